Source: an optimization exercise on an open RTL-to-GDS flow (aim: small area, a short achievable clock period and few clock cycles per item). Production flows keep margins and buffers that such runs may drop. RTL that was checked went through simulation tests only; none was proved equivalent to the original. Order is by start time. A run may have started before the one above it ended, and the first run may already hold edits. The series may have gaps, and a smaller design here may also do less where the tests do not look. No functional check of the RTL was part of runs 2, 4 to 7, 9, 11 and 12. Power is estimated from default activity; no workload was simulated.

File: run.sh
#!/bin/bash
# synth_recipe.tcl (not shown) runs the flow's synth.tcl, then flattens the netlist and writes it again
# the make line also repeats each setting of config.mk as NAME=value (left out here)
make -C /OpenROAD-flow-scripts/flow DESIGN_CONFIG=/design/flow/config.mk WORK_HOME=/design/flow/orfs CLKGATE_MAP_FILE= SYNTH_SCRIPT=/design/flow/synth_recipe.tcl finish
File: config.mk
export PLATFORM = sky130hd
export DESIGN_NAME = blob_slot_tracker
export DESIGN_NICKNAME = blob_slot_tracker
export VERILOG_FILES = /design/flow/design.v
export SDC_FILE = /design/flow/constraint.sdc
export NUM_CORES = 4
export LEC_CHECK = 0
export CAP_MARGIN = 20
export CORE_MARGIN = 2
export CORE_UTILIZATION = 40
export SLEW_MARGIN = 20
File: constraint.sdc
create_clock -name core_clock -period 13.0 [get_ports {clk}]
set_input_delay 2.6000 -clock core_clock [delete_from_list [all_inputs] [get_ports {clk}]]
set_output_delay 2.6000 -clock core_clock [all_outputs]
set_load 0.01 [all_outputs]
File: design.v
package bst_pkg;
  localparam int MAX_SLOTS   = 16;
  localparam int COORD_W     = 12;
  localparam int SLOT_W      = (MAX_SLOTS > 1) ? $clog2(MAX_SLOTS) : 1;
  localparam int CNT_W       = $clog2(MAX_SLOTS + 1);
  localparam int CFG_SLOTS_W = 5;
  localparam int N_W         = (CNT_W > CFG_SLOTS_W) ? CNT_W : CFG_SLOTS_W;
  localparam int RADIUS_W    = 8;
  localparam int CAP_W       = 6;
  localparam int ENERGY_W    = 8;
  localparam int IDX_OUT_W   = 4;
  localparam int STATUS_W    = 2;
  localparam int CFG_IDX_W   = 2;
  localparam int CFG_DATA_W  = 8;
  localparam int R2_W        = 2 * RADIUS_W;
  localparam int D2_W        = 2 * COORD_W + 1;
  localparam logic [STATUS_W-1:0] ST_TICK  = 2'd0;
  localparam logic [STATUS_W-1:0] ST_MATCH = 2'd1;
  localparam logic [STATUS_W-1:0] ST_CLAIM = 2'd2;
  localparam logic [STATUS_W-1:0] ST_DROP  = 2'd3;
  localparam logic [CFG_IDX_W-1:0] REG_SLOTS  = 2'd0;
  localparam logic [CFG_IDX_W-1:0] REG_RADIUS = 2'd1;
  localparam logic [CFG_IDX_W-1:0] REG_CAP    = 2'd2;
  localparam logic [CFG_SLOTS_W-1:0] RST_SLOTS  = 5'd16;
  localparam logic [RADIUS_W-1:0]    RST_RADIUS = 8'd5;
  localparam logic [CAP_W-1:0]       RST_CAP    = 6'd20;
  localparam logic signed [ENERGY_W-1:0] ENERGY_GAIN  = 8'sd2;
  localparam logic signed [ENERGY_W-1:0] ENERGY_DECAY = 8'sd1;
  typedef struct packed {
    logic start;
    logic tick_step;
    logic det_step;
    logic claim;
    logic load_out;
  } bst_cmd_t;
  typedef struct packed {
    logic empty;
    logic last;
    logic hit;
    logic out_free;
  } bst_stat_t;
endpackage
import bst_pkg::*;
module bst_ctrl (
  input  logic      clk,
  input  logic      rst,
  input  logic      req_valid,
  input  logic      req_type,
  output logic      req_ready,
  input  bst_pkg::bst_stat_t stat,
  output bst_pkg::bst_cmd_t  cmd
);
  localparam logic [2:0] S_IDLE  = 3'd0;
  localparam logic [2:0] S_TICK  = 3'd1;
  localparam logic [2:0] S_DET   = 3'd2;
  localparam logic [2:0] S_CLAIM = 3'd3;
  localparam logic [2:0] S_FIN   = 3'd4;
  logic [2:0] state;
  logic [2:0] state_next;
  always_comb begin
    cmd        = '0;
    req_ready  = 1'b0;
    state_next = state;
    unique case (state)
      S_IDLE: begin
        req_ready = 1'b1;
        if (req_valid) begin
          cmd.start = 1'b1;
          if (stat.empty) begin
            state_next = S_FIN;
          end else if (req_type) begin
            state_next = S_DET;
          end else begin
            state_next = S_TICK;
          end
        end
      end
      S_TICK: begin
        cmd.tick_step = 1'b1;
        if (stat.last) begin
          state_next = S_FIN;
        end
      end
      S_DET: begin
        cmd.det_step = 1'b1;
        if (stat.hit) begin
          state_next = S_FIN;
        end else if (stat.last) begin
          state_next = S_CLAIM;
        end
      end
      S_CLAIM: begin
        cmd.claim  = 1'b1;
        state_next = S_FIN;
      end
      S_FIN: begin
        if (stat.out_free) begin
          cmd.load_out = 1'b1;
          state_next   = S_IDLE;
        end
      end
      default: begin
        state_next = S_IDLE;
      end
    endcase
  end
  always_ff @(posedge clk) begin
    if (rst) begin
      state <= S_IDLE;
    end else begin
      state <= state_next;
    end
  end
endmodule
import bst_pkg::*;
module bst_dp (
  input  logic                       clk,
  input  logic                       rst,
  input  logic                       cfg_we,
  input  logic [CFG_IDX_W-1:0]       cfg_index,
  input  logic [CFG_DATA_W-1:0]      cfg_data,
  input  logic                       req_type,
  input  logic [COORD_W-1:0]         det_x,
  input  logic [COORD_W-1:0]         det_y,
  input  bst_pkg::bst_cmd_t                   cmd,
  output bst_pkg::bst_stat_t                  stat,
  input  logic                       rsp_ready,
  output logic                       rsp_valid,
  output logic [STATUS_W-1:0]        rsp_status,
  output logic [IDX_OUT_W-1:0]       rsp_slot_index,
  output logic signed [ENERGY_W-1:0] rsp_slot_energy
);
  logic [CFG_SLOTS_W-1:0] slots_in_use;
  logic [RADIUS_W-1:0]    match_radius;
  logic [CAP_W-1:0]       energy_cap_halves;
  logic [MAX_SLOTS-1:0]       slot_active;
  logic [COORD_W-1:0]         slot_x [MAX_SLOTS];
  logic [COORD_W-1:0]         slot_y [MAX_SLOTS];
  logic signed [ENERGY_W-1:0] slot_energy [MAX_SLOTS];
  logic [SLOT_W-1:0]          idx;
  logic [SLOT_W-1:0]          free_idx;
  logic                       free_found;
  logic [COORD_W-1:0]         cur_x;
  logic [COORD_W-1:0]         cur_y;
  logic [R2_W-1:0]            r2;
  logic [STATUS_W-1:0]        res_status;
  logic [SLOT_W-1:0]          res_idx;
  logic signed [ENERGY_W-1:0] res_energy;
  logic [N_W-1:0]             n;
  logic                       last;
  logic                       cur_active;
  logic signed [ENERGY_W-1:0] cur_energy;
  logic [COORD_W:0]           dx_s;
  logic [COORD_W:0]           dy_s;
  logic [COORD_W-1:0]         adx;
  logic [COORD_W-1:0]         ady;
  logic [2*COORD_W-1:0]       dx2;
  logic [2*COORD_W-1:0]       dy2;
  logic [D2_W-1:0]            d2;
  logic                       hit;
  logic signed [ENERGY_W-1:0] cap_s;
  logic signed [ENERGY_W-1:0] hit_energy;
  logic signed [ENERGY_W-1:0] claim_energy;
  logic                       decay_kill;
  assign n = (N_W'(slots_in_use) > N_W'(MAX_SLOTS)) ? N_W'(MAX_SLOTS) : N_W'(slots_in_use);
  assign last = (N_W'(idx) + N_W'(1)) == n;
  assign cur_active = slot_active[idx];
  assign cur_energy = slot_energy[idx];
  assign dx_s = {1'b0, cur_x} - {1'b0, slot_x[idx]};
  assign dy_s = {1'b0, cur_y} - {1'b0, slot_y[idx]};
  assign adx  = dx_s[COORD_W] ? COORD_W'(-dx_s) : dx_s[COORD_W-1:0];
  assign ady  = dy_s[COORD_W] ? COORD_W'(-dy_s) : dy_s[COORD_W-1:0];
  assign dx2  = (2*COORD_W)'(adx) * (2*COORD_W)'(adx);
  assign dy2  = (2*COORD_W)'(ady) * (2*COORD_W)'(ady);
  assign d2   = D2_W'(dx2) + D2_W'(dy2);
  assign hit  = cur_active && (d2 < D2_W'(r2));
  assign cap_s        = $signed({{(ENERGY_W-CAP_W){1'b0}}, energy_cap_halves});
  assign hit_energy   = (cur_energy < cap_s) ? cur_energy + ENERGY_GAIN : cur_energy;
  assign claim_energy = (cap_s > 0) ? ENERGY_GAIN : '0;
  assign decay_kill   = cur_energy < 0;
  assign stat.empty    = (n == '0);
  assign stat.last     = last;
  assign stat.hit      = hit;
  assign stat.out_free = !rsp_valid || rsp_ready;
  always_ff @(posedge clk) begin
    if (rst) begin
      slots_in_use      <= RST_SLOTS;
      match_radius      <= RST_RADIUS;
      energy_cap_halves <= RST_CAP;
    end else if (cfg_we) begin
      unique case (cfg_index)
        REG_SLOTS:  slots_in_use      <= cfg_data[CFG_SLOTS_W-1:0];
        REG_RADIUS: match_radius      <= cfg_data[RADIUS_W-1:0];
        REG_CAP:    energy_cap_halves <= cfg_data[CAP_W-1:0];
        default: begin
        end
      endcase
    end
  end
  always_ff @(posedge clk) begin
    if (rst) begin
      slot_active <= '0;
    end else begin
      if (cfg_we && cfg_index == REG_SLOTS) begin
        slot_active <= '0;
      end
      if (cmd.tick_step && cur_active && decay_kill) begin
        slot_active[idx] <= 1'b0;
      end
      if (cmd.claim && free_found) begin
        slot_active[free_idx] <= 1'b1;
      end
    end
  end
  always_ff @(posedge clk) begin
    if (cmd.tick_step && cur_active) begin
      slot_energy[idx] <= decay_kill ? '0 : cur_energy - ENERGY_DECAY;
    end
    if (cmd.det_step && hit) begin
      slot_x[idx]      <= cur_x;
      slot_y[idx]      <= cur_y;
      slot_energy[idx] <= hit_energy;
    end
    if (cmd.claim && free_found) begin
      slot_x[free_idx]      <= cur_x;
      slot_y[free_idx]      <= cur_y;
      slot_energy[free_idx] <= claim_energy;
    end
  end
  always_ff @(posedge clk) begin
    if (rst) begin
      free_found <= 1'b0;
    end else if (cmd.start) begin
      free_found <= 1'b0;
    end else if (cmd.det_step && !hit && !cur_active && !free_found) begin
      free_found <= 1'b1;
    end
  end
  always_ff @(posedge clk) begin
    if (cmd.start) begin
      idx        <= '0;
      cur_x      <= det_x;
      cur_y      <= det_y;
      r2         <= R2_W'(match_radius) * R2_W'(match_radius);
      res_status <= req_type ? ST_DROP : ST_TICK;
      res_idx    <= '0;
      res_energy <= '0;
    end
    if (cmd.tick_step && !last) begin
      idx <= idx + SLOT_W'(1);
    end
    if (cmd.det_step) begin
      if (hit) begin
        res_status <= ST_MATCH;
        res_idx    <= idx;
        res_energy <= hit_energy;
      end else begin
        if (!cur_active && !free_found) begin
          free_idx <= idx;
        end
        if (!last) begin
          idx <= idx + SLOT_W'(1);
        end
      end
    end
    if (cmd.claim && free_found) begin
      res_status <= ST_CLAIM;
      res_idx    <= free_idx;
      res_energy <= claim_energy;
    end
  end
  always_ff @(posedge clk) begin
    if (rst) begin
      rsp_valid <= 1'b0;
    end else if (cmd.load_out) begin
      rsp_valid <= 1'b1;
    end else if (rsp_ready) begin
      rsp_valid <= 1'b0;
    end
  end
  always_ff @(posedge clk) begin
    if (cmd.load_out) begin
      rsp_status      <= res_status;
      rsp_slot_index  <= IDX_OUT_W'(res_idx);
      rsp_slot_energy <= res_energy;
    end
  end
endmodule
import bst_pkg::*;
module blob_slot_tracker (
  input  logic                       clk,
  input  logic                       rst,
  input  logic                       req_valid,
  output logic                       req_ready,
  input  logic                       req_type,
  input  logic [COORD_W-1:0]         req_det_x,
  input  logic [COORD_W-1:0]         req_det_y,
  output logic                       rsp_valid,
  input  logic                       rsp_ready,
  output logic [STATUS_W-1:0]        rsp_status,
  output logic [IDX_OUT_W-1:0]       rsp_slot_index,
  output logic signed [ENERGY_W-1:0] rsp_slot_energy,
  input  logic                       cfg_valid,
  output logic                       cfg_ready,
  input  logic [CFG_IDX_W-1:0]       cfg_index,
  input  logic [CFG_DATA_W-1:0]      cfg_data
);
  bst_pkg::bst_cmd_t  cmd;
  bst_pkg::bst_stat_t stat;
  assign cfg_ready = 1'b1;
  bst_ctrl u_ctrl (
    .clk       (clk),
    .rst       (rst),
    .req_valid (req_valid),
    .req_type  (req_type),
    .req_ready (req_ready),
    .stat      (stat),
    .cmd       (cmd)
  );
  bst_dp u_dp (
    .clk             (clk),
    .rst             (rst),
    .cfg_we          (cfg_valid),
    .cfg_index       (cfg_index),
    .cfg_data        (cfg_data),
    .req_type        (req_type),
    .det_x           (req_det_x),
    .det_y           (req_det_y),
    .cmd             (cmd),
    .stat            (stat),
    .rsp_ready       (rsp_ready),
    .rsp_valid       (rsp_valid),
    .rsp_status      (rsp_status),
    .rsp_slot_index  (rsp_slot_index),
    .rsp_slot_energy (rsp_slot_energy)
  );
endmodule
==> flow_summary.ini, run 1 <==
[logic_synthesis]
synth-edff-count = 569
synthDistinctLibCells = 79
synth_warnings = 2
ys_ff_latch = 627
synth_area_sq_um = 36380
synth_fp_nets = 3108
synthArstFlopShare = 0
synth-seq-area-share = 0.5015
postSynthCellCount = 2645
syn_area_per_cell_sq_um = 13.76
ys.flop_type = edfxtp_1

[final_layout]
fin_util = 0.4592
area_delta_synth_final_pct = 13.60
finalNetCount = 3254
n_antenna_cell = 0
stdcell_count = 4015
drive_gt1_frac = 0.1518

[clock_tree]
numCtsBuffers = 61
cts_tree = built
clk_path_buf_depth = 3
root_buffer = clkbuf_16
cts_num_sinks = 627
clk_latency_ns = 0.63
postCtsHoldBufs = 0
h-tree-depth = 2
clk_pin_slew_ns = 0.06

[floorplan]
die_h_um = 305.6
num_rows = 110
coreArea_sq_um = 90010
start_util = 0.4042
die_x_um = 305.6
ioPinCount = 57
die-area_sq_um = 93390

[sta]
min_period_ns = 12.27
finClkSkew_ns = 0.02215
slew_headroom = 0.4162
timing.final.max_slew_violations = 0
fmax_ghz = 0.08149
setup_viol = 0
hold_viol = 0
fin_crit_sh = 0.9439
worst_pin_slew_ns = 0.8757

[place]
place_congestion = 0.8843
numPortBuffers = 55
dp_hpwl_um = 58500
dp.cells = 3896

[setup_path]
crit_path_top_delay_cell = or4b_4
reg2reg_depth = 44
path_max_fanout = 28
r2r_slack_ns = 0.73
reg2reg_from = u_dp.idx[0]
critPathRequiredTime_ns = 13.46
critPathLaunchType = flip-flop
arrival_ns = 12.73
crit_type = reg -> reg
crit_path_start = u_dp.idx[0]
worstReg2RegEnd = u_dp.slot_energy[3][4]
cp-end-kind = flip-flop
max_stage_delay_ns = 0.63
cp_common_cell = fa_1

[grt]
grt-ovfl-total = 0
grt_pass1_vias = 22905
grt_first_pass_wirelength_um = 131400
grt_max_degree = 50
antenna_found_initial = 0
gr-usage-all-layers = 0.1814

[detailed_routing]
num_vias = 21377
wl_per_cell_um = 20.58
drt_iter0_markers = 1711
vias_per_cell = 5.324
drt_pre_antenna_iters = 5
ant_nets = 0
drc_errors = 0
totalWireLength_um = 82650

[min_path]
hold_path_class = reg -> reg
min_path_cells = 0
min_to = u_dp.rsp_slot_energy[2]
hp-start = u_dp.res_energy[2]

[status]
status = complete, no violations

[run]
drv_cap = 0
==> metal layers <==
| metal | wire length (um) | up-vias | GRT usage |
|---|---|---|---|
| met2 | 42570 | 519 | 0.3223 |
| li1 | - | 9724 | - |
| met3 | 3431 | 90 | 0.01893 |
| met5 | 0 | - | 0 |
| met1 | 34970 | 11044 | 0.2379 |
| met4 | 1671 | 0 | 0.04514 |
==> through the flow <==
step           hold WS (ns)  setup WS (ns)  instance area, sq um   TNS [ns]
2_1_floorplan        0.4000        -0.2276                 36470     -24.05
3_3_place_gp         0.4077         0.2431                 39240          0
3_5_place_dp         0.4150         0.2531                 39240          0
4_1_cts              0.4336         0.2370                 41160          0
5_1_grt              0.4421      -0.001087                 41330  -0.001087
6_report             0.4369         0.7287                 41330          0
==> flip-flops by register name, summed over array words and instances (netlist names), 6 cells and up <==
signal	flops
u_dp.cur_x	12
u_dp.cur_y	12
u_dp.energy_cap_halves	6
u_dp.match_radius	8
u_dp.r2	15
u_dp.res_energy	8
u_dp.rsp_slot_energy	8
u_dp.slot_active	16
u_dp.slot_energy	128
u_dp.slot_x	192
u_dp.slot_y	192
==> cell type report <==
| class | count | area (sq um) |
|---|---|---|
| flip-flops and latches | 627 | 18260 |
| repair buffers | 171 | 1699 |
| inverters | 378 | 1419 |
| fillers | 7988 | 48680 |
| well taps | 1176 | 1471 |
| multi-input cells | 1552 | 16570 |
| clock buffers | 76 | 1634 |
| clock inverters | 35 | 287.8 |
==> synth_stat cells (46+ instances only) <==
library cell	instances	area (sq um)
o21ai_0	46	230.2
xnor2_1	54	473.0
clkbuf_1	60	225.2
fa_1	226	4524
a21oi_1	82	410.4
edfxtp_1	569	17090
nand3_1	50	250.2
dfxtp_1	58	1161
mux4_2	153	3446
nand2_1	122	457.9
nor2_1	198	743.2
inv_1	371	1393
nand2b_1	48	300.3
ha_1	197	2465
==> kinds of logic (layout without fill, tap and decap cells) <==
kind of cell	count (synthesis)	after routing	synth area share
mux	196	196	0.1112
compound gates	273	273	0.04863
buf+inv	466	660	0.04942
other cells	1	1	0.0001031
flops	627	627	0.5015
simple gates	565	565	0.07401
fa+ha+maj	423	423	0.1921
xor+xnor	94	94	0.02301
==> worst max-delay path by stage <==
stage	to	slack, ns	depth (start not counted)
2_1_floorplan	u_dp.slot_x[0][0]	-0.23	46
3_3_place_gp	u_dp.slot_energy[14][3]	0.24	43
3_5_place_dp	u_dp.slot_energy[14][3]	0.25	44
4_1_cts	u_dp.slot_energy[13][4]	0.24	45
5_1_grt	u_dp.idx[1]	-0.001	42
6_report	u_dp.slot_energy[3][4]	0.73	44
==> cells in the final DEF (no fill, tap or decap), types with 6 or more instances in the layout <==
master / Yosys / layout
nand3b_1: 7 / 7
and3_1: 11 / 11
nor4_1: 7 / 6
and2_1: 21 / 21
a21oi_1: 82 / 80
mux4_2: 153 / 153
clkbuf_16: 0 / 62
o21a_1: 19 / 19
o211ai_1: 9 / 9
nor3_1: 29 / 29
buf_4: 3 / 93
mux2i_1: 27 / 27
clkinv_1: 5 / 13
nor2b_1: 19 / 19
dfxtp_1: 58 / 55
nand4_1: 10 / 10
or2_2: 15 / 15
clkinv_2: 0 / 13
clkbuf_1: 60 / 11
a31oi_1: 22 / 21
nor2_4: 0 / 16
a211oi_1: 11 / 11
or3_1: 7 / 7
a21o_1: 19 / 19
ha_1: 197 / 197
o21ai_0: 46 / 46
mux2_2: 6 / 6
fa_1: 226 / 226
edfxtp_1: 569 / 569
nand3_1: 50 / 50
clkdlybuf4s50_1: 0 / 55
nor2_1: 198 / 182
xnor2_1: 54 / 52
nand2_1: 122 / 122
buf_12: 1 / 20
xor2_1: 39 / 36
mux4_1: 10 / 10
inv_1: 371 / 370
nand2b_1: 48 / 48
==> worst max-delay path: cells and delay by family (launching register included) <==
| family | cells | cell delay, ns |
|---|---|---|
| AOI/OAI and AO/OA | 11 | 2.34 |
| xor gates and xnor gates | 2 | 0.51 |
| adders and majority gates | 10 | 4.35 |
| buffers and inverters | 10 | 1.51 |
| DFF | 1 | 0.43 |
| muxes | 4 | 1.46 |
| and+or+nand+nor | 7 | 1.42 |
==> repair_timing <==
action,CTS,global route
setup endpoints to repair,0,657
hold endpoints to repair,0,0
setup buffers,0,8
resized for setup,0,23
Testbench counts, summed over its fixed seeds: cycles 77,156, items 5,802.
Power of run 1 is not shown: default switching activity piles up to over one toggle a cycle in this logic, so the estimate is an artifact.
==> inputs of run 2 (changes only) <==
==> design.v (replaced) <==
package bst_pkg;
  localparam int MAX_SLOTS   = 16;
  localparam int COORD_W     = 12;
  localparam int SLOT_W      = (MAX_SLOTS > 1) ? $clog2(MAX_SLOTS) : 1;
  localparam int CNT_W       = $clog2(MAX_SLOTS + 1);
  localparam int CFG_SLOTS_W = 5;
  localparam int N_W         = (CNT_W > CFG_SLOTS_W) ? CNT_W : CFG_SLOTS_W;
  localparam int RADIUS_W    = 8;
  localparam int CAP_W       = 6;
  localparam int ENERGY_W    = 8;
  localparam int IDX_OUT_W   = 4;
  localparam int STATUS_W    = 2;
  localparam int CFG_IDX_W   = 2;
  localparam int CFG_DATA_W  = 8;
  localparam int R2_W        = 2 * RADIUS_W;
  localparam int D2_W        = 2 * COORD_W + 1;
  localparam logic [STATUS_W-1:0] ST_TICK  = 2'd0;
  localparam logic [STATUS_W-1:0] ST_MATCH = 2'd1;
  localparam logic [STATUS_W-1:0] ST_CLAIM = 2'd2;
  localparam logic [STATUS_W-1:0] ST_DROP  = 2'd3;
  localparam logic [CFG_IDX_W-1:0] REG_SLOTS  = 2'd0;
  localparam logic [CFG_IDX_W-1:0] REG_RADIUS = 2'd1;
  localparam logic [CFG_IDX_W-1:0] REG_CAP    = 2'd2;
  localparam logic [CFG_SLOTS_W-1:0] RST_SLOTS  = 5'd16;
  localparam logic [RADIUS_W-1:0]    RST_RADIUS = 8'd5;
  localparam logic [CAP_W-1:0]       RST_CAP    = 6'd20;
  localparam logic signed [ENERGY_W-1:0] ENERGY_GAIN  = 8'sd2;
  localparam logic signed [ENERGY_W-1:0] ENERGY_DECAY = 8'sd1;
  typedef struct packed {
    logic start;
    logic tick_step;
    logic det_step;
    logic claim;
    logic load_out;
  } bst_cmd_t;
  typedef struct packed {
    logic empty;
    logic last;
    logic hit;
    logic out_free;
  } bst_stat_t;
endpackage
import bst_pkg::*;
module blob_slot_tracker (
  input  logic                       clk,
  input  logic                       rst,
  input  logic                       req_valid,
  output logic                       req_ready,
  input  logic                       req_type,
  input  logic [COORD_W-1:0]         req_det_x,
  input  logic [COORD_W-1:0]         req_det_y,
  output logic                       rsp_valid,
  input  logic                       rsp_ready,
  output logic [STATUS_W-1:0]        rsp_status,
  output logic [IDX_OUT_W-1:0]       rsp_slot_index,
  output logic signed [ENERGY_W-1:0] rsp_slot_energy,
  input  logic                       cfg_valid,
  output logic                       cfg_ready,
  input  logic [CFG_IDX_W-1:0]       cfg_index,
  input  logic [CFG_DATA_W-1:0]      cfg_data
);
  localparam int S = MAX_SLOTS;
  assign cfg_ready = 1'b1;
  logic [CFG_SLOTS_W-1:0] slots_in_use;
  logic [RADIUS_W-1:0]    radius;
  logic [CAP_W-1:0]       cap;
  logic [R2_W-1:0]        r2;
  always_ff @(posedge clk) begin
    if (rst) begin
      slots_in_use <= RST_SLOTS;
      radius       <= RST_RADIUS;
      cap          <= RST_CAP;
    end else if (cfg_valid) begin
      unique case (cfg_index)
        REG_SLOTS:  slots_in_use <= cfg_data[CFG_SLOTS_W-1:0];
        REG_RADIUS: radius       <= cfg_data[RADIUS_W-1:0];
        REG_CAP:    cap          <= cfg_data[CAP_W-1:0];
        default: begin
        end
      endcase
    end
  end
  always_ff @(posedge clk) begin
    r2 <= R2_W'(radius) * R2_W'(radius);
  end
  logic [S-1:0] slot_en;
  always_comb begin
    for (int j = 0; j < S; j++) slot_en[j] = (N_W'(slots_in_use) > N_W'(j));
  end
  logic                        rnz;
  logic [RADIUS_W-1:0]         rm1;
  logic signed [ENERGY_W-1:0]  cap_s;
  logic signed [ENERGY_W-1:0]  claim_e;
  assign rnz     = |radius;
  assign rm1     = radius - RADIUS_W'(1);
  assign cap_s   = $signed({{(ENERGY_W-CAP_W){1'b0}}, cap});
  assign claim_e = (|cap) ? ENERGY_GAIN : '0;
  logic [S-1:0]                     act;
  logic [S-1:0][COORD_W-1:0]        sx;
  logic [S-1:0][COORD_W-1:0]        sy;
  logic [S-1:0][ENERGY_W-1:0]       se;
  function automatic logic [2*COORD_W-1:0] window(input logic [COORD_W-1:0] c,
                                                  input logic [RADIUS_W-1:0] rr);
    logic [COORD_W:0] lo, hi;
    lo = {1'b0, c} - {{(COORD_W-RADIUS_W+1){1'b0}}, rr};
    hi = {1'b0, c} + {{(COORD_W-RADIUS_W+1){1'b0}}, rr};
    window[2*COORD_W-1:COORD_W] = lo[COORD_W] ? '0 : lo[COORD_W-1:0];
    window[COORD_W-1:0]         = hi[COORD_W] ? '1 : hi[COORD_W-1:0];
  endfunction
  function automatic logic [COORD_W-1:0] absdiff(input logic [COORD_W-1:0] a,
                                                 input logic [COORD_W-1:0] b);
    logic [COORD_W:0] d;
    d = {1'b0, a} - {1'b0, b};
    absdiff = d[COORD_W] ? COORD_W'(-d) : d[COORD_W-1:0];
  endfunction
  function automatic logic [7:0] absdiff8(input logic [8:0] a, input logic [8:0] b);
    logic [8:0] d;
    d = a - b;
    absdiff8 = d[8] ? 8'(-d) : d[7:0];
  endfunction
  function automatic logic [S-1:0] lowest(input logic [S-1:0] m);
    lowest = m & (~m + S'(1));
  endfunction
  function automatic logic [SLOT_W-1:0] enc(input logic [S-1:0] oh);
    enc = '0;
    for (int j = 0; j < S; j++) if (oh[j]) enc = enc | SLOT_W'(j);
  endfunction
  logic               p1_v, p1_t;
  logic [COORD_W-1:0] p1_x, p1_y;
  logic               p2_v, p2_t;
  logic [COORD_W-1:0] p2_x, p2_y;
  logic [S-1:0]       p2_m;
  logic               p3_v, p3_t, p3_rp;
  logic [COORD_W-1:0] p3_x, p3_y;
  logic [S-1:0]       p3_m;       
  logic [S-1:0]       p3_c;       
  logic               p3_multi;   
  logic [7:0]         p3_ax, p3_ay;
  logic               p3_fb;      
  logic [7:0]         p3_fx, p3_fy;
  logic [S-1:0]       last_upd;   
  logic               osk_v;
  logic [STATUS_W-1:0]  osk_st;
  logic [IDX_OUT_W-1:0] osk_idx;
  logic [ENERGY_W-1:0]  osk_en;
  logic adv2, adv1;
  assign adv2      = !p3_v || (!p3_rp && !p3_multi && !osk_v);
  assign adv1      = !p2_v || adv2;
  assign req_ready = !p1_v || adv1;
  logic [2*COORD_W-1:0] wx1, wy1;
  logic [S-1:0]         box1;
  logic                 box13;    
  assign wx1 = window(p1_x, rm1);
  assign wy1 = window(p1_y, rm1);
  function automatic logic inwin(input logic [2*COORD_W-1:0] w, input logic [COORD_W-1:0] c);
    inwin = (c >= w[2*COORD_W-1:COORD_W]) && (c <= w[COORD_W-1:0]);
  endfunction
  always_comb begin
    for (int j = 0; j < S; j++)
      box1[j] = p1_t && rnz && act[j] && inwin(wx1, sx[j]) && inwin(wy1, sy[j]);
  end
  assign box13 = p1_t && rnz && inwin(wx1, p3_x) && inwin(wy1, p3_y);
  logic [S-1:0]       pk_m, pk_c;
  logic [8:0]         pk_x, pk_y, pk_cx, pk_cy;
  logic [7:0]         pk_ax, pk_ay;
  logic               pk_multi;
  assign pk_m  = p3_rp ? p3_m : p2_m;
  assign pk_x  = p3_rp ? p3_x[8:0] : p2_x[8:0];
  assign pk_y  = p3_rp ? p3_y[8:0] : p2_y[8:0];
  assign pk_c  = lowest(pk_m);
  assign pk_multi = |(pk_m & ~pk_c);
  always_comb begin
    pk_cx = '0;
    pk_cy = '0;
    for (int j = 0; j < S; j++) begin
      pk_cx = pk_cx | ({9{pk_c[j]}} & sx[j][8:0]);
      pk_cy = pk_cy | ({9{pk_c[j]}} & sy[j][8:0]);
    end
  end
  assign pk_ax = absdiff8(pk_x, pk_cx);
  assign pk_ay = absdiff8(pk_y, pk_cy);
  logic [COORD_W-1:0] fdx, fdy;
  logic               fb2;
  assign fdx = absdiff(p2_x, p3_x);
  assign fdy = absdiff(p2_y, p3_y);
  assign fb2 = p2_t && (fdx < COORD_W'(radius)) && (fdy < COORD_W'(radius));
  logic [R2_W:0] dc2, df2;
  logic          exc, exf;
  function automatic logic [R2_W:0] sumsq(input logic [7:0] a, input logic [7:0] b);
    logic [R2_W:0] aw, bw;
    aw = {{(R2_W-7){1'b0}}, a};
    bw = {{(R2_W-7){1'b0}}, b};
    sumsq = aw * aw + bw * bw;
  endfunction
  assign dc2 = sumsq(p3_ax, p3_ay);
  assign df2 = sumsq(p3_fx, p3_fy);
  assign exc = dc2 < (R2_W+1)'(r2);
  assign exf = p3_fb && (df2 < (R2_W+1)'(r2));
  logic [S-1:0] s_oh, below_c, below_s, rem, free_oh;
  logic         sv, hs, cs, cv, act_c, hc, s_below_c, rem_below_s, rem_any;
  logic         sel_s, sel_c, nomatch, has_free, replay, base, complete, tick_done;
  logic signed [ENERGY_W-1:0] e_c, e_s, he_c, he_s, new_e;
  assign s_oh = last_upd;
  assign sv   = |last_upd;
  assign cv   = |p3_c;
  always_comb begin
    for (int j = 0; j < S; j++) begin
      below_c[j] = !cv;
      below_s[j] = 1'b0;
      for (int k = j + 1; k < S; k++) begin
        below_c[j] = below_c[j] | p3_c[k];
        below_s[j] = below_s[j] | s_oh[k];
      end
    end
    e_c = '0;
    e_s = '0;
    for (int j = 0; j < S; j++) begin
      e_c = e_c | ({ENERGY_W{p3_c[j]}} & se[j]);
      e_s = e_s | ({ENERGY_W{s_oh[j]}} & se[j]);
    end
  end
  assign hs          = sv && exf;
  assign cs          = |(p3_c & s_oh);
  assign act_c       = |(p3_c & act);
  assign hc          = cv && !cs && act_c && exc;
  assign s_below_c   = |(s_oh & below_c);
  assign rem         = p3_m & ~p3_c & ~s_oh & act;
  assign rem_any     = |rem;
  assign rem_below_s = |(rem & below_s);
  assign sel_s    = hs && (s_below_c || cs || (!hc && !rem_below_s));
  assign sel_c    = hc && !(hs && (s_below_c || cs));
  assign nomatch  = !sel_s && !sel_c && !rem_any;
  assign replay   = !sel_s && !sel_c && rem_any;
  assign free_oh  = lowest(~act & slot_en);
  assign has_free = |(~act & slot_en);
  assign base      = p3_v && !p3_rp && !osk_v;
  assign complete  = base && !(p3_t && replay);
  assign tick_done = base && !p3_t;
  assign he_c  = (e_c < cap_s) ? e_c + ENERGY_GAIN : e_c;
  assign he_s  = (e_s < cap_s) ? e_s + ENERGY_GAIN : e_s;
  assign new_e = sel_s ? he_s : (sel_c ? he_c : claim_e);
  logic [S-1:0] upd;
  assign upd = (base && p3_t) ? (({S{sel_s}} & s_oh) | ({S{sel_c}} & p3_c) |
                                 ({S{nomatch}} & free_oh)) : '0;
  logic [S-1:0] kill;
  always_comb begin
    for (int j = 0; j < S; j++) kill[j] = tick_done && act[j] && se[j][ENERGY_W-1];
  end
  logic [STATUS_W-1:0]  r_st;
  logic [IDX_OUT_W-1:0] r_idx;
  logic [ENERGY_W-1:0]  r_en;
  always_comb begin
    if (!p3_t) begin
      r_st = ST_TICK;  r_idx = '0;                      r_en = '0;
    end else if (sel_s) begin
      r_st = ST_MATCH; r_idx = IDX_OUT_W'(enc(s_oh));   r_en = he_s;
    end else if (sel_c) begin
      r_st = ST_MATCH; r_idx = IDX_OUT_W'(enc(p3_c));   r_en = he_c;
    end else if (has_free) begin
      r_st = ST_CLAIM; r_idx = IDX_OUT_W'(enc(free_oh)); r_en = claim_e;
    end else begin
      r_st = ST_DROP;  r_idx = '0;                      r_en = '0;
    end
  end
  always_ff @(posedge clk) begin
    if (rst) begin
      p1_v <= 1'b0;
      p2_v <= 1'b0;
      p3_v <= 1'b0;
      p3_rp <= 1'b0;
      last_upd <= '0;
    end else begin
      if (req_ready) p1_v <= req_valid;
      if (adv1) p2_v <= p1_v;
      if (adv2) begin
        p3_v  <= p2_v;
        p3_rp <= 1'b0;
      end else if (p3_rp) begin
        p3_rp <= 1'b0;
      end else if (complete) begin
        p3_v <= 1'b0;
      end else if (base) begin
        p3_rp <= 1'b1;
      end
      if (adv2) last_upd <= upd;
      else if (p3_rp || complete) last_upd <= '0;
    end
  end
  always_ff @(posedge clk) begin
    if (req_ready) begin
      p1_t <= req_type;
      p1_x <= req_det_x;
      p1_y <= req_det_y;
    end
    if (adv1) begin
      p2_t <= p1_t;
      p2_x <= p1_x;
      p2_y <= p1_y;
      for (int j = 0; j < S; j++) p2_m[j] <= upd[j] ? box13 : (box1[j] && !kill[j]);
    end else begin
      for (int j = 0; j < S; j++) p2_m[j] <= upd[j] ? fb2 : (p2_m[j] && !kill[j]);
    end
    if (adv2) begin
      p3_t  <= p2_t;
      p3_x  <= p2_x;
      p3_y  <= p2_y;
      p3_fb <= fb2;
      p3_fx <= fdx[7:0];
      p3_fy <= fdy[7:0];
    end
    if (adv2 || p3_rp) begin
      p3_m     <= pk_m;
      p3_c     <= pk_c;
      p3_multi <= pk_multi;
      p3_ax    <= pk_ax;
      p3_ay    <= pk_ay;
    end else if (base && p3_t && replay) begin
      p3_m <= rem | (hs ? s_oh : '0);
    end
  end
  always_ff @(posedge clk) begin
    if (rst) begin
      act <= '0;
    end else begin
      for (int j = 0; j < S; j++) begin
        if (kill[j]) act[j] <= 1'b0;
        if (upd[j])  act[j] <= 1'b1;
      end
      if (cfg_valid && cfg_index == REG_SLOTS) act <= '0;
    end
  end
  always_ff @(posedge clk) begin
    for (int j = 0; j < S; j++) begin
      if (tick_done && act[j]) se[j] <= se[j][ENERGY_W-1] ? '0 : se[j] - ENERGY_W'(1);
      if (upd[j]) begin
        sx[j] <= p3_x;
        sy[j] <= p3_y;
        se[j] <= new_e;
      end
    end
  end
  always_ff @(posedge clk) begin
    if (rst) begin
      rsp_valid <= 1'b0;
      osk_v     <= 1'b0;
    end else if (osk_v) begin
      if (rsp_ready) begin
        rsp_status      <= osk_st;
        rsp_slot_index  <= osk_idx;
        rsp_slot_energy <= osk_en;
        osk_v           <= 1'b0;
      end
    end else if (complete) begin
      if (!rsp_valid || rsp_ready) begin
        rsp_valid       <= 1'b1;
        rsp_status      <= r_st;
        rsp_slot_index  <= r_idx;
        rsp_slot_energy <= r_en;
      end else begin
        osk_v   <= 1'b1;
        osk_st  <= r_st;
        osk_idx <= r_idx;
        osk_en  <= r_en;
      end
    end else if (rsp_ready) begin
      rsp_valid <= 1'b0;
    end
  end
endmodule
==> flow_summary.ini, run 2 <==
[final_layout]
multiInputGateArea_sq_um = 40360
finalNetCount = 7678
final_common_cell = ha_1
drive_gt1_frac = 0.08101
final_cell_mix = ha_1 (1112), edfxtp_1 (681), inv_1 (435)
area_delta_synth_final_pct = 11.27
register_area_sq_um = 22210
layout_top_registers = sx (192), sy (192), se (128)
fillCellCount = 14902

[logic_synthesis]
ys_ff_latch = 769
yosys-top-cells-count = ha_1 (1112), edfxtp_1 (681), inv_1 (437), nor2_1 (367), nand2_1 (358)
synth_area_sq_um = 64700
ys.flop_type = edfxtp_1
synth_fp_nets = 7538
yosysTopAreaCellShare = 0.3160
postSynthCellCount = 6201
synthMostInstantiatedCell = ha_1
synthArstFlopShare = 0
yosys.area.top_type = edfxtp_1
synth_warnings = 1
syn_area_per_cell_sq_um = 10.43
synth-seq-area-share = 0.3433
synth-edff-count = 681
ys_top_cells_by_area = edfxtp_1 (32%), ha_1 (22%), fa_1 (5.7%), dfxtp_1 (2.7%), a21o_1 (2.6%)
synthDistinctLibCells = 106

[setup_path]
cp_common_cell = fa_1
critPathRequiredTime_ns = 13.13
arrival_ns = 10.89
cp_top_family = adder cells
crit_path_top_delay_cell = clkinv_1
crit_buf_inv = 4
crit_type = reg -> reg
max_stage_delay_ns = 1.10
path_max_fanout = 24
cp-end-kind = flip-flop
critPathLaunchType = flip-flop

[sta]
fin_setup_tns_ns = 0
rsz0062_at_grt = false
timing.final.max_slew_violations = 0
setup_viol = 0
worst_pin_slew_ns = 1.195
slew_headroom = 0.1928
fin_crit_sh = 0.8282
hold_ws_ns = 0.4743
hold_viol = 0
finClkSkew_ns = 0.03269
min_period_ns = 10.77
fmax_ghz = 0.09288

[clock_tree]
root_buffer = clkbuf_16
clk_latency_ns = 0.73
cts_resized = 0
clk_pin_slew_ns = 0.07
cts_num_sinks = 769
h-tree-depth = 3
post_cts.repair.setup_buffers = 0
cts_tree = built
clk_path_buf_depth = 3
numCtsBuffers = 95
postCtsHoldBufs = 0

[floorplan]
ioPinCount = 57
num_rows = 147
die_x_um = 406.2
die-area_sq_um = 165000
coreArea_sq_um = 160600
die_h_um = 406.2
start_util = 0.4030

[detailed_routing]
drt_iter0_markers = 5839
ant_nets = 0
vias_per_cell = 6.110
drt_pre_antenna_iters = 7
totalWireLength_um = 231500
num_vias = 52433
drc_errors = 0
wl_per_cell_um = 26.97

[place]
numPortBuffers = 55
place_congestion = 0.9761
dp_hpwl_um = 170700

[grt]
grt_max_degree = 48
gr-usage-all-layers = 0.2779
grt_pass1_vias = 51222
antenna_found_initial = 7
grt_first_pass_wirelength_um = 341100
grt-ovfl-total = 0

[min_path]
hold_path_class = reg -> reg

[status]
status = complete, no violations

[run]
drv_cap = 0
run 2: cell types whose count changed in the layout (fill, tap and decap cells not counted), sizes merged, moves of 71 or more:
cell / previous run / this run
o21ai: 49 / 277
xnor2: 54 / 171
nor3: 29 / 134
nor2: 198 / 369
edfxtp: 569 / 681
nand4: 10 / 147
mux2: 6 / 77
a21o: 19 / 220
nand2b: 48 / 130
nand2: 122 / 358
ha: 197 / 1112
mux4: 163 / 0
a21oi: 83 / 314
a221oi: 0 / 133
run 2: path summary, 6_finish.rpt:
kind	startpoint	to	slack, ns	cells past startpoint
worst max register to register	p3_ay[2]	sx[139]	2.23	28
worst min register to register	p2_x[10]	p3_x[10]	0.47	0
worst min-delay path	p2_x[10]	p3_x[10]	0.47	0
worst max-delay path	p3_ay[2]	sx[139]	2.23	28
run 2: cell families (layout without fill, tap and decap cells):
family,Yosys count,in the layout,synth area share
AO/OA/AOI/OAI,1543,1543,0.1641
XOR/XNOR,210,210,0.02843
adder cells (fa/ha/maj),1297,1297,0.2723
buffers and inverters,625,843,0.03833
flip-flops,769,769,0.3433
multiplexers,167,167,0.02732
other,1,3,0.00005796
AND/OR/NAND/NOR,1589,1589,0.1263
run 2: final cells by class:
cell class,count,share of cell area
multi-input cells,4807,0.5605
flip-flops and latches,769,0.3085
well taps,2160,0.03754
clock buffers,122,0.03585
repair buffers,226,0.02581
inverters,442,0.02304
clock inverters,53,0.008620
diodes,2,0.00006952
run 2: routing by layer:
metal,share of wire,GRT usage
met1,0.42,0.3680
met2,0.44,0.4384
met3,0.088,0.05643
met4,0.051,0.1215
met5,0.00013,0
run 2: stage by stage:
| step | area [sq um] | std cells | setup slack [ns] | utilization |
|---|---|---|---|---|
| after CTS | 71930 | 8576 | 2.727 | 0.4480 |
| after global routing | 71990 | 8579 | 1.578 | 0.4483 |
| final | 71990 | 8581 | 2.233 | 0.4484 |
| after global placement | 68720 | 8400 | 2.881 | 0.4280 |
| after floorplan | 64700 | 6201 | 2.705 | - |
| after detailed placement | 68730 | 8401 | 2.775 | 0.4280 |
Power of run 2 is not shown: the default activity estimate is doubtful for this run.
==> inputs of run 3 (changes only) <==
==> design.v (replaced) <==
package bst_pkg;
  localparam int MAX_SLOTS   = 16;
  localparam int COORD_W     = 12;
  localparam int SLOT_W      = (MAX_SLOTS > 1) ? $clog2(MAX_SLOTS) : 1;
  localparam int CNT_W       = $clog2(MAX_SLOTS + 1);
  localparam int CFG_SLOTS_W = 5;
  localparam int N_W         = (CNT_W > CFG_SLOTS_W) ? CNT_W : CFG_SLOTS_W;
  localparam int RADIUS_W    = 8;
  localparam int CAP_W       = 6;
  localparam int ENERGY_W    = 8;
  localparam int IDX_OUT_W   = 4;
  localparam int STATUS_W    = 2;
  localparam int CFG_IDX_W   = 2;
  localparam int CFG_DATA_W  = 8;
  localparam int R2_W        = 2 * RADIUS_W;
  localparam int D2_W        = 2 * COORD_W + 1;
  localparam logic [STATUS_W-1:0] ST_TICK  = 2'd0;
  localparam logic [STATUS_W-1:0] ST_MATCH = 2'd1;
  localparam logic [STATUS_W-1:0] ST_CLAIM = 2'd2;
  localparam logic [STATUS_W-1:0] ST_DROP  = 2'd3;
  localparam logic [CFG_IDX_W-1:0] REG_SLOTS  = 2'd0;
  localparam logic [CFG_IDX_W-1:0] REG_RADIUS = 2'd1;
  localparam logic [CFG_IDX_W-1:0] REG_CAP    = 2'd2;
  localparam logic [CFG_SLOTS_W-1:0] RST_SLOTS  = 5'd16;
  localparam logic [RADIUS_W-1:0]    RST_RADIUS = 8'd5;
  localparam logic [CAP_W-1:0]       RST_CAP    = 6'd20;
  localparam logic signed [ENERGY_W-1:0] ENERGY_GAIN  = 8'sd2;
  localparam logic signed [ENERGY_W-1:0] ENERGY_DECAY = 8'sd1;
  typedef struct packed {
    logic start;
    logic tick_step;
    logic det_step;
    logic claim;
    logic load_out;
  } bst_cmd_t;
  typedef struct packed {
    logic empty;
    logic last;
    logic hit;
    logic out_free;
  } bst_stat_t;
endpackage
import bst_pkg::*;
module blob_slot_tracker (
  input  logic                       clk,
  input  logic                       rst,
  input  logic                       req_valid,
  output logic                       req_ready,
  input  logic                       req_type,
  input  logic [COORD_W-1:0]         req_det_x,
  input  logic [COORD_W-1:0]         req_det_y,
  output logic                       rsp_valid,
  input  logic                       rsp_ready,
  output logic [STATUS_W-1:0]        rsp_status,
  output logic [IDX_OUT_W-1:0]       rsp_slot_index,
  output logic signed [ENERGY_W-1:0] rsp_slot_energy,
  input  logic                       cfg_valid,
  output logic                       cfg_ready,
  input  logic [CFG_IDX_W-1:0]       cfg_index,
  input  logic [CFG_DATA_W-1:0]      cfg_data
);
  localparam int S  = MAX_SLOTS;
  localparam int TW = R2_W + 2;    
  localparam int CB = 5;           
  assign cfg_ready = 1'b1;
  function automatic logic [2*COORD_W-1:0] window(input logic [COORD_W-1:0] c,
                                                  input logic [RADIUS_W-1:0] rr);
    logic [COORD_W:0] lo, hi;
    lo = {1'b0, c} - {{(COORD_W-RADIUS_W+1){1'b0}}, rr};
    hi = {1'b0, c} + {{(COORD_W-RADIUS_W+1){1'b0}}, rr};
    window[2*COORD_W-1:COORD_W] = lo[COORD_W] ? '0 : lo[COORD_W-1:0];
    window[COORD_W-1:0]         = hi[COORD_W] ? '1 : hi[COORD_W-1:0];
  endfunction
  function automatic logic inwin(input logic [2*COORD_W-1:0] w, input logic [COORD_W-1:0] c);
    inwin = (c[COORD_W-1:CB] >= w[2*COORD_W-1:COORD_W+CB]) && (c[COORD_W-1:CB] <= w[COORD_W-1:CB]);
  endfunction
  function automatic logic [7:0] absdiff8(input logic [9:0] a, input logic [9:0] b);
    logic [9:0] d, e, m;
    d = a - b;
    e = b - a;
    m = d[9] ? e : d;
    absdiff8 = m[8] ? 8'hff : m[7:0];
  endfunction
  function automatic logic [S-1:0] lowest(input logic [S-1:0] m);
    logic [S-1:0] seen;
    seen[0] = 1'b0;
    for (int j = 1; j < S; j++) seen[j] = seen[j-1] | m[j-1];
    lowest = m & ~seen;
  endfunction
  function automatic logic [SLOT_W-1:0] enc(input logic [S-1:0] oh);
    enc = '0;
    for (int j = 0; j < S; j++) if (oh[j]) enc = enc | SLOT_W'(j);
  endfunction
  function automatic logic [5*TW-1:0] sq_rows(input logic [7:0] a);
    logic [TW-1:0] row [5];
    int            h [TW];
    for (int r = 0; r < 5; r++) row[r] = '0;
    for (int k = 0; k < TW; k++) h[k] = 0;
    for (int i = 0; i < 8; i++) begin
      row[h[2*i]][2*i] = a[i];
      h[2*i]++;
      for (int j = i + 1; j < 8; j++) begin
        row[h[i+j+1]][i+j+1] = a[i] & a[j];
        h[i+j+1]++;
      end
    end
    sq_rows = {row[4], row[3], row[2], row[1], row[0]};
  endfunction
  function automatic logic circle(input logic [7:0] a, input logic [7:0] b,
                                  input logic [TW-1:0] k);
    logic [5*TW-1:0] ra, rb;
    logic [TW-1:0]   t;
    ra = sq_rows(a);
    rb = sq_rows(b);
    t  = ra[0*TW +: TW] + ra[1*TW +: TW] + ra[2*TW +: TW] + ra[3*TW +: TW] + ra[4*TW +: TW]
       + rb[0*TW +: TW] + rb[1*TW +: TW] + rb[2*TW +: TW] + rb[3*TW +: TW] + rb[4*TW +: TW]
       + k;
    circle = !t[TW-1];
  endfunction
  function automatic logic octagon(input logic [7:0] a, input logic [7:0] b,
                                   input logic [RADIUS_W-1:0] rr);
    logic [8:0] u, v;
    u = {1'b0, a} + {2'b0, b[7:1]};
    v = {1'b0, b} + {2'b0, a[7:1]};
    octagon = (u < {1'b0, rr}) && (v < {1'b0, rr});
  endfunction
  logic [CFG_SLOTS_W-1:0] slots_in_use;
  logic [RADIUS_W-1:0]    radius;
  logic [CAP_W-1:0]       cap;
  logic [TW-1:0]          kr2;     
  always_ff @(posedge clk) begin
    if (rst) begin
      slots_in_use <= RST_SLOTS;
      radius       <= RST_RADIUS;
      cap          <= RST_CAP;
    end else if (cfg_valid) begin
      unique case (cfg_index)
        REG_SLOTS:  slots_in_use <= cfg_data[CFG_SLOTS_W-1:0];
        REG_RADIUS: radius       <= cfg_data[RADIUS_W-1:0];
        REG_CAP:    cap          <= cfg_data[CAP_W-1:0];
        default: begin
        end
      endcase
    end
  end
  logic [5*TW-1:0] rr_rows;
  assign rr_rows = sq_rows(radius);
  always_ff @(posedge clk) begin
    kr2 <= TW'(1 << (TW - 1)) - (rr_rows[0*TW +: TW] + rr_rows[1*TW +: TW] + rr_rows[2*TW +: TW]
                                 + rr_rows[3*TW +: TW] + rr_rows[4*TW +: TW]);
  end
  logic [S-1:0] slot_en;
  always_comb begin
    for (int j = 0; j < S; j++) slot_en[j] = (N_W'(slots_in_use) > N_W'(j));
  end
  logic                        rnz;
  logic [RADIUS_W-1:0]         rm1;
  logic signed [ENERGY_W-1:0]  cap_s;
  logic signed [ENERGY_W-1:0]  claim_e;
  logic [RADIUS_W-1:0]         tin;     
  always_ff @(posedge clk) begin
    rnz <= |radius;
    rm1 <= radius - RADIUS_W'(1);
    tin <= RADIUS_W'(({4'b0, radius} + {3'b0, radius, 1'b0} + {1'b0, radius, 3'b0}) >> 4);
  end
  assign cap_s   = $signed({{(ENERGY_W-CAP_W){1'b0}}, cap});
  assign claim_e = (|cap) ? ENERGY_GAIN : '0;
  logic [S-1:0]                     act;
  logic [S-1:0][COORD_W-1:0]        sx;
  logic [S-1:0][COORD_W-1:0]        sy;
  logic [S-1:0][ENERGY_W-1:0]       se;
  logic               sk_v, sk_t;
  logic [COORD_W-1:0] sk_x, sk_y;
  logic               p1_v, p1_t;
  logic [COORD_W-1:0] p1_x, p1_y;
  logic               p2_v, p2_t;
  logic [COORD_W-1:0] p2_x, p2_y;
  logic [S-1:0]       p2_m;
  logic               p3_v, p3_t, p3_rp, p3_w;
  logic [COORD_W-1:0] p3_x, p3_y;
  logic [S-1:0]       p3_m;       
  logic [S-1:0]       p3_c;       
  logic [7:0]         p3_ax, p3_ay;
  logic               p3_fb;      
  logic               p3_of;      
  logic               exc_q;      
  logic [S-1:0]       last_upd;   
  logic               osk_v;
  logic [STATUS_W-1:0]  osk_st;
  logic [IDX_OUT_W-1:0] osk_idx;
  logic [ENERGY_W-1:0]  osk_en;
  logic complete, adv2, adv1, p1_ld;
  assign adv2      = !p3_v || complete;
  assign adv1      = !p2_v || adv2;
  assign p1_ld     = !p1_v || adv1;
  assign req_ready = !sk_v;
  logic [2*COORD_W-1:0] wx1, wy1;
  logic [S-1:0]         box1;
  logic                 box13;    
  assign wx1 = window(p1_x, rm1);
  assign wy1 = window(p1_y, rm1);
  always_comb begin
    for (int j = 0; j < S; j++)
      box1[j] = p1_t && rnz && act[j] && inwin(wx1, sx[j]) && inwin(wy1, sy[j]);
  end
  assign box13 = p1_t && rnz && inwin(wx1, p3_x) && inwin(wy1, p3_y);
  logic [S-1:0]       pk_m, pk_c;
  logic [9:0]         pk_x, pk_y, pk_cx, pk_cy;
  logic [7:0]         pk_ax, pk_ay;
  assign pk_m  = p3_rp ? p3_m : p2_m;
  assign pk_x  = p3_rp ? p3_x[9:0] : p2_x[9:0];
  assign pk_y  = p3_rp ? p3_y[9:0] : p2_y[9:0];
  assign pk_c  = lowest(pk_m);
  always_comb begin
    pk_cx = '0;
    pk_cy = '0;
    for (int j = 0; j < S; j++) begin
      pk_cx = pk_cx | ({10{pk_c[j]}} & sx[j][9:0]);
      pk_cy = pk_cy | ({10{pk_c[j]}} & sy[j][9:0]);
    end
  end
  assign pk_ax = absdiff8(pk_x, pk_cx);
  assign pk_ay = absdiff8(pk_y, pk_cy);
  logic [2*COORD_W-1:0] wx2, wy2;
  logic                 fb2;
  assign wx2 = window(p2_x, rm1);
  assign wy2 = window(p2_y, rm1);
  assign fb2 = p2_t && rnz && inwin(wx2, p3_x) && inwin(wy2, p3_y);
  logic [7:0]           fx2, fy2;
  assign fx2 = absdiff8(p2_x[9:0], p3_x[9:0]);
  assign fy2 = absdiff8(p2_y[9:0], p3_y[9:0]);
  always_ff @(posedge clk) begin
    exc_q <= circle(p3_ax, p3_ay, kr2);
  end
  logic [S-1:0] s_oh, below_c, below_s, rem, free_oh;
  logic         sv, cs, cv, act_c, crel, s_below_c, c_below_s, rem_below_s, rem_any;
  logic         oc, kc, vc, hs, su, hc, rsu, unc;
  logic         sel_s, sel_c, nomatch, has_free, rpl, base, tick_done;
  logic [ENERGY_W-1:0]        b_c, b_s, nb_c, nb_s, new_b, claim_b;
  logic signed [ENERGY_W-1:0] e_c, e_s, he_c, he_s;
  logic [ENERGY_W-1:0] tcnt, tm1;
  assign s_oh = last_upd;
  assign sv   = |last_upd;
  assign cv   = |p3_c;
  always_comb begin
    for (int j = 0; j < S; j++) begin
      below_c[j] = !cv;
      below_s[j] = 1'b0;
      for (int k = j + 1; k < S; k++) begin
        below_c[j] = below_c[j] | p3_c[k];
        below_s[j] = below_s[j] | s_oh[k];
      end
    end
    b_c = '0;
    b_s = '0;
    for (int j = 0; j < S; j++) begin
      b_c = b_c | ({ENERGY_W{p3_c[j]}} & se[j]);
      b_s = b_s | ({ENERGY_W{s_oh[j]}} & se[j]);
    end
  end
  assign cs        = |(p3_c & s_oh);
  assign act_c     = |(p3_c & act);
  assign crel      = cv && !cs && act_c;       
  assign s_below_c = |(s_oh & below_c);
  assign c_below_s = cv && !cs && !s_below_c;
  assign oc        = (p3_ax <= tin) && (p3_ay <= tin);
  assign kc        = oc || p3_w;
  assign vc        = oc || exc_q;
  assign hc        = crel && vc;
  assign hs        = sv && p3_fb && p3_of;
  assign su        = sv && p3_fb && !p3_of;
  assign rsu       = su && !(crel && kc && vc && c_below_s);
  assign unc       = !rsu && crel && !kc;
  assign rem         = p3_m & ~p3_c & ~s_oh & act;
  assign rem_any     = |rem;
  assign rem_below_s = |(rem & below_s);
  assign sel_s    = hs && (s_below_c || cs || (!hc && !rem_below_s));
  assign sel_c    = hc && !(hs && (s_below_c || cs));
  assign nomatch  = !sel_s && !sel_c && !rem_any;
  assign rpl      = !sel_s && !sel_c && rem_any;
  assign free_oh  = lowest(~act & slot_en);
  assign has_free = |(~act & slot_en);
  assign base      = p3_v && !p3_rp && !osk_v;
  assign complete  = base && !(p3_t && (rsu || unc || rpl));
  assign tick_done = base && !p3_t;
  assign e_c     = $signed(b_c - tcnt);
  assign e_s     = $signed(b_s - tcnt);
  assign he_c    = (e_c < cap_s) ? e_c + ENERGY_GAIN : e_c;
  assign he_s    = (e_s < cap_s) ? e_s + ENERGY_GAIN : e_s;
  assign nb_c    = (e_c < cap_s) ? b_c + ENERGY_W'(ENERGY_GAIN) : b_c;
  assign nb_s    = (e_s < cap_s) ? b_s + ENERGY_W'(ENERGY_GAIN) : b_s;
  assign claim_b = tcnt + claim_e;
  assign new_b   = sel_s ? nb_s : (sel_c ? nb_c : claim_b);
  logic [S-1:0] upd;
  assign upd = (base && p3_t && !rsu && !unc) ? (({S{sel_s}} & s_oh) | ({S{sel_c}} & p3_c) |
                                                 ({S{nomatch}} & free_oh)) : '0;
  logic [S-1:0] kill;
  always_comb begin
    for (int j = 0; j < S; j++) kill[j] = tick_done && act[j] && (se[j] == tm1);
  end
  logic [STATUS_W-1:0]  r_st;
  logic [IDX_OUT_W-1:0] r_idx;
  logic [ENERGY_W-1:0]  r_en;
  always_comb begin
    if (!p3_t) begin
      r_st = ST_TICK;  r_idx = '0;                       r_en = '0;
    end else if (sel_s) begin
      r_st = ST_MATCH; r_idx = IDX_OUT_W'(enc(s_oh));    r_en = he_s;
    end else if (sel_c) begin
      r_st = ST_MATCH; r_idx = IDX_OUT_W'(enc(p3_c));    r_en = he_c;
    end else if (has_free) begin
      r_st = ST_CLAIM; r_idx = IDX_OUT_W'(enc(free_oh)); r_en = claim_e;
    end else begin
      r_st = ST_DROP;  r_idx = '0;                       r_en = '0;
    end
  end
  always_ff @(posedge clk) begin
    if (rst) begin
      sk_v <= 1'b0;
      p1_v <= 1'b0;
      p2_v <= 1'b0;
      p3_v <= 1'b0;
      p3_rp <= 1'b0;
      p3_w <= 1'b0;
      last_upd <= '0;
    end else begin
      if (p1_ld) begin
        p1_v <= sk_v || req_valid;
        sk_v <= 1'b0;
      end else if (req_valid && !sk_v) begin
        sk_v <= 1'b1;
      end
      if (adv1) p2_v <= p1_v;
      if (adv2) begin
        p3_v  <= p2_v;
        p3_rp <= 1'b0;
        p3_w  <= 1'b0;
      end else if (p3_rp) begin
        p3_rp <= 1'b0;
      end else if (base && p3_t && (rsu || (!unc && rpl))) begin
        p3_rp <= 1'b1;
        p3_w  <= 1'b0;
      end else if (base && p3_t && unc) begin
        p3_w  <= 1'b1;
      end
      if (adv2) last_upd <= upd;
      else if (p3_rp) last_upd <= '0;
    end
  end
  always_ff @(posedge clk) begin
    if (!sk_v) begin
      sk_t <= req_type;
      sk_x <= req_det_x;
      sk_y <= req_det_y;
    end
    if (p1_ld) begin
      p1_t <= sk_v ? sk_t : req_type;
      p1_x <= sk_v ? sk_x : req_det_x;
      p1_y <= sk_v ? sk_y : req_det_y;
    end
    if (adv1) begin
      p2_t <= p1_t;
      p2_x <= p1_x;
      p2_y <= p1_y;
      for (int j = 0; j < S; j++) p2_m[j] <= upd[j] ? box13 : (box1[j] && !kill[j]);
    end else begin
      for (int j = 0; j < S; j++) p2_m[j] <= upd[j] ? fb2 : (p2_m[j] && !kill[j]);
    end
    if (adv2) begin
      p3_t  <= p2_t;
      p3_x  <= p2_x;
      p3_y  <= p2_y;
      p3_fb <= fb2;
      p3_of <= octagon(fx2, fy2, radius);
    end
    if (adv2 || p3_rp) begin
      p3_m  <= pk_m;
      p3_c  <= pk_c;
      p3_ax <= pk_ax;
      p3_ay <= pk_ay;
    end else if (base && p3_t && rsu) begin
      p3_m <= (p3_m & act & ~s_oh) | s_oh;
    end else if (base && p3_t && !unc && rpl) begin
      p3_m <= rem | (hs ? s_oh : '0);
    end
  end
  always_ff @(posedge clk) begin
    if (rst) begin
      tcnt <= '0;
      tm1  <= '1;
    end else if (tick_done) begin
      tcnt <= tcnt + ENERGY_W'(1);
      tm1  <= tcnt;
    end
  end
  always_ff @(posedge clk) begin
    if (rst) begin
      act <= '0;
    end else begin
      for (int j = 0; j < S; j++) begin
        if (kill[j]) act[j] <= 1'b0;
        if (upd[j])  act[j] <= 1'b1;
      end
      if (cfg_valid && cfg_index == REG_SLOTS) act <= '0;
    end
  end
  always_ff @(posedge clk) begin
    for (int j = 0; j < S; j++) begin
      if (upd[j]) begin
        sx[j] <= p3_x;
        sy[j] <= p3_y;
        se[j] <= new_b;
      end
    end
  end
  always_ff @(posedge clk) begin
    if (rst) begin
      rsp_valid <= 1'b0;
      osk_v     <= 1'b0;
    end else if (osk_v) begin
      if (rsp_ready) begin
        rsp_status      <= osk_st;
        rsp_slot_index  <= osk_idx;
        rsp_slot_energy <= osk_en;
        osk_v           <= 1'b0;
      end
    end else if (complete) begin
      if (!rsp_valid || rsp_ready) begin
        rsp_valid       <= 1'b1;
        rsp_status      <= r_st;
        rsp_slot_index  <= r_idx;
        rsp_slot_energy <= r_en;
      end else begin
        osk_v   <= 1'b1;
        osk_st  <= r_st;
        osk_idx <= r_idx;
        osk_en  <= r_en;
      end
    end else if (rsp_ready) begin
      rsp_valid <= 1'b0;
    end
  end
endmodule
==> flow_summary.ini, run 3 <==
[sta]
worst_pin_slew_ns = 1.296
finClkSkew_ns = 0.05930
rsz0062_at_grt = false
min_period_ns = 7.269
fin_setup_tns_ns = 0
fmax_ghz = 0.1376
hold_viol = 0
slew_headroom = 0.1359
setup_viol = 0
fin_crit_sh = 0.5592
timing.final.max_slew_violations = 0

[logic_synthesis]
synth_warnings = 7
yosys.area.top_type = edfxtp_1
synthDistinctLibCells = 109
synthArstFlopShare = 0
yosys-top-cells-count = ha_1 (791), edfxtp_1 (665), nand2_1 (303), a21oi_1 (295), inv_1 (289)
syn_area_per_cell_sq_um = 10.54
synth_area_sq_um = 57480
ys_top_cells_by_area = edfxtp_1 (35%), ha_1 (17%), dfxtp_1 (5.3%), fa_1 (3.2%), xnor2_1 (2.7%)
synthAdderAreaFrac = 0.2039
synth-seq-area-share = 0.4000
yosysTopAreaCellShare = 0.3474
synth_compound_area_frac = 0.1672
ys_ff_latch = 816
synth.mux.area_fraction = 0.01567
synth_fp_nets = 6376
synth_xor_area_frac = 0.03733
postSynthCellCount = 5454
synthSimpleGateAreaFrac = 0.1389
synth-edff-count = 665
synthMostInstantiatedCell = ha_1
synth_comb_area_leader = adder cells
ys.flop_type = edfxtp_1

[floorplan]
start_util = 0.4015
ioPinCount = 57
die_x_um = 383.1
coreArea_sq_um = 143100
die-area_sq_um = 146700
num_rows = 139
die_h_um = 383.1

[grt]
grt_max_degree = 52
antenna_found_initial = 4
grt-ovfl-total = 0
grt_pass1_vias = 44410
gr-usage-all-layers = 0.2638
grt_first_pass_wirelength_um = 291700

[power]
switching_share = 0.3681
p_clk_frac = 0.278
p_seq_frac = 0.287
leakagePower_nw = 25.15
pwr_density_cell_nw_per_um2 = 166.9
power_frac_comb = 0.435
ir_worst_vdd_mv = 0.3024
power.internal_mw = 6.783
p_switching_mw = 3.951

[setup_path]
crit_chain = clkinv_1 -> buf_4 -> nand2_1 -> a211oi_4 -> buf_4 -> a221oi_1 -> nand3_1 -> a221oi_1 -> nand3_1 -> a221o_1 -> ha_1 -> o21ai_0 -> nand2b_1 -> o21a_1 -> a31o_2 -> nand4_1 -> a41oi_1 -> nor4_1 -> buf_4 -> o21bai_1
path_max_fanout = 39
arrival_ns = 7.82
critPathRequiredTime_ns = 13.55
cp-end-kind = flip-flop
critPathLaunchType = flip-flop
cp_common_cell = buf_4
crit_path_top_delay_cell = nor4_1
max_stage_delay_ns = 0.89
cp_top_family = compound AO/OA/AOI/OAI gates
crit_type = reg -> reg
crit_buf_inv = 4

[detailed_routing]
drc_errors = 0
vias_per_cell = 6.125
drt_pre_antenna_iters = 9
wl_per_cell_um = 26.23
totalWireLength_um = 197300
ant_nets = 0
num_vias = 46067
drt_iter0_markers = 5156

[clock_tree]
postCtsHoldBufs = 0
numCtsBuffers = 98
root_buffer = clkbuf_16
h-tree-depth = 3
post_cts.repair.setup_buffers = 0
clk_latency_ns = 0.75
clk_pin_slew_ns = 0.06
cts_tree = built
clk_path_buf_depth = 3
cts_resized = 0
cts_num_sinks = 816

[final_layout]
layout_top_registers = sx (192), sy (192), se (128)
area_delta_synth_final_pct = 11.89
multiInputGateArea_sq_um = 32590
final_common_cell = ha_1
stdcell_count = 7521
fillCellCount = 13309
drive_gt1_frac = 0.08226
fin_util = 0.4493
finalNetCount = 6452
register_area_sq_um = 22990
final_cell_mix = ha_1 (791), edfxtp_1 (665), nand2_1 (303)

[place]
dp_hpwl_um = 140100
dp.cells = 7331
place_congestion = 0.9671
numPortBuffers = 55

[min_path]
hold_path_class = reg -> reg

[run]
drv_cap = 0

[status]
status = complete, no violations
-- run 3: final timing paths --
path / start / slack [ns] / depth (start not counted) / end
min reg2reg: sk_x[2] / 0.47 / 1 / sk_x[2]
max reg2reg: p3_rp / 5.73 / 20 / p3_ax[4]
min: sk_x[2] / 0.47 / 1 / sk_x[2]
max: p3_rp / 5.73 / 20 / p3_ax[4]
-- run 3: kinds of logic after synthesis --
kind of cell    after synthesis
flops                       816
mux                          85
compound gates             1377
buf+inv                     533
simple gates               1515
fa+ha+maj                   882
xor+xnor                    245
other cells                   1
-- run 3: metrics by stage --
stage / power [mW] / area [sq um] / hold WS, ns / setup slack, ns
floorplan: 6.459 / 57480 / 0.4244 / 7.308
global placement: 7.676 / 60790 / 0.4440 / 6.224
detailed placement: 7.823 / 60790 / 0.4569 / 5.977
CTS: 10.85 / 64290 / 0.4741 / 5.931
global route: 11.62 / 64300 / 0.4822 / 5.280
finish: 10.73 / 64310 / 0.4700 / 5.731
-- run 3: routing by layer --
metal,vias to the layer above,part of all wire,GRT usage
li1,20861,-,-
met2,2283,0.45,0.4137
met4,0,0.047,0.1113
met5,-,0,0
met3,511,0.084,0.04338
met1,22412,0.42,0.3597
-- run 3: layout make-up --
cell class / count / area share
Antenna cell: 2 / 0.00007783
Clock buffer: 128 / 0.04243
Clock inverter: 58 / 0.01208
Inverter: 296 / 0.01728
Multi-Input combinational cell: 4105 / 0.5067
Sequential cell: 816 / 0.3576
Tap cell: 1903 / 0.03703
Timing Repair Buffer: 213 / 0.02685
-- run 3: power by group through the flow --
stage | sequential (mW) | clock [mW] | combinational [mW]
final | 3.08 | 2.98 | 4.67
after CTS | 3.08 | 3.03 | 4.74
after global placement | 3.13 | 0 | 4.54
after detailed placement | 3.13 | 0 | 4.69
after floorplan | 3.06 | 0 | 3.40
after global routing | 3.09 | 3.12 | 5.41
Testbench counts for the RTL of run 3, summed over its fixed seeds: cycles 5,855, items 5,802.
==> inputs of run 4 (changes only) <==
--- a/design.v
+++ b/design.v
@@ -71,8 +71,15 @@
     window[2*COORD_W-1:COORD_W] = lo[COORD_W] ? '0 : lo[COORD_W-1:0];
     window[COORD_W-1:0]         = hi[COORD_W] ? '1 : hi[COORD_W-1:0];
   endfunction
+  function automatic logic geq(input logic [COORD_W-1:0] a, input logic [COORD_W-1:0] b);
+    logic ge;
+    ge = 1'b1;
+    for (int i = 0; i < COORD_W; i++) ge = (a[i] == b[i]) ? ge : a[i];
+    geq = ge;
+  endfunction
   function automatic logic inwin(input logic [2*COORD_W-1:0] w, input logic [COORD_W-1:0] c);
-    inwin = (c[COORD_W-1:CB] >= w[2*COORD_W-1:COORD_W+CB]) && (c[COORD_W-1:CB] <= w[COORD_W-1:CB]);
+    inwin = geq(COORD_W'(c[COORD_W-1:CB]), COORD_W'(w[2*COORD_W-1:COORD_W+CB])) &&
+            geq(COORD_W'(w[COORD_W-1:CB]), COORD_W'(c[COORD_W-1:CB]));
   endfunction
   function automatic logic [7:0] absdiff8(input logic [9:0] a, input logic [9:0] b);
     logic [9:0] d, e, m;
@@ -117,13 +124,6 @@
        + k;
     circle = !t[TW-1];
   endfunction
-  function automatic logic octagon(input logic [7:0] a, input logic [7:0] b,
-                                   input logic [RADIUS_W-1:0] rr);
-    logic [8:0] u, v;
-    u = {1'b0, a} + {2'b0, b[7:1]};
-    v = {1'b0, b} + {2'b0, a[7:1]};
-    octagon = (u < {1'b0, rr}) && (v < {1'b0, rr});
-  endfunction
   logic [CFG_SLOTS_W-1:0] slots_in_use;
   logic [RADIUS_W-1:0]    radius;
   logic [CAP_W-1:0]       cap;
@@ -263,7 +263,7 @@
   assign crel      = cv && !cs && act_c;       
   assign s_below_c = |(s_oh & below_c);
   assign c_below_s = cv && !cs && !s_below_c;
-  assign oc        = (p3_ax <= tin) && (p3_ay <= tin);
+  assign oc        = geq(COORD_W'(tin), COORD_W'(p3_ax)) && geq(COORD_W'(tin), COORD_W'(p3_ay));
   assign kc        = oc || p3_w;
   assign vc        = oc || exc_q;
   assign hc        = crel && vc;
@@ -371,7 +371,7 @@
       p3_x  <= p2_x;
       p3_y  <= p2_y;
       p3_fb <= fb2;
-      p3_of <= octagon(fx2, fy2, radius);
+      p3_of <= geq(COORD_W'(tin), COORD_W'(fx2)) && geq(COORD_W'(tin), COORD_W'(fy2));
     end
     if (adv2 || p3_rp) begin
       p3_m  <= pk_m;
==> flow_summary.ini, run 4 <==
[setup_path]
reg2reg_from = p3_rp
r2r_slack_ns = 6.31
critPathRequiredTime_ns = 13.45
critPathLaunchType = flip-flop
path_max_fanout = 39
crit_path_start = p3_rp
reg2reg_depth = 21
crit_type = reg -> reg
arrival_ns = 7.14
cp-end-kind = flip-flop

[detailed_routing]
wl_per_cell_um = 29.38
num_vias = 45667
totalWireLength_um = 206700
drt_pre_antenna_iters = 9
ant_nets = 0
vias_per_cell = 6.491
drc_errors = 0
drt_iter0_markers = 6627

[floorplan]
die_h_um = 366.7
num_rows = 133
die_x_um = 366.7
coreArea_sq_um = 131000
die-area_sq_um = 134400
start_util = 0.4017
ioPinCount = 57

[logic_synthesis]
postSynthCellCount = 5214
ys_top_cells_by_area = edfxtp_1 (38%), ha_1 (5.8%), dfxtp_1 (5.7%), fa_1 (3.4%), nand2_1 (2.8%)
syn_area_per_cell_sq_um = 10.09
ys.flop_type = edfxtp_1
yosys.area.top_type = edfxtp_1
synth-seq-area-share = 0.4370
synth_warnings = 7
synthMostInstantiatedCell = edfxtp_1
ys_ff_latch = 816
synth_fp_nets = 5586
yosysTopAreaCellShare = 0.3796
synthDistinctLibCells = 117
synth_area_sq_um = 52610
yosys-top-cells-count = edfxtp_1 (665), nand2_1 (393), nor2_1 (335), inv_1 (324), a21oi_1 (268)
synthArstFlopShare = 0
synth-edff-count = 665

[sta]
worst_pin_slew_ns = 1.199
setup_viol = 0
fmax_ghz = 0.1495
rsz0062_at_grt = false
fin_crit_sh = 0.5145
timing.final.max_slew_violations = 0
hold_viol = 0
fin_setup_tns_ns = 0
min_period_ns = 6.689
finClkSkew_ns = 0.04297
slew_headroom = 0.1943

[final_layout]
final_common_cell = edfxtp_1
final_cell_mix = edfxtp_1 (665), nand2_1 (393), nor2_1 (328)
drive_gt1_frac = 0.08733
area_delta_synth_final_pct = 11.43
design_area_sq_um = 58630
finalNetCount = 5572
layout_top_registers = sx (192), sy (192), se (128)

[grt]
grt_pass1_vias = 42811
grt-ovfl-total = 0
grt_first_pass_wirelength_um = 296400
grt_max_degree = 57
gr-usage-all-layers = 0.2968
antenna_found_initial = 12

[clock_tree]
numCtsBuffers = 92
root_buffer = clkbuf_16
postCtsHoldBufs = 0
cts_resized = 0
clk_pin_slew_ns = 0.06
h-tree-depth = 3
clk_latency_ns = 0.74
post_cts.repair.setup_buffers = 0
cts_num_sinks = 816
cts_tree = built
clk_path_buf_depth = 3

[place]
numPortBuffers = 55
place_area_sq_um = 55500
dp_hpwl_um = 144200
place_congestion = 1.008

[status]
status = complete, no violations

[power]
ir_worst_vdd_mv = 0.1514
power.internal_mw = 5.417
pwr_density_cell_nw_per_um2 = 135.1
leakagePower_nw = 21.44
p_switching_mw = 2.506
power_frac_comb = 0.282
p_seq_frac = 0.375
p_clk_frac = 0.342
switching_share = 0.3163

[min_path]
hp-start = p1_t
min_path_cells = 0
hold_path_class = reg -> reg

[run]
drv_cap = 0
==> run 4: changes by cell type after synthesis, moves of 59 or more <==
cell and delta:
nand2_1 +90, nor2_1 +82, nor2b_1 -72, ha_1 -548, clkbuf_1 +59, nand2b_1 -77
==> run 4: cell families after synthesis <==
family                   after synthesis  synth area share
multiplexers                         110           0.02212
adder cells (fa/ha/maj)              383            0.1016
buffers and inverters                634           0.04671
XOR/XNOR                             222           0.03710
flip-flops                           816            0.4370
other                                  1        0.00007128
AND/OR/NAND/NOR                     1459            0.1382
AO/OA/AOI/OAI                       1589            0.2172
==> run 4: layout make-up <==
| cell class | count | area, sq um |
|---|---|---|
| Sequential cell | 816 | 23000 |
| Antenna cell | 1 | 2.502 |
| Clock buffer | 133 | 2586 |
| Tap cell | 1755 | 2196 |
| Inverter | 329 | 1235 |
| Multi-Input combinational cell | 3764 | 27480 |
| Timing Repair Buffer | 197 | 1612 |
| Fill cell | 12373 | 72340 |
| Clock inverter | 40 | 521.8 |
==> run 4: path summary, 6_finish.rpt <==
check             endpoint
hold reg to reg       p2_t
setup / recovery  p3_ax[7]
hold / removal        p2_t
setup reg to reg  p3_ax[7]
==> run 4: critical path, stage by stage, from the launching register on <==
cell and delay (ns):
dfxtp_4 0.61, mux2i_1 0.45, o211ai_1 0.33, nor4b_2 0.44, nand4_1 0.22, a21oi_2 0.15, buf_4 0.34, a22o_1 0.19
a211o_1 0.21, ha_1 0.28, nor2b_1 0.14, o21ai_0 0.22, a21oi_1 0.11, o21ai_0 0.25, a21oi_1 0.11, o21ai_0 0.22
a21boi_0 0.12, o21ai_0 0.21, nor3b_2 0.79, a2111oi_0 0.21, o21ai_1 0.59, nand4_1 0.18
==> run 4: through the flow <==
stage | total power [mW] | worst slack (ns) | instances | hold WS, ns | utilization
5_1_grt | 8.404 | 5.762 | 7034 | 0.4871 | 0.4476
6_report | 7.923 | 6.311 | 7035 | 0.4621 | 0.4476
3_3_place_gp | 5.221 | 6.608 | 6861 | 0.4243 | 0.4237
2_1_floorplan | 4.617 | 7.725 | 5214 | 0.4181 | -
3_5_place_dp | 5.269 | 6.512 | 6861 | 0.4552 | 0.4238
4_1_cts | 7.974 | 6.485 | 7034 | 0.4686 | 0.4475
==> run 4: power by group through the flow <==
stage                     Sequential [mW]  Clock, mW  Combinational [mW]
final                                2.97       2.71                2.24
after global routing                 2.98       2.84                2.58
after CTS                            2.97       2.74                2.27
after detailed placement             3.03          0                2.24
after global placement               3.03          0                2.20
after floorplan                      2.98          0                1.64
==> run 4: metal layers <==
layer | GRT usage | part of all wire | vias to the layer above
met5 | 0 | 0.00021 | -
met4 | 0.1392 | 0.054 | 6
met3 | 0.06898 | 0.12 | 600
li1 | - | - | 19785
met2 | 0.4449 | 0.43 | 2960
met1 | 0.4048 | 0.40 | 22316
==> inputs of run 5 (changes only) <==
--- a/design.v
+++ b/design.v
@@ -60,32 +60,34 @@
   input  logic [CFG_DATA_W-1:0]      cfg_data
 );
   localparam int S  = MAX_SLOTS;
-  localparam int TW = R2_W + 2;    
-  localparam int CB = 5;           
+  localparam int TW = R2_W + 2;       
+  localparam int CB = 6;              
+  localparam int GW = COORD_W - CB;   
+  localparam int DW = 10;             
   assign cfg_ready = 1'b1;
-  function automatic logic [2*COORD_W-1:0] window(input logic [COORD_W-1:0] c,
-                                                  input logic [RADIUS_W-1:0] rr);
-    logic [COORD_W:0] lo, hi;
-    lo = {1'b0, c} - {{(COORD_W-RADIUS_W+1){1'b0}}, rr};
-    hi = {1'b0, c} + {{(COORD_W-RADIUS_W+1){1'b0}}, rr};
-    window[2*COORD_W-1:COORD_W] = lo[COORD_W] ? '0 : lo[COORD_W-1:0];
-    window[COORD_W-1:0]         = hi[COORD_W] ? '1 : hi[COORD_W-1:0];
-  endfunction
   function automatic logic geq(input logic [COORD_W-1:0] a, input logic [COORD_W-1:0] b);
     logic ge;
     ge = 1'b1;
     for (int i = 0; i < COORD_W; i++) ge = (a[i] == b[i]) ? ge : a[i];
     geq = ge;
   endfunction
-  function automatic logic inwin(input logic [2*COORD_W-1:0] w, input logic [COORD_W-1:0] c);
-    inwin = geq(COORD_W'(c[COORD_W-1:CB]), COORD_W'(w[2*COORD_W-1:COORD_W+CB])) &&
-            geq(COORD_W'(w[COORD_W-1:CB]), COORD_W'(c[COORD_W-1:CB]));
+  function automatic logic [2*GW-1:0] window(input logic [COORD_W-1:0] c,
+                                             input logic [RADIUS_W-1:0] rr);
+    logic [COORD_W:0] lo, hi;
+    lo = {1'b0, c} - {{(COORD_W-RADIUS_W+1){1'b0}}, rr};
+    hi = {1'b0, c} + {{(COORD_W-RADIUS_W+1){1'b0}}, rr};
+    window[2*GW-1:GW] = lo[COORD_W] ? '0 : lo[COORD_W-1:CB];
+    window[GW-1:0]    = hi[COORD_W] ? '1 : hi[COORD_W-1:CB];
+  endfunction
+  function automatic logic inwin(input logic [2*GW-1:0] w, input logic [COORD_W-1:0] c);
+    inwin = geq(COORD_W'(c[COORD_W-1:CB]), COORD_W'(w[2*GW-1:GW])) &&
+            geq(COORD_W'(w[GW-1:0]), COORD_W'(c[COORD_W-1:CB]));
   endfunction
-  function automatic logic [7:0] absdiff8(input logic [9:0] a, input logic [9:0] b);
-    logic [9:0] d, e, m;
+  function automatic logic [7:0] absdiff8(input logic [DW-1:0] a, input logic [DW-1:0] b);
+    logic [DW-1:0] d, e, m;
     d = a - b;
     e = b - a;
-    m = d[9] ? e : d;
+    m = d[DW-1] ? e : d;
     absdiff8 = m[8] ? 8'hff : m[7:0];
   endfunction
   function automatic logic [S-1:0] lowest(input logic [S-1:0] m);
@@ -94,6 +96,12 @@
     for (int j = 1; j < S; j++) seen[j] = seen[j-1] | m[j-1];
     lowest = m & ~seen;
   endfunction
+  function automatic logic [S-1:0] below(input logic [S-1:0] oh);
+    for (int j = 0; j < S; j++) begin
+      below[j] = !(|oh);
+      for (int k = j + 1; k < S; k++) below[j] = below[j] | oh[k];
+    end
+  endfunction
   function automatic logic [SLOT_W-1:0] enc(input logic [S-1:0] oh);
     enc = '0;
     for (int j = 0; j < S; j++) if (oh[j]) enc = enc | SLOT_W'(j);
@@ -127,7 +135,6 @@
   logic [CFG_SLOTS_W-1:0] slots_in_use;
   logic [RADIUS_W-1:0]    radius;
   logic [CAP_W-1:0]       cap;
-  logic [TW-1:0]          kr2;     
   always_ff @(posedge clk) begin
     if (rst) begin
       slots_in_use <= RST_SLOTS;
@@ -143,9 +150,16 @@
       endcase
     end
   end
-  logic [5*TW-1:0] rr_rows;
+  logic                rnz;
+  logic [RADIUS_W-1:0] rm1;     
+  assign rm1 = radius - RADIUS_W'(1);
+  logic [RADIUS_W-1:0] tin;     
+  logic [TW-1:0]       kr2;     
+  logic [5*TW-1:0]     rr_rows;
   assign rr_rows = sq_rows(radius);
   always_ff @(posedge clk) begin
+    rnz <= |radius;
+    tin <= RADIUS_W'(({4'b0, radius} + {3'b0, radius, 1'b0} + {1'b0, radius, 3'b0}) >> 4);
     kr2 <= TW'(1 << (TW - 1)) - (rr_rows[0*TW +: TW] + rr_rows[1*TW +: TW] + rr_rows[2*TW +: TW]
                                  + rr_rows[3*TW +: TW] + rr_rows[4*TW +: TW]);
   end
@@ -153,36 +167,34 @@
   always_comb begin
     for (int j = 0; j < S; j++) slot_en[j] = (N_W'(slots_in_use) > N_W'(j));
   end
-  logic                        rnz;
-  logic [RADIUS_W-1:0]         rm1;
-  logic signed [ENERGY_W-1:0]  cap_s;
-  logic signed [ENERGY_W-1:0]  claim_e;
-  logic [RADIUS_W-1:0]         tin;     
-  always_ff @(posedge clk) begin
-    rnz <= |radius;
-    rm1 <= radius - RADIUS_W'(1);
-    tin <= RADIUS_W'(({4'b0, radius} + {3'b0, radius, 1'b0} + {1'b0, radius, 3'b0}) >> 4);
-  end
+  logic signed [ENERGY_W-1:0] cap_s;
+  logic signed [ENERGY_W-1:0] claim_e;
   assign cap_s   = $signed({{(ENERGY_W-CAP_W){1'b0}}, cap});
   assign claim_e = (|cap) ? ENERGY_GAIN : '0;
   logic [S-1:0]                     act;
   logic [S-1:0][COORD_W-1:0]        sx;
   logic [S-1:0][COORD_W-1:0]        sy;
-  logic [S-1:0][ENERGY_W-1:0]       se;
+  logic [S-1:0][ENERGY_W-1:0]       se;      
+  logic [ENERGY_W-1:0]              tcnt, tm1;
   logic               sk_v, sk_t;
   logic [COORD_W-1:0] sk_x, sk_y;
   logic               p1_v, p1_t;
   logic [COORD_W-1:0] p1_x, p1_y;
-  logic               p2_v, p2_t;
+  logic [2*GW-1:0]    p1_wx, p1_wy;
+  logic               p2_v, p2_t, p2_pst;
   logic [COORD_W-1:0] p2_x, p2_y;
-  logic [S-1:0]       p2_m;
-  logic               p3_v, p3_t, p3_rp, p3_w;
+  logic [2*GW-1:0]    p2_wx, p2_wy;
+  logic [S-1:0]       p2_m, p2_c;
+  logic [DW-1:0]      p2_cx, p2_cy;
+  logic               p3_v, p3_t, p3_pst, p3_ra, p3_rb, p3_w;
   logic [COORD_W-1:0] p3_x, p3_y;
   logic [S-1:0]       p3_m;       
   logic [S-1:0]       p3_c;       
   logic [7:0]         p3_ax, p3_ay;
+  logic               p3_oc;      
   logic               p3_fb;      
   logic               p3_of;      
+  logic [DW-1:0]      rcx, rcy;   
   logic               exc_q;      
   logic [S-1:0]       last_upd;   
   logic               osk_v;
@@ -191,66 +203,64 @@
   logic [ENERGY_W-1:0]  osk_en;
   logic complete, adv2, adv1, p1_ld;
   assign adv2      = !p3_v || complete;
-  assign adv1      = !p2_v || adv2;
+  assign adv1      = (!p2_v || adv2) && !p3_ra;
   assign p1_ld     = !p1_v || adv1;
   assign req_ready = !sk_v;
-  logic [2*COORD_W-1:0] wx1, wy1;
-  logic [S-1:0]         box1;
-  logic                 box13;    
-  assign wx1 = window(p1_x, rm1);
-  assign wy1 = window(p1_y, rm1);
+  logic               in_t;
+  logic [COORD_W-1:0] in_x, in_y;
+  assign in_t = sk_v ? sk_t : req_type;
+  assign in_x = sk_v ? sk_x : req_det_x;
+  assign in_y = sk_v ? sk_y : req_det_y;
+  logic [S-1:0]       box1, pk_m, pk_c;
+  logic               box13;    
+  logic [DW-1:0]      pk_cx, pk_cy;
   always_comb begin
     for (int j = 0; j < S; j++)
-      box1[j] = p1_t && rnz && act[j] && inwin(wx1, sx[j]) && inwin(wy1, sy[j]);
+      box1[j] = p1_t && rnz && act[j] && inwin(p1_wx, sx[j]) && inwin(p1_wy, sy[j]);
   end
-  assign box13 = p1_t && rnz && inwin(wx1, p3_x) && inwin(wy1, p3_y);
-  logic [S-1:0]       pk_m, pk_c;
-  logic [9:0]         pk_x, pk_y, pk_cx, pk_cy;
-  logic [7:0]         pk_ax, pk_ay;
-  assign pk_m  = p3_rp ? p3_m : p2_m;
-  assign pk_x  = p3_rp ? p3_x[9:0] : p2_x[9:0];
-  assign pk_y  = p3_rp ? p3_y[9:0] : p2_y[9:0];
-  assign pk_c  = lowest(pk_m);
+  assign box13 = p1_t && rnz && inwin(p1_wx, p3_x) && inwin(p1_wy, p3_y);
+  assign pk_m = p3_ra ? p3_m : box1;
+  assign pk_c = lowest(pk_m);
   always_comb begin
     pk_cx = '0;
     pk_cy = '0;
     for (int j = 0; j < S; j++) begin
-      pk_cx = pk_cx | ({10{pk_c[j]}} & sx[j][9:0]);
-      pk_cy = pk_cy | ({10{pk_c[j]}} & sy[j][9:0]);
+      pk_cx = pk_cx | ({DW{pk_c[j]}} & sx[j][DW-1:0]);
+      pk_cy = pk_cy | ({DW{pk_c[j]}} & sy[j][DW-1:0]);
     end
   end
-  assign pk_ax = absdiff8(pk_x, pk_cx);
-  assign pk_ay = absdiff8(pk_y, pk_cy);
-  logic [2*COORD_W-1:0] wx2, wy2;
-  logic                 fb2;
-  assign wx2 = window(p2_x, rm1);
-  assign wy2 = window(p2_y, rm1);
-  assign fb2 = p2_t && rnz && inwin(wx2, p3_x) && inwin(wy2, p3_y);
-  logic [7:0]           fx2, fy2;
-  assign fx2 = absdiff8(p2_x[9:0], p3_x[9:0]);
-  assign fy2 = absdiff8(p2_y[9:0], p3_y[9:0]);
+  logic [COORD_W-1:0] d_x, d_y;
+  logic [DW-1:0]      d_cx, d_cy;
+  logic [7:0]         d_ax, d_ay;
+  logic               d_oc;
+  assign d_x  = p3_rb ? p3_x : p2_x;
+  assign d_y  = p3_rb ? p3_y : p2_y;
+  assign d_cx = p3_rb ? rcx : p2_cx;
+  assign d_cy = p3_rb ? rcy : p2_cy;
+  assign d_ax = absdiff8(d_x[DW-1:0], d_cx);
+  assign d_ay = absdiff8(d_y[DW-1:0], d_cy);
+  assign d_oc = geq(COORD_W'(tin), COORD_W'(d_ax)) && geq(COORD_W'(tin), COORD_W'(d_ay));
+  logic       fb2, of2;
+  logic [7:0] fx2, fy2;
+  assign fb2 = p2_t && rnz && inwin(p2_wx, p3_x) && inwin(p2_wy, p3_y);
+  assign fx2 = absdiff8(p2_x[DW-1:0], p3_x[DW-1:0]);
+  assign fy2 = absdiff8(p2_y[DW-1:0], p3_y[DW-1:0]);
+  assign of2 = geq(COORD_W'(tin), COORD_W'(fx2)) && geq(COORD_W'(tin), COORD_W'(fy2));
   always_ff @(posedge clk) begin
     exc_q <= circle(p3_ax, p3_ay, kr2);
   end
   logic [S-1:0] s_oh, below_c, below_s, rem, free_oh;
   logic         sv, cs, cv, act_c, crel, s_below_c, c_below_s, rem_below_s, rem_any;
-  logic         oc, kc, vc, hs, su, hc, rsu, unc;
+  logic         kc, vc, hs, su, hc, rsu, unc, rfull;
   logic         sel_s, sel_c, nomatch, has_free, rpl, base, tick_done;
   logic [ENERGY_W-1:0]        b_c, b_s, nb_c, nb_s, new_b, claim_b;
   logic signed [ENERGY_W-1:0] e_c, e_s, he_c, he_s;
-  logic [ENERGY_W-1:0] tcnt, tm1;
-  assign s_oh = last_upd;
-  assign sv   = |last_upd;
-  assign cv   = |p3_c;
+  assign s_oh    = last_upd;
+  assign sv      = |last_upd;
+  assign cv      = |p3_c;
+  assign below_c = below(p3_c);
+  assign below_s = below(s_oh) & {S{sv}};
   always_comb begin
-    for (int j = 0; j < S; j++) begin
-      below_c[j] = !cv;
-      below_s[j] = 1'b0;
-      for (int k = j + 1; k < S; k++) begin
-        below_c[j] = below_c[j] | p3_c[k];
-        below_s[j] = below_s[j] | s_oh[k];
-      end
-    end
     b_c = '0;
     b_s = '0;
     for (int j = 0; j < S; j++) begin
@@ -263,14 +273,14 @@
   assign crel      = cv && !cs && act_c;       
   assign s_below_c = |(s_oh & below_c);
   assign c_below_s = cv && !cs && !s_below_c;
-  assign oc        = geq(COORD_W'(tin), COORD_W'(p3_ax)) && geq(COORD_W'(tin), COORD_W'(p3_ay));
-  assign kc        = oc || p3_w;
-  assign vc        = oc || exc_q;
+  assign kc        = p3_oc || p3_w;
+  assign vc        = p3_oc || exc_q;
   assign hc        = crel && vc;
   assign hs        = sv && p3_fb && p3_of;
   assign su        = sv && p3_fb && !p3_of;
   assign rsu       = su && !(crel && kc && vc && c_below_s);
-  assign unc       = !rsu && crel && !kc;
+  assign rfull     = rsu || p3_pst;
+  assign unc       = !rfull && crel && !kc;
   assign rem         = p3_m & ~p3_c & ~s_oh & act;
   assign rem_any     = |rem;
   assign rem_below_s = |(rem & below_s);
@@ -280,8 +290,8 @@
   assign rpl      = !sel_s && !sel_c && rem_any;
   assign free_oh  = lowest(~act & slot_en);
   assign has_free = |(~act & slot_en);
-  assign base      = p3_v && !p3_rp && !osk_v;
-  assign complete  = base && !(p3_t && (rsu || unc || rpl));
+  assign base      = p3_v && !p3_ra && !p3_rb && !osk_v;
+  assign complete  = base && !(p3_t && (rfull || unc || rpl));
   assign tick_done = base && !p3_t;
   assign e_c     = $signed(b_c - tcnt);
   assign e_s     = $signed(b_s - tcnt);
@@ -292,8 +302,8 @@
   assign claim_b = tcnt + claim_e;
   assign new_b   = sel_s ? nb_s : (sel_c ? nb_c : claim_b);
   logic [S-1:0] upd;
-  assign upd = (base && p3_t && !rsu && !unc) ? (({S{sel_s}} & s_oh) | ({S{sel_c}} & p3_c) |
-                                                 ({S{nomatch}} & free_oh)) : '0;
+  assign upd = (base && p3_t && !rfull && !unc) ? (({S{sel_s}} & s_oh) | ({S{sel_c}} & p3_c) |
+                                                   ({S{nomatch}} & free_oh)) : '0;
   logic [S-1:0] kill;
   always_comb begin
     for (int j = 0; j < S; j++) kill[j] = tick_done && act[j] && (se[j] == tm1);
@@ -314,14 +324,20 @@
       r_st = ST_DROP;  r_idx = '0;                       r_en = '0;
     end
   end
+  logic [S-1:0] f_m;
+  logic         f_take_s, f_stale;
+  assign f_m      = (box1 & ~kill & ~upd) | (upd & {S{box13}});
+  assign f_take_s = box13 && |(upd & (below(pk_c) | pk_c));
+  assign f_stale  = !box13 && |(upd & pk_c);
   always_ff @(posedge clk) begin
     if (rst) begin
-      sk_v <= 1'b0;
-      p1_v <= 1'b0;
-      p2_v <= 1'b0;
-      p3_v <= 1'b0;
-      p3_rp <= 1'b0;
-      p3_w <= 1'b0;
+      sk_v     <= 1'b0;
+      p1_v     <= 1'b0;
+      p2_v     <= 1'b0;
+      p3_v     <= 1'b0;
+      p3_ra    <= 1'b0;
+      p3_rb    <= 1'b0;
+      p3_w     <= 1'b0;
       last_upd <= '0;
     end else begin
       if (p1_ld) begin
@@ -333,18 +349,22 @@
       if (adv1) p2_v <= p1_v;
       if (adv2) begin
         p3_v  <= p2_v;
-        p3_rp <= 1'b0;
+        p3_ra <= 1'b0;
+        p3_rb <= 1'b0;
         p3_w  <= 1'b0;
-      end else if (p3_rp) begin
-        p3_rp <= 1'b0;
-      end else if (base && p3_t && (rsu || (!unc && rpl))) begin
-        p3_rp <= 1'b1;
+      end else if (p3_ra) begin
+        p3_ra <= 1'b0;
+        p3_rb <= 1'b1;
+      end else if (p3_rb) begin
+        p3_rb <= 1'b0;
+      end else if (base && p3_t && (rfull || (!unc && rpl))) begin
+        p3_ra <= 1'b1;
         p3_w  <= 1'b0;
       end else if (base && p3_t && unc) begin
         p3_w  <= 1'b1;
       end
       if (adv2) last_upd <= upd;
-      else if (p3_rp) last_upd <= '0;
+      else if (p3_ra) last_upd <= '0;
     end
   end
   always_ff @(posedge clk) begin
@@ -354,32 +374,47 @@
       sk_y <= req_det_y;
     end
     if (p1_ld) begin
-      p1_t <= sk_v ? sk_t : req_type;
-      p1_x <= sk_v ? sk_x : req_det_x;
-      p1_y <= sk_v ? sk_y : req_det_y;
+      p1_t  <= in_t;
+      p1_x  <= in_x;
+      p1_y  <= in_y;
+      p1_wx <= window(in_x, rm1);
+      p1_wy <= window(in_y, rm1);
     end
     if (adv1) begin
-      p2_t <= p1_t;
-      p2_x <= p1_x;
-      p2_y <= p1_y;
-      for (int j = 0; j < S; j++) p2_m[j] <= upd[j] ? box13 : (box1[j] && !kill[j]);
-    end else begin
-      for (int j = 0; j < S; j++) p2_m[j] <= upd[j] ? fb2 : (p2_m[j] && !kill[j]);
+      p2_t   <= p1_t;
+      p2_x   <= p1_x;
+      p2_y   <= p1_y;
+      p2_wx  <= p1_wx;
+      p2_wy  <= p1_wy;
+      p2_m   <= f_m;
+      p2_c   <= f_take_s ? upd : pk_c;
+      p2_cx  <= f_take_s ? p3_x[DW-1:0] : pk_cx;
+      p2_cy  <= f_take_s ? p3_y[DW-1:0] : pk_cy;
+      p2_pst <= f_stale;
     end
     if (adv2) begin
-      p3_t  <= p2_t;
-      p3_x  <= p2_x;
-      p3_y  <= p2_y;
-      p3_fb <= fb2;
-      p3_of <= geq(COORD_W'(tin), COORD_W'(fx2)) && geq(COORD_W'(tin), COORD_W'(fy2));
-    end
-    if (adv2 || p3_rp) begin
-      p3_m  <= pk_m;
-      p3_c  <= pk_c;
-      p3_ax <= pk_ax;
-      p3_ay <= pk_ay;
-    end else if (base && p3_t && rsu) begin
-      p3_m <= (p3_m & act & ~s_oh) | s_oh;
+      p3_t   <= p2_t;
+      p3_x   <= p2_x;
+      p3_y   <= p2_y;
+      p3_m   <= p2_m;
+      p3_c   <= p2_c;
+      p3_pst <= p2_pst;
+      p3_ax  <= d_ax;
+      p3_ay  <= d_ay;
+      p3_oc  <= d_oc;
+      p3_fb  <= fb2;
+      p3_of  <= of2;
+    end else if (p3_ra) begin
+      p3_c   <= pk_c;
+      rcx    <= pk_cx;
+      rcy    <= pk_cy;
+    end else if (p3_rb) begin
+      p3_pst <= 1'b0;
+      p3_ax  <= d_ax;
+      p3_ay  <= d_ay;
+      p3_oc  <= d_oc;
+    end else if (base && p3_t && rfull) begin
+      p3_m <= (p3_m & act & ~s_oh) | ((sv && p3_fb) ? s_oh : '0);
     end else if (base && p3_t && !unc && rpl) begin
       p3_m <= rem | (hs ? s_oh : '0);
     end
==> flow_summary.ini, run 5 <==
[status]
status = complete, no violations

[floorplan]
coreArea_sq_um = 133300
die-area_sq_um = 136900
num_rows = 134
die_x_um = 370.0
ioPinCount = 57
start_util = 0.4020
die_h_um = 370.0

[grt]
grt_first_pass_wirelength_um = 278100
grt-ovfl-total = 0
grt_pass1_vias = 39676
gr-usage-all-layers = 0.2771
grt_max_degree = 76
antenna_found_initial = 4

[sta]
timing.final.max_slew_violations = 0
setup_viol = 0
hold_viol = 0
fin_crit_sh = 0.5411
worst_pin_slew_ns = 1.221
rsz0062_at_grt = false
slew_headroom = 0.1786
hold_ws_ns = 0.4190
finClkSkew_ns = 0.07681
fin_setup_tns_ns = 0
min_period_ns = 7.034
fmax_ghz = 0.1422

[logic_synthesis]
ys_top_cells_by_area = edfxtp_1 (44%), ha_1 (5.0%), dfxtp_1 (4.8%), fa_1 (3.3%), maj3_1 (2.6%)
synth-edff-count = 788
synthArstFlopShare = 0
postSynthCellCount = 4868
yosys-top-cells-count = edfxtp_1 (788), nand2_1 (347), inv_1 (314), nor2_1 (273), ha_1 (216)
synth-seq-area-share = 0.4894
ys_ff_latch = 916
synth_warnings = 7
synthMostInstantiatedCell = edfxtp_1
yosys.area.top_type = edfxtp_1
ys.flop_type = edfxtp_1
yosysTopAreaCellShare = 0.4416
synth_fp_nets = 5213
synth_area_sq_um = 53580
syn_area_per_cell_sq_um = 11.01
synthDistinctLibCells = 111

[setup_path]
reg2reg_depth = 13
critPathLaunchType = flip-flop
cp-end-kind = flip-flop
critPathRequiredTime_ns = 13.49
path_max_fanout = 36
reg2reg_from = p3_c[13]
r2r_slack_ns = 5.97
crit_type = reg -> reg
arrival_ns = 7.52
worstReg2RegEnd = p2_cy[5]

[clock_tree]
clk_pin_slew_ns = 0.07
cts_tree = built
clk_path_buf_depth = 3
cts_num_sinks = 916
cts_resized = 0
postCtsHoldBufs = 0
post_cts.repair.setup_buffers = 0
h-tree-depth = 3
clk_latency_ns = 0.78
root_buffer = clkbuf_16
numCtsBuffers = 102

[power]
finalPower_mw = 9.584
power.internal_mw = 6.444
pwr_density_cell_nw_per_um2 = 160.3
ir_worst_vdd_mv = 0.3039
power_frac_comb = 0.320
leakagePower_nw = 21.79
p_switching_mw = 3.140
p_clk_frac = 0.316
switching_share = 0.3276
p_seq_frac = 0.365

[final_layout]
finalNetCount = 5225
area_delta_synth_final_pct = 11.61
final_cell_mix = edfxtp_1 (788), nand2_1 (347), inv_1 (307)
fillCellCount = 12411
n_antenna_cell = 0
design_area_sq_um = 59800
layout_top_registers = sx (192), sy (192), se (128)
register_area_sq_um = 26230
stdcell_count = 6737
multiInputGateArea_sq_um = 25280
final_common_cell = edfxtp_1
drive_gt1_frac = 0.09257

[place]
place_congestion = 1.028
dp_hpwl_um = 134900
dp.cells = 6543
numPortBuffers = 55
place_area_sq_um = 56280

[detailed_routing]
totalWireLength_um = 193000
drt_pre_antenna_iters = 9
vias_per_cell = 6.132
drc_errors = 0
wl_met3_um = 18030
wl_met2_um = 84110
ant_nets = 0
num_vias = 41314
top_layer = met5
drt_iter0_markers = 5301
wl_met1_um = 81610
wl_per_cell_um = 28.65

[min_path]
min_path_cells = 0
hold_path_class = reg -> reg
min_to = p2_x[10]
hp-start = p1_x[10]

[run]
drv_cap = 0
-- run 5: final cells by class --
cell class | instances | area share
Clock buffer | 127 | 0.04546
Clock inverter | 66 | 0.01299
Inverter | 320 | 0.02008
Multi-Input combinational cell | 3373 | 0.4227
Sequential cell | 916 | 0.4385
Tap cell | 1768 | 0.03699
Timing Repair Buffer | 167 | 0.02324
-- run 5: how the worst max path moves through the flow --
stage	slack, ns	endpoint	cells past startpoint	startpoint
after floorplan	3.03	p1_t	12	p3_c[5]
after global placement	6.34	p2_cy[7]	13	p3_c[13]
after detailed placement	6.25	p2_cy[8]	13	p3_c[13]
after CTS	6.21	p2_cy[5]	13	p3_c[13]
after global routing	5.89	p2_cy[5]	13	p3_c[12]
final	5.97	p2_cy[5]	13	p3_c[13]
-- run 5: cells by family after synthesis --
| kind of cell | share of synthesized area |
|---|---|
| AND/OR/NAND/NOR | 0.1337 |
| adder cells (fa/ha/maj) | 0.1115 |
| other | 0.00006998 |
| AO/OA/AOI/OAI | 0.1530 |
| multiplexers | 0.03332 |
| flip-flops | 0.4894 |
| XOR/XNOR | 0.03678 |
| buffers and inverters | 0.04224 |
-- run 5: power by group through the flow --
stage               Clock [mW]  Combinational (mW)  Sequential, mW
finish                    3.03                3.06            3.50
global route              3.18                3.61            3.51
CTS                       3.07                3.11            3.49
detailed placement           0                3.08            3.55
global placement             0                3.01            3.55
floorplan                    0                2.35            3.45
-- run 5: worst max-delay path, stage by stage, from the launching register on --
cell      delay, ns
edfxtp_1       0.84
a22o_1         0.36
a221oi_1       0.23
nand4_1        0.36
nor3_2         0.87
nand2b_1       0.28
o41ai_2        0.56
nand2_2        0.56
a21oi_4        0.95
buf_4          0.45
o311ai_0       0.18
a41o_2         0.32
buf_4          0.34
mux2_4         0.39
-- run 5: through the flow --
step                      setup slack [ns]    util
after floorplan                      3.027       -
after global placement               6.339  0.4222
after detailed placement             6.250  0.4223
after CTS                            6.210  0.4485
after global routing                 5.888  0.4487
final                                5.966  0.4487
-- run 5: routing by layer --
metal / track usage / vias to the layer above
met5: 0 / -
met1: 0.3835 / 20462
met4: 0.1168 / 2
met3: 0.05622 / 497
met2: 0.4219 / 2225
li1: - / 18128
==> inputs of run 6 (changes only) <==
--- a/design.v
+++ b/design.v
@@ -182,8 +182,8 @@
   logic [COORD_W-1:0] p1_x, p1_y;
   logic [2*GW-1:0]    p1_wx, p1_wy;
   logic               p2_v, p2_t, p2_pst;
+  logic               p2_fb;      
   logic [COORD_W-1:0] p2_x, p2_y;
-  logic [2*GW-1:0]    p2_wx, p2_wy;
   logic [S-1:0]       p2_m, p2_c;
   logic [DW-1:0]      p2_cx, p2_cy;
   logic               p3_v, p3_t, p3_pst, p3_ra, p3_rb, p3_w;
@@ -219,6 +219,8 @@
       box1[j] = p1_t && rnz && act[j] && inwin(p1_wx, sx[j]) && inwin(p1_wy, sy[j]);
   end
   assign box13 = p1_t && rnz && inwin(p1_wx, p3_x) && inwin(p1_wy, p3_y);
+  logic box12;
+  assign box12 = p1_t && rnz && inwin(p1_wx, p2_x) && inwin(p1_wy, p2_y);
   assign pk_m = p3_ra ? p3_m : box1;
   assign pk_c = lowest(pk_m);
   always_comb begin
@@ -242,7 +244,7 @@
   assign d_oc = geq(COORD_W'(tin), COORD_W'(d_ax)) && geq(COORD_W'(tin), COORD_W'(d_ay));
   logic       fb2, of2;
   logic [7:0] fx2, fy2;
-  assign fb2 = p2_t && rnz && inwin(p2_wx, p3_x) && inwin(p2_wy, p3_y);
+  assign fb2 = p2_fb;
   assign fx2 = absdiff8(p2_x[DW-1:0], p3_x[DW-1:0]);
   assign fy2 = absdiff8(p2_y[DW-1:0], p3_y[DW-1:0]);
   assign of2 = geq(COORD_W'(tin), COORD_W'(fx2)) && geq(COORD_W'(tin), COORD_W'(fy2));
@@ -384,8 +386,7 @@
       p2_t   <= p1_t;
       p2_x   <= p1_x;
       p2_y   <= p1_y;
-      p2_wx  <= p1_wx;
-      p2_wy  <= p1_wy;
+      p2_fb  <= p2_v ? box12 : box13;
       p2_m   <= f_m;
       p2_c   <= f_take_s ? upd : pk_c;
       p2_cx  <= f_take_s ? p3_x[DW-1:0] : pk_cx;
--- a/config.mk
+++ b/config.mk
@@ -7,5 +7,6 @@
 export LEC_CHECK = 0
 export CAP_MARGIN = 20
 export CORE_MARGIN = 2
-export CORE_UTILIZATION = 40
+export CORE_UTILIZATION = 55
+export PLACE_DENSITY = 0.8
 export SLEW_MARGIN = 20
==> flow_summary.ini, run 6 <==
[logic_synthesis]
synthArstFlopShare = 0
postSynthCellCount = 4794
synth_fp_nets = 5138
ys_ff_latch = 893
ys.flop_type = edfxtp_1
yosysTopAreaCellShare = 0.4374
ys_top_cells_by_area = edfxtp_1 (44%), ha_1 (5.1%), dfxtp_1 (4.9%), fa_1 (3.4%), maj3_1 (2.7%)
synth_area_sq_um = 52510
synth-seq-area-share = 0.4862
synth_warnings = 7
yosys.area.top_type = edfxtp_1
yosys-top-cells-count = edfxtp_1 (765), nand2_1 (357), inv_1 (343), nor2_1 (258), o21ai_0 (227)
synth-edff-count = 765
synthDistinctLibCells = 110
synthMostInstantiatedCell = edfxtp_1
syn_area_per_cell_sq_um = 10.95

[min_path]
min_path_cells = 0
hold_path_class = reg -> reg
hp-start = p1_y[10]

[setup_path]
crit_chain = a22o_1 -> a221oi_1 -> nand3_1 -> nor2_1 -> inv_1 -> ha_1 -> nor2b_1 -> o21ai_0 -> nand2b_1 -> xor2_1 -> ha_1 -> nor2b_1 -> o21ai_0 -> nand2b_1 -> a21oi_1 -> a21oi_1 -> or4b_2 -> nor3_1 -> xnor2_1 -> a211oi_1 -> a21oi_2
critPathRequiredTime_ns = 13.32
arrival_ns = 7.14
max_stage_delay_ns = 0.83
reg2reg_from = p3_c[0]
critPathLaunchType = flip-flop
path_max_fanout = 16
crit_path_top_delay_cell = a21oi_2
crit_type = reg -> reg
reg2reg_depth = 21
cp-end-kind = flip-flop
crit_path_start = p3_c[0]

[clock_tree]
postCtsHoldBufs = 0
clk_pin_slew_ns = 0.06
clk_path_buf_depth = 3
root_buffer = clkbuf_16
numCtsBuffers = 93
post_cts.repair.setup_buffers = 0
cts_resized = 0
h-tree-depth = 3
clk_latency_ns = 0.71
cts_tree = built
cts_num_sinks = 893

[detailed_routing]
wl_met1_um = 70130
drc_errors = 0
drt_pre_antenna_iters = 11
totalWireLength_um = 186900
wl_met3_um = 22900
ant_nets = 0
num_vias = 41500
wl_met2_um = 81560
top_layer = met5
drt_iter0_markers = 6476
wl_per_cell_um = 30.43
vias_per_cell = 6.759

[grt]
grt-ovfl-total = 0
antenna_found_initial = 4
grt_pass1_vias = 40326
grt_first_pass_wirelength_um = 270600
gr-usage-all-layers = 0.3762
grt_max_degree = 83

[floorplan]
start_util = 0.5535
die-area_sq_um = 97970
die_x_um = 313
coreArea_sq_um = 94870
ioPinCount = 57
num_rows = 113
die_h_um = 313

[sta]
rsz0062_at_grt = false
fin_crit_sh = 0.5244
min_period_ns = 6.817
worst_pin_slew_ns = 1.158
setup_viol = 0
fin_setup_tns_ns = 0
hold_viol = 0
timing.final.max_slew_violations = 0
finClkSkew_ns = 0.03104
hold_ws_ns = 0.3951
slew_headroom = 0.2222
fmax_ghz = 0.1467

[power]
pwr_density_cell_nw_per_um2 = 157.4
finalPower_mw = 9.092
ir_worst_vdd_mv = 0.2360
leakagePower_nw = 21.30

[status]
status = complete, no violations

[place]
place_congestion = 1.014
dp.cells = 5959
dp_hpwl_um = 130300
numPortBuffers = 55

[run]
drv_cap = 0

[final_layout]
layout_top_registers = sx (192), sy (192), se (128)
drive_gt1_frac = 0.09322
final_common_cell = edfxtp_1
fin_util = 0.6087
final_cell_mix = edfxtp_1 (765), nand2_1 (357), inv_1 (335)
finalNetCount = 5133
area_delta_synth_final_pct = 9.966
stdcell_count = 6140
run 6: cell count changes in the layout (fill, tap and decap cells not counted), sizes merged, moves of 18 or more:
cell,previous run,this run
o21ai,191,235
o211ai,9,52
nand3,106,68
a22oi,153,125
inv,322,348
a31o,5,29
edfxtp,788,765
maj3,148,170
nor2b,131,111
mux2,82,63
o22ai,26,45
a21oi,209,191
run 6: report_power, final:
group | internal, mW | switching [mW] | total [mW]
sequential | 3.21 | 0.172 | 3.38
clock | 1.63 | 1.18 | 2.81
combinational | 1.37 | 1.53 | 2.90
total | 6.21 | 2.89 | 9.09
run 6: through the flow:
stage	setup slack (ns)	area [sq um]
6_report	6.183	57750
3_3_place_gp	6.402	54440
3_5_place_dp	6.374	54480
2_1_floorplan	3.994	52510
5_1_grt	6.004	57740
4_1_cts	6.311	57730
run 6: final cells by class:
| class | instances | area [sq um] |
|---|---|---|
| diodes | 5 | 12.51 |
| clock buffers | 126 | 2699 |
| clock inverters | 50 | 546.8 |
| fillers | 7543 | 37120 |
| inverters | 349 | 1313 |
| multi-input cells | 3301 | 24780 |
| flip-flops and latches | 893 | 25540 |
| well taps | 1265 | 1583 |
| repair buffers | 151 | 1279 |
run 6: kinds of logic (layout without fill, tap and decap cells):
family | after synthesis | in the layout | share of synthesized area
AND/OR/NAND/NOR | 1253 | 1253 | 0.1207
AO/OA/AOI/OAI | 1188 | 1188 | 0.1593
flip-flops | 893 | 893 | 0.4862
buffers and inverters | 600 | 676 | 0.04465
adder cells (fa/ha/maj) | 474 | 474 | 0.1182
XOR/XNOR | 232 | 232 | 0.03869
multiplexers | 153 | 153 | 0.03209
other | 1 | 6 | 0.00007141
run 6: critical path, delay by kind of cell, from the launching register on:
kind,cells,cell delay [ns]
flip-flops,1,0.78
buffers and inverters,1,0.16
AO/OA/AOI/OAI,8,2.22
adder cells (fa/ha/maj),2,0.61
AND/OR/NAND/NOR,8,2.13
XOR/XNOR,2,0.48
run 6: final timing paths:
check / endpoint / slack, ns
hold / removal: p2_y[10] / 0.40
setup / recovery: se[102] / 6.18
hold reg to reg: p2_y[10] / 0.40
setup reg to reg: se[102] / 6.18
run 6: per-layer routing:
| metal | global-route usage | vias up |
|---|---|---|
| met5 | 0 | - |
| met4 | 0.2117 | 6 |
| met3 | 0.09005 | 665 |
| met2 | 0.5708 | 3006 |
| met1 | 0.4975 | 20090 |
| li1 | - | 17733 |
==> inputs of run 7 (changes only) <==
==> flow/run.sh (new file) <==
#!/bin/bash
set -o pipefail
cp standard.sh standard.sh.txt 2>/dev/null
export SETUP_SLACK_MARGIN=8.5
bash standard.sh > standard.log 2>&1
==> standard.sh (new file) <==
#!/bin/bash
# synth_recipe.tcl (not shown) runs the flow's synth.tcl, then flattens the netlist and writes it again
# the make line also repeats each setting of config.mk as NAME=value (left out here)
make -C /OpenROAD-flow-scripts/flow DESIGN_CONFIG=/design/flow/config.mk WORK_HOME=/design/flow/orfs CLKGATE_MAP_FILE= SYNTH_SCRIPT=/design/flow/synth_recipe.tcl "${@:-finish}"
--- a/config.mk
+++ b/config.mk
@@ -7,6 +7,5 @@
 export LEC_CHECK = 0
 export CAP_MARGIN = 20
 export CORE_MARGIN = 2
-export CORE_UTILIZATION = 55
-export PLACE_DENSITY = 0.8
+export CORE_UTILIZATION = 40
 export SLEW_MARGIN = 20
removed: run.sh
==> flow_summary.ini, run 7 <==
[detailed_routing]
drt_iter0_markers = 6590
vias_per_cell = 6.258
drc_errors = 0
totalWireLength_um = 224300
wl_per_cell_um = 31.47
ant_nets = 0
drt_pre_antenna_iters = 10
num_vias = 44598

[sta]
finClkSkew_ns = 0.06163
fmax_ghz = 0.1946
slew_headroom = 0.2167
worst_pin_slew_ns = 1.167
min_period_ns = 5.139
hold_viol = 0
fin_crit_sh = 0.3953
setup_viol = 0
rsz0062_at_grt = true
fin_setup_tns_ns = 0
timing.final.max_slew_violations = 0

[setup_path]
cp-end-kind = flip-flop
crit_type = reg -> reg
arrival_ns = 5.60
critPathLaunchType = flip-flop
crit_path_start = p1_wy[1]
path_max_fanout = 7
critPathRequiredTime_ns = 13.47
reg2reg_from = p1_wy[1]

[logic_synthesis]
synthArstFlopShare = 0
yosys.area.top_type = edfxtp_1
synthDistinctLibCells = 110
postSynthCellCount = 4794
synthMostInstantiatedCell = edfxtp_1
synth-edff-count = 765
synth_area_sq_um = 52510
yosys-top-cells-count = edfxtp_1 (765), nand2_1 (357), inv_1 (343), nor2_1 (258), o21ai_0 (227)
ys_ff_latch = 893
ys_top_cells_by_area = edfxtp_1 (44%), ha_1 (5.1%), dfxtp_1 (4.9%), fa_1 (3.4%), maj3_1 (2.7%)
ys.flop_type = edfxtp_1
yosysTopAreaCellShare = 0.4374
synth_warnings = 7
synth-seq-area-share = 0.4862
syn_area_per_cell_sq_um = 10.95
synth_fp_nets = 5138

[clock_tree]
clk_latency_ns = 0.74
cts_num_sinks = 893
root_buffer = clkbuf_16
clk_pin_slew_ns = 0.06
cts_tree = built
postCtsHoldBufs = 0
clk_path_buf_depth = 3
h-tree-depth = 3
numCtsBuffers = 98

[final_layout]
multiInputGateArea_sq_um = 27830
fillCellCount = 11159
finalNetCount = 5641
layout_top_registers = sx (192), sy (192), se (128)
final_cell_mix = edfxtp_1 (765), buf_4 (398), nand2_1 (313)
register_area_sq_um = 25570
drive_gt1_frac = 0.2612
final_common_cell = edfxtp_1
area_delta_synth_final_pct = 27.47
design_area_sq_um = 66940

[grt]
antenna_found_initial = 8
grt-ovfl-total = 0
grt_max_degree = 63
gr-usage-all-layers = 0.3138
grt_pass1_vias = 42343
grt_first_pass_wirelength_um = 306200

[min_path]
hp-start = p1_x[11]
hold_path_class = reg -> reg

[run]
drv_cap = 0

[place]
place_congestion = 0.9579
place_area_sq_um = 55370
dp_hpwl_um = 137600
numPortBuffers = 55

[power]
ir_worst_vdd_mv = 0.2562
pwr_density_cell_nw_per_um2 = 146.3
leakagePower_nw = 25.08

[floorplan]
die-area_sq_um = 134200
die_x_um = 366.3
start_util = 0.4040
num_rows = 132
ioPinCount = 57
coreArea_sq_um = 130000
die_h_um = 366.3

[status]
status = complete, no violations
-- run 7: cell counts after synthesis --
No cell type changed its count.
-- run 7: routing by layer --
metal / track usage / vias to the layer above / wire [um]
met5: 0 / - / 60
met4: 0.1664 / 8 / 15530
met3: 0.05831 / 804 / 23160
met2: 0.4899 / 2906 / 98980
met1: 0.4143 / 22052 / 86540
li1: - / 18828 / -
-- run 7: worst paths after layout --
path	slack (ns)	cells past startpoint	endpoint
max	7.86	18	p2_c[0]
min	0.42	0	p2_x[11]
max reg2reg	7.86	18	p2_c[0]
min reg2reg	0.42	0	p2_x[11]
-- run 7: what timing repair did --
item                        CTS  global route
gates cloned                 37            26
setup endpoints to repair  1022           723
setup buffers               332            95
pin swaps                   172           182
gates resized for setup     528           358
-- run 7: cell families (layout without fill, tap and decap cells) --
family | count (synthesis) | in the layout | synth area share
compound gates | 1188 | 1195 | 0.1593
xor+xnor | 232 | 232 | 0.03869
fa+ha+maj | 474 | 474 | 0.1182
buf+inv | 600 | 1171 | 0.04465
flops | 893 | 893 | 0.4862
mux | 153 | 154 | 0.03209
other cells | 1 | 5 | 0.00007141
simple gates | 1253 | 1260 | 0.1207
-- run 7: metrics by stage --
stage	std cells	utilization	hold slack (ns)	setup slack, ns	power, mW
3_3_place_gp	6449	0.4260	0.4016	6.709	6.357
2_1_floorplan	4794	-	0.4003	7.330	5.612
6_report	7126	0.5150	0.4171	7.861	9.793
5_1_grt	7122	0.5149	0.4211	7.662	10.43
4_1_cts	7001	0.4945	0.4179	7.853	9.502
3_5_place_dp	6449	0.4260	0.4045	6.646	6.387
-- run 7: final cells by class --
| cell class | instances | share of cell area |
|---|---|---|
| clock buffers | 131 | 0.03953 |
| repair inverters | 11 | 0.001570 |
| multi-input cells | 3316 | 0.4158 |
| repair buffers | 628 | 0.09867 |
| diodes | 4 | 0.0001495 |
| well taps | 1742 | 0.03256 |
| inverters | 349 | 0.02138 |
| flip-flops and latches | 893 | 0.3820 |
| clock inverters | 52 | 0.008318 |
-- run 7: critical path: stages, from the launching register on --
cell and delay, ns:
edfxtp_1 0.53, inv_4 0.11, maj3_2 0.34, maj3_2 0.31
maj3_2 0.33, maj3_2 0.34, a2111o_1 0.47, o21ai_4 0.26
or4b_4 0.22, buf_6 0.12, nor4b_4 0.05, clkbuf_16 0.15
a222oi_1 0.45, o21ai_2 0.15, a211oi_4 0.30, a21oi_4 0.12
buf_12 0.17, buf_12 0.15, mux2_4 0.30
-- run 7: power by group --
part / switching (mW) / internal (mW) / total (mW) / leakage, nW
clock network: 1.24 / 1.58 / 2.83 / 1.56
logic: 1.86 / 1.78 / 3.64 / 15.1
registers: 0.120 / 3.21 / 3.33 / 8.44
total: 3.22 / 6.57 / 9.79 / 25.1
==> inputs of run 8 (changes only) <==
--- a/design.v
+++ b/design.v
@@ -121,17 +121,6 @@
     end
     sq_rows = {row[4], row[3], row[2], row[1], row[0]};
   endfunction
-  function automatic logic circle(input logic [7:0] a, input logic [7:0] b,
-                                  input logic [TW-1:0] k);
-    logic [5*TW-1:0] ra, rb;
-    logic [TW-1:0]   t;
-    ra = sq_rows(a);
-    rb = sq_rows(b);
-    t  = ra[0*TW +: TW] + ra[1*TW +: TW] + ra[2*TW +: TW] + ra[3*TW +: TW] + ra[4*TW +: TW]
-       + rb[0*TW +: TW] + rb[1*TW +: TW] + rb[2*TW +: TW] + rb[3*TW +: TW] + rb[4*TW +: TW]
-       + k;
-    circle = !t[TW-1];
-  endfunction
   logic [CFG_SLOTS_W-1:0] slots_in_use;
   logic [RADIUS_W-1:0]    radius;
   logic [CAP_W-1:0]       cap;
@@ -186,16 +175,20 @@
   logic [COORD_W-1:0] p2_x, p2_y;
   logic [S-1:0]       p2_m, p2_c;
   logic [DW-1:0]      p2_cx, p2_cy;
-  logic               p3_v, p3_t, p3_pst, p3_ra, p3_rb, p3_w;
+  logic               p3_v, p3_t, p3_pst, p3_ra, p3_rb;
   logic [COORD_W-1:0] p3_x, p3_y;
   logic [S-1:0]       p3_m;       
   logic [S-1:0]       p3_c;       
   logic [7:0]         p3_ax, p3_ay;
   logic               p3_oc;      
+  logic               p3_sm;      
   logic               p3_fb;      
   logic               p3_of;      
   logic [DW-1:0]      rcx, rcy;   
-  logic               exc_q;      
+  logic               xb, xd, xph;
+  logic [TW-1:0]      xacc;
+  logic [15:0]        xsh;
+  logic [7:0]         xmq;
   logic [S-1:0]       last_upd;   
   logic               osk_v;
   logic [STATUS_W-1:0]  osk_st;
@@ -234,7 +227,7 @@
   logic [COORD_W-1:0] d_x, d_y;
   logic [DW-1:0]      d_cx, d_cy;
   logic [7:0]         d_ax, d_ay;
-  logic               d_oc;
+  logic               d_oc, d_sm;
   assign d_x  = p3_rb ? p3_x : p2_x;
   assign d_y  = p3_rb ? p3_y : p2_y;
   assign d_cx = p3_rb ? rcx : p2_cx;
@@ -242,15 +235,13 @@
   assign d_ax = absdiff8(d_x[DW-1:0], d_cx);
   assign d_ay = absdiff8(d_y[DW-1:0], d_cy);
   assign d_oc = geq(COORD_W'(tin), COORD_W'(d_ax)) && geq(COORD_W'(tin), COORD_W'(d_ay));
+  assign d_sm = geq(COORD_W'(d_ax), COORD_W'(radius)) || geq(COORD_W'(d_ay), COORD_W'(radius));
   logic       fb2, of2;
   logic [7:0] fx2, fy2;
   assign fb2 = p2_fb;
   assign fx2 = absdiff8(p2_x[DW-1:0], p3_x[DW-1:0]);
   assign fy2 = absdiff8(p2_y[DW-1:0], p3_y[DW-1:0]);
   assign of2 = geq(COORD_W'(tin), COORD_W'(fx2)) && geq(COORD_W'(tin), COORD_W'(fy2));
-  always_ff @(posedge clk) begin
-    exc_q <= circle(p3_ax, p3_ay, kr2);
-  end
   logic [S-1:0] s_oh, below_c, below_s, rem, free_oh;
   logic         sv, cs, cv, act_c, crel, s_below_c, c_below_s, rem_below_s, rem_any;
   logic         kc, vc, hs, su, hc, rsu, unc, rfull;
@@ -275,8 +266,8 @@
   assign crel      = cv && !cs && act_c;       
   assign s_below_c = |(s_oh & below_c);
   assign c_below_s = cv && !cs && !s_below_c;
-  assign kc        = p3_oc || p3_w;
-  assign vc        = p3_oc || exc_q;
+  assign kc        = p3_oc || p3_sm || xd;
+  assign vc        = p3_oc || (xd && !xacc[TW-1]);
   assign hc        = crel && vc;
   assign hs        = sv && p3_fb && p3_of;
   assign su        = sv && p3_fb && !p3_of;
@@ -339,7 +330,6 @@
       p3_v     <= 1'b0;
       p3_ra    <= 1'b0;
       p3_rb    <= 1'b0;
-      p3_w     <= 1'b0;
       last_upd <= '0;
     end else begin
       if (p1_ld) begin
@@ -353,7 +343,6 @@
         p3_v  <= p2_v;
         p3_ra <= 1'b0;
         p3_rb <= 1'b0;
-        p3_w  <= 1'b0;
       end else if (p3_ra) begin
         p3_ra <= 1'b0;
         p3_rb <= 1'b1;
@@ -361,9 +350,6 @@
         p3_rb <= 1'b0;
       end else if (base && p3_t && (rfull || (!unc && rpl))) begin
         p3_ra <= 1'b1;
-        p3_w  <= 1'b0;
-      end else if (base && p3_t && unc) begin
-        p3_w  <= 1'b1;
       end
       if (adv2) last_upd <= upd;
       else if (p3_ra) last_upd <= '0;
@@ -403,6 +389,7 @@
       p3_ax  <= d_ax;
       p3_ay  <= d_ay;
       p3_oc  <= d_oc;
+      p3_sm  <= d_sm;
       p3_fb  <= fb2;
       p3_of  <= of2;
     end else if (p3_ra) begin
@@ -414,6 +401,7 @@
       p3_ax  <= d_ax;
       p3_ay  <= d_ay;
       p3_oc  <= d_oc;
+      p3_sm  <= d_sm;
     end else if (base && p3_t && rfull) begin
       p3_m <= (p3_m & act & ~s_oh) | ((sv && p3_fb) ? s_oh : '0);
     end else if (base && p3_t && !unc && rpl) begin
@@ -421,6 +409,34 @@
     end
   end
   always_ff @(posedge clk) begin
+    if (rst) begin
+      xb <= 1'b0;
+      xd <= 1'b0;
+    end else if (adv2 || p3_ra || p3_rb) begin
+      xb <= 1'b0;
+      xd <= 1'b0;
+    end else if (xb) begin
+      if (xmq[0]) xacc <= xacc + TW'(xsh);
+      if (|xmq[7:1]) begin
+        xsh <= {xsh[14:0], 1'b0};
+        xmq <= {1'b0, xmq[7:1]};
+      end else if (!xph) begin
+        xph <= 1'b1;
+        xsh <= {8'b0, p3_ay};
+        xmq <= p3_ay;
+      end else begin
+        xb <= 1'b0;
+        xd <= 1'b1;
+      end
+    end else if (base && p3_t && unc && !xd) begin
+      xb   <= 1'b1;
+      xph  <= 1'b0;
+      xacc <= kr2;
+      xsh  <= {8'b0, p3_ax};
+      xmq  <= p3_ax;
+    end
+  end
+  always_ff @(posedge clk) begin
     if (rst) begin
       tcnt <= '0;
       tm1  <= '1;
==> flow/run.sh (replaced) <==
#!/bin/bash
# The standard layout (standard.sh); timing repair aims for a setup slack of 8.5 ns
# at the design's own clock and constraints. Output goes to standard.log.
set -o pipefail
export SETUP_SLACK_MARGIN=8.5
bash standard.sh > standard.log 2>&1
==> flow_summary.ini, run 8 <==
[floorplan]
num_rows = 134
die_x_um = 370.7
die-area_sq_um = 137400
die_h_um = 370.7
coreArea_sq_um = 133500
ioPinCount = 57
start_util = 0.4029

[setup_path]
path_max_fanout = 7
reg2reg_from = p3_c[5]
critPathLaunchType = flip-flop
reg2reg_depth = 17
cp_num_cells = 17
arrival_ns = 5.35
crit_path_start = p3_c[5]
r2r_slack_ns = 8.14
worstReg2RegEnd = p2_cx[4]
crit_type = reg -> reg
crit_chain = nor4_4 -> nand2_1 -> o41ai_2 -> o211ai_1 -> buf_4 -> nor4_4 -> a21oi_4 -> buf_12 -> buf_8 -> a222oi_1 -> buf_4 -> o2111ai_1 -> a221o_1 -> o41a_4 -> buf_12 -> clkbuf_16 -> mux2_4
max_stage_delay_ns = 0.56
critPathRequiredTime_ns = 13.49
cp-end-kind = flip-flop
crit_path_top_delay_cell = edfxtp_1
crit_buf_inv = 6
cp_top_family = compound AO/OA/AOI/OAI gates

[sta]
setup_viol = 0
worst_pin_slew_ns = 1.158
fmax_ghz = 0.2059
fin_setup_tns_ns = 0
slew_headroom = 0.2269
rsz0062_at_grt = true
min_period_ns = 4.857
timing.final.max_slew_violations = 0
hold_viol = 0
finClkSkew_ns = 0.04050
fin_crit_sh = 0.3736

[logic_synthesis]
synth.mux.area_fraction = 0.03418
yosysTopAreaCellShare = 0.4518
synth-seq-area-share = 0.4994
synth_compound_area_frac = 0.1661
synthDistinctLibCells = 97
synth_area_sq_um = 53770
synthAdderAreaFrac = 0.07902
syn_area_per_cell_sq_um = 10.63
yosys.area.top_type = edfxtp_1
postSynthCellCount = 5059
ys_ff_latch = 937
synth_fp_nets = 5321
synth_warnings = 3
yosys-top-cells-count = edfxtp_1 (809), nand2_1 (448), inv_1 (356), nor2_1 (277), a21oi_1 (245)
synthSimpleGateAreaFrac = 0.1377
synthMostInstantiatedCell = edfxtp_1
ys_top_cells_by_area = edfxtp_1 (45%), dfxtp_1 (4.8%), ha_1 (4.4%), nand2_1 (3.1%), xnor2_1 (3.1%)
synthArstFlopShare = 0
ys.flop_type = edfxtp_1
synth_xor_area_frac = 0.03762
synth_comb_area_leader = compound AO/OA/AOI/OAI gates
synth-edff-count = 809

[detailed_routing]
drt_iter0_markers = 6252
vias_per_cell = 6.276
drt_pre_antenna_iters = 9
drc_errors = 0
wl_per_cell_um = 31.02
ant_nets = 0
num_vias = 46399
totalWireLength_um = 229300

[grt]
gr-usage-all-layers = 0.3156
grt_first_pass_wirelength_um = 312500
grt-ovfl-total = 0
grt_pass1_vias = 42984
antenna_found_initial = 1
grt_max_degree = 56

[place]
numPortBuffers = 55
place_congestion = 1.001
dp_hpwl_um = 143400
place_area_sq_um = 56820

[run]
drv_cap = 0

[min_path]
min_to = p2_y[4]
min_path_cells = 0
hp-start = p1_y[4]
hold_path_class = reg -> reg

[final_layout]
layout_top_registers = sx (192), sy (192), se (128)
drive_gt1_frac = 0.2404
area_delta_synth_final_pct = 26.84
final_cell_mix = edfxtp_1 (809), nand2_1 (425), buf_4 (380)
finalNetCount = 5793
design_area_sq_um = 68210
final_common_cell = edfxtp_1

[power]
ir_worst_vdd_mv = 0.1175
finalPower_mw = 7.942
leakagePower_nw = 25.07
pwr_density_cell_nw_per_um2 = 116.4

[clock_tree]
postCtsHoldBufs = 0
numCtsBuffers = 102
clk_latency_ns = 0.75
clk_path_buf_depth = 3
root_buffer = clkbuf_16
cts_tree = built
cts_num_sinks = 937
h-tree-depth = 3
clk_pin_slew_ns = 0.06

[status]
status = complete, no violations
run 8: cell count changes in the layout (fill, tap and decap cells not counted), sizes merged, moves of 44 or more:
cell and delta:
a21oi +54, a31oi +49, edfxtp +44, fa -55, maj3 -49, nand2 +91
o2111ai +45, xnor2 +71, xor2 -72
run 8: metal layers:
metal | routed length, um | global-route usage | vias to the layer above | part of all wire
met5 | 0 | 0 | - | 0
li1 | - | - | 19863 | -
met1 | 88590 | 0.4192 | 22788 | 0.39
met4 | 17860 | 0.1791 | 0 | 0.078
met2 | 100800 | 0.4863 | 2995 | 0.44
met3 | 22090 | 0.05530 | 753 | 0.096
run 8: worst max-delay path by stage:
stage	endpoint
2_1_floorplan	p1_t
3_3_place_gp	p2_cx[9]
6_report	p2_cx[4]
4_1_cts	p2_cx[5]
3_5_place_dp	p2_cx[6]
5_1_grt	p2_cx[5]
run 8: power breakdown:
part	internal [mW]	switching (mW)	total [mW]
clock	1.69	1.27	2.96
sequential	3.36	0.0819	3.44
combinational	0.638	0.902	1.54
total	5.69	2.25	7.94
run 8: area by class of cell:
cell class | count | area (sq um)
antenna | 5 | 12.51
inverter | 367 | 1481
tap | 1768 | 2212
sequential | 937 | 26900
clock buffer | 144 | 2877
timing repair buffer | 623 | 6620
clock inverter | 49 | 489.2
multi-input combinational | 3495 | 27590
fill | 11777 | 65250
timing repair inverter | 5 | 35.03
run 8: per-stage QoR:
step	hold slack [ns]	std cells	utilization	worst slack, ns
2_1_floorplan	0.4003	5059	-	7.468
3_3_place_gp	0.4017	6734	0.4257	6.001
3_5_place_dp	0.4045	6734	0.4257	6.040
4_1_cts	0.4179	7253	0.4899	8.219
5_1_grt	0.4235	7388	0.5110	7.990
6_report	0.4114	7393	0.5111	8.143
run 8: logic make-up (layout without fill, tap and decap cells):
group | Yosys count | in the layout
simple gates | 1463 | 1466
compound gates | 1278 | 1281
flops | 937 | 937
buf+inv | 633 | 1188
fa+ha+maj | 343 | 343
xor+xnor | 231 | 231
mux | 173 | 173
other cells | 1 | 6
run 8: repair_timing:
action                                  in CTS  in global routing
setup buffers                              304                 99
resized for setup                          538                307
cloned                                      22                 36
endpoints found under the setup margin    1063                564
pin swaps                                  147                132
Testbench counts for the RTL of run 8, summed over its fixed seeds: cycles 5,913, items 5,802.
==> inputs of run 9 (changes only) <==
--- a/design.v
+++ b/design.v
@@ -242,29 +242,27 @@
   assign fx2 = absdiff8(p2_x[DW-1:0], p3_x[DW-1:0]);
   assign fy2 = absdiff8(p2_y[DW-1:0], p3_y[DW-1:0]);
   assign of2 = geq(COORD_W'(tin), COORD_W'(fx2)) && geq(COORD_W'(tin), COORD_W'(fy2));
-  logic [S-1:0] s_oh, below_c, below_s, rem, free_oh;
+  logic [S-1:0] s_oh, rem, free_oh;
   logic         sv, cs, cv, act_c, crel, s_below_c, c_below_s, rem_below_s, rem_any;
+  logic         q_sv, q_cv, q_cs, q_actc, q_sbc, q_rany, q_rbs;
+  logic [ENERGY_W-1:0] q_bc, q_bs;
   logic         kc, vc, hs, su, hc, rsu, unc, rfull;
   logic         sel_s, sel_c, nomatch, has_free, rpl, base, tick_done;
-  logic [ENERGY_W-1:0]        b_c, b_s, nb_c, nb_s, new_b, claim_b;
-  logic signed [ENERGY_W-1:0] e_c, e_s, he_c, he_s;
-  assign s_oh    = last_upd;
-  assign sv      = |last_upd;
-  assign cv      = |p3_c;
-  assign below_c = below(p3_c);
-  assign below_s = below(s_oh) & {S{sv}};
+  logic [ENERGY_W-1:0]        b_c, b_s, nb_c, nb_s, new_b, claim_b, b_rc;
   always_comb begin
-    b_c = '0;
-    b_s = '0;
-    for (int j = 0; j < S; j++) begin
-      b_c = b_c | ({ENERGY_W{p3_c[j]}} & se[j]);
-      b_s = b_s | ({ENERGY_W{s_oh[j]}} & se[j]);
-    end
+    b_rc = '0;
+    for (int j = 0; j < S; j++) b_rc = b_rc | ({ENERGY_W{p3_c[j]}} & se[j]);
   end
-  assign cs        = |(p3_c & s_oh);
-  assign act_c     = |(p3_c & act);
+  logic signed [ENERGY_W-1:0] e_c, e_s, he_c, he_s;
+  assign s_oh      = last_upd;
+  assign sv        = q_sv;
+  assign cv        = q_cv;
+  assign b_c       = q_bc;
+  assign b_s       = q_bs;
+  assign cs        = q_cs;
+  assign act_c     = q_actc;
   assign crel      = cv && !cs && act_c;       
-  assign s_below_c = |(s_oh & below_c);
+  assign s_below_c = q_sbc;
   assign c_below_s = cv && !cs && !s_below_c;
   assign kc        = p3_oc || p3_sm || xd;
   assign vc        = p3_oc || (xd && !xacc[TW-1]);
@@ -275,8 +273,8 @@
   assign rfull     = rsu || p3_pst;
   assign unc       = !rfull && crel && !kc;
   assign rem         = p3_m & ~p3_c & ~s_oh & act;
-  assign rem_any     = |rem;
-  assign rem_below_s = |(rem & below_s);
+  assign rem_any     = q_rany;
+  assign rem_below_s = q_rbs;
   assign sel_s    = hs && (s_below_c || cs || (!hc && !rem_below_s));
   assign sel_c    = hc && !(hs && (s_below_c || cs));
   assign nomatch  = !sel_s && !sel_c && !rem_any;
@@ -295,6 +293,8 @@
   assign claim_b = tcnt + claim_e;
   assign new_b   = sel_s ? nb_s : (sel_c ? nb_c : claim_b);
   logic [S-1:0] upd;
+  logic         g_upd;
+  assign g_upd = base && p3_t && !rfull && !unc;
   assign upd = (base && p3_t && !rfull && !unc) ? (({S{sel_s}} & s_oh) | ({S{sel_c}} & p3_c) |
                                                    ({S{nomatch}} & free_oh)) : '0;
   logic [S-1:0] kill;
@@ -317,11 +317,57 @@
       r_st = ST_DROP;  r_idx = '0;                       r_en = '0;
     end
   end
+  logic         w_s, w_c, w_f;
+  logic [S-1:0] n_a0, n_r0, n_bc;
+  logic         n_cs, n_sbc, n_rany, n_rbs;
+  logic [ENERGY_W-1:0] n_b;
+  assign w_s  = g_upd && sel_s;
+  assign w_c  = g_upd && sel_c;
+  assign w_f  = g_upd && nomatch && has_free;
+  assign n_a0 = act & ~kill;
+  assign n_r0 = p2_m & ~p2_c & n_a0;
+  assign n_bc = below(p2_c);
+  assign n_cs   = (w_s && |(p2_c & s_oh)) || (w_c && |(p2_c & p3_c)) || (w_f && |(p2_c & free_oh));
+  assign n_sbc  = (w_s && |(s_oh & n_bc)) || (w_c && |(p3_c & n_bc)) || (w_f && |(free_oh & n_bc));
+  assign n_rany = (w_s ? |(n_r0 & ~s_oh) : 1'b0) || (w_c ? |(n_r0 & ~p3_c) : 1'b0) ||
+                  (w_f ? |(n_r0 & ~free_oh) : 1'b0) || (!w_s && !w_c && !w_f && |n_r0);
+  assign n_rbs  = (w_s && |(n_r0 & ~s_oh & below(s_oh))) || (w_c && |(n_r0 & ~p3_c & below(p3_c))) ||
+                  (w_f && |(n_r0 & ~free_oh & below(free_oh)));
+  always_comb begin
+    n_b = '0;
+    for (int j = 0; j < S; j++) n_b = n_b | ({ENERGY_W{p2_c[j]}} & se[j]);
+  end
+  always_ff @(posedge clk) begin
+    if (adv2) begin
+      q_sv   <= w_s || w_c || w_f;
+      q_cv   <= |p2_c;
+      q_cs   <= n_cs;
+      q_actc <= |(p2_c & n_a0) || n_cs;
+      q_sbc  <= n_sbc;
+      q_rany <= n_rany;
+      q_rbs  <= n_rbs;
+      q_bc   <= n_b;
+      q_bs   <= new_b;
+    end else if (p3_rb) begin
+      q_sv   <= 1'b0;
+      q_cv   <= |p3_c;
+      q_cs   <= 1'b0;
+      q_actc <= |(p3_c & act);
+      q_sbc  <= 1'b0;
+      q_rany <= |(p3_m & ~p3_c & act);
+      q_rbs  <= 1'b0;
+      q_bc   <= b_rc;
+    end
+  end
   logic [S-1:0] f_m;
   logic         f_take_s, f_stale;
   assign f_m      = (box1 & ~kill & ~upd) | (upd & {S{box13}});
-  assign f_take_s = box13 && |(upd & (below(pk_c) | pk_c));
-  assign f_stale  = !box13 && |(upd & pk_c);
+  logic [S-1:0] pk_cb;
+  assign pk_cb    = below(pk_c) | pk_c;
+  assign f_take_s = box13 && g_upd && ((sel_s && |(s_oh & pk_cb)) || (sel_c && |(p3_c & pk_cb)) ||
+                                       (nomatch && |(free_oh & pk_cb)));
+  assign f_stale  = !box13 && g_upd && ((sel_s && |(s_oh & pk_c)) || (sel_c && |(p3_c & pk_c)) ||
+                                        (nomatch && |(free_oh & pk_c)));
   always_ff @(posedge clk) begin
     if (rst) begin
       sk_v     <= 1'b0;
==> flow_summary.ini, run 9 <==
[sta]
slew_headroom = 0.1648
hold_ws_ns = 0.4171
setup_slack_ns = 8.217
min_period_ns = 4.783
worst_pin_slew_ns = 1.244
fin_setup_tns_ns = 0
hold_viol = 0
fmax_ghz = 0.2091
setup_viol = 0
fin_crit_sh = 0.3679
finClkSkew_ns = 0.06870
rsz0062_at_grt = true
timing.final.max_slew_violations = 0

[final_layout]
area_delta_synth_final_pct = 19.55
fillCellCount = 12839
final_cell_mix = edfxtp_1 (832), nand2_1 (440), inv_1 (324)
finalNetCount = 5902
final_common_cell = edfxtp_1
register_area_sq_um = 27580
design_area_sq_um = 66880
layout_top_registers = sx (192), sy (192), se (128)
drive_gt1_frac = 0.1763
multiInputGateArea_sq_um = 27520

[power]
switching_share = 0.2922
pwr_density_cell_nw_per_um2 = 121.1
ir_worst_vdd_mv = 0.1130
p_seq_frac = 0.439
p_switching_mw = 2.366
power_frac_comb = 0.178
leakagePower_nw = 24.61
power.internal_mw = 5.731
p_clk_frac = 0.382
finalPower_mw = 8.098

[place]
place_area_sq_um = 59300
numPortBuffers = 55
pre_cts_ws_ns = 6.721
place_congestion = 1.065
dp_hpwl_um = 162300

[detailed_routing]
drt_pre_antenna_iters = 9
num_vias = 48922
totalWireLength_um = 243200
ant_nets = 0
drt_iter0_markers = 7049
wl_per_cell_um = 31.94
vias_per_cell = 6.425
drc_errors = 0

[grt]
grt_pass1_vias = 45408
grt_max_degree = 60
grt_first_pass_wirelength_um = 337600
grt-ovfl-total = 0
gr-usage-all-layers = 0.3305
antenna_found_initial = 10

[min_path]
hold_path_class = reg -> reg
hp-start = p1_y[2]

[clock_tree]
root_buffer = clkbuf_16
postCtsHoldBufs = 0
h-tree-depth = 3
clk_pin_slew_ns = 0.06
numCtsBuffers = 107
clk_path_buf_depth = 3
clk_latency_ns = 0.81
cts_tree = built
cts_num_sinks = 960

[logic_synthesis]
synth_area_sq_um = 55940
syn_area_per_cell_sq_um = 10.43
ys_top_cells_by_area = edfxtp_1 (45%), dfxtp_1 (4.6%), ha_1 (4.2%), nand2_1 (3.0%), a22oi_1 (2.6%)
synth-edff-count = 832
synthArstFlopShare = 0
yosys.area.top_type = edfxtp_1
postSynthCellCount = 5362
synth_fp_nets = 5623
synth_warnings = 3
synthDistinctLibCells = 96
ys_ff_latch = 960
ys.flop_type = edfxtp_1
synthMostInstantiatedCell = edfxtp_1
yosys-top-cells-count = edfxtp_1 (832), nand2_1 (443), inv_1 (360), nor2_1 (322), o21ai_0 (254)
synth-seq-area-share = 0.4924
yosysTopAreaCellShare = 0.4466

[setup_path]
max_stage_delay_ns = 0.46
crit_path_start = p3_rb
crit_path_top_delay_cell = dfxtp_4
crit_type = reg -> reg
arrival_ns = 5.30
cp_common_cell = maj3_2
path_max_fanout = 6
critPathRequiredTime_ns = 13.52
cp-end-kind = flip-flop
cp_top_family = adder cells
critPathLaunchType = flip-flop
reg2reg_from = p3_rb
crit_buf_inv = 2
crit_chain = buf_16 -> buf_16 -> mux2i_4 -> ha_4 -> and3_4 -> a311oi_4 -> mux2_4 -> nand2_4 -> mux2i_2 -> o221a_2 -> maj3_2 -> maj3_2 -> maj3_2 -> maj3_2 -> maj3_2 -> a32o_1

[floorplan]
ioPinCount = 57
die_h_um = 378.0
coreArea_sq_um = 139200
start_util = 0.4019
die_x_um = 378.0
num_rows = 137
die-area_sq_um = 142900

[status]
status = complete, no violations

[run]
drv_cap = 0
run 9: stage by stage:
stage | utilization | cells
detailed placement | 0.4260 | 7153
finish | 0.4805 | 7614
global route | 0.4804 | 7611
CTS | 0.4708 | 7522
floorplan | - | 5362
global placement | 0.4258 | 7151
run 9: layer usage:
metal,GRT usage,vias to the layer above,wire length [um]
met4,0.1652,10,14640
li1,-,20679,-
met3,0.09660,840,30050
met2,0.4837,3484,102300
met5,0,-,65
met1,0.4443,23909,96190
run 9: kinds of logic (layout without fill, tap and decap cells):
family | after synthesis | in the layout | share of synthesized area
AND/OR/NAND/NOR | 1583 | 1583 | 0.1412
XOR/XNOR | 236 | 236 | 0.03695
buffers and inverters | 666 | 1038 | 0.04581
flip-flops | 960 | 960 | 0.4924
AO/OA/AOI/OAI | 1428 | 1429 | 0.1790
adder cells (fa/ha/maj) | 329 | 329 | 0.07354
other | 1 | 4 | 0.00006703
multiplexers | 159 | 159 | 0.03100
run 9: power by group through the flow:
stage | Clock (mW) | Combinational (mW) | Sequential [mW]
detailed placement | 0 | 1.17 | 3.66
CTS | 3.12 | 1.32 | 3.56
floorplan | 0 | 0.800 | 3.58
global route | 3.24 | 1.54 | 3.56
global placement | 0 | 1.16 | 3.66
finish | 3.10 | 1.44 | 3.56
run 9: worst register-to-register path: cells and delay by family (launching register included):
kind	cells	cell delay, ns
AO/OA/AOI/OAI	3	0.91
adder cells (fa/ha/maj)	6	1.80
buffers and inverters	2	0.36
flip-flops	1	0.46
multiplexers	3	0.77
AND/OR/NAND/NOR	2	0.25
run 9: repair_timing:
item,CTS,global route
cloned,12,3
resized for setup,266,166
pin swaps,92,92
setup buffers,154,85
endpoints found under the setup margin,432,366
run 9: worst paths after layout:
check | endpoint | slack [ns] | cells past startpoint
worst max-delay path | p3_oc | 8.22 | 16
worst min register to register | p2_y[2] | 0.42 | 0
worst min-delay path | p2_y[2] | 0.42 | 0
worst max register to register | p3_oc | 8.22 | 16
run 9: final cells by class:
cell class | instances | share of cell area
flip-flops and latches | 960 | 0.4123
inverters | 373 | 0.02284
clock inverters | 71 | 0.01048
repair inverters | 3 | 0.0002619
well taps | 1876 | 0.03510
multi-input cells | 3737 | 0.4116
diodes | 3 | 0.0001123
clock buffers | 132 | 0.04221
repair buffers | 459 | 0.06509
==> inputs of run 10 (changes only) <==
==> design.v: back to that of run 8 <==
==> flow/run.sh (replaced) <==
#!/bin/bash
# The standard layout (standard.sh); timing repair aims for a setup slack of 7.8 ns
# at the design's own clock and constraints. Output goes to standard.log.
set -o pipefail
export SETUP_SLACK_MARGIN=7.8
bash standard.sh > standard.log 2>&1
==> flow_summary.ini, run 10 <==
[sta]
fmax_ghz = 0.1914
setup_slack_ns = 7.775
rsz0062_at_grt = true
finClkSkew_ns = 0.04946
fin_crit_sh = 0.4019
setup_viol = 0
timing.final.max_slew_violations = 0
min_period_ns = 5.225
slew_headroom = 0.2384
worst_pin_slew_ns = 1.139
fin_setup_tns_ns = 0
hold_viol = 0

[final_layout]
fillCellCount = 12369
area_delta_synth_final_pct = 15.45
final_cell_mix = edfxtp_1 (809), nand2_1 (447), inv_1 (336)
layout_top_registers = sx (192), sy (192), se (128)
fin_util = 0.4652
finalNetCount = 5464
final_common_cell = edfxtp_1
drive_gt1_frac = 0.1393

[detailed_routing]
wl_per_cell_um = 30.03
num_vias = 43657
drt_pre_antenna_iters = 6
vias_per_cell = 6.176
totalWireLength_um = 212300
drt_iter0_markers = 5055
ant_nets = 0
drc_errors = 0

[grt]
antenna_found_initial = 5
grt_max_degree = 54
grt_first_pass_wirelength_um = 300400
grt_pass1_vias = 41335
grt-ovfl-total = 0
gr-usage-all-layers = 0.3018

[setup_path]
arrival_ns = 5.72
critPathLaunchType = flip-flop
critPathRequiredTime_ns = 13.50
cp-end-kind = flip-flop
path_max_fanout = 22
crit_type = reg -> reg

[logic_synthesis]
synthMostInstantiatedCell = edfxtp_1
synthArstFlopShare = 0
ys_ff_latch = 937
synthDistinctLibCells = 97
synth_warnings = 3
syn_area_per_cell_sq_um = 10.63
postSynthCellCount = 5059
synth_area_sq_um = 53770
synth.mux.area_fraction = 0.03418
synthAdderAreaFrac = 0.07902
yosys.area.top_type = edfxtp_1
synth-edff-count = 809
synth_comb_area_leader = compound AO/OA/AOI/OAI gates
yosys-top-cells-count = edfxtp_1 (809), nand2_1 (448), inv_1 (356), nor2_1 (277), a21oi_1 (245)
ys_top_cells_by_area = edfxtp_1 (45%), dfxtp_1 (4.8%), ha_1 (4.4%), nand2_1 (3.1%), xnor2_1 (3.1%)
synth_xor_area_frac = 0.03762
synth_fp_nets = 5321
yosysTopAreaCellShare = 0.4518
synth_compound_area_frac = 0.1661
ys.flop_type = edfxtp_1
synthSimpleGateAreaFrac = 0.1377
synth-seq-area-share = 0.4994

[run]
drv_cap = 0

[clock_tree]
root_buffer = clkbuf_16
clk_pin_slew_ns = 0.06
clk_latency_ns = 0.76
numCtsBuffers = 107
cts_tree = built
clk_path_buf_depth = 3
h-tree-depth = 3
cts_num_sinks = 937
postCtsHoldBufs = 0

[floorplan]
num_rows = 134
ioPinCount = 57
die_x_um = 370.7
die-area_sq_um = 137400
die_h_um = 370.7
start_util = 0.4029
coreArea_sq_um = 133500

[place]
place_congestion = 0.9797
pre_cts_ws_ns = 6.625
numPortBuffers = 55
dp_hpwl_um = 142500

[power]
ir_worst_vdd_mv = 0.1180
pwr_density_cell_nw_per_um2 = 124.6
finalPower_mw = 7.735
leakagePower_nw = 22.44

[status]
status = complete, no violations

[min_path]
hold_path_class = reg -> reg
-- run 10: timing repair --
| item | 4_1_cts | 5_1_grt |
|---|---|---|
| setup endpoints to repair | 537 | 424 |
| pin swaps | 12 | 20 |
| gates resized for setup | 99 | 105 |
| setup buffers | 77 | 33 |
| cloned | 6 | 2 |
-- run 10: cells by family after synthesis --
kind of cell             count (synthesis)
AND/OR/NAND/NOR                       1463
multiplexers                           173
AO/OA/AOI/OAI                         1278
XOR/XNOR                               231
adder cells (fa/ha/maj)                343
flip-flops                             937
buffers and inverters                  633
other                                    1
-- run 10: per-stage QoR --
stage / hold slack [ns] / instances / area [sq um]
6_report: 0.4062 / 7069 / 62080
5_1_grt: 0.4267 / 7065 / 62070
4_1_cts: 0.4114 / 7030 / 61330
3_5_place_dp: 0.4045 / 6743 / 56710
3_3_place_gp: 0.4009 / 6742 / 56680
2_1_floorplan: 0.4003 / 5059 / 53880
-- run 10: layout make-up --
class | count | area [sq um] | area share
repair buffers | 292 | 2505 | 0.04035
repair inverters | 4 | 20.02 | 0.0003225
multi-input cells | 3493 | 25510 | 0.4109
clock inverters | 69 | 664.4 | 0.01070
clock buffers | 135 | 2854 | 0.04597
well taps | 1768 | 2212 | 0.03563
diodes | 4 | 10.01 | 0.0001612
flip-flops and latches | 937 | 26870 | 0.4328
inverters | 367 | 1434 | 0.02310
-- run 10: worst paths after layout --
check | start | to | slack, ns | depth (start not counted)
max | p1_wx[1] | p2_cx[7] | 7.78 | 14
min | p1_y[8] | p2_y[8] | 0.41 | 0
max reg2reg | p1_wx[1] | p2_cx[7] | 7.78 | 14
min reg2reg | p1_y[8] | p2_y[8] | 0.41 | 0
-- run 10: layer usage --
metal	vias to the layer above	track usage	wire length (um)
met5	-	0	13
met4	2	0.1555	12590
met3	600	0.05961	18680
met2	2372	0.4740	95560
met1	21494	0.3951	85420
li1	19189	-	-
-- run 10: worst max-delay path, stage by stage, from the launching register on --
cell and delay (ns):
edfxtp_1 0.53, inv_2 0.22, maj3_1 0.43, maj3_1 0.37, maj3_1 0.44, o221a_2 0.20, nor4_1 0.74, o31ai_4 0.11
buf_4 0.34, a22o_1 0.31, nand2_1 0.07, o2111ai_1 0.21, a2111oi_4 0.39, o2111ai_2 0.27, mux2_1 0.35
-- run 10: report_power, final --
group / leakage (nW) / internal [mW] / total, mW / switching (mW)
sequential: 8.82 / 3.36 / 3.46 / 0.0956
combinational: 11.9 / 0.464 / 1.22 / 0.753
clock: 1.71 / 1.73 / 3.06 / 1.33
Testbench counts for the RTL of run 10, summed over its fixed seeds: cycles 5,913, items 5,802.
==> inputs of run 11 (changes only) <==
--- a/design.v
+++ b/design.v
@@ -106,21 +106,6 @@
     enc = '0;
     for (int j = 0; j < S; j++) if (oh[j]) enc = enc | SLOT_W'(j);
   endfunction
-  function automatic logic [5*TW-1:0] sq_rows(input logic [7:0] a);
-    logic [TW-1:0] row [5];
-    int            h [TW];
-    for (int r = 0; r < 5; r++) row[r] = '0;
-    for (int k = 0; k < TW; k++) h[k] = 0;
-    for (int i = 0; i < 8; i++) begin
-      row[h[2*i]][2*i] = a[i];
-      h[2*i]++;
-      for (int j = i + 1; j < 8; j++) begin
-        row[h[i+j+1]][i+j+1] = a[i] & a[j];
-        h[i+j+1]++;
-      end
-    end
-    sq_rows = {row[4], row[3], row[2], row[1], row[0]};
-  endfunction
   logic [CFG_SLOTS_W-1:0] slots_in_use;
   logic [RADIUS_W-1:0]    radius;
   logic [CAP_W-1:0]       cap;
@@ -143,14 +128,9 @@
   logic [RADIUS_W-1:0] rm1;     
   assign rm1 = radius - RADIUS_W'(1);
   logic [RADIUS_W-1:0] tin;     
-  logic [TW-1:0]       kr2;     
-  logic [5*TW-1:0]     rr_rows;
-  assign rr_rows = sq_rows(radius);
   always_ff @(posedge clk) begin
     rnz <= |radius;
     tin <= RADIUS_W'(({4'b0, radius} + {3'b0, radius, 1'b0} + {1'b0, radius, 3'b0}) >> 4);
-    kr2 <= TW'(1 << (TW - 1)) - (rr_rows[0*TW +: TW] + rr_rows[1*TW +: TW] + rr_rows[2*TW +: TW]
-                                 + rr_rows[3*TW +: TW] + rr_rows[4*TW +: TW]);
   end
   logic [S-1:0] slot_en;
   always_comb begin
@@ -185,7 +165,8 @@
   logic               p3_fb;      
   logic               p3_of;      
   logic [DW-1:0]      rcx, rcy;   
-  logic               xb, xd, xph;
+  logic               xb, xd;
+  logic [1:0]         xph;
   logic [TW-1:0]      xacc;
   logic [15:0]        xsh;
   logic [7:0]         xmq;
@@ -242,29 +223,27 @@
   assign fx2 = absdiff8(p2_x[DW-1:0], p3_x[DW-1:0]);
   assign fy2 = absdiff8(p2_y[DW-1:0], p3_y[DW-1:0]);
   assign of2 = geq(COORD_W'(tin), COORD_W'(fx2)) && geq(COORD_W'(tin), COORD_W'(fy2));
-  logic [S-1:0] s_oh, below_c, below_s, rem, free_oh;
+  logic [S-1:0] s_oh, rem, free_oh;
   logic         sv, cs, cv, act_c, crel, s_below_c, c_below_s, rem_below_s, rem_any;
+  logic         q_sv, q_cv, q_cs, q_actc, q_sbc, q_rany, q_rbs;
+  logic [ENERGY_W-1:0] q_bc, q_bs;
   logic         kc, vc, hs, su, hc, rsu, unc, rfull;
   logic         sel_s, sel_c, nomatch, has_free, rpl, base, tick_done;
-  logic [ENERGY_W-1:0]        b_c, b_s, nb_c, nb_s, new_b, claim_b;
-  logic signed [ENERGY_W-1:0] e_c, e_s, he_c, he_s;
-  assign s_oh    = last_upd;
-  assign sv      = |last_upd;
-  assign cv      = |p3_c;
-  assign below_c = below(p3_c);
-  assign below_s = below(s_oh) & {S{sv}};
+  logic [ENERGY_W-1:0]        b_c, b_s, nb_c, nb_s, new_b, claim_b, b_rc;
   always_comb begin
-    b_c = '0;
-    b_s = '0;
-    for (int j = 0; j < S; j++) begin
-      b_c = b_c | ({ENERGY_W{p3_c[j]}} & se[j]);
-      b_s = b_s | ({ENERGY_W{s_oh[j]}} & se[j]);
-    end
+    b_rc = '0;
+    for (int j = 0; j < S; j++) b_rc = b_rc | ({ENERGY_W{p3_c[j]}} & se[j]);
   end
-  assign cs        = |(p3_c & s_oh);
-  assign act_c     = |(p3_c & act);
+  logic signed [ENERGY_W-1:0] e_c, e_s, he_c, he_s;
+  assign s_oh      = last_upd;
+  assign sv        = q_sv;
+  assign cv        = q_cv;
+  assign b_c       = q_bc;
+  assign b_s       = q_bs;
+  assign cs        = q_cs;
+  assign act_c     = q_actc;
   assign crel      = cv && !cs && act_c;       
-  assign s_below_c = |(s_oh & below_c);
+  assign s_below_c = q_sbc;
   assign c_below_s = cv && !cs && !s_below_c;
   assign kc        = p3_oc || p3_sm || xd;
   assign vc        = p3_oc || (xd && !xacc[TW-1]);
@@ -275,8 +254,8 @@
   assign rfull     = rsu || p3_pst;
   assign unc       = !rfull && crel && !kc;
   assign rem         = p3_m & ~p3_c & ~s_oh & act;
-  assign rem_any     = |rem;
-  assign rem_below_s = |(rem & below_s);
+  assign rem_any     = q_rany;
+  assign rem_below_s = q_rbs;
   assign sel_s    = hs && (s_below_c || cs || (!hc && !rem_below_s));
   assign sel_c    = hc && !(hs && (s_below_c || cs));
   assign nomatch  = !sel_s && !sel_c && !rem_any;
@@ -295,11 +274,13 @@
   assign claim_b = tcnt + claim_e;
   assign new_b   = sel_s ? nb_s : (sel_c ? nb_c : claim_b);
   logic [S-1:0] upd;
+  logic         g_upd;
+  assign g_upd = base && p3_t && !rfull && !unc;
   assign upd = (base && p3_t && !rfull && !unc) ? (({S{sel_s}} & s_oh) | ({S{sel_c}} & p3_c) |
                                                    ({S{nomatch}} & free_oh)) : '0;
   logic [S-1:0] kill;
   always_comb begin
-    for (int j = 0; j < S; j++) kill[j] = tick_done && act[j] && (se[j] == tm1);
+    for (int j = 0; j < S; j++) kill[j] = tick_done && act[j] && (se[j][6:0] == tm1[6:0]);
   end
   logic [STATUS_W-1:0]  r_st;
   logic [IDX_OUT_W-1:0] r_idx;
@@ -317,11 +298,57 @@
       r_st = ST_DROP;  r_idx = '0;                       r_en = '0;
     end
   end
+  logic         w_s, w_c, w_f;
+  logic [S-1:0] n_a0, n_r0, n_bc;
+  logic         n_cs, n_sbc, n_rany, n_rbs;
+  logic [ENERGY_W-1:0] n_b;
+  assign w_s  = g_upd && sel_s;
+  assign w_c  = g_upd && sel_c;
+  assign w_f  = g_upd && nomatch && has_free;
+  assign n_a0 = act & ~kill;
+  assign n_r0 = p2_m & ~p2_c & n_a0;
+  assign n_bc = below(p2_c);
+  assign n_cs   = (w_s && |(p2_c & s_oh)) || (w_c && |(p2_c & p3_c)) || (w_f && |(p2_c & free_oh));
+  assign n_sbc  = (w_s && |(s_oh & n_bc)) || (w_c && |(p3_c & n_bc)) || (w_f && |(free_oh & n_bc));
+  assign n_rany = (w_s ? |(n_r0 & ~s_oh) : 1'b0) || (w_c ? |(n_r0 & ~p3_c) : 1'b0) ||
+                  (w_f ? |(n_r0 & ~free_oh) : 1'b0) || (!w_s && !w_c && !w_f && |n_r0);
+  assign n_rbs  = (w_s && |(n_r0 & ~s_oh & below(s_oh))) || (w_c && |(n_r0 & ~p3_c & below(p3_c))) ||
+                  (w_f && |(n_r0 & ~free_oh & below(free_oh)));
+  always_comb begin
+    n_b = '0;
+    for (int j = 0; j < S; j++) n_b = n_b | ({ENERGY_W{p2_c[j]}} & se[j]);
+  end
+  always_ff @(posedge clk) begin
+    if (adv2) begin
+      q_sv   <= w_s || w_c || w_f;
+      q_cv   <= |p2_c;
+      q_cs   <= n_cs;
+      q_actc <= |(p2_c & n_a0) || n_cs;
+      q_sbc  <= n_sbc;
+      q_rany <= n_rany;
+      q_rbs  <= n_rbs;
+      q_bc   <= n_b;
+      q_bs   <= new_b;
+    end else if (p3_rb) begin
+      q_sv   <= 1'b0;
+      q_cv   <= |p3_c;
+      q_cs   <= 1'b0;
+      q_actc <= |(p3_c & act);
+      q_sbc  <= 1'b0;
+      q_rany <= |(p3_m & ~p3_c & act);
+      q_rbs  <= 1'b0;
+      q_bc   <= b_rc;
+    end
+  end
   logic [S-1:0] f_m;
   logic         f_take_s, f_stale;
   assign f_m      = (box1 & ~kill & ~upd) | (upd & {S{box13}});
-  assign f_take_s = box13 && |(upd & (below(pk_c) | pk_c));
-  assign f_stale  = !box13 && |(upd & pk_c);
+  logic [S-1:0] pk_cb;
+  assign pk_cb    = below(pk_c) | pk_c;
+  assign f_take_s = box13 && g_upd && ((sel_s && |(s_oh & pk_cb)) || (sel_c && |(p3_c & pk_cb)) ||
+                                       (nomatch && |(free_oh & pk_cb)));
+  assign f_stale  = !box13 && g_upd && ((sel_s && |(s_oh & pk_c)) || (sel_c && |(p3_c & pk_c)) ||
+                                        (nomatch && |(free_oh & pk_c)));
   always_ff @(posedge clk) begin
     if (rst) begin
       sk_v     <= 1'b0;
@@ -416,22 +443,26 @@
       xb <= 1'b0;
       xd <= 1'b0;
     end else if (xb) begin
-      if (xmq[0]) xacc <= xacc + TW'(xsh);
+      if (xmq[0]) xacc <= xacc + (TW'(xsh) ^ {TW{xph[1]}}) + TW'(xph[1]);
       if (|xmq[7:1]) begin
         xsh <= {xsh[14:0], 1'b0};
         xmq <= {1'b0, xmq[7:1]};
-      end else if (!xph) begin
-        xph <= 1'b1;
+      end else if (xph == 2'd0) begin
+        xph <= 2'd1;
         xsh <= {8'b0, p3_ay};
         xmq <= p3_ay;
+      end else if (xph == 2'd1) begin
+        xph <= 2'd2;
+        xsh <= {8'b0, radius};
+        xmq <= radius;
       end else begin
         xb <= 1'b0;
         xd <= 1'b1;
       end
     end else if (base && p3_t && unc && !xd) begin
       xb   <= 1'b1;
-      xph  <= 1'b0;
-      xacc <= kr2;
+      xph  <= 2'd0;
+      xacc <= TW'(1 << (TW - 1));
       xsh  <= {8'b0, p3_ax};
       xmq  <= p3_ax;
     end
==> flow_summary.ini, run 11 <==
[logic_synthesis]
ys.flop_type = edfxtp_1
ys_ff_latch = 943
synth-seq-area-share = 0.5106
syn_area_per_cell_sq_um = 10.68
synth-edff-count = 833
yosys.area.top_type = edfxtp_1
ys_top_cells_by_area = edfxtp_1 (47%), dfxtp_1 (4.1%), ha_1 (3.7%), nand2_1 (2.9%), maj3_1 (2.6%)
synth_area_sq_um = 53310
yosys-top-cells-count = edfxtp_1 (833), nand2_1 (414), inv_1 (301), nor2_1 (271), o21ai_0 (243)
synthDistinctLibCells = 105
postSynthCellCount = 4993
synthMostInstantiatedCell = edfxtp_1
synth_warnings = 1
synthArstFlopShare = 0
yosysTopAreaCellShare = 0.4693
synth_fp_nets = 5206

[clock_tree]
root_buffer = clkbuf_16
clk_pin_slew_ns = 0.06
numCtsBuffers = 106
clk_path_buf_depth = 3
clk_latency_ns = 0.75
postCtsHoldBufs = 0
cts_num_sinks = 943
cts_tree = built
h-tree-depth = 3

[setup_path]
crit_type = reg -> reg
critPathRequiredTime_ns = 13.47
arrival_ns = 5.65
path_max_fanout = 7
cp-end-kind = flip-flop
critPathLaunchType = flip-flop

[min_path]
hold_path_class = reg -> reg

[final_layout]
area_delta_synth_final_pct = 16.42
design_area_sq_um = 62060
fin_util = 0.4709
final_common_cell = edfxtp_1
drive_gt1_frac = 0.1446
final_cell_mix = edfxtp_1 (833), nand2_1 (414), inv_1 (276)
finalNetCount = 5389
stdcell_count = 7024
layout_top_registers = sx (192), sy (192), se (128)

[sta]
slew_headroom = 0.1995
hold_viol = 0
fmax_ghz = 0.1930
min_period_ns = 5.181
finClkSkew_ns = 0.04387
fin_crit_sh = 0.3985
setup_viol = 0
rsz0062_at_grt = true
timing.final.max_slew_violations = 0
worst_pin_slew_ns = 1.196
hold_ws_ns = 0.4004
fin_setup_tns_ns = 0

[detailed_routing]
ant_nets = 0
drt_iter0_markers = 6490
num_vias = 44714
wl_per_cell_um = 31.11
totalWireLength_um = 218500
drt_pre_antenna_iters = 12
vias_per_cell = 6.366
drc_errors = 0

[place]
place_congestion = 1.003
place_area_sq_um = 56270
numPortBuffers = 55
dp.cells = 6680
dp_hpwl_um = 147900

[status]
status = complete, no violations

[grt]
gr-usage-all-layers = 0.3089
grt_pass1_vias = 42193
antenna_found_initial = 8
grt_first_pass_wirelength_um = 305700
grt-ovfl-total = 0
grt_max_degree = 62

[floorplan]
coreArea_sq_um = 131800
num_rows = 133
ioPinCount = 57
start_util = 0.4045
die_h_um = 369.1
die_x_um = 369.1
die-area_sq_um = 136200

[power]
pwr_density_cell_nw_per_um2 = 127.4
ir_worst_vdd_mv = 0.1253
leakagePower_nw = 22.20

[run]
drv_cap = 0
-- run 11: repair_timing --
action / 4_1_cts / 5_1_grt
cloned: 3 / 6
resized for setup: 65 / 120
pin swaps: 10 / 50
endpoints found under the setup margin: 125 / 125
setup buffers: 63 / 69
-- run 11: cell families after synthesis --
| family | synth area share |
|---|---|
| xor+xnor | 0.03582 |
| buf+inv | 0.04293 |
| mux | 0.02812 |
| simple gates | 0.1321 |
| flops | 0.5106 |
| compound gates | 0.1765 |
| fa+ha+maj | 0.07389 |
| other cells | 0.00007035 |
-- run 11: where the power goes --
part           switching (mW)  total, mW  internal [mW]
sequential             0.0959       3.48           3.38
combinational           0.738       1.18          0.443
clock                    1.34       3.24           1.90
-- run 11: area by class of cell --
cell class	instances	area (sq um)
Fill cell	12182	69740
Clock inverter	76	900.9
Tap cell	1755	2196
Multi-Input combinational cell	3456	24530
Timing Repair Buffer	355	3141
Antenna cell	1	2.502
Clock buffer	124	2834
Inverter	311	1212
Sequential cell	943	27220
Timing Repair inverter	3	17.52
-- run 11: critical path, cell delays in order, from the launching register on --
cell and delay [ns]:
edfxtp_1 0.46, nand2b_4 0.17, maj3_2 0.30, maj3_2 0.31, maj3_2 0.31, maj3_2 0.37, o2111ai_4 0.26, o31ai_4 0.11
or3_4 0.40, or3b_4 0.45, buf_12 0.15, nor3_4 0.22, nand2_1 0.09, a31o_1 0.28, a311oi_4 0.34, buf_6 0.22
buf_12 0.16, mux2_4 0.30
-- run 11: layer usage --
metal  vias to the layer above  global-route usage  wire length, um  part of all wire
met3                       742             0.07308            23040              0.11
met5                         -                   0               84           0.00038
met2                      2832              0.4669            93880              0.43
met1                     21872              0.4119            87860              0.40
met4                         6              0.1600            13640             0.062
li1                      19262                   -                -                 -
-- run 11: final timing paths --
check,start,endpoint,slack (ns),cells after the start
hold reg to reg,p2_t,p3_t,0.40,0
hold / removal,p2_t,p3_t,0.40,0
setup reg to reg,sx[138],p2_cx[5],7.82,17
setup / recovery,sx[138],p2_cx[5],7.82,17
-- run 11: through the flow --
step           worst slack [ns]  total power, mW
4_1_cts                   7.803            7.857
5_1_grt                   7.707            8.128
3_5_place_dp              6.631            4.587
2_1_floorplan             7.879            4.214
6_report                  7.819            7.904
3_3_place_gp              6.806            4.574
==> inputs of run 12 (changes only) <==
--- a/design.v
+++ b/design.v
@@ -215,14 +215,14 @@
   assign d_cy = p3_rb ? rcy : p2_cy;
   assign d_ax = absdiff8(d_x[DW-1:0], d_cx);
   assign d_ay = absdiff8(d_y[DW-1:0], d_cy);
-  assign d_oc = geq(COORD_W'(tin), COORD_W'(d_ax)) && geq(COORD_W'(tin), COORD_W'(d_ay));
-  assign d_sm = geq(COORD_W'(d_ax), COORD_W'(radius)) || geq(COORD_W'(d_ay), COORD_W'(radius));
+  assign d_oc = (d_ax <= tin) && (d_ay <= tin);
+  assign d_sm = (d_ax >= radius) || (d_ay >= radius);
   logic       fb2, of2;
   logic [7:0] fx2, fy2;
   assign fb2 = p2_fb;
   assign fx2 = absdiff8(p2_x[DW-1:0], p3_x[DW-1:0]);
   assign fy2 = absdiff8(p2_y[DW-1:0], p3_y[DW-1:0]);
-  assign of2 = geq(COORD_W'(tin), COORD_W'(fx2)) && geq(COORD_W'(tin), COORD_W'(fy2));
+  assign of2 = (fx2 <= tin) && (fy2 <= tin);
   logic [S-1:0] s_oh, rem, free_oh;
   logic         sv, cs, cv, act_c, crel, s_below_c, c_below_s, rem_below_s, rem_any;
   logic         q_sv, q_cv, q_cs, q_actc, q_sbc, q_rany, q_rbs;
@@ -341,14 +341,13 @@
     end
   end
   logic [S-1:0] f_m;
-  logic         f_take_s, f_stale;
+  logic         f_stale;
   assign f_m      = (box1 & ~kill & ~upd) | (upd & {S{box13}});
   logic [S-1:0] pk_cb;
   assign pk_cb    = below(pk_c) | pk_c;
-  assign f_take_s = box13 && g_upd && ((sel_s && |(s_oh & pk_cb)) || (sel_c && |(p3_c & pk_cb)) ||
-                                       (nomatch && |(free_oh & pk_cb)));
-  assign f_stale  = !box13 && g_upd && ((sel_s && |(s_oh & pk_c)) || (sel_c && |(p3_c & pk_c)) ||
-                                        (nomatch && |(free_oh & pk_c)));
+  assign f_stale  = g_upd && ((sel_s && ((box13 && |(s_oh & pk_cb)) || |(s_oh & pk_c))) ||
+                              (sel_c && ((box13 && |(p3_c & pk_cb)) || |(p3_c & pk_c))) ||
+                              (nomatch && ((box13 && |(free_oh & pk_cb)) || |(free_oh & pk_c))));
   always_ff @(posedge clk) begin
     if (rst) begin
       sk_v     <= 1'b0;
@@ -401,9 +400,9 @@
       p2_y   <= p1_y;
       p2_fb  <= p2_v ? box12 : box13;
       p2_m   <= f_m;
-      p2_c   <= f_take_s ? upd : pk_c;
-      p2_cx  <= f_take_s ? p3_x[DW-1:0] : pk_cx;
-      p2_cy  <= f_take_s ? p3_y[DW-1:0] : pk_cy;
+      p2_c   <= pk_c;
+      p2_cx  <= pk_cx;
+      p2_cy  <= pk_cy;
       p2_pst <= f_stale;
     end
     if (adv2) begin
==> flow/run.sh (replaced) <==
#!/bin/bash
# The standard layout (standard.sh); timing repair aims for a setup slack of 8.0 ns
# at the design's own clock and constraints. Output goes to standard.log.
set -o pipefail
export SETUP_SLACK_MARGIN=8.0
bash standard.sh > standard.log 2>&1
==> flow_summary.ini, run 12 <==
[power]
ir_worst_vdd_mv = 0.1186
finalPower_mw = 7.711
pwr_density_cell_nw_per_um2 = 123.2
leakagePower_nw = 22.54

[final_layout]
final_cell_mix = edfxtp_1 (833), nand2_1 (356), nor2_1 (283)
layout_top_registers = sx (192), sy (192), se (128)
final_common_cell = edfxtp_1
fin_util = 0.4685
design_area_sq_um = 62610
drive_gt1_frac = 0.1318
fillCellCount = 12175
finalNetCount = 5507
area_delta_synth_final_pct = 16.21

[sta]
hold_viol = 0
worst_pin_slew_ns = 1.208
fmax_ghz = 0.2000
fin_setup_tns_ns = 0
fin_crit_sh = 0.3845
rsz0062_at_grt = true
setup_viol = 0
timing.final.max_slew_violations = 0
finClkSkew_ns = 0.03208
hold_ws_ns = 0.4127
slew_headroom = 0.1950
min_period_ns = 4.999

[logic_synthesis]
ys_ff_latch = 943
postSynthCellCount = 5075
synth_area_sq_um = 53880
ys_top_cells_by_area = edfxtp_1 (46%), ha_1 (4.8%), dfxtp_1 (4.1%), xnor2_1 (2.5%), nand2_1 (2.5%)
syn_area_per_cell_sq_um = 10.62
yosys.area.top_type = edfxtp_1
synth-seq-area-share = 0.5052
yosys-top-cells-count = edfxtp_1 (833), nand2_1 (357), nor2_1 (289), inv_1 (283), o21ai_0 (249)
synth_fp_nets = 5337
synthDistinctLibCells = 100
synth-edff-count = 833
synthMostInstantiatedCell = edfxtp_1
synthArstFlopShare = 0
ys.flop_type = edfxtp_1
synth_warnings = 1
yosysTopAreaCellShare = 0.4643

[setup_path]
crit_buf_inv = 2
critPathRequiredTime_ns = 13.47
max_stage_delay_ns = 0.50
crit_path_top_delay_cell = dfxtp_4
critPathLaunchType = flip-flop
reg2reg_from = p3_rb
path_max_fanout = 8
crit_type = reg -> reg
cp_top_family = compound AO/OA/AOI/OAI gates
cp-end-kind = flip-flop
arrival_ns = 5.47
crit_path_start = p3_rb

[floorplan]
start_util = 0.4032
die_h_um = 371
die_x_um = 371
ioPinCount = 57
die-area_sq_um = 137600
num_rows = 134
coreArea_sq_um = 133600

[clock_tree]
h-tree-depth = 3
clk_latency_ns = 0.75
numCtsBuffers = 102
clk_path_buf_depth = 3
cts_num_sinks = 943
cts_tree = built
root_buffer = clkbuf_16
clk_pin_slew_ns = 0.06
postCtsHoldBufs = 0

[detailed_routing]
drt_pre_antenna_iters = 7
drc_errors = 0
ant_nets = 0
num_vias = 46093
vias_per_cell = 6.484
drt_iter0_markers = 7034
wl_per_cell_um = 31.70
totalWireLength_um = 225300

[place]
numPortBuffers = 55
place_area_sq_um = 57090
dp_hpwl_um = 150800
place_congestion = 1.016

[grt]
grt_first_pass_wirelength_um = 316100
grt-ovfl-total = 0
grt_max_degree = 60
grt_pass1_vias = 43267
antenna_found_initial = 7
gr-usage-all-layers = 0.3190

[run]
drv_cap = 0

[status]
status = complete, no violations

[min_path]
hold_path_class = reg -> reg
hp-start = p1_y[9]
==> run 12: changes by cell type after synthesis, moves of 33 or more <==
cell	before	now
a21o_1	24	64
a221oi_1	91	124
ha_1	157	206
maj3_1	136	99
nand2_1	414	357
nand2b_1	81	150
nor3_1	88	121
==> run 12: worst register-to-register path: cells and delay by family (launching register included) <==
kind                     cells  cell delay (ns)
AO/OA/AOI/OAI               15             2.31
AND/OR/NAND/NOR              9             1.24
flip-flops                   1             0.50
adder cells (fa/ha/maj)      2             0.47
buffers and inverters        2             0.24
==> run 12: cell families (layout without fill, tap and decap cells) <==
group                    Yosys count  in the layout  share of synthesized area
XOR/XNOR                         200            200                    0.03251
buffers and inverters            569            829                    0.04043
adder cells (fa/ha/maj)          329            329                    0.07385
multiplexers                     102            102                    0.01981
AND/OR/NAND/NOR                 1547           1547                     0.1472
AO/OA/AOI/OAI                   1384           1384                     0.1810
flip-flops                       943            943                     0.5052
other                              1              7                 0.00006961
==> run 12: layer usage <==
metal	track usage	vias to the layer above	wire length, um
met5	0.001049	-	26
met4	0.1809	4	16090
met3	0.07858	810	24890
met2	0.4722	3107	95200
met1	0.4255	22501	89130
li1	-	19671	-
==> run 12: timing repair <==
action,4_1_cts,5_1_grt
cloned,3,0
setup endpoints to repair,345,236
endpoints found under the hold margin,0,0
pin swaps,33,63
gates resized for setup,89,95
setup buffers,70,58
==> run 12: through the flow <==
step,cells,setup WS [ns]
after CTS,7044,8.003
after floorplan,5075,8.003
after detailed placement,6777,6.765
after global routing,7103,7.680
final,7109,8.001
after global placement,6776,6.788
==> run 12: layout make-up <==
type / instances / area (sq um) / area share
tap: 1768 / 2212 / 0.03533
antenna: 6 / 15.01 / 0.0002398
multi-input combinational: 3563 / 25640 / 0.4095
clock inverter: 56 / 621.8 / 0.009932
sequential: 943 / 27220 / 0.4348
timing repair buffer: 341 / 2938 / 0.04692
clock buffer: 138 / 2820 / 0.04505
inverter: 294 / 1140 / 0.01821
==> run 12: report_power, final <==
| part | total (mW) | switching [mW] | leakage [nW] | internal, mW |
|---|---|---|---|---|
| logic | 1.23 | 0.773 | 12.0 | 0.452 |
| registers | 3.47 | 0.0890 | 8.88 | 3.38 |
| clock network | 3.01 | 1.30 | 1.67 | 1.71 |
==> run 12: worst paths after layout <==
path | end | slack, ns | cells after the start
setup / recovery | p3_sm | 8.00 | 28
hold / removal | p2_y[9] | 0.41 | 0
setup reg to reg | p3_sm | 8.00 | 28
hold reg to reg | p2_y[9] | 0.41 | 0
==> inputs of run 13 (changes only) <==
--- a/design.v
+++ b/design.v
@@ -71,11 +71,50 @@
     for (int i = 0; i < COORD_W; i++) ge = (a[i] == b[i]) ? ge : a[i];
     geq = ge;
   endfunction
+  function automatic logic [COORD_W:0] ksadd(input logic [COORD_W:0] a, input logic [COORD_W:0] b,
+                                             input logic cin);
+    logic [COORD_W:0] g, p, gg, pp, gn, pn;
+    g = a & b;
+    p = a ^ b;
+    gg = g;
+    gg[0] = g[0] | (p[0] & cin);
+    pp = p;
+    for (int k = 0; k < 4; k++) begin
+      gn = gg;
+      pn = pp;
+      for (int i = 0; i <= COORD_W; i++) begin
+        if (i >= (1 << k)) begin
+          gn[i] = gg[i] | (pp[i] & gg[i - (1 << k)]);
+          pn[i] = pp[i] & pp[i - (1 << k)];
+        end
+      end
+      gg = gn;
+      pp = pn;
+    end
+    ksadd = p ^ {gg[COORD_W-1:0], cin};
+  endfunction
+  function automatic logic ge8(input logic [7:0] a, input logic [7:0] b);
+    logic [COORD_W:0] t;
+    t = ksadd({5'b0, a}, ~{5'b0, b}, 1'b1);
+    ge8 = !t[COORD_W];
+  endfunction
+  function automatic logic [1:0] dclass(input logic [DW-1:0] a, input logic [DW-1:0] b,
+                                        input logic [7:0] t8, input logic [7:0] r8);
+    logic [COORD_W:0] dd, ee;
+    logic             in_d, in_e, out_d, out_e;
+    dd = ksadd((COORD_W+1)'(a), (COORD_W+1)'(~b), 1'b1);
+    ee = ksadd((COORD_W+1)'(b), (COORD_W+1)'(~a), 1'b1);
+    in_d  = !dd[8] && ge8(t8, dd[7:0]);
+    in_e  = !ee[8] && ge8(t8, ee[7:0]);
+    out_d = dd[8] || ge8(dd[7:0], r8);
+    out_e = ee[8] || ge8(ee[7:0], r8);
+    dclass = dd[DW-1] ? {out_e, in_e} : {out_d, in_d};
+  endfunction
   function automatic logic [2*GW-1:0] window(input logic [COORD_W-1:0] c,
                                              input logic [RADIUS_W-1:0] rr);
     logic [COORD_W:0] lo, hi;
-    lo = {1'b0, c} - {{(COORD_W-RADIUS_W+1){1'b0}}, rr};
-    hi = {1'b0, c} + {{(COORD_W-RADIUS_W+1){1'b0}}, rr};
+    lo = ksadd({1'b0, c}, ~{{(COORD_W-RADIUS_W+1){1'b0}}, rr}, 1'b1);
+    hi = ksadd({1'b0, c}, {{(COORD_W-RADIUS_W+1){1'b0}}, rr}, 1'b0);
     window[2*GW-1:GW] = lo[COORD_W] ? '0 : lo[COORD_W-1:CB];
     window[GW-1:0]    = hi[COORD_W] ? '1 : hi[COORD_W-1:CB];
   endfunction
@@ -85,8 +124,11 @@
   endfunction
   function automatic logic [7:0] absdiff8(input logic [DW-1:0] a, input logic [DW-1:0] b);
     logic [DW-1:0] d, e, m;
-    d = a - b;
-    e = b - a;
+    logic [COORD_W:0] dd, ee;
+    dd = ksadd((COORD_W+1)'(a), (COORD_W+1)'(~b), 1'b1);
+    ee = ksadd((COORD_W+1)'(b), (COORD_W+1)'(~a), 1'b1);
+    d = dd[DW-1:0];
+    e = ee[DW-1:0];
     m = d[DW-1] ? e : d;
     absdiff8 = m[8] ? 8'hff : m[7:0];
   endfunction
@@ -209,20 +251,23 @@
   logic [DW-1:0]      d_cx, d_cy;
   logic [7:0]         d_ax, d_ay;
   logic               d_oc, d_sm;
+  logic [1:0]         d_kx, d_ky;
   assign d_x  = p3_rb ? p3_x : p2_x;
   assign d_y  = p3_rb ? p3_y : p2_y;
   assign d_cx = p3_rb ? rcx : p2_cx;
   assign d_cy = p3_rb ? rcy : p2_cy;
   assign d_ax = absdiff8(d_x[DW-1:0], d_cx);
   assign d_ay = absdiff8(d_y[DW-1:0], d_cy);
-  assign d_oc = (d_ax <= tin) && (d_ay <= tin);
-  assign d_sm = (d_ax >= radius) || (d_ay >= radius);
+  assign d_kx = dclass(d_x[DW-1:0], d_cx, tin, radius);
+  assign d_ky = dclass(d_y[DW-1:0], d_cy, tin, radius);
+  assign d_oc = d_kx[0] && d_ky[0];
+  assign d_sm = d_kx[1] || d_ky[1];
   logic       fb2, of2;
-  logic [7:0] fx2, fy2;
   assign fb2 = p2_fb;
-  assign fx2 = absdiff8(p2_x[DW-1:0], p3_x[DW-1:0]);
-  assign fy2 = absdiff8(p2_y[DW-1:0], p3_y[DW-1:0]);
-  assign of2 = (fx2 <= tin) && (fy2 <= tin);
+  logic [1:0] f_kx, f_ky;
+  assign f_kx = dclass(p2_x[DW-1:0], p3_x[DW-1:0], tin, radius);
+  assign f_ky = dclass(p2_y[DW-1:0], p3_y[DW-1:0], tin, radius);
+  assign of2  = f_kx[0] && f_ky[0];
   logic [S-1:0] s_oh, rem, free_oh;
   logic         sv, cs, cv, act_c, crel, s_below_c, c_below_s, rem_below_s, rem_any;
   logic         q_sv, q_cv, q_cs, q_actc, q_sbc, q_rany, q_rbs;
==> flow_summary.ini, run 13 <==
[detailed_routing]
totalWireLength_um = 220100
ant_nets = 0
num_vias = 46053
vias_per_cell = 6.493
drc_errors = 0
drt_pre_antenna_iters = 10
wl_per_cell_um = 31.03
drt_iter0_markers = 7074

[logic_synthesis]
synth_fp_nets = 5448
synthArstFlopShare = 0
synth_area_sq_um = 54710
ys_top_cells_by_area = edfxtp_1 (46%), ha_1 (5.5%), dfxtp_1 (4.0%), xnor2_1 (2.8%), nand2_1 (2.5%)
ys_ff_latch = 943
yosysTopAreaCellShare = 0.4572
yosys-top-cells-count = edfxtp_1 (833), nand2_1 (368), inv_1 (314), nor2_1 (279), a21oi_1 (275)
ys.flop_type = edfxtp_1
synth-seq-area-share = 0.4975
synth-edff-count = 833
yosys.area.top_type = edfxtp_1
synth_warnings = 1
postSynthCellCount = 5151
syn_area_per_cell_sq_um = 10.62
synthMostInstantiatedCell = edfxtp_1
synthDistinctLibCells = 109

[setup_path]
worstReg2RegEnd = q_rany
crit_path_start = tm1[0]
cp-end-kind = flip-flop
r2r_slack_ns = 8.04
crit_type = reg -> reg
path_max_fanout = 17
arrival_ns = 5.40
reg2reg_depth = 10
critPathRequiredTime_ns = 13.43
reg2reg_from = tm1[0]
critPathLaunchType = flip-flop

[final_layout]
multiInputGateArea_sq_um = 25450
finalNetCount = 5516
area_delta_synth_final_pct = 13.07
final_common_cell = edfxtp_1
fillCellCount = 12541
register_area_sq_um = 27220
layout_top_registers = sx (192), sy (192), se (128)
drive_gt1_frac = 0.1072
stdcell_count = 7093
final_cell_mix = edfxtp_1 (833), nand2_1 (366), inv_1 (297)

[grt]
grt_pass1_vias = 43366
grt_first_pass_wirelength_um = 311600
grt-ovfl-total = 0
grt_max_degree = 63
gr-usage-all-layers = 0.3055
antenna_found_initial = 6

[run]
drv_cap = 0

[clock_tree]
root_buffer = clkbuf_16
postCtsHoldBufs = 0
clk_pin_slew_ns = 0.06
clk_latency_ns = 0.76
cts_num_sinks = 943
clk_path_buf_depth = 3
cts_tree = built
h-tree-depth = 3
numCtsBuffers = 102

[sta]
hold_viol = 0
fin_setup_tns_ns = 0
slew_headroom = 0.2275
timing.final.max_slew_violations = 0
setup_viol = 0
min_period_ns = 4.964
fmax_ghz = 0.2014
setup_slack_ns = 8.036
rsz0062_at_grt = true
finClkSkew_ns = 0.05354
worst_pin_slew_ns = 1.159
fin_crit_sh = 0.3819

[min_path]
hp-start = p1_y[11]
hold_path_class = reg -> reg
min_path_cells = 0
min_to = p2_y[11]

[power]
p_seq_frac = 0.453
p_switching_mw = 2.155
leakagePower_nw = 22.47
ir_worst_vdd_mv = 0.1148
pwr_density_cell_nw_per_um2 = 124.6
p_clk_frac = 0.401
power.internal_mw = 5.552
switching_share = 0.2797
power_frac_comb = 0.146

[floorplan]
num_rows = 135
die_h_um = 373.8
coreArea_sq_um = 135600
die-area_sq_um = 139700
die_x_um = 373.8
start_util = 0.4033
ioPinCount = 57

[status]
status = complete, no violations

[place]
pre_cts_ws_ns = 7.278
dp.cells = 6842
dp_hpwl_um = 148000
numPortBuffers = 55
place_congestion = 1.034
==> run 13: worst max-delay path, stage by stage, from the launching register on <==
cell	delay (ns)
dfxtp_1	0.96
xnor2_1	0.23
nand4_1	0.29
nor3_1	0.77
nor2b_1	0.18
nand3b_1	0.34
o22ai_1	0.20
nor4_1	0.37
nand3_1	0.15
a2111oi_1	0.95
a31oi_1	0.19
==> run 13: repair_timing <==
action / 4_1_cts / 5_1_grt
resized for setup: 22 / 41
setup buffers: 28 / 19
gates cloned: 5 / 1
endpoints found under the setup margin: 189 / 456
pin swaps: 2 / 3
==> run 13: how the worst max path moves through the flow <==
stage                to  slack, ns  cells past startpoint
2_1_floorplan  p1_wx[3]       8.12                     14
3_3_place_gp   p1_wy[0]       7.23                     16
3_5_place_dp   p1_wy[0]       7.28                     16
4_1_cts        p2_cx[1]       8.00                     15
5_1_grt        p2_cy[8]       7.99                     13
6_report         q_rany       8.04                     10
==> run 13: kinds of logic (layout without fill, tap and decap cells) <==
family | Yosys count | count (layout) | share of synthesized area
and+or+nand+nor | 1467 | 1469 | 0.1380
AOI/OAI and AO/OA | 1410 | 1410 | 0.1796
DFF | 943 | 943 | 0.4975
buffers and inverters | 616 | 771 | 0.04455
adders and majority gates | 350 | 350 | 0.07842
xor gates and xnor gates | 250 | 250 | 0.04002
muxes | 114 | 114 | 0.02191
other | 1 | 5 | 0.00006855
==> run 13: stage by stage <==
stage               hold slack, ns  power (mW)    util  instance area, sq um
floorplan                   0.4003       4.215       -                 54730
global placement            0.4015       4.578  0.4240                 57510
detailed placement          0.4045       4.593  0.4241                 57530
CTS                         0.4188       7.679  0.4532                 61470
global route                0.4218       7.947  0.4560                 61850
finish                      0.4179       7.707  0.4561                 61860
==> run 13: cell type report <==
type / count / share of cell area
clock inverters: 71 / 0.01288
repair inverters: 4 / 0.0003641
repair buffers: 246 / 0.03386
multi-input cells: 3594 / 0.4114
well taps: 1781 / 0.03602
inverters: 328 / 0.02039
diodes: 4 / 0.0001618
flip-flops and latches: 943 / 0.4401
clock buffers: 122 / 0.04480
==> run 13: power by group through the flow <==
stage               clock network [mW]  registers [mW]  logic [mW]
floorplan                            0            3.50       0.716
finish                            3.09            3.49        1.12
global route                      3.24            3.50        1.21
global placement                     0            3.57        1.01
detailed placement                   0            3.58        1.02
CTS                               3.12            3.50        1.06
==> run 13: per-layer routing <==
metal | up-vias | part of all wire | track usage
met3 | 935 | 0.12 | 0.08794
li1 | 19540 | - | -
met5 | - | 0.00014 | 0
met4 | 4 | 0.074 | 0.1834
met2 | 3294 | 0.42 | 0.4473
met1 | 22280 | 0.39 | 0.3995
Testbench counts for the RTL of run 13, summed over its fixed seeds: cycles 5,946, items 5,802.
==> inputs of run 14 (changes only) <==
==> flow/run.sh (replaced) <==
#!/bin/bash
# The standard layout (standard.sh); timing repair aims for a setup slack of 8.3 ns
# at the design's own clock and constraints. Output goes to standard.log.
set -o pipefail
export SETUP_SLACK_MARGIN=8.3
bash standard.sh > standard.log 2>&1
==> flow_summary.ini, run 14 <==
[clock_tree]
clk_latency_ns = 0.76
clk_pin_slew_ns = 0.06
clk_path_buf_depth = 3
cts_tree = built
numCtsBuffers = 101
h-tree-depth = 3
root_buffer = clkbuf_16
postCtsHoldBufs = 0
cts_num_sinks = 943

[power]
p_seq_frac = 0.450
p_clk_frac = 0.397
ir_worst_vdd_mv = 0.1290
switching_share = 0.2787
power.internal_mw = 5.588
leakagePower_nw = 22.77
pwr_density_cell_nw_per_um2 = 123.8
p_switching_mw = 2.159
power_frac_comb = 0.153

[setup_path]
critPathRequiredTime_ns = 13.48
path_max_fanout = 45
reg2reg_depth = 14
crit_type = reg -> reg
crit_path_start = p1_wy[1]
cp-end-kind = flip-flop
worstReg2RegEnd = p2_pst
r2r_slack_ns = 8.34
endpoint = p2_pst
critPathLaunchType = flip-flop
arrival_ns = 5.14
reg2reg_from = p1_wy[1]

[grt]
antenna_found_initial = 8
busiest_layer = met2
gr-usage-all-layers = 0.3151
grt_first_pass_wirelength_um = 319800
met1_usage = 0.4115
grt-ovfl-total = 0
grt_pass1_vias = 43770
grt_max_degree = 65
use_met3 = 0.08325
use_met2 = 0.4653

[floorplan]
die_x_um = 373.8
start_util = 0.4033
die_h_um = 373.8
num_rows = 135
die-area_sq_um = 139700
ioPinCount = 57
coreArea_sq_um = 135600

[sta]
fin_crit_sh = 0.3581
setup_slack_ns = 8.345
fin_setup_tns_ns = 0
rsz0062_at_grt = false
fmax_ghz = 0.2148
worst_pin_slew_ns = 1.157
min_period_ns = 4.655
setup_viol = 0
hold_viol = 0
slew_headroom = 0.2279
finClkSkew_ns = 0.02762
timing.final.max_slew_violations = 0

[logic_synthesis]
synth_warnings = 1
synth_fp_nets = 5448
synthSimpleGateAreaFrac = 0.1380
synth_area_sq_um = 54710
synth.mux.area_fraction = 0.02191
yosys-top-cells-count = edfxtp_1 (833), nand2_1 (368), inv_1 (314), nor2_1 (279), a21oi_1 (275)
ys_ff_latch = 943
postSynthCellCount = 5151
synth-seq-area-share = 0.4975
synth_comb_area_leader = compound AO/OA/AOI/OAI gates
yosysTopAreaCellShare = 0.4572
synth-edff-count = 833
synthDistinctLibCells = 109
synthMostInstantiatedCell = edfxtp_1
ys.flop_type = edfxtp_1
synth_compound_area_frac = 0.1796
yosys.area.top_type = edfxtp_1
synthArstFlopShare = 0
synth_xor_area_frac = 0.04002
syn_area_per_cell_sq_um = 10.62
synthAdderAreaFrac = 0.07842
ys_top_cells_by_area = edfxtp_1 (46%), ha_1 (5.5%), dfxtp_1 (4.0%), xnor2_1 (2.8%), nand2_1 (2.5%)

[detailed_routing]
ant_nets = 0
vias_per_cell = 6.481
drc_errors = 0
wl_per_cell_um = 31.76
totalWireLength_um = 226900
drt_pre_antenna_iters = 10
drt_iter0_markers = 7142
num_vias = 46301

[final_layout]
layout_top_registers = sx (192), sy (192), se (128)
final_cell_mix = edfxtp_1 (833), nand2_1 (363), inv_1 (293)
fillCellCount = 12499
finalNetCount = 5568
area_delta_synth_final_pct = 14.35
drive_gt1_frac = 0.1196
final_common_cell = edfxtp_1

[status]
status = complete, no violations

[place]
place_congestion = 1.044
pre_cts_ws_ns = 7.270
dp_hpwl_um = 152800
numPortBuffers = 55

[min_path]
hold_path_class = reg -> reg

[run]
drv_cap = 0
-- run 14: how the worst min path moves through the flow --
stage                 start       to  slack (ns)  cells past startpoint
global placement    p1_y[9]  p2_y[9]        0.40                      0
finish              p1_x[0]  p2_x[0]        0.42                      0
global route        p1_x[0]  p2_x[0]        0.42                      0
detailed placement  p1_x[2]  p2_x[2]        0.40                      0
floorplan           p1_x[0]  p2_x[0]        0.40                      0
CTS                 p1_x[0]  p2_x[0]        0.42                      0
-- run 14: cell type report --
| type | instances | area [sq um] | area share |
|---|---|---|---|
| antenna | 4 | 10.01 | 0.0001600 |
| clock buffer | 126 | 2661 | 0.04254 |
| clock inverter | 65 | 862.1 | 0.01378 |
| inverter | 328 | 1295 | 0.02070 |
| multi-input combinational | 3594 | 25640 | 0.4099 |
| sequential | 943 | 27220 | 0.4351 |
| tap | 1781 | 2228 | 0.03562 |
| timing repair buffer | 297 | 2594 | 0.04146 |
| timing repair inverter | 6 | 42.54 | 0.0006800 |
-- run 14: per-layer routing --
layer  part of all wire  vias to the layer above
met3               0.12                      918
met1               0.39                    22367
met2               0.42                     3363
met5            0.00035                        -
met4              0.078                        6
li1                   -                    19647
-- run 14: power groups by stage --
stage / Combinational (mW) / Clock (mW) / Sequential (mW)
2_1_floorplan: 0.718 / 0 / 3.50
3_3_place_gp: 1.01 / 0 / 3.58
3_5_place_dp: 1.02 / 0 / 3.58
4_1_cts: 1.11 / 3.11 / 3.48
5_1_grt: 1.27 / 3.22 / 3.49
6_report: 1.18 / 3.08 / 3.49
-- run 14: logic make-up after synthesis --
kind of cell / Yosys count
compound gates: 1410
xor+xnor: 250
other cells: 1
simple gates: 1467
fa+ha+maj: 350
flops: 943
buf+inv: 616
mux: 114
-- run 14: critical path, stage by stage (launching register included) --
cell,delay (ns)
edfxtp_1,0.50
inv_2,0.31
maj3_1,0.27
a211oi_1,0.08
o221ai_1,0.65
o21ai_1,0.20
and4_1,0.31
a21boi_4,0.16
buf_4,0.57
mux2i_1,0.25
o21ai_0,0.11
a211oi_1,0.39
and3_1,0.22
o2111a_1,0.22
o221ai_2,0.11
-- run 14: repair_timing --
item,4_1_cts,5_1_grt
setup buffers,64,32
endpoints found under the setup margin,399,345
pin swaps,18,23
hold endpoints to repair,0,0
gates resized for setup,61,78
cloned,8,1
-- run 14: metrics by stage --
stage	hold slack (ns)	power, mW	instance area, sq um	cells	utilization
floorplan	0.4003	4.217	54780	5151	-
global placement	0.4015	4.589	57560	6842	0.4244
detailed placement	0.4045	4.602	57570	6843	0.4244
CTS	0.4183	7.707	61960	7106	0.4568
global route	0.4213	7.980	62550	7140	0.4611
finish	0.4169	7.746	62560	7144	0.4612

[what the ideal ports hide]
The results above use ideal ports. As a check the final layouts listed here were re-extracted and re-timed, cells and wires unchanged.
Step 1 assumes that a clkbuf_16 drives the clock port and a buf_2 every other input.
Step 2 also shifts input and output timing later by t, the mid clock arrival at the registers, as if the neighbouring blocks saw the same clock.
Slacks: ideal ports / drivers / drivers and shift; pairs: ideal ports / drivers.
| run | t (ns) | setup slack, ns | worst setup path at the end |
|---|---|---|---|
| run 1 | 0.685 | 0.729 / 0.729 / 0.729 | register to register |
| run 2 | 0.794 | 2.233 / 2.233 / 2.233 | register to register |
| run 3 | 0.801 | 5.731 / 5.731 / 5.731 | register to register |
| run 4 | 0.792 | 6.311 / 6.311 / 6.311 | register to register |
| run 5 | 0.819 | 5.966 / 5.966 / 5.966 | register to register |
| run 6 | 0.763 | 6.183 / 6.183 / 6.183 | register to register |
| run 7 | 0.778 | 7.861 / 7.861 / 7.797 | input to register |
| run 8 | 0.815 | 8.143 / 8.143 / 7.767 | input to register |
| run 9 | 0.857 | 8.217 / 8.217 / 7.708 | input to register |
| run 10 | 0.817 | 7.775 / 7.775 / 7.188 | input to register |
| run 11 | 0.806 | 7.819 / 7.819 / 7.260 | input to register |
| run 12 | 0.811 | 8.001 / 8.001 / 7.413 | input to register |
| run 13 | 0.814 | 8.036 / 8.036 / 7.442 | input to register |
| run 14 | 0.826 | 8.345 / 8.345 / 7.698 | input to register |
After both steps setup and hold are still met in every run listed. The setup slack of run 14, which loses most, moves by 0.000 ns with the drivers and by -0.647 ns with both steps.
